What follows belongs to an exercise in optimizing a design on an open flow for small area; a production flow would make more cautious choices.
Where RTL was checked, it was by simulation tests only, not by an equivalence proof against the original.
Runs are listed by start time; runs that overlapped did not see each other's results, and the first one shown may already differ from the original design.
The series may have gaps, and a smaller design here may also do less where the tests do not look.
The RTL of runs 15 to 17, 21 and 22 was laid out without a check of its function.
The clock port is modelled as an ideal driver; clocking choices that lean on that would not hold on a real chip.

File: flow/config.mk
export PLATFORM = sky130hd
export DESIGN_NAME = face_erode
export DESIGN_NICKNAME = face_erode
export VERILOG_FILES = /design/flow/design.v
export SDC_FILE = /design/flow/constraint.sdc
export NUM_CORES = 4
export LEC_CHECK = 0
export CAP_MARGIN = 20
export CORE_MARGIN = 2
export CORE_UTILIZATION = 40
export SLEW_MARGIN = 20
File: flow/constraint.sdc
create_clock -name core_clock -period 8.0 [get_ports {clk}]
set_input_delay 1.6000 -clock core_clock [delete_from_list [all_inputs] [get_ports {clk}]]
set_output_delay 1.6000 -clock core_clock [all_outputs]
set_load 0.01 [all_outputs]
File: flow/run.sh
#!/bin/bash
# synth_recipe.tcl (not shown) runs the flow's synth.tcl, then flattens the netlist and writes it again
# the make line also repeats each setting of config.mk as NAME=value (left out here)
make -C /OpenROAD-flow-scripts/flow DESIGN_CONFIG=/design/flow/config.mk WORK_HOME=/design/flow/orfs CLKGATE_MAP_FILE= SYNTH_SCRIPT=/design/flow/synth_recipe.tcl finish
File: flow/design.v
module face_erode #(
   parameter logic [11:0] H_DISP = 12'd480,
   parameter logic [11:0] V_DISP = 12'd272
) (
   input  logic        clk,
   input  logic        rst,
   input  logic        face_hsync,
   input  logic        face_vsync,
   input  logic [7:0]  face_data,
   input  logic        face_de,
   output logic        ero_hsync,
   output logic        ero_vsync,
   output logic [7:0]  ero_data,
   output logic        ero_de
);
   logic [11:0]       r_col;
   logic [11:0]       r_row;
   logic              r_wr_done;
   logic [H_DISP-1:0] r_lb1;
   logic [H_DISP-1:0] r_lb2;
   logic [2:0]        r_win_c1;
   logic [2:0]        r_win_c0;
   logic              r_e;
   logic              r_hs_d1;
   logic              r_vs_d1;
   logic              r_de_d1;
   logic              w_b;
   logic              w_r1;
   logic              w_r2;
   logic              w_de_fall;
   logic              w_vs_rise;
   logic              w_wr;
   logic              w_e;
   assign w_b       = |face_data;
   assign w_de_fall = r_de_d1 & ~face_de;
   assign w_vs_rise = face_vsync & ~r_vs_d1;
   assign w_wr      = face_de & ~r_wr_done;
   always_comb begin
      w_r1 = 1'b0;
      w_r2 = 1'b0;
      for (int i = 0; i < int'(H_DISP); i++) begin
         if (r_col == 12'(i)) begin
            w_r1 = r_lb1[i];
            w_r2 = r_lb2[i];
         end else begin
            w_r1 = w_r1;
            w_r2 = w_r2;
         end
      end
   end
   always_comb begin
      if ((r_row >= 12'd2) && (r_col >= 12'd2)) begin
         w_e = &{r_win_c1, r_win_c0, w_r2, w_r1, w_b};
      end else begin
         w_e = 1'b0;
      end
   end
   always_ff @(posedge clk or posedge rst) begin
      if (rst) begin
         r_col     <= 12'd0;
         r_row     <= 12'd0;
         r_wr_done <= 1'b0;
      end else begin
         if (face_de) begin
            if (r_col != H_DISP - 12'd1) begin
               r_col <= r_col + 12'd1;
            end else begin
               r_wr_done <= 1'b1;
            end
         end else if (w_de_fall) begin
            r_col     <= 12'd0;
            r_wr_done <= 1'b0;
         end
         if (w_vs_rise) begin
            r_row <= 12'd0;
         end else if (w_de_fall && (r_row != V_DISP - 12'd1)) begin
            r_row <= r_row + 12'd1;
         end
      end
   end
   always_ff @(posedge clk or posedge rst) begin
      if (rst) begin
         r_lb1 <= '0;
         r_lb2 <= '0;
      end else begin
         for (int i = 0; i < int'(H_DISP); i++) begin
            if (w_wr && (r_col == 12'(i))) begin
               r_lb2[i] <= r_lb1[i];
               r_lb1[i] <= w_b;
            end
         end
      end
   end
   always_ff @(posedge clk or posedge rst) begin
      if (rst) begin
         r_win_c1 <= 3'd0;
         r_win_c0 <= 3'd0;
         r_e      <= 1'b0;
         r_hs_d1  <= 1'b0;
         r_vs_d1  <= 1'b0;
         r_de_d1  <= 1'b0;
      end else begin
         if (face_de) begin
            r_win_c1 <= r_win_c0;
            r_win_c0 <= {w_r2, w_r1, w_b};
         end
         r_e     <= face_de & w_e;
         r_hs_d1 <= face_hsync;
         r_vs_d1 <= face_vsync;
         r_de_d1 <= face_de;
      end
   end
   always_ff @(posedge clk or posedge rst) begin
      if (rst) begin
         ero_hsync <= 1'b0;
         ero_vsync <= 1'b0;
         ero_de    <= 1'b0;
         ero_data  <= 8'h00;
      end else begin
         ero_hsync <= r_hs_d1;
         ero_vsync <= r_vs_d1;
         ero_de    <= r_de_d1;
         ero_data  <= (r_e & r_de_d1) ? 8'hFF : 8'h00;
      end
   end
endmodule
==> flow_summary_export.csv, run 1 <==
group,metric,value,unit
routing,post_drt_wl_per_cell,33.2,µm
final_layout,utilization,45.3,%
clock_tree,root_buffer,"clkbuf_16",
worst_setup_path,r2r_end,"r_win_c0[1]$_DFFE_PP0P_",
global_routing,grtUsageTotal,36.0,%
logic_synthesis,synthesis.area,0.0518,mm²
worst_hold_path,min_to,"ero_hsync$_DFF_PP0_",
logic_synthesis,synth-simple-area-share,16.6,%
logic_synthesis,synth_area_leaders,"dfrtp_1, mux2_2, nand2_1",
worst_setup_path,r2r_cells,17,
logic_synthesis,ys_ff_latch,999,
die,die_w,364,µm
final_layout,final_nets,5458,
sta,setup_violations,0,
placement,port_buffers,23,
global_routing,grt_pass1_wl,342000,µm
sta,maxSlewViolCount,0,
worst_setup_path,critical_path.endpoint_type,"flop",
sta,finalHoldViolations,0,
sta,fmax,0.150,GHz
worst_setup_path,crit_arrival,7.29,ns
placement,place_congestion,1.04,
logic_synthesis,synth_most_common_cell,"dfrtp_1",
logic_synthesis,synth_compound_area_share,20.4,%
global_routing,antenna_found_initial,14,
clock_tree,postCtsSetupRepairBufs,0,
sta,rsz0062_at_grt,"false",
routing,vias,48200,
clock_tree,cts.sinks,999,
worst_setup_path,r2r-start,"r_col[0]$_DFFE_PP0P_",
logic_synthesis,synth_comb_area_leader,"compound AO/OA/AOI/OAI gates",
logic_synthesis,synth_edf_count,0,
logic_synthesis,async_reset_ff_share,100,%
logic_synthesis,synth_top_area_share,48.3,%
routing,vias_per_cell,6.63,
clock_tree,clock_latency,0.80,ns
clock_tree,cts_resized,0,
worst_hold_path,worstHoldStart,"r_hs_d1$_DFF_PP0_",
clock_tree,clk_pin_slew,0.06,ns
final_layout,areaGrowthSynthToFinish,11.9,%
die,rows,131,
final_layout,drive_above_1_share,17.7,%
die,core-area,0.128,mm²
clock_tree,postCtsHoldBufs,0,
die,die_h,364,µm
sta,worstMarginPinSlew,1.30,ns
routing,dr.pass1.iters,6,
logic_synthesis,synth_common_cells,"dfrtp_1, nand2_1, o21ai_0, mux2_2, nor2_1",
run_status,outcome,"no timing/DRC/antenna violations",
global_routing,first_global_vias,45900,
worst_hold_path,hold_depth,0,
clock_tree,cts_tree,"done",
logic_synthesis,synth_mux_area_share,10.5,%
routing,drc,0,
logic_synthesis,synth_xor_area_share,0.288,%
placement,dp_hpwl,164000,µm
logic_synthesis,synth_area_leader_cell,"dfrtp_1",
worst_setup_path,worst_ep_required_time,8.64,ns
worst_setup_path,crit_type,"reg2reg",
logic_synthesis,synthCells,5522,
sta,setup_tns,0,ns
sta,period_minus_slack,6.65,ns
routing,drt-total-wl,242000,µm
routing,initialDrtViolationCount,6814,
die,start_util,40.4,%
logic_synthesis,yosysWarningCount,1,
sta,fin_crit_sh,83.2,%
job,drv_cap,0,
worst_hold_path,hp-class,"reg2reg",
clock_tree,cts_buffer_depth,3,
routing,ant_nets,0,
sta,skew,0.0544,ns
worst_setup_path,cp-start-kind,"flop",
global_routing,grt_remaining_overflow,0,
worst_setup_path,rrSetupSlack,1.35,ns
logic_synthesis,synth.distinct_cells,104,
logic_synthesis,synthFlopType,"dfrtp_1",
die,dieArea,0.132,mm²
worst_setup_path,crit_fanout,45,
clock_tree,cts-buffers-inserted,111,
die,ioPinCount,24,
logic_synthesis,seq_area_frac_synth,48.3,%
logic_synthesis,avgSynthCellArea,9.37,µm²
clock_tree,cts_max_level,3,
logic_synthesis,synth_adder_area_share,0.145,%
sta,slew_headroom,13.2,%
global_routing,grt_max_degree,170,
## flip-flops by register name, summed over array words and instances (netlist names)
name and flops:
r_win_c1 3, r_vs_d1 1, r_de_d1 1, ero_hsync 1
ero_vsync 1, ero_de 1, r_wr_done 1, r_win_c0 3
r_row 12, ero_data 1, r_e 1, r_col 12
r_lb1 480, r_lb2 480, r_hs_d1 1
## per-stage QoR
| stage | std cells | hold slack [ns] | worst slack, ns | area (µm²) |
|---|---|---|---|---|
| 2_1_floorplan | 5522 | 0.331 | -7.36 | 51800 |
| 3_3_place_gp | 7054 | 0.337 | 1.77 | 54000 |
| 3_5_place_dp | 7055 | 0.345 | 1.75 | 54000 |
| 4_1_cts | 7259 | 0.360 | 1.71 | 57900 |
| 5_1_grt | 7259 | 0.374 | 1.23 | 57900 |
| 6_report | 7269 | 0.353 | 1.35 | 57900 |
## cells in the final DEF, fill, tap and decap left out, types with 15 or more instances in the layout
cell / n
dfrtp_1: 997
nand2_1: 996
o21ai_0: 587
mux2_2: 481
nor2_1: 463
a21oi_1: 385
buf_4: 175
clkbuf_16: 112
a221oi_1: 73
o22ai_1: 73
nand3_1: 61
nor3_1: 60
o211ai_1: 57
a22oi_1: 50
a31oi_1: 49
a211oi_1: 45
nor2b_1: 43
o221ai_1: 42
nand2b_1: 36
a221o_1: 35
o31ai_1: 34
clkbuf_8: 30
nand3b_1: 25
nor2_2: 24
clkbuf_1: 23
clkdlybuf4s50_1: 23
nor4_1: 22
o21a_1: 22
a22o_1: 21
nand4_1: 20
and3_1: 15
## cell type report
type / instances / area, µm²
fill: 12300 / 70100
clock inverter: 39 / 614
multi-input combinational: 4099 / 25000
inverter: 18 / 71.3
antenna: 10 / 25.0
sequential: 999 / 25000
clock buffer: 165 / 3300
timing repair buffer: 210 / 1780
tap: 1729 / 2160
## worst max-delay path: stages (launching register included)
cell and delay [ns]:
dfrtp_1 0.50, inv_1 0.24, ha_4 0.53, buf_4 0.57
inv_2 0.47, buf_4 0.39, o31ai_1 0.23, nand2_1 0.12
a2111oi_2 0.49, a21oi_1 0.12, or4_1 0.41, nor4_1 0.86
o211ai_1 0.33, nand2_1 0.30, a211oi_1 0.11, o31ai_1 0.32
a31oi_1 0.19, o31a_1 0.27
## logic make-up (layout without fill, tap and decap cells)
| logic type | count (synthesis) | in the layout |
|---|---|---|
| adder cells (fa/ha/maj) | 6 | 6 |
| flip-flops | 999 | 999 |
| multiplexers | 482 | 482 |
| other | 0 | 10 |
| buffers and inverters | 424 | 432 |
| XOR/XNOR | 17 | 17 |
| AO/OA/AOI/OAI | 1677 | 1677 |
| AND/OR/NAND/NOR | 1917 | 1917 |
## per-layer routing
| metal | GRT usage [%] | share of wire [%] |
|---|---|---|
| met4 | 23.1 | 7.7 |
| met2 | 52.6 | 42 |
| met1 | 46.4 | 39 |
| met5 | 0 | 0.092 |
| met3 | 10.7 | 12 |
## worst max-delay path by stage
stage               slack, ns  cells past startpoint            startpoint                       to
finish                   1.35                     17  r_col[0]$_DFFE_PP0P_  r_win_c0[1]$_DFFE_PP0P_
global route             1.23                     17  r_col[0]$_DFFE_PP0P_            r_e$_DFF_PP0_
CTS                      1.71                     17  r_col[0]$_DFFE_PP0P_  r_win_c0[1]$_DFFE_PP0P_
detailed placement       1.75                     17  r_col[0]$_DFFE_PP0P_  r_win_c0[1]$_DFFE_PP0P_
global placement         1.77                     17  r_col[0]$_DFFE_PP0P_  r_win_c0[1]$_DFFE_PP0P_
floorplan               -7.36                      1                   rst    ero_data[6]$_DFF_PP0_
Power of run 1 is not shown: the default activity estimate is doubtful for this run.
==> run 2, diff against run 1 <==
==> flow/design.v (replaced) <==
module face_erode #(
   parameter logic [11:0] H_DISP = 12'd480,
   parameter logic [11:0] V_DISP = 12'd272
) (
   input  logic        clk,
   input  logic        rst,
   input  logic        face_hsync,
   input  logic        face_vsync,
   input  logic [7:0]  face_data,
   input  logic        face_de,
   output logic        ero_hsync,
   output logic        ero_vsync,
   output logic [7:0]  ero_data,
   output logic        ero_de
);
   localparam int NW = int'(H_DISP) / 5;    
   logic [7:0]  r_chain [NW-1];    
   logic [7:0]  r_s;               
   logic [2:0]  r_ph;              
   logic [1:0]  r_row;             
   logic [1:0]  r_win;             
   logic        r_e;
   logic        r_hs_d1;
   logic        r_vs_d1;
   logic        r_de_d1;
   logic        r_ero;
   logic        w_b;
   logic [1:0]  w_t;
   logic [1:0]  w_tn;
   logic        w_c;
   logic [7:0]  w_s;
   logic        w_last;
   assign w_b    = |face_data;
   assign w_t    = (r_s >= 8'd162) ? 2'd2 : (r_s >= 8'd81) ? 2'd1 : 2'd0;
   assign w_c    = w_b & w_t[1];
   assign w_tn   = w_b ? (w_t[1] | w_t[0] ? 2'd2 : 2'd1) : 2'd0;
   assign w_s    = 8'(r_s * 3) + 8'(w_t * 13) + 8'(w_tn);
   assign w_last = (r_ph == 3'd4);
   always_ff @(posedge clk) begin
      if (face_de && w_last) begin
         r_chain[0] <= w_s;
         for (int i = 1; i < NW - 1; i++) r_chain[i] <= r_chain[i-1];
      end
   end
   always_ff @(posedge clk) begin
      if (face_de) r_s <= w_last ? r_chain[NW-2] : w_s;
   end
   always_ff @(posedge clk or posedge rst) begin
      if (rst) begin
         r_ph    <= 3'd0;
         r_row   <= 2'd0;
         r_win   <= 2'd0;
         r_e     <= 1'b0;
         r_hs_d1 <= 1'b0;
         r_vs_d1 <= 1'b0;
         r_de_d1 <= 1'b0;
      end else begin
         if (face_de) r_ph <= w_last ? 3'd0 : r_ph + 3'd1;
         if (face_vsync && !r_vs_d1) r_row <= 2'd0;
         else if (r_de_d1 && !face_de && !r_row[1]) r_row <= r_row + 2'd1;
         r_win   <= face_de ? {r_win[0], w_c} : 2'd0;
         r_e     <= face_de & w_c & (&r_win) & r_row[1];
         r_hs_d1 <= face_hsync;
         r_vs_d1 <= face_vsync;
         r_de_d1 <= face_de;
      end
   end
   always_ff @(posedge clk or posedge rst) begin
      if (rst) begin
         ero_hsync <= 1'b0;
         ero_vsync <= 1'b0;
         ero_de    <= 1'b0;
         r_ero     <= 1'b0;
      end else begin
         ero_hsync <= r_hs_d1;
         ero_vsync <= r_vs_d1;
         ero_de    <= r_de_d1;
         r_ero     <= r_e;
      end
   end
   assign ero_data = {8{r_ero}};
endmodule
==> run 2 against run 1 <==
Area after synthesis is 52% lower. First-iteration DRC count is 88% lower. Hold slack worse by 0.0055 ns. Global-route usage is 26 points lower. Cell count is 74% lower. Worst setup slack better by 1.7 ns. Final area is 51% lower. Die area is 52% lower. Critical path type is now in2reg. Highest routed layer is now met4.
==> flow_summary_export.csv, run 2 <==
group,metric,value,unit
clock_tree,root_buffer,"clkbuf_16",
worst_setup_path,slowest_stage,"nor4_1",
global_routing,grt_remaining_overflow,0,
placement,dp_cells,1757,
sta,period_minus_slack,4.95,ns
worst_setup_path,max_stage_delay,0.48,ns
final_layout,final_area,0.0283,mm²
placement,place_congestion,0.772,
final_layout,largestRegisters,"r_chain: 760 flops, r_s: 8 flops, r_ph: 3 flops",
logic_synthesis,synth_area_leaders,"edfxtp_1, dfrtp_1, ha_1",
worst_setup_path,r2r_cells,15,
die,ioPinCount,24,
routing,drt-total-wl,30700,µm
logic_synthesis,seq_area_frac_synth,95.1,%
global_routing,first_global_vias,8396,
global_routing,grt_pass1_wl,47400,µm
final_layout,stdcell_count,1889,
final_layout,multiInputGateArea,0.00102,mm²
worst_setup_path,crit_start,"face_data[5]",
worst_setup_path,crit_buf_inv,2,
final_layout,regArea,0.0234,mm²
routing,drc,0,
sta,fmax,0.202,GHz
sta,maxSlewViolCount,0,
worst_setup_path,crit_family,"compound AO/OA/AOI/OAI gates",
routing,ant_nets,0,
sta,fin_crit_sh,61.9,%
placement,dp_hpwl,13900,µm
final_layout,largest_register_ffs,760,
routing,vias_per_cell,4.64,
logic_synthesis,yosysWarningCount,2,
sta,setup_violations,0,
clock_tree,cts-buffers-inserted,72,
logic_synthesis,async_reset_ff_share,1.92,%
final_layout,regMostFlops,"r_chain",
worst_setup_path,crit_chain,"clkdlybuf4s50_1 -> nor4_1 -> nand2_1 -> and2_1 -> fa_1 -> nor2_1 -> a31oi_1 -> o21ai_4 -> inv_2 -> fa_1 -> a21o_1 -> a21oi_1 -> o21bai_1 -> a2111o_1 -> o311ai_0",
worst_setup_path,crit_arrival,5.32,ns
worst_setup_path,r2r_end,"r_s[6]$_DFFE_PP_",
clock_tree,clock_latency,0.60,ns
global_routing,grt_max_degree,233,
sta,rsz0062_at_grt,"false",
logic_synthesis,synthFlopType,"edfxtp_1",
logic_synthesis,ys_ff_latch,783,
worst_setup_path,worst_ep_required_time,8.37,ns
final_layout,layout_common_cells,"edfxtp_1, clkbuf_16, inv_1",
clock_tree,cts.sinks,783,
worst_setup_path,r2r-start,"r_s[3]$_DFFE_PP_",
clock_tree,clk_pin_slew,0.06,ns
die,dieArea,0.0636,mm²
final_layout,n_fill_cell,4845,
placement,port_buffers,23,
routing,dr.pass1.iters,5,
routing,initialDrtViolationCount,787,
worst_setup_path,critical_path.endpoint_type,"flop",
worst_setup_path,crit_type,"in2reg",
die,die_h,252,µm
final_layout,layout_commonest_cell,"edfxtp_1",
logic_synthesis,synth_most_common_cell,"edfxtp_1",
sta,worstMarginPinSlew,0.708,ns
logic_synthesis,synth_edf_count,768,
worst_setup_path,cp-start-kind,"input pin",
sta,slew_headroom,52.8,%
job,drv_cap,0,
die,rows,90,
logic_synthesis,synth_top_area_share,93.6,%
clock_tree,cts_buffer_depth,3,
logic_synthesis,synthesis.area,0.0246,mm²
worst_setup_path,crit_fanout,5,
clock_tree,postCtsHoldBufs,0,
logic_synthesis,synth_common_cells,"edfxtp_1, inv_1, nand2_1, ha_1, dfrtp_1",
worst_setup_path,critPathMostFrequentCell,"fa_1",
logic_synthesis,synthCells,957,
clock_tree,cts_max_level,3,
die,die_w,252,µm
sta,skew,0.0170,ns
global_routing,grtUsageTotal,9.64,%
final_layout,final_nets,1088,
die,start_util,40.7,%
final_layout,areaGrowthSynthToFinish,15.0,%
clock_tree,cts_resized,0,
final_layout,drive_above_1_share,11.1,%
placement,placed_area,0.0259,mm²
die,core-area,0.0606,mm²
run_status,outcome,"no timing/DRC/antenna violations",
clock_tree,postCtsSetupRepairBufs,0,
logic_synthesis,avgSynthCellArea,25.8,µm²
routing,vias,8756,
global_routing,antenna_found_initial,0,
logic_synthesis,synth.distinct_cells,43,
worst_setup_path,crit_path_end,"r_s[6]$_DFFE_PP_",
logic_synthesis,synth_area_leader_cell,"edfxtp_1",
routing,post_drt_wl_per_cell,16.3,µm
worst_setup_path,worst-path-stages,15,
sta,finalHoldViolations,0,
worst_hold_path,hp-class,"reg2reg",
worst_setup_path,rrSetupSlack,3.58,ns
clock_tree,cts_tree,"done",
==> run 2: cell count changes in the layout (fill, tap and decap cells not counted), sizes merged, moves of 376 or more <==
cell    previous run  this run
nand2            998        20
edfxtp             0       768
nor2             494        12
o21ai            600        12
dfrtp            999        15
a21oi            385         9
mux2             481         0
==> run 2: layout make-up <==
cell class	count	share of cell area, %
multi-input cells	130	3.59
clock inverters	32	1.29
clock buffers	97	7.17
diodes	1	0.00883
well taps	782	3.45
repair buffers	31	1.34
inverters	33	0.455
flip-flops and latches	783	82.7
==> run 2: worst reg2reg max path, cell delays in order (launching register included) <==
cell	delay [ns]
edfxtp_1	0.47
or4_4	0.57
a31o_4	0.30
nand2b_1	0.20
and2_1	0.19
fa_1	0.48
nor2_1	0.12
a31oi_1	0.09
o21ai_4	0.13
inv_2	0.11
fa_1	0.46
a21o_1	0.19
a21oi_1	0.23
o21bai_1	0.13
a2111o_1	0.41
o311ai_0	0.12
==> run 2: metrics by stage <==
stage | setup WS (ns) | util [%] | hold WS, ns | TNS [ns]
3_3_place_gp | 2.55 | 42.7 | 0.333 | 0
3_5_place_dp | 2.46 | 42.7 | 0.336 | 0
4_1_cts | 3.08 | 46.7 | 0.350 | 0
2_1_floorplan | -5.39 | - | 0.331 | -4097.27
5_1_grt | 2.80 | 46.8 | 0.363 | 0
6_report | 3.05 | 46.8 | 0.348 | 0
==> run 2: metal layers <==
| layer | share of wire [%] | wire [µm] | global-route usage (%) |
|---|---|---|---|
| met5 | 0 | 0 | 0 |
| met4 | 2.9 | 897 | 4.21 |
| met3 | 5.3 | 1630 | 3.14 |
| met2 | 38 | 11700 | 11.6 |
| met1 | 54 | 16500 | 15.6 |
==> run 2: worst min-delay path by stage <==
stage                                  from                   to  cells past startpoint
after global routing      r_hs_d1$_DFF_PP0_  ero_hsync$_DFF_PP0_                      0
after detailed placement      r_e$_DFF_PP0_      r_ero$_DFF_PP0_                      0
final                         r_e$_DFF_PP0_      r_ero$_DFF_PP0_                      0
after floorplan           r_hs_d1$_DFF_PP0_  ero_hsync$_DFF_PP0_                      0
after CTS                     r_e$_DFF_PP0_      r_ero$_DFF_PP0_                      0
after global placement        r_e$_DFF_PP0_      r_ero$_DFF_PP0_                      0
==> run 2: cell families (layout without fill, tap and decap cells) <==
| family | Yosys count | count (layout) | share of synthesized area (%) |
|---|---|---|---|
| adder cells (fa/ha/maj) | 24 | 24 | 1.40 |
| buffers and inverters | 44 | 193 | 0.792 |
| flip-flops | 783 | 783 | 95.1 |
| AO/OA/AOI/OAI | 41 | 41 | 1.23 |
| other | 0 | 1 | 0 |
| AND/OR/NAND/NOR | 58 | 58 | 1.22 |
| XOR/XNOR | 7 | 7 | 0.249 |
Power of run 2 is not shown: the default activity estimate is doubtful for this run.
==> run 3, diff against run 2 <==
--- a/flow/config.mk
+++ b/flow/config.mk
@@ -9,3 +9,5 @@
 export CORE_MARGIN = 2
-export CORE_UTILIZATION = 40
+export CORE_UTILIZATION = 70
+export CTS_BUF_LIST = sky130_fd_sc_hd__clkbuf_4 sky130_fd_sc_hd__clkbuf_8
+export PLACE_DENSITY = 0.8
 export SLEW_MARGIN = 20
==> run 3 against run 2 <==
Largest cell class unchanged. Worst setup slack got worse by 0.042 ns. Utilization increased by 33 points. Critical path type unchanged. Clock-buffer cell count increased by 59.
==> flow_summary_export.csv, run 3 <==
group,metric,value,unit
run_status,outcome,"no timing/DRC/antenna violations",
die,die_w,192,µm
worst_setup_path,worst_ep_required_time,8.45,ns
clock_tree,cts_buffer_depth,3,
worst_setup_path,r2r_end,"r_s[6]$_DFFE_PP_",
routing,drc,0,
worst_setup_path,rrSetupSlack,3.57,ns
worst_setup_path,cp-start-kind,"input pin",
final_layout,final_nets,1128,
worst_setup_path,crit_arrival,5.45,ns
worst_hold_path,hp-class,"reg2reg",
final_layout,largestRegisters,"r_chain: 760 flops, r_s: 8 flops, r_ph: 3 flops",
clock_tree,clock_latency,0.69,ns
routing,vias_per_cell,5.51,
final_layout,layout_commonest_cell,"edfxtp_1",
global_routing,grtUsageTotal,18.6,%
clock_tree,cts-buffers-inserted,113,
logic_synthesis,synth_area_leader_cell,"edfxtp_1",
die,rows,68,
job,drv_cap,0,
final_layout,layout_common_cells,"edfxtp_1, clkbuf_8, clkbuf_4",
routing,drt-total-wl,32900,µm
routing,vias,9028,
logic_synthesis,synth.distinct_cells,43,
sta,rsz0062_at_grt,"false",
sta,fmax,0.200,GHz
sta,slew_headroom,42.6,%
worst_setup_path,r2r_cells,15,
final_layout,utilization,79.8,%
clock_tree,cts_resized,0,
placement,dp_hpwl,15500,µm
routing,dr.pass1.iters,5,
routing,post_drt_wl_per_cell,20.1,µm
placement,place_congestion,0.815,
logic_synthesis,synthesis.area,0.0246,mm²
sta,worstMarginPinSlew,0.858,ns
worst_setup_path,crit_fanout,5,
final_layout,areaGrowthSynthToFinish,12.2,%
sta,setup_tns,0,ns
global_routing,first_global_vias,8904,
global_routing,grt_remaining_overflow,0,
die,dieArea,0.0367,mm²
logic_synthesis,async_reset_ff_share,1.92,%
clock_tree,cts.sinks,783,
global_routing,grt_max_degree,135,
logic_synthesis,synth_top_area_share,93.6,%
worst_setup_path,crit_chain,"clkdlybuf4s50_1 -> nor4_1 -> nand2_1 -> and2_1 -> fa_1 -> nor2_1 -> a31oi_1 -> o21ai_4 -> inv_2 -> fa_1 -> a21o_1 -> a21oi_1 -> o21bai_1 -> a2111o_1 -> o311ai_0",
worst_setup_path,crit_family,"compound AO/OA/AOI/OAI gates",
logic_synthesis,synth_area_leaders,"edfxtp_1, dfrtp_1, ha_1",
logic_synthesis,synthCells,957,
sta,setup_violations,0,
sta,maxSlewViolCount,0,
placement,port_buffers,23,
worst_setup_path,critPathMostFrequentCell,"fa_1",
worst_hold_path,worstHoldStart,"r_hs_d1$_DFF_PP0_",
clock_tree,cts_max_level,3,
worst_setup_path,slowest_stage,"nor4_1",
clock_tree,root_buffer,"clkbuf_8",
final_layout,regMostFlops,"r_chain",
final_layout,largest_register_ffs,760,
final_layout,n_fill_cell,1468,
clock_tree,clk_pin_slew,0.06,ns
sta,period_minus_slack,4.99,ns
die,start_util,71.2,%
clock_tree,cts_tree,"done",
global_routing,grt_pass1_wl,49400,µm
die,die_h,192,µm
worst_hold_path,hold_depth,0,
global_routing,antenna_found_initial,1,
sta,holdWs,0.349,ns
logic_synthesis,yosysWarningCount,2,
worst_setup_path,max_stage_delay,0.55,ns
sta,finalHoldViolations,0,
worst_setup_path,critical_path.endpoint_type,"flop",
worst_setup_path,crit_type,"in2reg",
final_layout,regArea,0.0234,mm²
sta,fin_crit_sh,62.4,%
worst_setup_path,crit_buf_inv,2,
die,ioPinCount,24,
clock_tree,postCtsHoldBufs,0,
final_layout,drive_above_1_share,16.1,%
clock_tree,postCtsSetupRepairBufs,0,
sta,skew,0.0275,ns
final_layout,multiInputGateArea,0.00102,mm²
logic_synthesis,synthFlopType,"edfxtp_1",
logic_synthesis,synth_most_common_cell,"edfxtp_1",
worst_hold_path,min_to,"ero_hsync$_DFF_PP0_",
logic_synthesis,synth_common_cells,"edfxtp_1, inv_1, nand2_1, ha_1, dfrtp_1",
die,core-area,0.0346,mm²
logic_synthesis,synth_edf_count,768,
routing,initialDrtViolationCount,753,
logic_synthesis,ys_ff_latch,783,
logic_synthesis,seq_area_frac_synth,95.1,%
logic_synthesis,avgSynthCellArea,25.8,µm²
routing,ant_nets,0,
worst_setup_path,r2r-start,"r_s[3]$_DFFE_PP_",
-- run 3: cell count changes in the layout (fill, tap and decap cells not counted) --
cell,delta
buf_12,+2
buf_16,-2
buf_4,-1
bufinv_16,-8
clkbuf_1,-18
clkbuf_16,-78
clkbuf_4,+41
clkbuf_8,+114
clkinv_1,+28
clkinv_2,-4
clkinv_8,-1
inv_12,+1
inv_8,+3
-- run 3: worst max path at each step --
stage,from,end,slack [ns],cells past startpoint
global placement,face_data[1],r_s[6]$_DFFE_PP_,2.58,15
floorplan,face_de,r_chain[0][0]$_DFFE_PP_,-5.39,3
global route,face_data[5],r_s[6]$_DFFE_PP_,2.83,15
finish,face_data[1],r_s[6]$_DFFE_PP_,3.01,15
detailed placement,face_data[5],r_s[6]$_DFFE_PP_,2.34,15
CTS,face_data[1],r_s[6]$_DFFE_PP_,3.05,15
-- run 3: final cells by class --
class,instances,share of cell area [%]
Tap cell,455,2.06
Timing Repair Buffer,30,1.29
Antenna cell,1,0.00905
Clock buffer,156,6.84
Sequential cell,783,84.8
Clock inverter,51,0.887
Multi-Input combinational cell,130,3.68
Inverter,33,0.466
-- run 3: cells by family after synthesis --
| group | Yosys count | share of synthesized area [%] |
|---|---|---|
| buffers and inverters | 44 | 0.792 |
| adder cells (fa/ha/maj) | 24 | 1.40 |
| AO/OA/AOI/OAI | 41 | 1.23 |
| flip-flops | 783 | 95.1 |
| XOR/XNOR | 7 | 0.249 |
| AND/OR/NAND/NOR | 58 | 1.22 |
-- run 3: worst reg2reg max path, stage by stage, from the launching register on --
cell and delay (ns):
edfxtp_1 0.45, or4_4 0.56, a31o_4 0.30, nand2b_1 0.21, and2_1 0.20, fa_1 0.47
nor2_1 0.13, a31oi_1 0.09, o21ai_4 0.13, inv_2 0.11, fa_1 0.47, a21o_1 0.19
a21oi_1 0.21, o21bai_1 0.14, a2111o_1 0.42, o311ai_0 0.12
-- run 3: per-layer routing --
| metal | vias up | track usage, % | part of all wire [%] |
|---|---|---|---|
| met5 | - | 0 | 0 |
| met4 | 0 | 6.83 | 2.0 |
| met3 | 61 | 5.12 | 5.3 |
| met2 | 249 | 25.8 | 45 |
| met1 | 4624 | 29.1 | 48 |
| li1 | 4094 | - | - |
-- run 3: stage by stage --
stage	setup WS, ns	cells	area [µm²]
2_1_floorplan	-5.39	957	24700
3_3_place_gp	2.58	1431	25500
3_5_place_dp	2.34	1431	25500
4_1_cts	3.05	1638	27600
5_1_grt	2.83	1638	27600
6_report	3.01	1639	27700
Power of run 3 is not shown: the default activity estimate is doubtful for this run.
==> run 4, diff against run 3 <==
--- a/flow/config.mk
+++ b/flow/config.mk
@@ -7,2 +7,3 @@
 export LEC_CHECK = 0
+export ABC_AREA = 1
 export CAP_MARGIN = 20
@@ -10,3 +11,5 @@
 export CORE_UTILIZATION = 70
-export CTS_BUF_LIST = sky130_fd_sc_hd__clkbuf_4 sky130_fd_sc_hd__clkbuf_8
+export CTS_BUF_LIST = sky130_fd_sc_hd__clkbuf_8 sky130_fd_sc_hd__clkbuf_16
+export CTS_CLUSTER_DIAMETER = 50
+export CTS_CLUSTER_SIZE = 30
 export PLACE_DENSITY = 0.8
==> run 4 against run 3 <==
Still clean. Die area down 0.60%. Clock-buffer cell count decreased by 108. Area after synthesis shrank 0.62%. Global-route usage grew 0.53 points. Via count decreased by 5.3%. Synthesized cell count shrank 0.42%. First-iteration DRC count increased by 9.7%. Critical path depth increased by 2. Hold slack worse by 0.0015 ns. Critical path type unchanged. Critical endpoint unchanged. Highest routed layer unchanged.
==> flow_summary_export.csv, run 4 <==
group,metric,value,unit
run_status,outcome,"no timing/DRC/antenna violations",
sta,setup_tns,0,ns
placement,place_congestion,0.819,
worst_setup_path,crit_start,"face_data[5]",
sta,slew_headroom,32.3,%
sta,skew,0.0218,ns
worst_setup_path,rrSetupSlack,4.15,ns
routing,vias_per_cell,5.64,
clock_tree,clk_pin_slew,0.10,ns
logic_synthesis,synth_area_leaders,"edfxtp_1, dfrtp_1, ha_1",
worst_setup_path,critical_path.endpoint_type,"flop",
sta,period_minus_slack,4.29,ns
sta,rsz0062_at_grt,"false",
placement,port_buffers,23,
final_layout,regMostFlops,"r_chain",
clock_tree,cts-buffers-inserted,45,
clock_tree,cts_tree,"done",
logic_synthesis,ys_ff_latch,783,
final_layout,layout_common_cells,"edfxtp_1, clkbuf_16, inv_1",
job,drv_cap,0,
routing,post_drt_wl_per_cell,22.4,µm
final_layout,largest_register_ffs,760,
final_layout,stdcell_count,1515,
die,rows,68,
clock_tree,cts_buffer_depth,3,
clock_tree,clock_latency,0.58,ns
sta,setup_violations,0,
final_layout,diodes,0,
clock_tree,cts_max_level,2,
clock_tree,cts.sinks,783,
worst_setup_path,crit_type,"in2reg",
logic_synthesis,yosysWarningCount,2,
routing,dr.pass1.iters,7,
global_routing,grt_remaining_overflow,0,
worst_setup_path,crit_arrival,4.63,ns
global_routing,antenna_found_initial,0,
worst_setup_path,crit_path_end,"r_s[6]$_DFFE_PP_",
final_layout,largestRegisters,"r_chain: 760 flops, r_s: 8 flops, r_ph: 3 flops",
die,dieArea,0.0365,mm²
clock_tree,postCtsHoldBufs,0,
logic_synthesis,synthesis.area,0.0245,mm²
routing,ant_nets,0,
worst_setup_path,r2r_cells,19,
sta,fin_crit_sh,53.6,%
placement,dp_cells,1430,
die,core-area,0.0345,mm²
worst_setup_path,r2r-start,"r_s[6]$_DFFE_PP_",
worst_setup_path,crit_fanout,3,
logic_synthesis,synthCells,953,
clock_tree,root_buffer,"clkbuf_16",
final_layout,final_nets,1060,
sta,finalHoldViolations,0,
final_layout,drive_above_1_share,9.72,%
routing,initialDrtViolationCount,826,
routing,drc,0,
logic_synthesis,synth_common_cells,"edfxtp_1, inv_1, nand2_1, ha_1, dfrtp_1",
sta,worstMarginPinSlew,1.02,ns
die,start_util,71.1,%
die,die_h,191,µm
sta,fmax,0.233,GHz
logic_synthesis,avgSynthCellArea,25.7,µm²
final_layout,areaGrowthSynthToFinish,10.1,%
logic_synthesis,synth_edf_count,768,
worst_setup_path,r2r_end,"r_s[6]$_DFFE_PP_",
global_routing,grt_pass1_wl,50500,µm
logic_synthesis,async_reset_ff_share,1.92,%
logic_synthesis,synth_most_common_cell,"edfxtp_1",
worst_hold_path,hp-class,"reg2reg",
routing,drt-total-wl,33900,µm
logic_synthesis,synth_top_area_share,94.2,%
logic_synthesis,seq_area_frac_synth,95.7,%
sta,holdWs,0.348,ns
logic_synthesis,synth.distinct_cells,22,
global_routing,first_global_vias,8471,
die,die_w,191,µm
global_routing,grt_max_degree,194,
logic_synthesis,synth_area_leader_cell,"edfxtp_1",
worst_setup_path,worst_ep_required_time,8.34,ns
final_layout,layout_commonest_cell,"edfxtp_1",
logic_synthesis,synthFlopType,"edfxtp_1",
worst_setup_path,cp-start-kind,"input pin",
placement,dp_hpwl,15000,µm
clock_tree,cts_resized,0,
routing,vias,8550,
clock_tree,postCtsSetupRepairBufs,0,
die,ioPinCount,24,
sta,maxSlewViolCount,0,
global_routing,grtUsageTotal,19.1,%
==> run 4: cell count changes after synthesis, moves of 4 or more <==
cell     previous run  this run
nand3_1             5        11
o21ai_0            10         4
nand2_1            20        38
inv_1              32        39
xnor2_1             4         0
nand2_2             0         7
==> run 4: per-layer routing <==
metal  global-route usage, %  part of all wire [%]  up-vias  wire [µm]
met4                    5.18                   2.0        0        670
met2                    31.0                    49      203      16700
met3                    3.14                   4.0       56       1350
li1                        -                     -     3834          -
met5                       0                     0        -          0
met1                    27.9                    45     4457      15100
==> run 4: final cells by class <==
type | instances | area [µm²]
flip-flops and latches | 783 | 23400
fillers | 1598 | 7500
clock buffers | 48 | 1190
multi-input cells | 121 | 843
well taps | 455 | 569
clock inverters | 36 | 425
repair buffers | 32 | 347
inverters | 40 | 150
==> run 4: cell families (layout without fill, tap and decap cells) <==
group	count (synthesis)	after routing	share of synthesized area [%]
buffers and inverters	49	156	0.889
adders and majority gates	24	24	1.41
AOI/OAI and AO/OA	16	16	0.393
xor gates and xnor gates	6	6	0.215
and+or+nand+nor	75	75	1.39
DFF	783	783	95.7
==> run 4: stage by stage <==
stage | setup WS [ns] | instance area [µm²] | utilization, %
floorplan | -5.35 | 24500 | -
global placement | 3.38 | 25300 | 73.5
detailed placement | 3.28 | 25300 | 73.5
CTS | 3.73 | 26900 | 78.2
global route | 3.57 | 27000 | 78.2
finish | 3.71 | 27000 | 78.2
==> run 4: worst min path at each step <==
stage	depth (start not counted)	slack [ns]	to	startpoint
floorplan	0	0.33	ero_hsync$_DFF_PP0_	r_hs_d1$_DFF_PP0_
global placement	0	0.33	r_ero$_DFF_PP0_	r_e$_DFF_PP0_
detailed placement	0	0.34	r_ero$_DFF_PP0_	r_e$_DFF_PP0_
CTS	0	0.35	r_ero$_DFF_PP0_	r_e$_DFF_PP0_
global route	0	0.36	r_ero$_DFF_PP0_	r_e$_DFF_PP0_
finish	0	0.35	r_ero$_DFF_PP0_	r_e$_DFF_PP0_
==> run 4: worst max-delay path, stage by stage <==
cell             delay, ns
clkdlybuf4s50_1       0.39
nor2_1                0.09
nor3b_1               0.20
nand2_1               0.14
inv_1                 0.12
a21oi_1               0.06
fa_1                  0.45
nand3_2               0.09
nand2_2               0.08
fa_1                  0.46
nand3_1               0.10
nand2_1               0.10
a21oi_1               0.19
o21ai_0               0.17
xor2_1                0.21
nand2_1               0.09
nand2_1               0.06
Power of run 4 is not shown: the default activity estimate is doubtful for this run.
==> run 5, diff against run 4 <==
--- a/flow/config.mk
+++ b/flow/config.mk
@@ -11,5 +11,5 @@
 export CORE_UTILIZATION = 70
-export CTS_BUF_LIST = sky130_fd_sc_hd__clkbuf_8 sky130_fd_sc_hd__clkbuf_16
-export CTS_CLUSTER_DIAMETER = 50
-export CTS_CLUSTER_SIZE = 30
+export CTS_BUF_LIST = sky130_fd_sc_hd__clkbuf_4 sky130_fd_sc_hd__clkbuf_8
+export CTS_CLUSTER_DIAMETER = 40
+export CTS_CLUSTER_SIZE = 20
 export PLACE_DENSITY = 0.8
==> run 5 against run 4 <==
Sequential cell count stayed put. Clock skew is 0.013 ns higher. Utilization is 0.18 points lower. Synthesized cell count stayed put. Still clean. Routed wire length is 6.3% lower. First-iteration DRC count is 1.8% lower. Via count is 0.64% lower.
==> flow_summary_export.csv, run 5 <==
group,metric,value,unit
worst_hold_path,hold_depth,0,
worst_setup_path,rrSetupSlack,4.26,ns
logic_synthesis,synth_top_area_share,94.2,%
logic_synthesis,yosysWarningCount,2,
clock_tree,cts-buffers-inserted,66,
worst_hold_path,min_to,"ero_hsync$_DFF_PP0_",
final_layout,n_fill_cell,1539,
logic_synthesis,synth.distinct_cells,22,
routing,dr.pass1.iters,5,
die,rows,68,
global_routing,grt_pass1_wl,47500,µm
logic_synthesis,async_reset_ff_share,1.92,%
die,dieArea,0.0365,mm²
run_status,outcome,"no timing/DRC/antenna violations",
final_layout,regMostFlops,"r_chain",
worst_setup_path,crit_buf_inv,2,
global_routing,grt_max_degree,194,
die,core-area,0.0345,mm²
clock_tree,postCtsHoldBufs,0,
clock_tree,root_buffer,"clkbuf_8",
sta,maxSlewViolCount,0,
global_routing,first_global_vias,8344,
die,ioPinCount,24,
worst_setup_path,max_stage_delay,0.46,ns
final_layout,layout_commonest_cell,"edfxtp_1",
worst_setup_path,crit_chain,"clkdlybuf4s50_1 -> nor2_1 -> nor3b_1 -> nand2_1 -> inv_1 -> a21oi_1 -> fa_1 -> nand3_2 -> nand2_2 -> fa_1 -> nand3_1 -> nand2_1 -> a21oi_1 -> o21ai_0 -> xor2_1 -> nand2_1 -> nand2_1",
die,die_h,191,µm
placement,port_buffers,23,
global_routing,antenna_found_initial,1,
worst_setup_path,crit_type,"in2reg",
global_routing,grtUsageTotal,18.0,%
sta,worstMarginPinSlew,1.07,ns
worst_setup_path,worst_ep_required_time,8.39,ns
logic_synthesis,synthCells,953,
final_layout,areaGrowthSynthToFinish,9.84,%
worst_setup_path,worst-path-stages,17,
sta,slew_headroom,29.0,%
worst_hold_path,worstHoldStart,"r_hs_d1$_DFF_PP0_",
worst_hold_path,hp-class,"reg2reg",
routing,vias_per_cell,5.49,
logic_synthesis,synth_area_leader_cell,"edfxtp_1",
die,die_w,191,µm
final_layout,layout_common_cells,"edfxtp_1, clkbuf_8, inv_1",
placement,place_congestion,0.819,
worst_setup_path,r2r-start,"r_s[6]$_DFFE_PP_",
logic_synthesis,synthFlopType,"edfxtp_1",
worst_setup_path,crit_fanout,3,
routing,post_drt_wl_per_cell,20.5,µm
routing,drt-total-wl,31700,µm
worst_setup_path,crit_start,"face_data[5]",
final_layout,largest_register_ffs,760,
clock_tree,postCtsSetupRepairBufs,0,
worst_setup_path,crit_family,"simple AND/OR/NAND/NOR gates",
clock_tree,cts_tree,"done",
clock_tree,cts_resized,0,
sta,finalHoldViolations,0,
clock_tree,cts_max_level,3,
final_layout,utilization,78.1,%
worst_setup_path,critical_path.endpoint_type,"flop",
sta,setup_violations,0,
logic_synthesis,synth_area_leaders,"edfxtp_1, dfrtp_1, ha_1",
routing,vias,8495,
worst_setup_path,cp-start-kind,"input pin",
sta,fmax,0.246,GHz
logic_synthesis,synthesis.area,0.0245,mm²
logic_synthesis,ys_ff_latch,783,
worst_setup_path,r2r_cells,18,
worst_setup_path,slowest_stage,"fa_1",
routing,drc,0,
logic_synthesis,avgSynthCellArea,25.7,µm²
routing,ant_nets,0,
worst_setup_path,crit_arrival,4.46,ns
logic_synthesis,synth_common_cells,"edfxtp_1, inv_1, nand2_1, ha_1, dfrtp_1",
final_layout,largestRegisters,"r_chain: 760 flops, r_s: 8 flops, r_ph: 3 flops",
sta,skew,0.0345,ns
placement,dp_hpwl,15000,µm
die,start_util,71.1,%
logic_synthesis,synth_most_common_cell,"edfxtp_1",
final_layout,drive_above_1_share,12.3,%
clock_tree,cts.sinks,783,
clock_tree,clock_latency,0.62,ns
worst_setup_path,r2r_end,"r_s[7]$_DFFE_PP_",
sta,period_minus_slack,4.07,ns
global_routing,grt_remaining_overflow,0,
sta,fin_crit_sh,50.9,%
job,drv_cap,0,
logic_synthesis,seq_area_frac_synth,95.7,%
routing,initialDrtViolationCount,811,
worst_setup_path,critPathMostFrequentCell,"nand2_1",
clock_tree,clk_pin_slew,0.11,ns
clock_tree,cts_buffer_depth,3,
logic_synthesis,synth_edf_count,768,
final_layout,final_nets,1080,
sta,rsz0062_at_grt,"false",
## run 5: cell counts after synthesis
No cell type changed its count.
## run 5: per-layer routing
layer  up-vias  global-route usage, %  routed length [µm]
met2       171                   27.2               15100
met5         -                      0                   0
li1       3875                      -                   -
met4         0                   5.95                 594
met1      4402                   27.1               14800
met3        47                   4.15                1250
## run 5: stage by stage
step	worst slack [ns]	std cells	setup TNS, ns	hold slack (ns)	area [µm²]
final	3.93	1547	0	0.364	26900
after global routing	3.82	1546	0	0.371	26900
after CTS	3.97	1546	0	0.367	26900
after detailed placement	3.28	1430	0	0.337	25300
after global placement	3.38	1430	0	0.333	25300
after floorplan	-5.35	953	-4070.20	0.331	24500
## run 5: cell families (layout without fill, tap and decap cells)
kind of cell,count (synthesis),in the layout,synth area share (%)
AO/OA/AOI/OAI,16,16,0.393
XOR/XNOR,6,6,0.215
adder cells (fa/ha/maj),24,24,1.41
buffers and inverters,49,187,0.889
flip-flops,783,783,95.7
other,0,1,0
AND/OR/NAND/NOR,75,75,1.39
## run 5: worst reg2reg max path: stages (launching register included)
cell and delay, ns:
edfxtp_1 0.43, inv_1 0.07, ha_1 0.19, nand2_1 0.07, inv_1 0.07, a21oi_4 0.21, inv_1 0.11, nor2_1 0.29
ha_1 0.22, inv_1 0.05, fa_1 0.49, inv_1 0.05, ha_1 0.21, a21oi_1 0.33, o21ai_0 0.15, a21oi_1 0.22
nand3_1 0.13, nand3_1 0.13, nand2_1 0.07
## run 5: area by class of cell
type / count / area [µm²] / area share (%)
Antenna cell: 1 / 2.50 / 0.00930
Clock buffer: 75 / 1010 / 3.74
Clock inverter: 41 / 572 / 2.13
Inverter: 40 / 150 / 0.558
Multi-Input combinational cell: 121 / 843 / 3.13
Sequential cell: 783 / 23400 / 87.1
Tap cell: 455 / 569 / 2.12
Timing Repair Buffer: 31 / 319 / 1.19
## run 5: worst max path at each step
stage	end	slack, ns
6_report	r_s[6]$_DFFE_PP_	3.93
5_1_grt	r_s[6]$_DFFE_PP_	3.82
4_1_cts	r_s[6]$_DFFE_PP_	3.97
3_5_place_dp	r_chain[10][7]$_DFFE_PP_	3.28
3_3_place_gp	r_chain[20][2]$_DFFE_PP_	3.38
2_1_floorplan	r_chain[0][0]$_DFFE_PP_	-5.35
Power of run 5 is not shown: the default activity estimate is doubtful for this run.
==> run 6, diff against run 5 <==
==> flow/flow/run.sh (new file) <==
#!/bin/bash
# Standard layout, with CTS told not to add dummy loads and port buffers of the
# smallest buffer. Each tool's output goes to its own log here and under orfs/logs.
set -euo pipefail
export CTS_ARGS="-sink_clustering_enable -repair_clock_nets -dont_use_dummy_load -sink_clustering_size 30 -sink_clustering_max_diameter 50 -buf_list {sky130_fd_sc_hd__clkbuf_8 sky130_fd_sc_hd__clkbuf_16}"
export BUFFER_PORTS_ARGS="-buffer_cell sky130_fd_sc_hd__buf_1"
bash standard.sh finish > standard_finish.log 2>&1
==> flow/standard.sh (new file) <==
#!/bin/bash
# synth_recipe.tcl (not shown) runs the flow's synth.tcl, then flattens the netlist and writes it again
# the make line also repeats each setting of config.mk as NAME=value (left out here)
make -C /OpenROAD-flow-scripts/flow DESIGN_CONFIG=/design/flow/config.mk WORK_HOME=/design/flow/orfs CLKGATE_MAP_FILE= SYNTH_SCRIPT=/design/flow/synth_recipe.tcl "${@:-finish}"
==> flow/config.mk (replaced) <==
export PLATFORM = sky130hd
export DESIGN_NAME = face_erode
export DESIGN_NICKNAME = face_erode
export VERILOG_FILES = /design/flow/design.v
export SDC_FILE = /design/flow/constraint.sdc
export NUM_CORES = 4
export LEC_CHECK = 0
export ABC_AREA = 1
export CAP_MARGIN = 0
export CORE_MARGIN = 2
export CORE_UTILIZATION = 70
export PLACE_DENSITY = 0.8
export SLEW_MARGIN = 0
removed: flow/run.sh
==> run 6 against run 5 <==
Routed wire length rose by 0.56%. Area after synthesis unchanged. Largest cell class unchanged. Clock skew is 0.018 ns higher. Non-clock buffer count is 2 lower. Sequential cell count unchanged. Hold slack got worse by 0.015 ns. Register-to-register slack gained 0.09 ns. Global-route usage is 0.074 points lower. Clock-buffer cell count shrank 31. Sequential share of layout area up 2.1 points.
==> flow_summary_export.csv, run 6 <==
group,metric,value,unit
worst_setup_path,worst_ep_required_time,8.16,ns
worst_setup_path,crit_arrival,4.43,ns
logic_synthesis,synthCells,953,
global_routing,grt_max_degree,220,
final_layout,layout_commonest_cell,"edfxtp_1",
final_layout,drive_above_1_share,6.29,%
placement,dp_cells,1428,
clock_tree,cts_resized,0,
global_routing,grt_pass1_wl,47600,µm
clock_tree,cts_max_level,2,
clock_tree,root_buffer,"clkbuf_16",
global_routing,first_global_vias,8363,
worst_hold_path,hp-class,"reg2reg",
final_layout,areaGrowthSynthToFinish,7.26,%
final_layout,final_area,0.0263,mm²
job,drv_cap,0,
worst_setup_path,r2r-start,"r_s[6]$_DFFE_PP_",
sta,setup_violations,0,
worst_hold_path,min_to,"r_ero$_DFF_PP0_",
final_layout,final_nets,1056,
worst_setup_path,crit_fanout,142,
routing,drc,0,
placement,placed_area,0.0252,mm²
sta,fmax,0.235,GHz
global_routing,grt_remaining_overflow,0,
worst_hold_path,worstHoldStart,"r_e$_DFF_PP0_",
routing,ant_nets,0,
clock_tree,cts.sinks,783,
placement,place_congestion,0.836,
routing,drt-total-wl,31900,µm
worst_setup_path,crit_type,"in2reg",
logic_synthesis,synth_top_area_share,94.2,%
logic_synthesis,synth_area_leaders,"edfxtp_1, dfrtp_1, ha_1",
final_layout,stdcell_count,1472,
placement,port_buffers,23,
clock_tree,postCtsSetupRepairBufs,0,
worst_setup_path,r2r_end,"r_s[7]$_DFFE_PP_",
routing,vias_per_cell,5.68,
placement,pre_cts_ws,3.17,ns
logic_synthesis,async_reset_ff_share,1.92,%
die,die_w,191,µm
logic_synthesis,synth_common_cells,"edfxtp_1, inv_1, nand2_1, ha_1, dfrtp_1",
die,start_util,71.1,%
clock_tree,clock_latency,0.58,ns
logic_synthesis,seq_area_frac_synth,95.7,%
clock_tree,cts-buffers-inserted,44,
clock_tree,postCtsHoldBufs,0,
logic_synthesis,ys_ff_latch,783,
sta,skew,0.0521,ns
global_routing,antenna_found_initial,0,
die,core-area,0.0345,mm²
sta,rsz0062_at_grt,"false",
clock_tree,cts_tree,"done",
logic_synthesis,synth_area_leader_cell,"edfxtp_1",
clock_tree,cts_buffer_depth,3,
die,ioPinCount,24,
worst_setup_path,critical_path.endpoint_type,"flop",
sta,maxSlewViolCount,0,
worst_setup_path,crit_chain,"buf_1 -> inv_1 -> nor2_4 -> buf_12 -> buf_4",
worst_setup_path,crit_start,"face_de",
sta,slew_headroom,25.4,%
logic_synthesis,synth.distinct_cells,22,
worst_setup_path,max_stage_delay,0.63,ns
logic_synthesis,yosysWarningCount,2,
logic_synthesis,synthesis.area,0.0245,mm²
sta,finalHoldViolations,0,
sta,fin_crit_sh,53.3,%
sta,period_minus_slack,4.26,ns
worst_hold_path,hold_depth,0,
clock_tree,clk_pin_slew,0.06,ns
die,die_h,191,µm
worst_setup_path,slowest_stage,"buf_4",
worst_setup_path,rrSetupSlack,4.35,ns
routing,vias,8358,
logic_synthesis,synthFlopType,"edfxtp_1",
final_layout,regMostFlops,"r_chain",
global_routing,grtUsageTotal,18.0,%
sta,fin_ws,3.74,ns
logic_synthesis,avgSynthCellArea,25.7,µm²
worst_setup_path,cp-start-kind,"input pin",
routing,dr.pass1.iters,6,
sta,setup_tns,0,ns
run_status,outcome,"no timing/DRC/antenna violations",
sta,worstMarginPinSlew,1.12,ns
routing,post_drt_wl_per_cell,21.7,µm
routing,initialDrtViolationCount,801,
final_layout,layout_common_cells,"edfxtp_1, clkbuf_16, inv_1",
die,rows,68,
final_layout,diodes,0,
die,dieArea,0.0365,mm²
placement,dp_hpwl,15100,µm
logic_synthesis,synth_most_common_cell,"edfxtp_1",
final_layout,largestRegisters,"r_chain: 760 flops, r_s: 8 flops, r_ph: 3 flops",
worst_setup_path,r2r_cells,17,
logic_synthesis,synth_edf_count,768,
final_layout,largest_register_ffs,760,
## run 6: logic make-up after synthesis
logic type | synth area share (%)
AOI/OAI and AO/OA | 0.393
xor gates and xnor gates | 0.215
adders and majority gates | 1.41
buffers and inverters | 0.889
DFF | 95.7
and+or+nand+nor | 1.39
## run 6: layer usage
layer	routed length, µm	share of wire, %	global-route usage, %
met4	733	2.3	6.04
met1	14700	46	26.5
met5	0	0	0
met2	15100	47	28.2
met3	1370	4.3	3.34
## run 6: through the flow
step                      utilization [%]  hold slack [ns]
final                                76.2            0.349
after global placement               73.0            0.333
after CTS                            76.2            0.349
after floorplan                         -            0.331
after detailed placement             73.0            0.335
after global routing                 76.2            0.369
## run 6: how the worst max path moves through the flow
stage	end	slack, ns	cells after the start
2_1_floorplan	r_chain[0][0]$_DFFE_PP_	-5.35	2
3_3_place_gp	r_chain[75][7]$_DFFE_PP_	3.30	5
3_5_place_dp	r_chain[69][6]$_DFFE_PP_	3.17	5
4_1_cts	r_chain[72][6]$_DFFE_PP_	3.77	5
5_1_grt	r_chain[72][6]$_DFFE_PP_	3.47	5
6_report	r_chain[61][1]$_DFFE_PP_	3.74	5
## run 6: critical path, delay by kind of cell
kind / cells / cell delay (ns)
simple gates: 1 / 0.62
buf+inv: 4 / 2.08
## run 6: final cells by class
class / count / area, µm²
clock buffer: 44 / 1100
fill: 1722 / 8190
inverter: 40 / 150
multi-input combinational: 121 / 843
sequential: 783 / 23400
tap: 455 / 569
timing repair buffer: 29 / 169
Power of run 6 is not shown: the default activity estimate is doubtful for this run.
==> run 7, diff against run 6 <==
==> flow/flow/run.sh (replaced) <==
#!/bin/bash
# Standard layout, with CTS told not to add dummy loads and port buffers of the
# smallest buffer. Each tool's output goes to its own log here and under orfs/logs.
set -euo pipefail
export CTS_ARGS="-sink_clustering_enable -repair_clock_nets -dont_use_dummy_load -sink_clustering_size 16 -sink_clustering_max_diameter 30 -buf_list {sky130_fd_sc_hd__clkbuf_4 sky130_fd_sc_hd__clkbuf_8}"
export BUFFER_PORTS_ARGS="-buffer_cell sky130_fd_sc_hd__buf_1"
bash standard.sh finish > standard_finish.log 2>&1
==> run 7 against run 6 <==
Still clean on timing, DRC and antenna. Synthesized cell count stayed put. Utilization rose by 1.2 points. Hold slack got worse by 0.0085 ns. Sequential cell count did not move. Critical path depth stayed put. Register-to-register slack gained 0.02 ns. First-iteration DRC count up 6.5%. Clock-buffer cell count is 66 higher. Largest cell class unchanged. Highest routed layer unchanged.
==> flow_summary_export.csv, run 7 <==
group,metric,value,unit
final_layout,largest_register_ffs,760,
clock_tree,cts.sinks,783,
placement,place_congestion,0.836,
sta,maxSlewViolCount,0,
sta,worstMarginPinSlew,1.17,ns
final_layout,layout_commonest_cell,"edfxtp_1",
die,core-area,0.0345,mm²
sta,setup_violations,0,
die,rows,68,
placement,dp_hpwl,15100,µm
global_routing,grt_pass1_wl,47600,µm
final_layout,diodes,0,
run_status,outcome,"no timing/DRC/antenna violations",
logic_synthesis,synth_area_leaders,"edfxtp_1, dfrtp_1, ha_1",
die,die_h,191,µm
clock_tree,cts_tree,"done",
sta,rsz0062_at_grt,"false",
logic_synthesis,ys_ff_latch,783,
global_routing,grt_max_degree,220,
logic_synthesis,synth_common_cells,"edfxtp_1, inv_1, nand2_1, ha_1, dfrtp_1",
logic_synthesis,seq_area_frac_synth,95.7,%
logic_synthesis,avgSynthCellArea,25.7,µm²
worst_setup_path,cp-start-kind,"input pin",
final_layout,multiInputGateArea,843,µm²
worst_setup_path,crit_fanout,142,
global_routing,first_global_vias,8706,
routing,vias_per_cell,5.64,
worst_setup_path,r2r_cells,19,
clock_tree,cts-buffers-inserted,110,
sta,fin_crit_sh,52.5,%
sta,period_minus_slack,4.20,ns
worst_setup_path,max_stage_delay,0.63,ns
logic_synthesis,synth_most_common_cell,"edfxtp_1",
sta,skew,0.0693,ns
final_layout,final_nets,1122,
logic_synthesis,async_reset_ff_share,1.92,%
sta,slew_headroom,22.0,%
die,die_w,191,µm
clock_tree,postCtsHoldBufs,0,
clock_tree,cts_max_level,3,
logic_synthesis,synthesis.area,0.0245,mm²
worst_setup_path,crit_path_end,"r_chain[67][1]$_DFFE_PP_",
logic_synthesis,synth_top_area_share,94.2,%
worst_setup_path,critical_path.endpoint_type,"flop",
worst_setup_path,r2r_end,"r_s[6]$_DFFE_PP_",
final_layout,n_fill_cell,1591,
worst_hold_path,hp-class,"reg2reg",
worst_setup_path,worst_ep_required_time,8.23,ns
sta,finalHoldViolations,0,
die,ioPinCount,24,
clock_tree,cts_buffer_depth,3,
global_routing,antenna_found_initial,0,
routing,dr.pass1.iters,5,
job,drv_cap,0,
final_layout,drive_above_1_share,12.0,%
logic_synthesis,synthFlopType,"edfxtp_1",
worst_setup_path,crit_start,"face_de",
worst_setup_path,slowest_stage,"buf_4",
final_layout,stdcell_count,1538,
routing,drt-total-wl,31500,µm
placement,dp_cells,1428,
sta,fmax,0.238,GHz
worst_setup_path,rrSetupSlack,4.37,ns
routing,drc,0,
worst_setup_path,crit_arrival,4.43,ns
placement,port_buffers,23,
routing,vias,8669,
worst_setup_path,crit_type,"in2reg",
clock_tree,cts_resized,0,
worst_setup_path,worst-path-stages,5,
global_routing,grt_remaining_overflow,0,
worst_setup_path,crit_chain,"buf_1 -> inv_1 -> nor2_4 -> buf_12 -> buf_4",
routing,initialDrtViolationCount,853,
clock_tree,clock_latency,0.66,ns
logic_synthesis,synth.distinct_cells,22,
clock_tree,root_buffer,"clkbuf_8",
clock_tree,postCtsSetupRepairBufs,0,
routing,post_drt_wl_per_cell,20.5,µm
worst_setup_path,crit_buf_inv,4,
logic_synthesis,synthCells,953,
final_layout,regArea,0.0234,mm²
final_layout,areaGrowthSynthToFinish,8.95,%
clock_tree,clk_pin_slew,0.05,ns
die,dieArea,0.0365,mm²
routing,ant_nets,0,
final_layout,largestRegisters,"r_chain: 760 flops, r_s: 8 flops, r_ph: 3 flops",
worst_setup_path,crit_family,"buffers and inverters",
worst_setup_path,r2r-start,"r_s[6]$_DFFE_PP_",
logic_synthesis,yosysWarningCount,2,
global_routing,grtUsageTotal,17.9,%
die,start_util,71.1,%
logic_synthesis,synth_area_leader_cell,"edfxtp_1",
final_layout,regMostFlops,"r_chain",
logic_synthesis,synth_edf_count,768,
final_layout,layout_common_cells,"edfxtp_1, clkbuf_8, inv_1",
==> run 7: kinds of logic (layout without fill, tap and decap cells) <==
family / after synthesis / after routing / synth area share [%]
xor gates and xnor gates: 6 / 6 / 0.215
and+or+nand+nor: 75 / 75 / 1.39
AOI/OAI and AO/OA: 16 / 16 / 0.393
adders and majority gates: 24 / 24 / 1.41
DFF: 783 / 783 / 95.7
buffers and inverters: 49 / 179 / 0.889
==> run 7: final cells by class <==
cell class / count / share of cell area (%)
sequential: 783 / 87.8
clock buffer: 110 / 5.67
multi-input combinational: 121 / 3.16
tap: 455 / 2.13
timing repair buffer: 29 / 0.633
inverter: 40 / 0.563
==> run 7: per-stage QoR <==
step / cell area, µm² / hold slack [ns] / worst slack, ns / TNS (ns) / util (%)
after floorplan: 24500 / 0.331 / -5.35 / -4070.20 / -
after detailed placement: 25200 / 0.335 / 3.17 / 0 / 73.0
after CTS: 26700 / 0.342 / 3.87 / 0 / 77.4
after global placement: 25200 / 0.333 / 3.30 / 0 / 73.0
final: 26700 / 0.340 / 3.80 / 0 / 77.4
after global routing: 26700 / 0.365 / 3.60 / 0 / 77.4
==> run 7: worst min path at each step <==
stage | endpoint | cells past startpoint | start
after floorplan | ero_hsync$_DFF_PP0_ | 0 | r_hs_d1$_DFF_PP0_
after global placement | ero_hsync$_DFF_PP0_ | 0 | r_hs_d1$_DFF_PP0_
after detailed placement | r_ero$_DFF_PP0_ | 0 | r_e$_DFF_PP0_
after CTS | r_ero$_DFF_PP0_ | 0 | r_e$_DFF_PP0_
after global routing | r_ero$_DFF_PP0_ | 0 | r_e$_DFF_PP0_
final | r_ero$_DFF_PP0_ | 0 | r_e$_DFF_PP0_
==> run 7: layer usage <==
layer	track usage [%]	part of all wire, %
met3	4.74	5.1
met4	7.01	1.9
met5	0	0
met2	25.7	46
met1	27.4	47
Power of run 7 is not shown: the default activity estimate is doubtful for this run.
==> run 8, diff against run 7 <==
==> flow/flow/run.sh (replaced) <==
#!/bin/bash
# Standard layout, with CTS told not to add dummy loads and port buffers of the
# smallest buffer. Each tool's output goes to its own log here and under orfs/logs.
set -euo pipefail
export CTS_ARGS="-sink_clustering_enable -repair_clock_nets -dont_use_dummy_load -sink_clustering_size 25 -sink_clustering_max_diameter 40 -buf_list {sky130_fd_sc_hd__clkbuf_8}"
export BUFFER_PORTS_ARGS="-buffer_cell sky130_fd_sc_hd__buf_1"
bash standard.sh finish > standard_finish.log 2>&1
==> run 8 against run 7 <==
Non-clock buffer count unchanged. Final area is 2.2% lower. Worst setup slack gained 0.010 ns. Sequential share of layout area increased by 2.0 points. Fmax up 0.25%.
==> flow_summary_export.csv, run 8 <==
group,metric,value,unit
run_status,outcome,"no timing/DRC/antenna violations",
clock_tree,cts_tree,"done",
clock_tree,postCtsHoldBufs,0,
final_layout,final_nets,1079,
logic_synthesis,ys_ff_latch,783,
logic_synthesis,synth_top_area_share,94.2,%
final_layout,layout_commonest_cell,"edfxtp_1",
worst_setup_path,critical_path.endpoint_type,"flop",
final_layout,areaGrowthSynthToFinish,6.53,%
clock_tree,cts-buffers-inserted,67,
worst_hold_path,hp-class,"reg2reg",
logic_synthesis,synthCells,953,
routing,drt-total-wl,30200,µm
worst_setup_path,crit_buf_inv,4,
die,start_util,71.1,%
sta,maxSlewViolCount,0,
placement,place_congestion,0.836,
global_routing,first_global_vias,8228,
sta,setup_tns,0,ns
die,die_w,191,µm
sta,slew_headroom,24.9,%
final_layout,largest_register_ffs,760,
placement,port_buffers,23,
placement,dp_hpwl,15100,µm
sta,skew,0.0680,ns
global_routing,antenna_found_initial,0,
global_routing,grtUsageTotal,17.0,%
job,drv_cap,0,
routing,ant_nets,0,
clock_tree,postCtsSetupRepairBufs,0,
die,core-area,0.0345,mm²
sta,setup_violations,0,
logic_synthesis,avgSynthCellArea,25.7,µm²
final_layout,layout_common_cells,"edfxtp_1, clkbuf_8, inv_1",
routing,dr.pass1.iters,5,
worst_setup_path,slowest_stage,"buf_4",
die,dieArea,0.0365,mm²
logic_synthesis,synth_edf_count,768,
clock_tree,cts_buffer_depth,3,
logic_synthesis,synth_area_leaders,"edfxtp_1, dfrtp_1, ha_1",
sta,finalHoldViolations,0,
logic_synthesis,synth_area_leader_cell,"edfxtp_1",
routing,drc,0,
die,rows,68,
logic_synthesis,seq_area_frac_synth,95.7,%
sta,period_minus_slack,4.19,ns
worst_setup_path,cp-start-kind,"input pin",
final_layout,diodes,0,
clock_tree,root_buffer,"clkbuf_8",
clock_tree,cts.sinks,783,
global_routing,grt_remaining_overflow,0,
clock_tree,cts_resized,0,
die,ioPinCount,24,
clock_tree,clock_latency,0.62,ns
global_routing,grt_pass1_wl,45200,µm
logic_synthesis,yosysWarningCount,2,
worst_setup_path,crit_chain,"buf_1 -> inv_1 -> nor2_4 -> buf_12 -> buf_4",
sta,fmax,0.239,GHz
routing,initialDrtViolationCount,868,
clock_tree,cts_max_level,3,
worst_setup_path,crit_arrival,4.39,ns
logic_synthesis,synth_most_common_cell,"edfxtp_1",
logic_synthesis,async_reset_ff_share,1.92,%
worst_setup_path,worst_ep_required_time,8.20,ns
sta,rsz0062_at_grt,"false",
die,die_h,191,µm
worst_setup_path,crit_fanout,142,
sta,worstMarginPinSlew,1.13,ns
clock_tree,clk_pin_slew,0.10,ns
logic_synthesis,synth_common_cells,"edfxtp_1, inv_1, nand2_1, ha_1, dfrtp_1",
final_layout,largestRegisters,"r_chain: 760 flops, r_s: 8 flops, r_ph: 3 flops",
logic_synthesis,synthesis.area,0.0245,mm²
logic_synthesis,synth.distinct_cells,22,
worst_setup_path,max_stage_delay,0.63,ns
routing,vias_per_cell,5.63,
final_layout,regMostFlops,"r_chain",
sta,fin_crit_sh,52.4,%
final_layout,utilization,75.7,%
global_routing,grt_max_degree,220,
routing,vias,8418,
worst_setup_path,crit_family,"buffers and inverters",
logic_synthesis,synthFlopType,"edfxtp_1",
worst_setup_path,crit_type,"in2reg",
final_layout,drive_above_1_share,8.37,%
routing,post_drt_wl_per_cell,20.2,µm
run 8: cell counts after synthesis:
Identical to the previous run, type by type.
run 8: area by class of cell:
type,instances,area (µm²)
clock buffer,67,922
sequential,783,23400
tap,455,569
inverter,40,150
timing repair buffer,29,169
fill,1699,8370
multi-input combinational,121,843
run 8: worst reg2reg max path, stage by stage, from the launching register on:
cell	delay (ns)
edfxtp_1	0.43
inv_1	0.07
ha_1	0.20
nand2_1	0.07
inv_1	0.07
a21oi_4	0.20
inv_1	0.11
ha_1	0.29
inv_1	0.06
fa_1	0.52
inv_1	0.08
ha_1	0.36
a21oi_1	0.26
o21ai_0	0.15
a21oi_1	0.22
nand3_1	0.13
and2_1	0.17
run 8: cells by family (layout without fill, tap and decap cells):
kind of cell	Yosys count	count (layout)	synth area share, %
fa+ha+maj	24	24	1.41
simple gates	75	75	1.39
buf+inv	49	136	0.889
flops	783	783	95.7
compound gates	16	16	0.393
xor+xnor	6	6	0.215
run 8: per-layer routing:
metal	part of all wire, %	GRT usage, %	vias to the layer above
li1	-	-	3819
met1	49	26.3	4298
met2	44	24.3	227
met3	4.8	4.02	74
met4	2.6	6.63	0
met5	0	0	-
run 8: final timing paths:
kind / cells past startpoint / start / slack, ns / to
worst min-delay path: 0 / r_e$_DFF_PP0_ / 0.30 / r_ero$_DFF_PP0_
worst max register to register: 16 / r_s[6]$_DFFE_PP_ / 4.34 / r_chain[0][7]$_DFFE_PP_
worst max-delay path: 5 / face_de / 3.81 / r_chain[71][1]$_DFFE_PP_
worst min register to register: 0 / r_e$_DFF_PP0_ / 0.30 / r_ero$_DFF_PP0_
max in group asynchronous: 2 / rst / 6.62 / ero_vsync$_DFF_PP0_
min in group asynchronous: 2 / rst / 0.98 / r_row[0]$_DFFE_PP0P_
run 8: stage by stage:
stage,area (µm²),hold WS (ns),setup WS [ns],instances
floorplan,24500,0.331,-5.35,953
global placement,25200,0.333,3.30,1428
detailed placement,25200,0.335,3.17,1428
CTS,26100,0.302,3.86,1495
global route,26100,0.322,3.57,1495
finish,26100,0.302,3.81,1495
Power of run 8 is not shown: the default activity estimate is doubtful for this run.
==> run 9, diff against run 8 <==
==> flow/flow/run.sh (replaced) <==
#!/bin/bash
# Standard layout, with CTS told not to add dummy loads and port buffers of the
# smallest buffer. Each tool's output goes to its own log here and under orfs/logs.
set -euo pipefail
export CTS_ARGS="-sink_clustering_enable -repair_clock_nets -dont_use_dummy_load -sink_clustering_size 22 -sink_clustering_max_diameter 35 -buf_list {sky130_fd_sc_hd__clkbuf_8}"
export BUFFER_PORTS_ARGS="-buffer_cell sky130_fd_sc_hd__buf_1"
bash standard.sh finish > standard_finish.log 2>&1
==> run 9 against run 8 <==
Sequential cell count did not move. Critical path depth did not move. Routed wire length rose by 0.85%. Worst setup slack got worse by 0.013 ns. Final area rose by 0.84%. Register-to-register slack barely moved. Critical endpoint is now r_chain[67][7]$_DFFE_PP_. Non-clock buffer count did not move.
==> flow_summary_export.csv, run 9 <==
group,metric,value,unit
run_status,outcome,"no timing/DRC/antenna violations",
worst_setup_path,crit_chain,"buf_1 -> inv_1 -> nor2_4 -> buf_12 -> buf_4",
worst_setup_path,max_stage_delay,0.63,ns
sta,maxSlewViolCount,0,
final_layout,n_fill_cell,1663,
global_routing,first_global_vias,8396,
clock_tree,cts-buffers-inserted,83,
logic_synthesis,synth.distinct_cells,22,
sta,period_minus_slack,4.20,ns
logic_synthesis,synthesis.area,0.0245,mm²
clock_tree,clk_pin_slew,0.05,ns
sta,finalHoldViolations,0,
global_routing,grt_pass1_wl,45700,µm
clock_tree,root_buffer,"clkbuf_8",
routing,vias_per_cell,5.63,
sta,fmax,0.238,GHz
worst_setup_path,crit_arrival,4.39,ns
clock_tree,cts_max_level,3,
placement,port_buffers,23,
final_layout,largest_register_ffs,760,
logic_synthesis,yosysWarningCount,2,
die,ioPinCount,24,
die,rows,68,
job,drv_cap,0,
routing,vias,8500,
logic_synthesis,synth_most_common_cell,"edfxtp_1",
logic_synthesis,ys_ff_latch,783,
clock_tree,cts.sinks,783,
final_layout,drive_above_1_share,9.75,%
final_layout,areaGrowthSynthToFinish,7.43,%
sta,setup_tns,0,ns
clock_tree,postCtsHoldBufs,0,
logic_synthesis,synthCells,953,
worst_setup_path,critical_path.endpoint_type,"flop",
worst_setup_path,cp-start-kind,"input pin",
final_layout,layout_commonest_cell,"edfxtp_1",
global_routing,grt_remaining_overflow,0,
logic_synthesis,synth_top_area_share,94.2,%
worst_setup_path,worst_ep_required_time,8.19,ns
worst_setup_path,crit_fanout,142,
clock_tree,clock_latency,0.64,ns
final_layout,regArea,0.0234,mm²
die,start_util,71.1,%
final_layout,regMostFlops,"r_chain",
global_routing,grt_max_degree,220,
logic_synthesis,synth_edf_count,768,
logic_synthesis,seq_area_frac_synth,95.7,%
final_layout,diodes,0,
die,dieArea,0.0365,mm²
global_routing,grtUsageMet2,24.7,%
final_layout,largestRegisters,"r_chain: 760 flops, r_s: 8 flops, r_ph: 3 flops",
routing,post_drt_wl_per_cell,20.1,µm
final_layout,final_nets,1095,
sta,holdWs,0.346,ns
sta,skew,0.0766,ns
routing,initialDrtViolationCount,803,
final_layout,layout_common_cells,"edfxtp_1, clkbuf_8, inv_1",
placement,place_congestion,0.836,
logic_synthesis,synth_area_leader_cell,"edfxtp_1",
sta,fin_crit_sh,52.5,%
global_routing,antenna_found_initial,0,
final_layout,stdcell_count,1511,
global_routing,grt_use_met3,3.87,%
global_routing,grtUsageTotal,17.1,%
global_routing,met1_usage,26.3,%
die,die_h,191,µm
logic_synthesis,avgSynthCellArea,25.7,µm²
clock_tree,cts_resized,0,
clock_tree,cts_tree,"done",
clock_tree,postCtsSetupRepairBufs,0,
global_routing,gr-max-usage-layer,"met1",
worst_setup_path,crit_family,"buffers and inverters",
logic_synthesis,synth_area_leaders,"edfxtp_1, dfrtp_1, ha_1",
worst_setup_path,crit_buf_inv,4,
worst_setup_path,crit_type,"in2reg",
final_layout,utilization,76.4,%
die,core-area,0.0345,mm²
placement,dp_cells,1428,
sta,setup_violations,0,
routing,dr.pass1.iters,5,
sta,worstMarginPinSlew,1.15,ns
logic_synthesis,synth_common_cells,"edfxtp_1, inv_1, nand2_1, ha_1, dfrtp_1",
worst_setup_path,slowest_stage,"buf_4",
sta,slew_headroom,23.1,%
final_layout,multiInputGateArea,843,µm²
sta,rsz0062_at_grt,"false",
routing,drc,0,
clock_tree,cts_buffer_depth,3,
routing,drt-total-wl,30400,µm
logic_synthesis,synthFlopType,"edfxtp_1",
placement,dp_hpwl,15100,µm
die,die_w,191,µm
worst_hold_path,hp-class,"reg2reg",
routing,ant_nets,0,
logic_synthesis,async_reset_ff_share,1.92,%
[run 9: cell families after synthesis]
group                    after synthesis  synth area share, %
XOR/XNOR                               6                0.215
AO/OA/AOI/OAI                         16                0.393
adder cells (fa/ha/maj)               24                 1.41
buffers and inverters                 49                0.889
AND/OR/NAND/NOR                       75                 1.39
flip-flops                           783                 95.7
[run 9: layout make-up]
type                    instances  share of cell area (%)
flip-flops and latches        783                    89.1
clock buffers                  83                    4.34
multi-input cells             121                    3.21
well taps                     455                    2.16
repair buffers                 29                   0.642
inverters                      40                   0.571
[run 9: final timing paths]
path | start | to | slack (ns) | depth (start not counted)
worst max-delay path | face_de | r_chain[67][7]$_DFFE_PP_ | 3.80 | 5
worst min-delay path | r_e$_DFF_PP0_ | r_ero$_DFF_PP0_ | 0.35 | 0
worst max register to register | r_s[6]$_DFFE_PP_ | r_chain[0][7]$_DFFE_PP_ | 4.35 | 16
worst min register to register | r_e$_DFF_PP0_ | r_ero$_DFF_PP0_ | 0.35 | 0
max in group asynchronous | rst | r_ph[0]$_DFFE_PP0P_ | 6.58 | 2
min in group asynchronous | rst | r_ero$_DFF_PP0_ | 1.02 | 2
[run 9: stage by stage]
stage	cell area, µm²	setup slack [ns]
6_report	26300	3.80
3_3_place_gp	25200	3.30
5_1_grt	26300	3.57
4_1_cts	26300	3.84
3_5_place_dp	25200	3.17
2_1_floorplan	24500	-5.35
[run 9: worst register-to-register path, cell delays in order (launching register included)]
cell      delay, ns
edfxtp_1       0.41
inv_1          0.07
ha_1           0.20
nand2_1        0.07
inv_1          0.07
a21oi_4        0.21
inv_1          0.11
ha_1           0.29
inv_1          0.06
fa_1           0.52
inv_1          0.08
ha_1           0.36
a21oi_1        0.27
o21ai_0        0.15
a21oi_1        0.22
nand3_1        0.14
and2_1         0.17
[run 9: metal layers]
metal  part of all wire, %  vias up
met2                    45      218
met4                   2.4        0
met5                     0        -
met3                   4.7       62
li1                      -     3846
met1                    48     4374
Power of run 9 is not shown: the default activity estimate is doubtful for this run.
==> run 10, diff against run 9 <==
==> flow/flow/run.sh (replaced) <==
#!/bin/bash
# Standard layout, with CTS told not to add dummy loads, port buffers of the
# smallest buffer, and leaf clock buffers sized down to a clock-pin slew target
# after CTS (flow/leaf_size.tcl). Each tool's output goes to its own log here
# and under orfs/logs.
set -euo pipefail
export CTS_ARGS="-sink_clustering_enable -repair_clock_nets -dont_use_dummy_load -sink_clustering_size 22 -sink_clustering_max_diameter 35 -buf_list {sky130_fd_sc_hd__clkbuf_8}"
export BUFFER_PORTS_ARGS="-buffer_cell sky130_fd_sc_hd__buf_1"
export POST_CTS_TCL="$PWD/flow/leaf_size.tcl"
export LEAF_SLEW_TARGET_PS=105
bash standard.sh finish > standard_finish.log 2>&1
==> flow/flow/leaf_size.tcl (new file) <==
# POST_CTS hook: give each leaf clock buffer the smallest clkbuf size whose
# flip-flop clock pins all see a slew under the target (placement estimate).
set leaf_sizes {sky130_fd_sc_hd__clkbuf_1 sky130_fd_sc_hd__clkbuf_2 sky130_fd_sc_hd__clkbuf_4 sky130_fd_sc_hd__clkbuf_8 sky130_fd_sc_hd__clkbuf_16}
set target [expr {$::env(LEAF_SLEW_TARGET_PS) * 1e-12}]

proc pin_worst_slew {pin} {
  set w 0
  foreach e {rise fall} {
    foreach a {min max} {
      set s [sta::time_ui_sta [get_property $pin slew_${a}_$e]]
      if {$s > $w} { set w $s }
    }
  }
  return $w
}

proc leaf_sinks {inst} {
  set out [get_pins -of_objects $inst -filter "direction==output"]
  set net [get_nets -of_objects $out]
  set sinks {}
  foreach p [get_pins -of_objects $net -filter "direction==input"] {
    if {[get_property $p is_clock] || [string match */CLK [get_full_name $p]]} { lappend sinks $p }
  }
  return $sinks
}

proc worst_of {pins} {
  set w 0
  foreach p $pins { set s [pin_worst_slew $p]; if {$s > $w} { set w $s } }
  return $w
}

estimate_parasitics -placement
set leaves {}
foreach inst [get_cells *] {
  if {![string match "sky130_fd_sc_hd__clkbuf*" [get_property $inst ref_name]]} continue
  set sinks [leaf_sinks $inst]
  set ff 0
  foreach p $sinks { if {[string match */CLK [get_full_name $p]]} { incr ff } }
  if {$ff > 0} { lappend leaves [list $inst $sinks] }
}
puts "leaf_size: [llength $leaves] leaf clock buffers, target [expr {$target * 1e12}] ps"
for {set pass 0} {$pass < 3} {incr pass} {
  set changed 0
  foreach l $leaves {
    lassign $l inst sinks
    set name [get_full_name $inst]
    set cur [get_property $inst ref_name]
    set pick [lindex $leaf_sizes end]
    foreach m $leaf_sizes {
      replace_cell $name $m
      if {[worst_of $sinks] <= $target} { set pick $m; break }
    }
    replace_cell $name $pick
    if {$pick ne $cur} { incr changed }
  }
  set w 0
  foreach p [all_registers -clock_pins -edge_triggered] { set s [pin_worst_slew $p]; if {$s > $w} { set w $s } }
  puts "leaf_size: pass $pass changed $changed worst clock-pin slew [expr {$w * 1e12}] ps"
  if {$changed == 0} break
}
detailed_placement
estimate_parasitics -placement
set w 0
foreach p [all_registers -clock_pins -edge_triggered] { set s [pin_worst_slew $p]; if {$s > $w} { set w $s } }
puts "leaf_size: after legalisation worst clock-pin slew [expr {$w * 1e12}] ps"
report_worst_slack -min
report_worst_slack -max
==> run 10 against run 9 <==
Still clean on timing, DRC and antenna. Non-clock buffer count is the same. Worst setup slack gained 0.020 ns. Area after synthesis is the same. Clock-buffer cell count is the same. Fmax grew 0.47%. Routed wire length shrank 0.19%. Sequential share of layout area grew 0.85 points. Utilization shrank 0.72 points. Via count shrank 0.13%. Die area is the same. Critical path depth is the same. Critical endpoint is now r_chain[60][1]$_DFFE_PP_. Largest cell class unchanged.
==> flow_summary_export.csv, run 10 <==
group,metric,value,unit
run_status,outcome,"no timing/DRC/antenna violations",
global_routing,grt_pass1_wl,45700,µm
worst_setup_path,crit_start,"face_de",
clock_tree,cts_tree,"done",
logic_synthesis,avgSynthCellArea,25.7,µm²
worst_setup_path,crit_fanout,142,
logic_synthesis,seq_area_frac_synth,95.7,%
global_routing,antenna_found_initial,0,
die,dieArea,0.0365,mm²
routing,vias,8489,
final_layout,largestRegisters,"r_chain: 760 flops, r_s: 8 flops, r_ph: 3 flops",
final_layout,n_fill_cell,1722,
placement,place_congestion,0.836,
final_layout,largest_register_ffs,760,
logic_synthesis,ys_ff_latch,783,
sta,fin_crit_sh,52.3,%
routing,vias_per_cell,5.62,
worst_hold_path,hp-class,"reg2reg",
final_layout,areaGrowthSynthToFinish,6.42,%
global_routing,first_global_vias,8398,
routing,initialDrtViolationCount,796,
routing,post_drt_wl_per_cell,20.1,µm
worst_hold_path,worstHoldStart,"r_e$_DFF_PP0_",
sta,finalHoldViolations,0,
routing,drc,0,
sta,fmax,0.239,GHz
logic_synthesis,synth_edf_count,768,
logic_synthesis,synth_most_common_cell,"edfxtp_1",
logic_synthesis,synth.distinct_cells,22,
sta,period_minus_slack,4.18,ns
die,core-area,0.0345,mm²
die,ioPinCount,24,
sta,setup_violations,0,
worst_setup_path,crit_type,"in2reg",
worst_setup_path,crit_chain,"buf_1 -> inv_1 -> nor2_4 -> buf_12 -> buf_4",
die,die_w,191,µm
sta,slew_headroom,27.0,%
final_layout,final_nets,1095,
routing,ant_nets,0,
routing,drt-total-wl,30400,µm
die,rows,68,
final_layout,drive_above_1_share,9.75,%
worst_setup_path,worst-path-stages,5,
global_routing,grt_max_degree,220,
placement,dp_cells,1428,
worst_setup_path,r2r-start,"r_s[6]$_DFFE_PP_",
die,die_h,191,µm
worst_setup_path,cp-start-kind,"input pin",
routing,dr.pass1.iters,6,
logic_synthesis,synthCells,953,
worst_setup_path,r2r_cells,16,
final_layout,layout_common_cells,"edfxtp_1, clkbuf_8, inv_1",
die,start_util,71.1,%
sta,skew,0.0540,ns
logic_synthesis,synth_top_area_share,94.2,%
clock_tree,cts.sinks,783,
global_routing,grt_remaining_overflow,0,
final_layout,stdcell_count,1511,
worst_setup_path,max_stage_delay,0.63,ns
worst_hold_path,hold_depth,0,
worst_setup_path,rrSetupSlack,4.32,ns
worst_setup_path,critical_path.endpoint_type,"flop",
logic_synthesis,synthesis.area,0.0245,mm²
sta,rsz0062_at_grt,"false",
job,drv_cap,0,
logic_synthesis,yosysWarningCount,2,
logic_synthesis,synth_common_cells,"edfxtp_1, inv_1, nand2_1, ha_1, dfrtp_1",
worst_setup_path,crit_arrival,4.36,ns
clock_tree,clk_pin_slew,0.08,ns
worst_setup_path,crit_family,"buffers and inverters",
worst_setup_path,worst_ep_required_time,8.18,ns
final_layout,regMostFlops,"r_chain",
logic_synthesis,synthFlopType,"edfxtp_1",
placement,dp_hpwl,15100,µm
global_routing,grtUsageTotal,17.1,%
final_layout,diodes,0,
clock_tree,clock_latency,0.61,ns
placement,port_buffers,23,
logic_synthesis,synth_area_leaders,"edfxtp_1, dfrtp_1, ha_1",
worst_setup_path,slowest_stage,"buf_4",
final_layout,layout_commonest_cell,"edfxtp_1",
logic_synthesis,async_reset_ff_share,1.92,%
sta,maxSlewViolCount,0,
sta,worstMarginPinSlew,1.09,ns
logic_synthesis,synth_area_leader_cell,"edfxtp_1",
worst_setup_path,crit_buf_inv,4,
==> run 10: changes by cell type in the layout (fill, tap and decap cells not counted) <==
cell / previous run / this run
clkbuf_8: 83 / 45
clkbuf_4: 0 / 34
clkbuf_2: 0 / 4
==> run 10: cell families (layout without fill, tap and decap cells) <==
group | Yosys count | after routing | share of synthesized area (%)
simple gates | 75 | 75 | 1.39
xor+xnor | 6 | 6 | 0.215
fa+ha+maj | 24 | 24 | 1.41
buf+inv | 49 | 152 | 0.889
compound gates | 16 | 16 | 0.393
flops | 783 | 783 | 95.7
==> run 10: worst paths after layout <==
kind	end
min	r_ero$_DFF_PP0_
min in group asynchronous	r_e$_DFF_PP0_
max	r_chain[60][1]$_DFFE_PP_
max in group asynchronous	r_ph[0]$_DFFE_PP0P_
min reg2reg	r_ero$_DFF_PP0_
max reg2reg	r_chain[0][7]$_DFFE_PP_
==> run 10: stage by stage <==
| step | hold slack, ns | TNS [ns] | util [%] | setup slack [ns] | area, µm² |
|---|---|---|---|---|---|
| 6_report | 0.352 | 0 | 75.6 | 3.82 | 26100 |
| 5_1_grt | 0.373 | 0 | 75.6 | 3.58 | 26100 |
| 3_5_place_dp | 0.335 | 0 | 73.0 | 3.17 | 25200 |
| 3_3_place_gp | 0.333 | 0 | 73.0 | 3.30 | 25200 |
| 2_1_floorplan | 0.331 | -4070.20 | - | -5.35 | 24500 |
==> run 10: layout make-up <==
cell class / instances / area, µm² / area share, %
flip-flops and latches: 783 / 23400 / 89.9
clock buffers: 83 / 895 / 3.43
multi-input cells: 121 / 843 / 3.24
well taps: 455 / 569 / 2.18
repair buffers: 29 / 169 / 0.648
inverters: 40 / 150 / 0.576
==> run 10: metal layers <==
metal | wire, µm | track usage [%] | part of all wire (%) | vias to the layer above
li1 | - | - | - | 3852
met1 | 14500 | 26.3 | 48 | 4359
met2 | 13700 | 24.7 | 45 | 218
met3 | 1510 | 3.91 | 5.0 | 60
met4 | 702 | 6.63 | 2.3 | 0
met5 | 0 | 0 | 0 | -
Power of run 10 is not shown: the default activity estimate is doubtful for this run.
==> run 11, diff against run 10 <==
--- a/flow/design.v
+++ b/flow/design.v
@@ -27,3 +27,6 @@
    logic        w_b;
-   logic [1:0]  w_t;
+   logic        w_t1;              
+   logic        w_t2;              
+   logic        w_t3;              
+   logic [1:0]  w_k;
    logic [1:0]  w_tn;
@@ -33,7 +36,10 @@
    assign w_b    = |face_data;
-   assign w_t    = (r_s >= 8'd162) ? 2'd2 : (r_s >= 8'd81) ? 2'd1 : 2'd0;
-   assign w_c    = w_b & w_t[1];
-   assign w_tn   = w_b ? (w_t[1] | w_t[0] ? 2'd2 : 2'd1) : 2'd0;
-   assign w_s    = 8'(r_s * 3) + 8'(w_t * 13) + 8'(w_tn);
-   assign w_last = (r_ph == 3'd4);
+   assign w_t1   = (r_s >= 8'd81);
+   assign w_t2   = (r_s >= 8'd162);
+   assign w_t3   = (r_s >= 8'd243);
+   assign w_k    = w_t3 ? 2'd3 : w_t2 ? 2'd2 : {1'b0, w_t1};
+   assign w_c    = w_b & w_t2;
+   assign w_tn   = w_b ? (w_t1 ? 2'd2 : 2'd1) : 2'd0;
+   assign w_s    = 8'(r_s * 3) + 8'(w_k * 13) + 8'(w_tn);
+   assign w_last = r_ph[2];
    always_ff @(posedge clk) begin
==> flow/flow/run.sh (replaced) <==
#!/bin/bash
# Standard layout, with CTS told not to add dummy loads, port buffers of the
# smallest buffer, and leaf clock buffers sized down to a clock-pin slew target
# after CTS (flow/leaf_size.tcl). Each tool's output goes to its own log here
# and under orfs/logs.
set -euo pipefail
export CTS_ARGS="-sink_clustering_enable -repair_clock_nets -dont_use_dummy_load -sink_clustering_size 30 -sink_clustering_max_diameter 45 -buf_list {sky130_fd_sc_hd__clkbuf_16}"
export BUFFER_PORTS_ARGS="-buffer_cell sky130_fd_sc_hd__buf_1"
export POST_CTS_TCL="$PWD/flow/leaf_size.tcl"
export LEAF_SLEW_TARGET_PS=116
bash standard.sh finish > standard_finish.log 2>&1
==> run 11 against run 10 <==
Critical path type is now reg2reg. Still clean on timing, DRC and antenna. Clock skew down 0.0099 ns. Sequential share of layout area up 0.34 points. Routed wire length up 8.3%. Final area down 0.38%.
==> flow_summary_export.csv, run 11 <==
group,metric,value,unit
final_layout,largestRegisters,"r_chain: 760 flops, r_s: 8 flops, r_ph: 3 flops",
sta,slew_headroom,28.6,%
global_routing,grt_pass1_wl,48200,µm
worst_setup_path,worst_ep_required_time,8.31,ns
worst_setup_path,crit_start,"r_s[6]$_DFFE_PP_",
worst_hold_path,hp-class,"reg2reg",
placement,dp_hpwl,14700,µm
worst_setup_path,crit_path_end,"r_chain[0][7]$_DFFE_PP_",
routing,drt-total-wl,32900,µm
worst_setup_path,slowest_stage,"fa_1",
final_layout,regMostFlops,"r_chain",
logic_synthesis,async_reset_ff_share,1.92,%
worst_setup_path,critPathMostFrequentCell,"a21oi_1",
logic_synthesis,synth_edf_count,768,
final_layout,layout_common_cells,"edfxtp_1, nand2_1, clkbuf_8",
final_layout,multiInputGateArea,855,µm²
worst_setup_path,r2r_cells,14,
worst_setup_path,crit_type,"reg2reg",
die,ioPinCount,24,
worst_setup_path,crit_chain,"ha_1 -> a21oi_1 -> nand2_2 -> a21oi_2 -> a21oi_1 -> ha_1 -> or2_2 -> fa_1 -> ha_1 -> a21oi_1 -> o21ai_0 -> a21oi_1 -> nand3_1 -> and2_1",
logic_synthesis,synth_area_leader_cell,"edfxtp_1",
global_routing,antenna_found_initial,0,
sta,setup_violations,0,
global_routing,grt_max_degree,209,
die,dieArea,0.0364,mm²
final_layout,drive_above_1_share,7.02,%
clock_tree,clk_pin_slew,0.10,ns
sta,finalHoldViolations,0,
worst_setup_path,r2r_end,"r_chain[0][7]$_DFFE_PP_",
logic_synthesis,seq_area_frac_synth,95.9,%
worst_setup_path,r2r-start,"r_s[6]$_DFFE_PP_",
worst_setup_path,crit_buf_inv,0,
final_layout,diodes,0,
final_layout,areaGrowthSynthToFinish,6.25,%
placement,port_buffers,23,
sta,period_minus_slack,4.23,ns
die,rows,68,
worst_setup_path,cp-start-kind,"flop",
routing,ant_nets,0,
routing,drc,0,
final_layout,largest_register_ffs,760,
worst_setup_path,crit_arrival,4.55,ns
sta,maxSlewViolCount,0,
sta,fin_ws,3.77,ns
logic_synthesis,synth_area_leaders,"edfxtp_1, dfrtp_1, ha_1",
logic_synthesis,synthCells,941,
run_status,outcome,"no timing/DRC/antenna violations",
logic_synthesis,synth.distinct_cells,26,
clock_tree,clock_latency,0.56,ns
logic_synthesis,yosysWarningCount,2,
worst_setup_path,critical_path.endpoint_type,"flop",
final_layout,final_nets,1050,
worst_setup_path,rrSetupSlack,3.77,ns
logic_synthesis,avgSynthCellArea,26.0,µm²
worst_setup_path,worst-path-stages,14,
sta,fmax,0.236,GHz
logic_synthesis,ys_ff_latch,783,
routing,initialDrtViolationCount,923,
worst_setup_path,crit_fanout,4,
global_routing,grt_remaining_overflow,0,
placement,place_congestion,0.804,
worst_setup_path,max_stage_delay,0.49,ns
global_routing,grtUsageTotal,18.3,%
sta,rsz0062_at_grt,"false",
routing,vias_per_cell,5.73,
die,die_w,191,µm
placement,pre_cts_ws,3.82,ns
logic_synthesis,synthFlopType,"edfxtp_1",
clock_tree,cts_tree,"done",
sta,fin_crit_sh,52.9,%
worst_setup_path,crit_family,"compound AO/OA/AOI/OAI gates",
routing,vias,8406,
final_layout,layout_commonest_cell,"edfxtp_1",
logic_synthesis,synth_top_area_share,94.4,%
sta,worstMarginPinSlew,1.07,ns
logic_synthesis,synthesis.area,0.0244,mm²
routing,post_drt_wl_per_cell,22.4,µm
die,core-area,0.0345,mm²
routing,dr.pass1.iters,5,
final_layout,regArea,0.0234,mm²
sta,skew,0.0441,ns
logic_synthesis,synth_common_cells,"edfxtp_1, nand2_1, inv_1, ha_1, dfrtp_1",
global_routing,first_global_vias,8153,
clock_tree,cts.sinks,783,
logic_synthesis,synth_most_common_cell,"edfxtp_1",
final_layout,n_fill_cell,1729,
die,die_h,191,µm
job,drv_cap,0,
die,start_util,70.9,%
## run 11: changes by cell type in the layout (fill, tap and decap cells not counted), moves of 3 or more
cell,before,now
nand2_1,38,41
nor3b_1,3,0
nand2_2,7,3
clkbuf_16,0,15
clkbuf_2,4,0
clkbuf_8,45,30
inv_1,39,24
clkbuf_4,34,5
nor2_1,9,12
## run 11: worst min path at each step
stage               slack [ns]                   to  cells after the start               from
floorplan                 0.33  ero_hsync$_DFF_PP0_                      0  r_hs_d1$_DFF_PP0_
global placement          0.33  ero_hsync$_DFF_PP0_                      0  r_hs_d1$_DFF_PP0_
detailed placement        0.37  ero_hsync$_DFF_PP0_                      0  r_hs_d1$_DFF_PP0_
global route              0.38  ero_hsync$_DFF_PP0_                      0  r_hs_d1$_DFF_PP0_
finish                    0.37  ero_hsync$_DFF_PP0_                      0  r_hs_d1$_DFF_PP0_
## run 11: kinds of logic (layout without fill, tap and decap cells)
kind of cell / after synthesis / after routing / share of synthesized area [%]
and+or+nand+nor: 75 / 75 / 1.35
adders and majority gates: 23 / 23 / 1.36
DFF: 783 / 783 / 95.9
AOI/OAI and AO/OA: 18 / 18 / 0.435
xor gates and xnor gates: 7 / 7 / 0.282
buffers and inverters: 35 / 106 / 0.660
## run 11: layout make-up
class,count,share of cell area [%]
clock buffer,50,3.18
inverter,26,0.390
multi-input combinational,123,3.29
sequential,783,90.3
tap,455,2.19
timing repair buffer,30,0.679
## run 11: routing by layer
layer,GRT usage (%),vias to the layer above,part of all wire (%)
li1,-,3752,-
met1,27.8,4371,45
met2,28.4,218,48
met3,2.83,65,4.4
met4,5.61,0,2.3
met5,0,-,0
## run 11: worst reg2reg max path, cell delays in order, from the launching register on
cell and delay (ns):
edfxtp_1 0.46, ha_1 0.24, a21oi_1 0.24, nand2_2 0.14, a21oi_2 0.29, a21oi_1 0.11, ha_1 0.21, or2_2 0.31
fa_1 0.49, ha_1 0.41, a21oi_1 0.35, o21ai_0 0.18, a21oi_1 0.21, nand3_1 0.14, and2_1 0.20
## run 11: per-stage QoR
step                      hold slack (ns)  instances  utilization, %  cell area (µm²)  setup TNS, ns
after detailed placement            0.369       1417            73.0            25100              0
after global placement              0.333       1417            73.0            25100              0
after global routing                0.379       1467            75.4            26000              0
final                               0.371       1467            75.4            26000              0
after floorplan                     0.331        941               -            24500       -4185.63
Power of run 11 is not shown: the default activity estimate is doubtful for this run.
==> run 12, diff against run 11 <==
--- a/flow/flow/run.sh
+++ b/flow/flow/run.sh
@@ -6,3 +6,3 @@
 set -euo pipefail
-export CTS_ARGS="-sink_clustering_enable -repair_clock_nets -dont_use_dummy_load -sink_clustering_size 30 -sink_clustering_max_diameter 45 -buf_list {sky130_fd_sc_hd__clkbuf_16}"
+export CTS_ARGS="-sink_clustering_enable -repair_clock_nets -dont_use_dummy_load -sink_clustering_size 22 -sink_clustering_max_diameter 35 -buf_list {sky130_fd_sc_hd__clkbuf_8}"
 export BUFFER_PORTS_ARGS="-buffer_cell sky130_fd_sc_hd__buf_1"
==> run 12 against run 11 <==
Via count fell by 0.74%. Non-clock buffer count stayed put. Routed wire length is 9.6% lower. Sequential cell count unchanged. Clock-buffer cell count increased by 31. Clock skew increased by 0.024 ns. Critical endpoint unchanged. Highest routed layer unchanged.
==> flow_summary_export.csv, run 12 <==
group,metric,value,unit
run_status,outcome,"no timing/DRC/antenna violations",
sta,holdWs,0.375,ns
die,dieArea,0.0364,mm²
logic_synthesis,avgSynthCellArea,26.0,µm²
die,rows,68,
placement,pre_cts_ws,3.82,ns
global_routing,grt_remaining_overflow,0,
routing,vias_per_cell,5.57,
worst_setup_path,max_stage_delay,0.46,ns
logic_synthesis,synth_edf_count,768,
sta,worstMarginPinSlew,1.09,ns
placement,dp_hpwl,14700,µm
routing,drt-total-wl,29700,µm
sta,fin_crit_sh,48.6,%
worst_setup_path,crit_type,"reg2reg",
placement,place_congestion,0.804,
die,die_h,191,µm
global_routing,grtUsageTotal,16.8,%
global_routing,grt_max_degree,209,
sta,rsz0062_at_grt,"false",
worst_setup_path,crit_chain,"ha_1 -> a21oi_1 -> nand2_2 -> a21oi_2 -> a21oi_1 -> ha_1 -> or2_2 -> fa_1 -> ha_1 -> a21oi_1 -> o21ai_0 -> a21oi_1 -> nand3_1 -> and2_1",
global_routing,antenna_found_initial,0,
final_layout,n_fill_cell,1742,
logic_synthesis,synth_area_leaders,"edfxtp_1, dfrtp_1, ha_1",
final_layout,largest_register_ffs,760,
clock_tree,cts_tree,"done",
final_layout,regMostFlops,"r_chain",
global_routing,first_global_vias,8015,
worst_setup_path,critical_path.endpoint_type,"flop",
die,core-area,0.0345,mm²
final_layout,diodes,0,
routing,vias,8344,
final_layout,drive_above_1_share,9.78,%
final_layout,final_nets,1081,
global_routing,grt_pass1_wl,44700,µm
worst_setup_path,crit_arrival,4.25,ns
final_layout,layout_commonest_cell,"edfxtp_1",
logic_synthesis,synth_most_common_cell,"edfxtp_1",
die,die_w,191,µm
logic_synthesis,synthCells,941,
worst_setup_path,critPathMostFrequentCell,"a21oi_1",
worst_setup_path,crit_fanout,4,
die,start_util,70.9,%
logic_synthesis,ys_ff_latch,783,
routing,initialDrtViolationCount,824,
logic_synthesis,async_reset_ff_share,1.92,%
clock_tree,cts.sinks,783,
clock_tree,clock_latency,0.63,ns
worst_setup_path,slowest_stage,"edfxtp_1",
routing,post_drt_wl_per_cell,19.8,µm
logic_synthesis,synth.distinct_cells,26,
sta,fin_ws,4.11,ns
logic_synthesis,yosysWarningCount,2,
die,ioPinCount,24,
sta,slew_headroom,27.1,%
logic_synthesis,synth_common_cells,"edfxtp_1, nand2_1, inv_1, ha_1, dfrtp_1",
logic_synthesis,synthesis.area,0.0244,mm²
routing,ant_nets,0,
sta,skew,0.0677,ns
sta,fmax,0.257,GHz
job,drv_cap,0,
routing,drc,0,
final_layout,layout_common_cells,"edfxtp_1, clkbuf_4, nand2_1",
logic_synthesis,seq_area_frac_synth,95.9,%
worst_setup_path,cp-start-kind,"flop",
routing,dr.pass1.iters,5,
worst_setup_path,worst_ep_required_time,8.36,ns
final_layout,largestRegisters,"r_chain: 760 flops, r_s: 8 flops, r_ph: 3 flops",
final_layout,areaGrowthSynthToFinish,6.07,%
final_layout,utilization,75.2,%
placement,port_buffers,23,
sta,period_minus_slack,3.89,ns
worst_hold_path,hp-class,"reg2reg",
sta,finalHoldViolations,0,
sta,setup_violations,0,
logic_synthesis,synthFlopType,"edfxtp_1",
logic_synthesis,synth_area_leader_cell,"edfxtp_1",
sta,maxSlewViolCount,0,
clock_tree,clk_pin_slew,0.10,ns
logic_synthesis,synth_top_area_share,94.4,%
run 12: cell count changes in the layout (fill, tap and decap cells not counted), sizes merged:
cell,delta
clkbuf,+31
run 12: cells by family after synthesis:
| logic type | count (synthesis) | share of synthesized area, % |
|---|---|---|
| flip-flops | 783 | 95.9 |
| AND/OR/NAND/NOR | 75 | 1.35 |
| buffers and inverters | 35 | 0.660 |
| adder cells (fa/ha/maj) | 23 | 1.36 |
| AO/OA/AOI/OAI | 18 | 0.435 |
| XOR/XNOR | 7 | 0.282 |
run 12: worst paths after layout:
kind | cells past startpoint | endpoint | from | slack [ns]
worst max-delay path | 14 | r_chain[0][7]$_DFFE_PP_ | r_s[6]$_DFFE_PP_ | 4.11
worst min-delay path | 0 | ero_hsync$_DFF_PP0_ | r_hs_d1$_DFF_PP0_ | 0.38
worst max register to register | 14 | r_chain[0][7]$_DFFE_PP_ | r_s[6]$_DFFE_PP_ | 4.11
worst min register to register | 0 | ero_hsync$_DFF_PP0_ | r_hs_d1$_DFF_PP0_ | 0.38
max in group asynchronous | 2 | r_ph[1]$_DFFE_PP0P_ | rst | 6.61
min in group asynchronous | 2 | r_ero$_DFF_PP0_ | rst | 0.99
run 12: routing by layer:
layer | vias to the layer above | global-route usage [%] | wire length, µm
met5 | - | 0 | 0
met4 | 0 | 5.96 | 668
met3 | 53 | 4.29 | 1320
met2 | 169 | 23.5 | 13300
met1 | 4293 | 26.6 | 14400
li1 | 3829 | - | -
run 12: through the flow:
stage                     setup TNS (ns)  instance area [µm²]  instances
after global placement                 0                25100       1417
after detailed placement               0                25100       1417
after global routing                   0                25900       1498
after floorplan                 -4185.63                24500        941
final                                  0                25900       1498
run 12: worst max-delay path, delay by kind of cell, from the launching register on:
family | cells | cell delay (ns)
flops | 1 | 0.46
compound gates | 6 | 1.21
simple gates | 4 | 0.73
fa+ha+maj | 4 | 1.26
run 12: final cells by class:
class                           instances  area, µm²  area share (%)
Clock buffer                           81        782            3.02
Inverter                               26        101           0.391
Multi-Input combinational cell        123        855            3.30
Sequential cell                       783      23400            90.4
Tap cell                              455        569            2.20
Timing Repair Buffer                   30        176           0.681
Power of run 12 is not shown: the default activity estimate is doubtful for this run.
==> run 13, diff against run 12 <==
--- a/flow/flow/run.sh
+++ b/flow/flow/run.sh
@@ -10,2 +10,3 @@
 export LEAF_SLEW_TARGET_PS=116
+export RECOVER_POWER=1
 bash standard.sh finish > standard_finish.log 2>&1
--- a/flow/flow/leaf_size.tcl
+++ b/flow/flow/leaf_size.tcl
@@ -61,2 +61,28 @@
 }
+# Then the clock buffers above the leaves, smallest first, as long as no
+# clock pin goes over the target.
+proc worst_clk_pin {} {
+  set w 0
+  foreach p [all_registers -clock_pins -edge_triggered] { set s [pin_worst_slew $p]; if {$s > $w} { set w $s } }
+  return $w
+}
+set leaf_names {}
+foreach l $leaves { lappend leaf_names [get_full_name [lindex $l 0]] }
+foreach inst [get_cells *] {
+  set name [get_full_name $inst]
+  if {![string match "sky130_fd_sc_hd__clkbuf*" [get_property $inst ref_name]]} continue
+  if {[lsearch -exact $leaf_names $name] >= 0} continue
+  set cur [get_property $inst ref_name]
+  set pick $cur
+  foreach m $leaf_sizes {
+    if {$m eq $cur} break
+    replace_cell $name $m
+    if {[worst_clk_pin] <= $target && [sta::max_slew_violation_count] == 0} { set pick $m; break }
+  }
+  replace_cell $name $pick
+  puts "leaf_size: tree buffer $name $cur -> $pick"
+}
+if {$::env(RECOVER_POWER)} {
+  repair_timing -recover_power 100
+}
 detailed_placement
==> run 13 against run 12 <==
The flow now stops in 4_1_cts. Synthesized cell count unchanged. Area after synthesis unchanged.
==> flow_summary_export.csv, run 13 <==
group,metric,value,unit
logic_synthesis,async_reset_ff_share,1.92,%
die,die_h,191,µm
logic_synthesis,synthCells,941,
logic_synthesis,synthFlopType,"edfxtp_1",
run_status,haltStage,"4_1_cts",
logic_synthesis,synth_area_leader_cell,"edfxtp_1",
logic_synthesis,synth_top_area_share,94.4,%
logic_synthesis,synthesis.area,0.0244,mm²
run_status,error,"[ERROR EST-0104] inconsistent parasitics state",
clock_tree,cts.sinks,783,
logic_synthesis,avgSynthCellArea,26.0,µm²
logic_synthesis,synth_edf_count,768,
placement,port_buffers,23,
placement,dp_hpwl,14700,µm
die,die_w,191,µm
logic_synthesis,seq_area_frac_synth,95.9,%
die,start_util,70.9,%
run_status,outcome,"aborted with a tool error",
logic_synthesis,yosysWarningCount,2,
placement,place_congestion,0.804,
logic_synthesis,synth_most_common_cell,"edfxtp_1",
logic_synthesis,synth.distinct_cells,26,
die,ioPinCount,24,
logic_synthesis,synth_common_cells,"edfxtp_1, nand2_1, inv_1, ha_1, dfrtp_1",
logic_synthesis,synth_area_leaders,"edfxtp_1, dfrtp_1, ha_1",
logic_synthesis,ys_ff_latch,783,
die,rows,68,
## run 13: worst max path at each step
stage               slack (ns)  cells past startpoint                       to
floorplan                -5.50                      2  r_chain[0][0]$_DFFE_PP_
global placement          4.01                     17         r_s[6]$_DFFE_PP_
detailed placement        3.82                     17         r_s[6]$_DFFE_PP_
## run 13: cell families after synthesis
kind of cell / synth area share, %
flops: 95.9
xor+xnor: 0.282
simple gates: 1.35
fa+ha+maj: 1.36
compound gates: 0.435
buf+inv: 0.660
## run 13: stage by stage
stage | cell area (µm²) | worst slack [ns] | cells
3_3_place_gp | 25100 | 4.01 | 1417
2_1_floorplan | 24500 | -5.50 | 941
3_5_place_dp | 25100 | 3.82 | 1417
==> run 14, diff against run 13 <==
--- a/flow/flow/run.sh
+++ b/flow/flow/run.sh
@@ -10,3 +10,2 @@
 export LEAF_SLEW_TARGET_PS=116
-export RECOVER_POWER=1
 bash standard.sh finish > standard_finish.log 2>&1
--- a/flow/flow/leaf_size.tcl
+++ b/flow/flow/leaf_size.tcl
@@ -61,28 +61,2 @@
 }
-# Then the clock buffers above the leaves, smallest first, as long as no
-# clock pin goes over the target.
-proc worst_clk_pin {} {
-  set w 0
-  foreach p [all_registers -clock_pins -edge_triggered] { set s [pin_worst_slew $p]; if {$s > $w} { set w $s } }
-  return $w
-}
-set leaf_names {}
-foreach l $leaves { lappend leaf_names [get_full_name [lindex $l 0]] }
-foreach inst [get_cells *] {
-  set name [get_full_name $inst]
-  if {![string match "sky130_fd_sc_hd__clkbuf*" [get_property $inst ref_name]]} continue
-  if {[lsearch -exact $leaf_names $name] >= 0} continue
-  set cur [get_property $inst ref_name]
-  set pick $cur
-  foreach m $leaf_sizes {
-    if {$m eq $cur} break
-    replace_cell $name $m
-    if {[worst_clk_pin] <= $target && [sta::max_slew_violation_count] == 0} { set pick $m; break }
-  }
-  replace_cell $name $pick
-  puts "leaf_size: tree buffer $name $cur -> $pick"
-}
-if {$::env(RECOVER_POWER)} {
-  repair_timing -recover_power 100
-}
 detailed_placement
--- a/flow/config.mk
+++ b/flow/config.mk
@@ -7,3 +7,2 @@
 export LEC_CHECK = 0
-export ABC_AREA = 1
 export CAP_MARGIN = 0
==> run 14 against run 13 <==
Synthesized cell count is 2.1% lower. Area after synthesis is 0.12% higher. Now clean on timing, DRC and antenna.
==> flow_summary_export.csv, run 14 <==
group,metric,value,unit
job,drv_cap,0,
global_routing,antenna_found_initial,1,
worst_setup_path,crit_buf_inv,1,
routing,vias,8501,
routing,post_drt_wl_per_cell,21.3,µm
worst_hold_path,hold_depth,0,
logic_synthesis,synth_mux_area_share,0.153,%
global_routing,first_global_vias,8224,
clock_tree,cts_tree,"done",
worst_setup_path,worst_ep_required_time,8.36,ns
die,rows,68,
worst_setup_path,crit_family,"simple AND/OR/NAND/NOR gates",
sta,worstMarginPinSlew,1.00,ns
worst_setup_path,max_stage_delay,0.55,ns
final_layout,largest_register_ffs,760,
sta,fmax,0.229,GHz
worst_setup_path,r2r_end,"r_s[7]$_DFFE_PP_",
die,start_util,71.0,%
sta,slew_headroom,33.1,%
final_layout,final_nets,1062,
global_routing,grt_remaining_overflow,0,
logic_synthesis,synth_xor_area_share,0.215,%
logic_synthesis,synth_area_leader_cell,"edfxtp_1",
worst_hold_path,hp-class,"reg2reg",
die,die_w,191,µm
worst_setup_path,critical_path.endpoint_type,"flop",
sta,fin_crit_sh,54.5,%
logic_synthesis,synth_adder_area_share,1.36,%
logic_synthesis,synth_most_common_cell,"edfxtp_1",
worst_setup_path,slowest_stage,"or4_1",
routing,drt-total-wl,31500,µm
logic_synthesis,synthCells,921,
final_layout,diodes,0,
logic_synthesis,synth-simple-area-share,1.16,%
routing,drc,0,
logic_synthesis,synth_edf_count,768,
final_layout,drive_above_1_share,9.86,%
worst_setup_path,crit_type,"reg2reg",
logic_synthesis,avgSynthCellArea,26.6,µm²
worst_hold_path,worstHoldStart,"r_hs_d1$_DFF_PP0_",
placement,placed_area,0.0252,mm²
final_layout,n_fill_cell,1710,
worst_setup_path,rrSetupSlack,3.64,ns
placement,dp_hpwl,16100,µm
die,ioPinCount,24,
logic_synthesis,synthesis.area,0.0245,mm²
sta,rsz0062_at_grt,"false",
logic_synthesis,synth_common_cells,"edfxtp_1, ha_1, inv_1, dfrtp_1, nor2_1",
placement,dp_cells,1395,
global_routing,grt_max_degree,193,
logic_synthesis,synth_comb_area_leader,"adder cells",
logic_synthesis,seq_area_frac_synth,95.8,%
global_routing,grtUsageTotal,17.8,%
worst_hold_path,min_to,"ero_hsync$_DFF_PP0_",
final_layout,stdcell_count,1479,
clock_tree,clk_pin_slew,0.11,ns
sta,setup_tns,0,ns
sta,holdWs,0.332,ns
worst_setup_path,crit_fanout,5,
sta,skew,0.0724,ns
logic_synthesis,ys_ff_latch,783,
sta,setup_violations,0,
worst_setup_path,r2r-start,"r_s[1]$_DFFE_PP_",
routing,dr.pass1.iters,5,
die,dieArea,0.0365,mm²
worst_setup_path,crit_chain,"or4_1 -> a31oi_1 -> inv_1 -> nor2_1 -> nor2_1 -> ha_1 -> or2_2 -> fa_1 -> ha_1 -> a21oi_1 -> o21bai_1 -> a221oi_1 -> and3_1 -> o31ai_1",
logic_synthesis,yosysWarningCount,2,
final_layout,regMostFlops,"r_chain",
routing,initialDrtViolationCount,763,
clock_tree,cts.sinks,783,
logic_synthesis,async_reset_ff_share,1.92,%
worst_setup_path,worst-path-stages,14,
routing,ant_nets,0,
global_routing,grt_pass1_wl,47100,µm
run_status,outcome,"no timing/DRC/antenna violations",
sta,finalHoldViolations,0,
logic_synthesis,synth_area_leaders,"edfxtp_1, dfrtp_1, ha_1",
final_layout,layout_common_cells,"edfxtp_1, clkbuf_4, clkbuf_8",
logic_synthesis,synthFlopType,"edfxtp_1",
die,core-area,0.0345,mm²
sta,period_minus_slack,4.36,ns
final_layout,final_area,0.0260,mm²
logic_synthesis,synth_compound_area_share,0.788,%
worst_setup_path,r2r_cells,14,
worst_setup_path,cp-start-kind,"flop",
logic_synthesis,synth_top_area_share,94.3,%
final_layout,areaGrowthSynthToFinish,6.08,%
sta,maxSlewViolCount,0,
placement,port_buffers,23,
final_layout,layout_commonest_cell,"edfxtp_1",
worst_setup_path,crit_arrival,4.72,ns
die,die_h,191,µm
routing,vias_per_cell,5.75,
logic_synthesis,synth.distinct_cells,43,
final_layout,largestRegisters,"r_chain: 760 flops, r_s: 8 flops, r_ph: 3 flops",
clock_tree,clock_latency,0.61,ns
placement,place_congestion,0.758,
-- run 14: changes by cell type after synthesis, sizes merged, moves of 3 or more --
cell   previous run  this run
and2              4         1
nand3            10         5
nand2            46        12
xnor2             1         5
a21oi            13         7
inv              25        17
mux2              0         3
nor4              0         3
nor2b             0         3
xor2              6         1
-- run 14: worst max-delay path by stage --
stage                     start                       end
2_1_floorplan           face_de   r_chain[0][0]$_DFFE_PP_
3_3_place_gp            face_de  r_chain[28][5]$_DFFE_PP_
3_5_place_dp            face_de  r_chain[29][5]$_DFFE_PP_
5_1_grt                 face_de  r_chain[22][6]$_DFFE_PP_
6_report       r_s[1]$_DFFE_PP_          r_s[7]$_DFFE_PP_
-- run 14: cell type report --
class                   instances  area [µm²]  area share [%]
well taps                     455         569            2.19
inverters                      17        63.8           0.246
repair buffers                 29         181           0.699
clock buffers                  84         796            3.07
multi-input cells             111         906            3.49
flip-flops and latches        783       23400            90.3
-- run 14: stage by stage --
step,setup slack (ns),util [%]
3_5_place_dp,3.17,73.0
3_3_place_gp,3.36,73.0
6_report,3.64,75.3
2_1_floorplan,-5.37,-
5_1_grt,3.56,75.3
-- run 14: per-layer routing --
layer	vias up	GRT usage, %	wire [µm]
li1	3828	-	-
met1	4383	28.4	15000
met2	226	25.0	14200
met3	62	4.37	1710
met4	2	5.75	641
met5	-	0	10
-- run 14: cell families after synthesis --
group,Yosys count
adders and majority gates,23
and+or+nand+nor,52
muxes,3
buffers and inverters,27
xor gates and xnor gates,6
AOI/OAI and AO/OA,27
DFF,783
Power of run 14 is not shown: the default activity estimate is doubtful for this run.
==> run 15, diff against run 14 <==
--- a/flow/design.v
+++ b/flow/design.v
@@ -20,4 +20,3 @@
    logic [1:0]  r_row;             
-   logic [1:0]  r_win;             
-   logic        r_e;
+   logic [1:0]  r_run;             
    logic        r_hs_d1;
@@ -57,4 +56,3 @@
          r_row   <= 2'd0;
-         r_win   <= 2'd0;
-         r_e     <= 1'b0;
+         r_run   <= 2'd0;
          r_hs_d1 <= 1'b0;
@@ -66,4 +64,4 @@
          else if (r_de_d1 && !face_de && !r_row[1]) r_row <= r_row + 2'd1;
-         r_win   <= face_de ? {r_win[0], w_c} : 2'd0;
-         r_e     <= face_de & w_c & (&r_win) & r_row[1];
+         if (face_de && w_c) r_run <= r_run + {1'b0, ~&r_run};
+         else r_run <= 2'd0;
          r_hs_d1 <= face_hsync;
@@ -83,3 +81,3 @@
          ero_de    <= r_de_d1;
-         r_ero     <= r_e;
+         r_ero     <= (&r_run) & r_row[1];
       end
--- a/flow/config.mk
+++ b/flow/config.mk
@@ -7,2 +7,3 @@
 export LEC_CHECK = 0
+export ABC_AREA = 1
 export CAP_MARGIN = 0
==> run 15 against run 14 <==
Still clean. Final area hardly changed. First-iteration DRC count is 11% higher. Routed wire length is 5.2% lower. Clock skew is 0.0048 ns higher. Critical endpoint is now r_chain[0][7]$_DFFE_PP_.
==> flow_summary_export.csv, run 15 <==
group,metric,value,unit
logic_synthesis,synthFlopType,"edfxtp_1",
logic_synthesis,async_reset_ff_share,1.79,%
global_routing,antenna_found_initial,1,
worst_setup_path,r2r_cells,17,
global_routing,grtUsageTotal,16.9,%
worst_setup_path,crit_family,"adder cells",
placement,port_buffers,23,
final_layout,drive_above_1_share,10.7,%
logic_synthesis,synth_area_leader_cell,"edfxtp_1",
worst_setup_path,rrSetupSlack,4.04,ns
worst_setup_path,cp-start-kind,"flop",
worst_setup_path,max_stage_delay,0.50,ns
die,dieArea,0.0365,mm²
logic_synthesis,synth_most_common_cell,"edfxtp_1",
global_routing,first_global_vias,8078,
placement,place_congestion,0.784,
final_layout,largest_register_ffs,760,
worst_setup_path,r2r_end,"r_chain[0][7]$_DFFE_PP_",
routing,post_drt_wl_per_cell,19.7,µm
die,start_util,71.1,%
worst_setup_path,r2r-start,"r_s[6]$_DFFE_PP_",
logic_synthesis,yosysWarningCount,2,
worst_setup_path,crit_path_end,"r_chain[0][7]$_DFFE_PP_",
logic_synthesis,synth_area_leaders,"edfxtp_1, dfrtp_1, ha_1",
routing,ant_nets,0,
routing,vias_per_cell,5.54,
run_status,outcome,"no timing/DRC/antenna violations",
worst_setup_path,crit_type,"reg2reg",
logic_synthesis,synth_top_area_share,94.2,%
worst_hold_path,worstHoldStart,"r_hs_d1$_DFF_PP0_",
logic_synthesis,synth.distinct_cells,29,
sta,finalHoldViolations,0,
logic_synthesis,seq_area_frac_synth,95.6,%
final_layout,regMostFlops,"r_chain",
sta,maxSlewViolCount,0,
final_layout,layout_commonest_cell,"edfxtp_1",
routing,dr.pass1.iters,5,
final_layout,areaGrowthSynthToFinish,6.04,%
worst_setup_path,crit_arrival,4.34,ns
die,die_h,191,µm
worst_setup_path,critical_path.endpoint_type,"flop",
worst_setup_path,worst_ep_required_time,8.39,ns
sta,skew,0.0772,ns
logic_synthesis,avgSynthCellArea,25.7,µm²
logic_synthesis,synth_edf_count,768,
worst_setup_path,crit_chain,"ha_1 -> a21oi_1 -> nand2_2 -> a21oi_1 -> inv_1 -> ha_1 -> inv_1 -> fa_1 -> inv_1 -> ha_1 -> a21oi_1 -> nor2_1 -> a211oi_2 -> nand2_4 -> nand2_2 -> nand3_1 -> and2_1",
worst_setup_path,slowest_stage,"fa_1",
clock_tree,cts_tree,"done",
final_layout,layout_common_cells,"edfxtp_1, clkbuf_4, inv_1",
clock_tree,clk_pin_slew,0.09,ns
logic_synthesis,synth_common_cells,"edfxtp_1, inv_1, nand2_1, ha_1, a21oi_1",
routing,initialDrtViolationCount,849,
sta,rsz0062_at_grt,"false",
sta,fin_crit_sh,49.5,%
logic_synthesis,synthCells,954,
clock_tree,cts.sinks,782,
routing,drt-total-wl,29800,µm
sta,slew_headroom,23.2,%
die,die_w,191,µm
worst_setup_path,worst-path-stages,17,
die,ioPinCount,24,
job,drv_cap,0,
routing,drc,0,
placement,dp_hpwl,14800,µm
sta,period_minus_slack,3.96,ns
logic_synthesis,ys_ff_latch,782,
worst_setup_path,crit_fanout,5,
worst_setup_path,crit_start,"r_s[6]$_DFFE_PP_",
final_layout,largestRegisters,"r_chain: 760 flops, r_s: 8 flops, r_ph: 3 flops",
global_routing,grt_pass1_wl,44800,µm
final_layout,diodes,0,
final_layout,final_nets,1098,
final_layout,utilization,75.3,%
global_routing,grt_remaining_overflow,0,
worst_setup_path,crit_buf_inv,3,
global_routing,grt_max_degree,238,
sta,setup_violations,0,
worst_hold_path,hp-class,"reg2reg",
routing,vias,8394,
sta,worstMarginPinSlew,1.15,ns
die,rows,68,
sta,fmax,0.253,GHz
clock_tree,clock_latency,0.64,ns
die,core-area,0.0345,mm²
logic_synthesis,synthesis.area,0.0245,mm²
==> run 15: how the worst min path moves through the flow <==
stage,end,slack [ns],depth (start not counted)
after global placement,ero_hsync$_DFF_PP0_,0.33,0
after floorplan,ero_hsync$_DFF_PP0_,0.33,0
after global routing,r_chain[48][7]$_DFFE_PP_,0.36,0
final,ero_hsync$_DFF_PP0_,0.36,0
after detailed placement,ero_hsync$_DFF_PP0_,0.34,0
==> run 15: cells by family after synthesis <==
family	synth area share (%)
AOI/OAI and AO/OA	0.429
xor gates and xnor gates	0.245
adders and majority gates	1.36
buffers and inverters	0.879
DFF	95.6
and+or+nand+nor	1.47
==> run 15: per-layer routing <==
| layer | wire length [µm] | GRT usage [%] | up-vias |
|---|---|---|---|
| met5 | 11 | 0 | - |
| met1 | 14400 | 27.0 | 4257 |
| li1 | - | - | 3878 |
| met2 | 13300 | 23.1 | 189 |
| met3 | 1410 | 4.63 | 68 |
| met4 | 728 | 6.47 | 2 |
==> run 15: area by class of cell <==
class	count	area, µm²
sequential	782	23400
fill	1735	8490
multi-input combinational	123	873
clock buffer	88	797
tap	455	569
timing repair buffer	28	161
inverter	39	150
==> run 15: per-stage QoR <==
stage	area [µm²]	setup TNS [ns]	setup WS (ns)	instances	hold WS, ns
floorplan	24500	-4185.28	-5.50	954	0.331
global placement	25200	0	3.64	1427	0.332
detailed placement	25200	0	3.51	1427	0.342
global route	26000	0	3.82	1515	0.365
finish	26000	0	4.04	1515	0.361
Power of run 15 is not shown: the default activity estimate is doubtful for this run.
==> run 16, diff against run 15 <==
==> flow/design.v (replaced) <==
module face_erode #(
   parameter logic [11:0] H_DISP = 12'd480,
   parameter logic [11:0] V_DISP = 12'd272
) (
   input  logic        clk,
   input  logic        rst,
   input  logic        face_hsync,
   input  logic        face_vsync,
   input  logic [7:0]  face_data,
   input  logic        face_de,
   output logic        ero_hsync,
   output logic        ero_vsync,
   output logic [7:0]  ero_data,
   output logic        ero_de
);
   localparam int K  = 12;                   
   localparam int NB = int'(H_DISP) / K;    
   localparam int M  = 14;                   
   localparam logic [2:0] S_F0 = 3'd0, S_F1 = 3'd1, S_F2 = 3'd2,
                          S_Y2 = 3'd4, S_Y1 = 3'd5, S_Z2 = 3'd6, S_Z1 = 3'd7;
   logic [M-1:0] r_chain [NB-1];   
   logic [M-1:0] r_r;              
   logic [M-1:0] r_w;              
   logic [2:0]   r_sr;             
   logic [2:0]   r_sw;             
   logic [3:0]   r_ph;             
   logic [1:0]   r_row;            
   logic         r_b1;             
   logic         r_b2;             
   logic         r_e;
   logic         r_hs_d1;
   logic         r_vs_d1;
   logic         r_de_d1;
   logic         r_ero;
   logic         w_b;
   logic         w_r3;
   logic         w_first;
   logic         w_last;
   logic [M-1:0] c_f2;             
   logic [M-1:0] c_z2;             
   logic [M-1:0] c_f2f1;           
   logic [M-1:0] c_f2y2;           
   logic [2:0]   w_sr;
   logic [M-1:0] w_t1r;
   logic [M-1:0] w_t2r;
   logic         w_lt1;
   logic         w_lt2;
   logic [1:0]   w_lr;             
   logic [M-1:0] w_offr;
   logic [2:0]   w_srn;
   logic [2:0]   w_sw;
   logic [1:0]   w_lw;             
   logic [M-1:0] w_offw;
   logic [M-1:0] w_wn;
   logic [2:0]   w_swn;
   function automatic logic [2:0] next_state(input logic [2:0] s, input logic [1:0] l);
      case (s)
         S_F0:    next_state = (l == 2'd2) ? S_F2 : (l == 2'd1) ? S_F1 : S_F0;
         S_F1:    next_state = (l == 2'd2) ? S_F2 : (l == 2'd1) ? S_F1 : S_Z2;
         S_F2:    next_state = (l == 2'd2) ? S_F2 : (l == 2'd1) ? S_Y2 : S_Z2;
         S_Y2:    next_state = (l != 2'd0) ? S_Y1 : S_Z2;
         S_Y1:    next_state = (l != 2'd0) ? S_F1 : S_Z2;
         S_Z2:    next_state = S_Z1;
         default: next_state = S_F0;
      endcase
   endfunction
   assign w_b     = |face_data;
   assign w_r3    = w_b & r_b1 & r_b2;
   assign w_first = (r_ph == 4'd0);
   assign w_last  = (r_ph == 4'(K - 1));
   assign c_f2   = (r_ph == 4'd0) ? 14'd3652 :
                    (r_ph == 4'd1) ? 14'd1740 :
                    (r_ph == 4'd2) ? 14'd837 :
                    (r_ph == 4'd3) ? 14'd403 :
                    (r_ph == 4'd4) ? 14'd190 :
                    (r_ph == 4'd5) ? 14'd86 :
                    (r_ph == 4'd6) ? 14'd38 :
                    (r_ph == 4'd7) ? 14'd18 :
                    (r_ph == 4'd8) ? 14'd10 :
                    (r_ph == 4'd9) ? 14'd6 :
                    (r_ph == 4'd10) ? 14'd3 :
                    14'd1;
   assign c_z2   = (r_ph == 4'd0) ? 14'd1749 :
                    (r_ph == 4'd1) ? 14'd819 :
                    (r_ph == 4'd2) ? 14'd383 :
                    (r_ph == 4'd3) ? 14'd183 :
                    (r_ph == 4'd4) ? 14'd91 :
                    (r_ph == 4'd5) ? 14'd46 :
                    (r_ph == 4'd6) ? 14'd22 :
                    (r_ph == 4'd7) ? 14'd9 :
                    (r_ph == 4'd8) ? 14'd3 :
                    (r_ph == 4'd9) ? 14'd1 :
                    (r_ph == 4'd10) ? 14'd1 :
                    14'd1;
   assign c_f2f1 = (r_ph == 4'd0) ? 14'd8544 :
                    (r_ph == 4'd1) ? 14'd4073 :
                    (r_ph == 4'd2) ? 14'd1950 :
                    (r_ph == 4'd3) ? 14'd930 :
                    (r_ph == 4'd4) ? 14'd436 :
                    (r_ph == 4'd5) ? 14'd200 :
                    (r_ph == 4'd6) ? 14'd92 :
                    (r_ph == 4'd7) ? 14'd45 :
                    (r_ph == 4'd8) ? 14'd24 :
                    (r_ph == 4'd9) ? 14'd13 :
                    (r_ph == 4'd10) ? 14'd6 :
                    14'd2;
   assign c_f2y2 = (r_ph == 4'd0) ? 14'd5967 :
                    (r_ph == 4'd1) ? 14'd2833 :
                    (r_ph == 4'd2) ? 14'd1357 :
                    (r_ph == 4'd3) ? 14'd654 :
                    (r_ph == 4'd4) ? 14'd312 :
                    (r_ph == 4'd5) ? 14'd144 :
                    (r_ph == 4'd6) ? 14'd64 :
                    (r_ph == 4'd7) ? 14'd29 :
                    (r_ph == 4'd8) ? 14'd15 :
                    (r_ph == 4'd9) ? 14'd9 :
                    (r_ph == 4'd10) ? 14'd5 :
                    14'd2;
   assign w_sr  = w_first ? S_F0 : r_sr;
   assign w_t1r = !w_sr[2] ? c_f2 : c_z2;
   assign w_t2r = (w_sr == S_F2) ? c_f2y2 : c_f2f1;
   assign w_lt1 = (r_r < w_t1r);
   assign w_lt2 = (r_r < w_t2r);
   always_comb begin
      if (!w_sr[2]) begin
         w_lr   = w_lt1 ? 2'd2 : w_lt2 ? 2'd1 : 2'd0;
         w_offr = w_lt1 ? '0 : w_lt2 ? w_t1r : w_t2r;
      end else if (!w_sr[1]) begin
         w_lr   = w_lt1 ? 2'd0 : 2'd1;
         w_offr = w_lt1 ? '0 : w_t1r;
      end else begin
         w_lr   = 2'd0;
         w_offr = '0;
      end
   end
   assign w_srn = next_state(w_sr, w_lr);
   assign w_lw = w_r3 ? ((w_lr != 2'd0) ? 2'd2 : 2'd1) : 2'd0;
   assign w_sw = w_first ? S_F0 : r_sw;
   always_comb begin
      if (!w_sw[2]) begin
         w_offw = (w_lw == 2'd2) ? '0 : (w_lw == 2'd1) ? c_f2 :
                  (w_sw == S_F2) ? c_f2y2 : c_f2f1;
      end else if (!w_sw[1]) begin
         w_offw = (w_lw == 2'd0) ? '0 : c_z2;
      end else begin
         w_offw = '0;
      end
   end
   assign w_wn  = (w_first ? '0 : r_w) + w_offw;
   assign w_swn = next_state(w_sw, w_lw);
   always_ff @(posedge clk) begin
      if (face_de && w_last) begin
         r_chain[0] <= w_wn;
         for (int i = 1; i < NB - 1; i++) r_chain[i] <= r_chain[i-1];
      end
   end
   always_ff @(posedge clk) begin
      if (face_de) begin
         r_r  <= w_last ? r_chain[NB-2] : r_r - w_offr;
         r_w  <= w_wn;
         r_sr <= w_srn;
         r_sw <= w_swn;
      end
   end
   always_ff @(posedge clk or posedge rst) begin
      if (rst) begin
         r_ph    <= 4'd0;
         r_row   <= 2'd0;
         r_b1    <= 1'b0;
         r_b2    <= 1'b0;
         r_e     <= 1'b0;
         r_hs_d1 <= 1'b0;
         r_vs_d1 <= 1'b0;
         r_de_d1 <= 1'b0;
      end else begin
         if (face_de) r_ph <= w_last ? 4'd0 : r_ph + 4'd1;
         if (face_vsync && !r_vs_d1) r_row <= 2'd0;
         else if (r_de_d1 && !face_de && !r_row[1]) r_row <= r_row + 2'd1;
         r_b1    <= face_de & w_b;
         r_b2    <= face_de & r_b1;
         r_e     <= face_de & w_r3 & (w_lr == 2'd2) & r_row[1];
         r_hs_d1 <= face_hsync;
         r_vs_d1 <= face_vsync;
         r_de_d1 <= face_de;
      end
   end
   always_ff @(posedge clk or posedge rst) begin
      if (rst) begin
         ero_hsync <= 1'b0;
         ero_vsync <= 1'b0;
         ero_de    <= 1'b0;
         r_ero     <= 1'b0;
      end else begin
         ero_hsync <= r_hs_d1;
         ero_vsync <= r_vs_d1;
         ero_de    <= r_de_d1;
         r_ero     <= r_e;
      end
   end
   assign ero_data = {8{r_ero}};
endmodule
==> run 16 against run 15 <==
First-iteration DRC count rose by 61%. Hold slack improved by 0.0015 ns. Utilization fell by 0.30 points. Non-clock buffer count rose by 9. Still clean. Critical path type unchanged. Via count rose by 32%. Fmax fell by 47%. Worst setup slack got worse by 3.6 ns. Critical path depth rose by 18. Clock skew rose by 0.023 ns. Area after synthesis fell by 11%.
==> flow_summary_export.csv, run 16 <==
group,metric,value,unit
sta,maxSlewViolCount,0,
sta,setup_tns,0,ns
logic_synthesis,synth_most_common_cell,"edfxtp_1",
logic_synthesis,avgSynthCellArea,16.7,µm²
sta,skew,0.100,ns
worst_setup_path,crit_type,"reg2reg",
routing,vias,11000,
final_layout,final_nets,1458,
sta,fmax,0.133,GHz
final_layout,largest_register_ffs,546,
logic_synthesis,synth_area_leaders,"edfxtp_1, ha_1, nand2_1",
logic_synthesis,async_reset_ff_share,2.68,%
worst_setup_path,crit_buf_inv,6,
clock_tree,clk_pin_slew,0.11,ns
routing,post_drt_wl_per_cell,23.8,µm
sta,rsz0062_at_grt,"false",
logic_synthesis,synthCells,1302,
worst_setup_path,cp-start-kind,"flop",
logic_synthesis,synth_common_cells,"edfxtp_1, nand2_1, inv_1, nor2_1, o21ai_0",
placement,dp_hpwl,27100,µm
worst_setup_path,max_stage_delay,0.47,ns
job,drv_cap,0,
die,rows,64,
global_routing,grt_remaining_overflow,0,
final_layout,regMostFlops,"r_chain",
worst_setup_path,critical_path.endpoint_type,"flop",
clock_tree,clock_latency,0.62,ns
final_layout,largestRegisters,"r_chain: 546 flops, r_r: 14 flops, r_w: 14 flops",
final_layout,areaGrowthSynthToFinish,5.71,%
global_routing,grt_pass1_wl,63800,µm
die,core-area,0.0306,mm²
sta,holdWs,0.362,ns
logic_synthesis,synth.distinct_cells,51,
logic_synthesis,ys_ff_latch,596,
logic_synthesis,yosysWarningCount,2,
logic_synthesis,seq_area_frac_synth,82.0,%
worst_setup_path,worst_ep_required_time,8.37,ns
placement,place_congestion,0.974,
sta,fin_crit_sh,93.9,%
routing,ant_nets,0,
worst_setup_path,slowest_stage,"ha_1",
sta,period_minus_slack,7.51,ns
routing,initialDrtViolationCount,1370,
clock_tree,cts.sinks,596,
logic_synthesis,synth_edf_count,580,
global_routing,antenna_found_initial,1,
routing,vias_per_cell,6.20,
die,die_h,180,µm
final_layout,layout_commonest_cell,"edfxtp_1",
die,ioPinCount,24,
global_routing,first_global_vias,11100,
final_layout,n_fill_cell,1681,
sta,finalHoldViolations,0,
sta,setup_violations,0,
routing,drc,0,
routing,dr.pass1.iters,6,
worst_setup_path,crit_fanout,23,
final_layout,layout_common_cells,"edfxtp_1, nand2_1, inv_1",
routing,drt-total-wl,42500,µm
final_layout,drive_above_1_share,9.10,%
die,die_w,180,µm
logic_synthesis,synth_area_leader_cell,"edfxtp_1",
run_status,outcome,"no timing/DRC/antenna violations",
die,start_util,71.0,%
logic_synthesis,synthFlopType,"edfxtp_1",
sta,slew_headroom,24.6,%
sta,worstMarginPinSlew,1.13,ns
logic_synthesis,synth_top_area_share,80.2,%
worst_setup_path,crit_arrival,7.89,ns
worst_hold_path,hp-class,"reg2reg",
die,dieArea,0.0324,mm²
worst_setup_path,crit_family,"compound AO/OA/AOI/OAI gates",
global_routing,grtUsageTotal,26.5,%
global_routing,grt_max_degree,216,
logic_synthesis,synthesis.area,0.0217,mm²
placement,port_buffers,23,
clock_tree,cts_tree,"done",
## run 16: final cells by class
cell class	instances	area, µm²	area share, %
Sequential cell	596	17800	77.6
Antenna cell	1	2.50	0.0109
Multi-Input combinational cell	579	3380	14.7
Inverter	103	394	1.72
Clock buffer	69	646	2.81
Tap cell	396	495	2.16
Timing Repair Buffer	37	218	0.948
## run 16: worst reg2reg max path: cells and delay by family (launching register included)
kind            cells  cell delay (ns)
compound gates     17             3.31
fa+ha+maj           4             1.30
buf+inv             6             1.15
simple gates        7             0.74
flops               1             0.42
xor+xnor            1             0.36
## run 16: per-layer routing
layer | wire length (µm) | part of all wire [%] | GRT usage (%)
met3 | 3180 | 7.5 | 4.47
met1 | 16900 | 40 | 36.3
met4 | 1970 | 4.6 | 11.2
met5 | 0 | 0 | 0
met2 | 20400 | 48 | 43.2
## run 16: worst paths after layout
| path | endpoint | from | slack, ns | cells after the start |
|---|---|---|---|---|
| hold reg to reg | r_ero$_DFF_PP0_ | r_e$_DFF_PP0_ | 0.36 | 0 |
| hold / removal | r_ero$_DFF_PP0_ | r_e$_DFF_PP0_ | 0.36 | 0 |
| setup reg to reg | r_chain[0][13]$_DFFE_PP_ | r_ph[0]$_DFFE_PP0P_ | 0.49 | 35 |
| max in group asynchronous | ero_hsync$_DFF_PP0_ | rst | 6.54 | 2 |
| setup / recovery | r_chain[0][13]$_DFFE_PP_ | r_ph[0]$_DFFE_PP0P_ | 0.49 | 35 |
| min in group asynchronous | r_de_d1$_DFF_PP0_ | rst | 1.01 | 2 |
## run 16: stage by stage
stage | util (%) | instances | instance area, µm² | setup slack (ns)
3_5_place_dp | 72.8 | 1708 | 22300 | 0.332
3_3_place_gp | 72.8 | 1708 | 22300 | 0.963
5_1_grt | 75.0 | 1780 | 23000 | 0.0296
6_report | 75.0 | 1781 | 23000 | 0.485
2_1_floorplan | - | 1303 | 21700 | -2.13
## run 16: cells by family (layout without fill, tap and decap cells)
logic type | count (synthesis) | count (layout) | synth area share, %
DFF | 596 | 596 | 82.0
adders and majority gates | 59 | 59 | 3.47
other | 2 | 4 | 0.0346
buffers and inverters | 128 | 209 | 2.50
AOI/OAI and AO/OA | 176 | 176 | 4.66
xor gates and xnor gates | 15 | 15 | 0.605
and+or+nand+nor | 326 | 326 | 6.68
Power of run 16 is not shown: the default activity estimate is doubtful for this run.
==> run 17, diff against run 16 <==
--- a/flow/design.v
+++ b/flow/design.v
@@ -15,5 +15,5 @@
 );
-   localparam int K  = 12;                   
+   localparam int K  = 8;                   
    localparam int NB = int'(H_DISP) / K;    
-   localparam int M  = 14;                   
+   localparam int M  = 10;                   
    localparam logic [2:0] S_F0 = 3'd0, S_F1 = 3'd1, S_F2 = 3'd2,
@@ -70,50 +70,34 @@
    assign w_last  = (r_ph == 4'(K - 1));
-   assign c_f2   = (r_ph == 4'd0) ? 14'd3652 :
-                    (r_ph == 4'd1) ? 14'd1740 :
-                    (r_ph == 4'd2) ? 14'd837 :
-                    (r_ph == 4'd3) ? 14'd403 :
-                    (r_ph == 4'd4) ? 14'd190 :
-                    (r_ph == 4'd5) ? 14'd86 :
-                    (r_ph == 4'd6) ? 14'd38 :
-                    (r_ph == 4'd7) ? 14'd18 :
-                    (r_ph == 4'd8) ? 14'd10 :
-                    (r_ph == 4'd9) ? 14'd6 :
-                    (r_ph == 4'd10) ? 14'd3 :
-                    14'd1;
-   assign c_z2   = (r_ph == 4'd0) ? 14'd1749 :
-                    (r_ph == 4'd1) ? 14'd819 :
-                    (r_ph == 4'd2) ? 14'd383 :
-                    (r_ph == 4'd3) ? 14'd183 :
-                    (r_ph == 4'd4) ? 14'd91 :
-                    (r_ph == 4'd5) ? 14'd46 :
-                    (r_ph == 4'd6) ? 14'd22 :
-                    (r_ph == 4'd7) ? 14'd9 :
-                    (r_ph == 4'd8) ? 14'd3 :
-                    (r_ph == 4'd9) ? 14'd1 :
-                    (r_ph == 4'd10) ? 14'd1 :
-                    14'd1;
-   assign c_f2f1 = (r_ph == 4'd0) ? 14'd8544 :
-                    (r_ph == 4'd1) ? 14'd4073 :
-                    (r_ph == 4'd2) ? 14'd1950 :
-                    (r_ph == 4'd3) ? 14'd930 :
-                    (r_ph == 4'd4) ? 14'd436 :
-                    (r_ph == 4'd5) ? 14'd200 :
-                    (r_ph == 4'd6) ? 14'd92 :
-                    (r_ph == 4'd7) ? 14'd45 :
-                    (r_ph == 4'd8) ? 14'd24 :
-                    (r_ph == 4'd9) ? 14'd13 :
-                    (r_ph == 4'd10) ? 14'd6 :
-                    14'd2;
-   assign c_f2y2 = (r_ph == 4'd0) ? 14'd5967 :
-                    (r_ph == 4'd1) ? 14'd2833 :
-                    (r_ph == 4'd2) ? 14'd1357 :
-                    (r_ph == 4'd3) ? 14'd654 :
-                    (r_ph == 4'd4) ? 14'd312 :
-                    (r_ph == 4'd5) ? 14'd144 :
-                    (r_ph == 4'd6) ? 14'd64 :
-                    (r_ph == 4'd7) ? 14'd29 :
-                    (r_ph == 4'd8) ? 14'd15 :
-                    (r_ph == 4'd9) ? 14'd9 :
-                    (r_ph == 4'd10) ? 14'd5 :
-                    14'd2;
+   assign c_f2   = (r_ph == 4'd0) ? 10'd190 :
+                    (r_ph == 4'd1) ? 10'd86 :
+                    (r_ph == 4'd2) ? 10'd38 :
+                    (r_ph == 4'd3) ? 10'd18 :
+                    (r_ph == 4'd4) ? 10'd10 :
+                    (r_ph == 4'd5) ? 10'd6 :
+                    (r_ph == 4'd6) ? 10'd3 :
+                    10'd1;
+   assign c_z2   = (r_ph == 4'd0) ? 10'd91 :
+                    (r_ph == 4'd1) ? 10'd46 :
+                    (r_ph == 4'd2) ? 10'd22 :
+                    (r_ph == 4'd3) ? 10'd9 :
+                    (r_ph == 4'd4) ? 10'd3 :
+                    (r_ph == 4'd5) ? 10'd1 :
+                    (r_ph == 4'd6) ? 10'd1 :
+                    10'd1;
+   assign c_f2f1 = (r_ph == 4'd0) ? 10'd436 :
+                    (r_ph == 4'd1) ? 10'd200 :
+                    (r_ph == 4'd2) ? 10'd92 :
+                    (r_ph == 4'd3) ? 10'd45 :
+                    (r_ph == 4'd4) ? 10'd24 :
+                    (r_ph == 4'd5) ? 10'd13 :
+                    (r_ph == 4'd6) ? 10'd6 :
+                    10'd2;
+   assign c_f2y2 = (r_ph == 4'd0) ? 10'd312 :
+                    (r_ph == 4'd1) ? 10'd144 :
+                    (r_ph == 4'd2) ? 10'd64 :
+                    (r_ph == 4'd3) ? 10'd29 :
+                    (r_ph == 4'd4) ? 10'd15 :
+                    (r_ph == 4'd5) ? 10'd9 :
+                    (r_ph == 4'd6) ? 10'd5 :
+                    10'd2;
    assign w_sr  = w_first ? S_F0 : r_sr;
--- a/flow/flow/run.sh
+++ b/flow/flow/run.sh
@@ -9,3 +9,3 @@
 export POST_CTS_TCL="$PWD/flow/leaf_size.tcl"
-export LEAF_SLEW_TARGET_PS=116
+export LEAF_SLEW_TARGET_PS=110
 bash standard.sh finish > standard_finish.log 2>&1
==> run 17 against run 16 <==
Still clean. First-iteration DRC count down 37%. Fmax up 14%. Utilization up 0.27 points. Area after synthesis down 0.21%. Register-to-register slack better by 0.93 ns. Cell count down 10%. Synthesized cell count down 14%. Via count down 17%. Non-clock buffer count down 9.
==> flow_summary_export.csv, run 17 <==
group,metric,value,unit
run_status,outcome,"no timing/DRC/antenna violations",
die,ioPinCount,24,
worst_setup_path,worst_ep_required_time,8.32,ns
sta,finalHoldViolations,0,
logic_synthesis,synthFlopType,"edfxtp_1",
logic_synthesis,synth.distinct_cells,45,
die,start_util,71.0,%
worst_setup_path,critical_path.endpoint_type,"flop",
final_layout,regMostFlops,"r_chain",
clock_tree,clk_pin_slew,0.10,ns
sta,maxSlewViolCount,0,
logic_synthesis,ys_ff_latch,632,
logic_synthesis,synth_edf_count,616,
routing,post_drt_wl_per_cell,20.8,µm
sta,setup_violations,0,
die,core-area,0.0305,mm²
worst_setup_path,slowest_stage,"a21oi_1",
routing,ant_nets,0,
logic_synthesis,synth_top_area_share,85.4,%
routing,vias,9218,
global_routing,antenna_found_initial,0,
logic_synthesis,synthCells,1116,
final_layout,final_nets,1259,
sta,period_minus_slack,6.58,ns
logic_synthesis,synth_area_leaders,"edfxtp_1, ha_1, nand2_1",
final_layout,layout_commonest_cell,"edfxtp_1",
worst_setup_path,max_stage_delay,0.58,ns
global_routing,grtUsageTotal,20.8,%
logic_synthesis,seq_area_frac_synth,87.2,%
logic_synthesis,synth_area_leader_cell,"edfxtp_1",
routing,drt-total-wl,33300,µm
placement,place_congestion,0.909,
global_routing,grt_remaining_overflow,0,
final_layout,diodes,0,
logic_synthesis,synth_most_common_cell,"edfxtp_1",
sta,rsz0062_at_grt,"false",
sta,setup_tns,0,ns
global_routing,grt_pass1_wl,50900,µm
worst_setup_path,crit_arrival,6.91,ns
routing,dr.pass1.iters,6,
die,rows,64,
placement,port_buffers,23,
final_layout,layout_common_cells,"edfxtp_1, nand2_1, inv_1",
sta,worstMarginPinSlew,1.07,ns
clock_tree,cts.sinks,632,
die,dieArea,0.0324,mm²
worst_setup_path,critPathMostFrequentCell,"nand2_1",
logic_synthesis,avgSynthCellArea,19.4,µm²
routing,drc,0,
final_layout,largestRegisters,"r_chain: 590 flops, r_r: 10 flops, r_w: 10 flops",
worst_setup_path,crit_fanout,10,
global_routing,first_global_vias,9215,
final_layout,drive_above_1_share,9.49,%
die,die_h,180,µm
sta,fmax,0.152,GHz
sta,fin_crit_sh,82.3,%
job,drv_cap,0,
final_layout,largest_register_ffs,590,
placement,dp_hpwl,19600,µm
global_routing,grt_max_degree,216,
worst_setup_path,cp-start-kind,"flop",
clock_tree,clock_latency,0.60,ns
logic_synthesis,yosysWarningCount,2,
clock_tree,cts_tree,"done",
worst_hold_path,hp-class,"reg2reg",
die,die_w,180,µm
final_layout,areaGrowthSynthToFinish,6.05,%
logic_synthesis,async_reset_ff_share,2.53,%
routing,vias_per_cell,5.77,
routing,initialDrtViolationCount,867,
sta,slew_headroom,28.6,%
worst_hold_path,hold_depth,0,
logic_synthesis,synth_common_cells,"edfxtp_1, nand2_1, inv_1, nor2_1, ha_1",
sta,skew,0.0892,ns
worst_setup_path,crit_type,"reg2reg",
sta,holdWs,0.291,ns
worst_setup_path,r2r_cells,37,
logic_synthesis,synthesis.area,0.0217,mm²
## run 17: layout make-up
| type | instances | area (µm²) |
|---|---|---|
| sequential | 632 | 18900 |
| fill | 1579 | 7530 |
| multi-input combinational | 397 | 2430 |
| clock buffer | 71 | 714 |
| tap | 396 | 495 |
| inverter | 73 | 277 |
| timing repair buffer | 28 | 163 |
## run 17: cell families after synthesis
| family | count (synthesis) | share of synthesized area [%] |
|---|---|---|
| and+or+nand+nor | 238 | 5.33 |
| xor gates and xnor gates | 14 | 0.566 |
| AOI/OAI and AO/OA | 102 | 2.67 |
| buffers and inverters | 87 | 1.67 |
| DFF | 632 | 87.2 |
| adders and majority gates | 43 | 2.55 |
## run 17: metrics by stage
step           std cells  util, %  setup slack, ns  instance area (µm²)
6_report            1597     75.3             1.42                23000
5_1_grt             1597     75.3            0.867                23000
3_5_place_dp        1526     73.0             1.57                22300
3_3_place_gp        1526     73.0             1.87                22300
2_1_floorplan       1116        -            -2.79                21700
## run 17: path summary, 6_finish.rpt
kind,start,endpoint,slack (ns)
worst max-delay path,r_ph[0]$_DFFE_PP0P_,r_chain[0][8]$_DFFE_PP_,1.42
worst min-delay path,r_e$_DFF_PP0_,r_ero$_DFF_PP0_,0.29
worst max register to register,r_ph[0]$_DFFE_PP0P_,r_chain[0][8]$_DFFE_PP_,1.42
worst min register to register,r_e$_DFF_PP0_,r_ero$_DFF_PP0_,0.29
max in group asynchronous,rst,r_e$_DFF_PP0_,6.43
min in group asynchronous,rst,r_ph[0]$_DFFE_PP0P_,1.05
## run 17: per-layer routing
metal / vias to the layer above / GRT usage [%] / part of all wire, %
met5: - / 0 / 0
met1: 4596 / 31.3 / 46
met4: 0 / 6.50 / 2.4
met2: 252 / 31.9 / 46
li1: 4305 / - / -
met3: 65 / 4.11 / 5.2
## run 17: worst max-delay path, delay by kind of cell (launching register included)
kind | cells | cell delay [ns]
AND/OR/NAND/NOR | 15 | 1.31
buffers and inverters | 5 | 0.60
XOR/XNOR | 1 | 0.13
adder cells (fa/ha/maj) | 5 | 1.66
flip-flops | 1 | 0.42
AO/OA/AOI/OAI | 11 | 2.14
Power of run 17 is not shown: the default activity estimate is doubtful for this run.
==> run 18, diff against run 17 <==
--- a/flow/design.v
+++ b/flow/design.v
@@ -15,5 +15,5 @@
 );
-   localparam int K  = 8;                   
+   localparam int K  = 10;                   
    localparam int NB = int'(H_DISP) / K;    
-   localparam int M  = 10;                   
+   localparam int M  = 12;                   
    localparam logic [2:0] S_F0 = 3'd0, S_F1 = 3'd1, S_F2 = 3'd2,
@@ -70,34 +70,42 @@
    assign w_last  = (r_ph == 4'(K - 1));
-   assign c_f2   = (r_ph == 4'd0) ? 10'd190 :
-                    (r_ph == 4'd1) ? 10'd86 :
-                    (r_ph == 4'd2) ? 10'd38 :
-                    (r_ph == 4'd3) ? 10'd18 :
-                    (r_ph == 4'd4) ? 10'd10 :
-                    (r_ph == 4'd5) ? 10'd6 :
-                    (r_ph == 4'd6) ? 10'd3 :
-                    10'd1;
-   assign c_z2   = (r_ph == 4'd0) ? 10'd91 :
-                    (r_ph == 4'd1) ? 10'd46 :
-                    (r_ph == 4'd2) ? 10'd22 :
-                    (r_ph == 4'd3) ? 10'd9 :
-                    (r_ph == 4'd4) ? 10'd3 :
-                    (r_ph == 4'd5) ? 10'd1 :
-                    (r_ph == 4'd6) ? 10'd1 :
-                    10'd1;
-   assign c_f2f1 = (r_ph == 4'd0) ? 10'd436 :
-                    (r_ph == 4'd1) ? 10'd200 :
-                    (r_ph == 4'd2) ? 10'd92 :
-                    (r_ph == 4'd3) ? 10'd45 :
-                    (r_ph == 4'd4) ? 10'd24 :
-                    (r_ph == 4'd5) ? 10'd13 :
-                    (r_ph == 4'd6) ? 10'd6 :
-                    10'd2;
-   assign c_f2y2 = (r_ph == 4'd0) ? 10'd312 :
-                    (r_ph == 4'd1) ? 10'd144 :
-                    (r_ph == 4'd2) ? 10'd64 :
-                    (r_ph == 4'd3) ? 10'd29 :
-                    (r_ph == 4'd4) ? 10'd15 :
-                    (r_ph == 4'd5) ? 10'd9 :
-                    (r_ph == 4'd6) ? 10'd5 :
-                    10'd2;
+   assign c_f2   = (r_ph == 4'd0) ? 12'd837 :
+                    (r_ph == 4'd1) ? 12'd403 :
+                    (r_ph == 4'd2) ? 12'd190 :
+                    (r_ph == 4'd3) ? 12'd86 :
+                    (r_ph == 4'd4) ? 12'd38 :
+                    (r_ph == 4'd5) ? 12'd18 :
+                    (r_ph == 4'd6) ? 12'd10 :
+                    (r_ph == 4'd7) ? 12'd6 :
+                    (r_ph == 4'd8) ? 12'd3 :
+                    12'd1;
+   assign c_z2   = (r_ph == 4'd0) ? 12'd383 :
+                    (r_ph == 4'd1) ? 12'd183 :
+                    (r_ph == 4'd2) ? 12'd91 :
+                    (r_ph == 4'd3) ? 12'd46 :
+                    (r_ph == 4'd4) ? 12'd22 :
+                    (r_ph == 4'd5) ? 12'd9 :
+                    (r_ph == 4'd6) ? 12'd3 :
+                    (r_ph == 4'd7) ? 12'd1 :
+                    (r_ph == 4'd8) ? 12'd1 :
+                    12'd1;
+   assign c_f2f1 = (r_ph == 4'd0) ? 12'd1950 :
+                    (r_ph == 4'd1) ? 12'd930 :
+                    (r_ph == 4'd2) ? 12'd436 :
+                    (r_ph == 4'd3) ? 12'd200 :
+                    (r_ph == 4'd4) ? 12'd92 :
+                    (r_ph == 4'd5) ? 12'd45 :
+                    (r_ph == 4'd6) ? 12'd24 :
+                    (r_ph == 4'd7) ? 12'd13 :
+                    (r_ph == 4'd8) ? 12'd6 :
+                    12'd2;
+   assign c_f2y2 = (r_ph == 4'd0) ? 12'd1357 :
+                    (r_ph == 4'd1) ? 12'd654 :
+                    (r_ph == 4'd2) ? 12'd312 :
+                    (r_ph == 4'd3) ? 12'd144 :
+                    (r_ph == 4'd4) ? 12'd64 :
+                    (r_ph == 4'd5) ? 12'd29 :
+                    (r_ph == 4'd6) ? 12'd15 :
+                    (r_ph == 4'd7) ? 12'd9 :
+                    (r_ph == 4'd8) ? 12'd5 :
+                    12'd2;
    assign w_sr  = w_first ? S_F0 : r_sr;
==> run 18 against run 17 <==
Synthesized cell count is 5.4% higher. Sequential share of layout area shrank 1.7 points. Clock-buffer cell count is the same. Via count is 5.2% higher. Clock skew down 0.0077 ns. Fmax up 0.25%. Largest cell class unchanged.
==> flow_summary_export.csv, run 18 <==
group,metric,value,unit
clock_tree,clk_pin_slew,0.07,ns
worst_setup_path,cp-start-kind,"flop",
global_routing,grt_max_degree,193,
sta,finalHoldViolations,0,
die,rows,63,
logic_synthesis,synth_area_leader_cell,"edfxtp_1",
final_layout,largest_register_ffs,564,
global_routing,first_global_vias,9601,
worst_setup_path,crit_start,"r_ph[3]$_DFFE_PP0P_",
die,ioPinCount,24,
worst_setup_path,crit_type,"reg2reg",
worst_setup_path,crit_arrival,6.95,ns
final_layout,layout_common_cells,"edfxtp_1, nand2_1, inv_1",
sta,fmax,0.152,GHz
placement,dp_cells,1580,
sta,worstMarginPinSlew,0.951,ns
worst_setup_path,r2r-start,"r_ph[3]$_DFFE_PP0P_",
routing,vias_per_cell,5.87,
logic_synthesis,synthCells,1176,
logic_synthesis,synthFlopType,"edfxtp_1",
placement,dp_hpwl,21600,µm
logic_synthesis,seq_area_frac_synth,85.3,%
logic_synthesis,ys_ff_latch,610,
worst_hold_path,worstHoldStart,"r_hs_d1$_DFF_PP0_",
worst_setup_path,critPathMostFrequentCell,"inv_1",
die,die_w,179,µm
worst_setup_path,critical_path.endpoint_type,"flop",
final_layout,regMostFlops,"r_chain",
final_layout,utilization,75.8,%
die,dieArea,0.0320,mm²
logic_synthesis,synth_most_common_cell,"edfxtp_1",
routing,drt-total-wl,35200,µm
final_layout,final_nets,1323,
logic_synthesis,synth_area_leaders,"edfxtp_1, ha_1, nand2_1",
logic_synthesis,synth_top_area_share,83.4,%
placement,place_congestion,0.877,
routing,initialDrtViolationCount,1196,
clock_tree,clock_latency,0.58,ns
final_layout,areaGrowthSynthToFinish,5.93,%
die,die_h,179,µm
logic_synthesis,synth_edf_count,594,
placement,port_buffers,23,
worst_setup_path,crit_fanout,9,
routing,post_drt_wl_per_cell,21.3,µm
routing,vias,9693,
routing,dr.pass1.iters,6,
final_layout,layout_commonest_cell,"edfxtp_1",
global_routing,grt_remaining_overflow,0,
worst_hold_path,hp-class,"reg2reg",
logic_synthesis,async_reset_ff_share,2.62,%
sta,skew,0.0815,ns
logic_synthesis,synth_common_cells,"edfxtp_1, nand2_1, inv_1, nor2_1, ha_1",
worst_setup_path,slowest_stage,"dfrtp_1",
sta,rsz0062_at_grt,"false",
final_layout,largestRegisters,"r_chain: 564 flops, r_r: 12 flops, r_w: 12 flops",
final_layout,final_area,0.0226,mm²
sta,setup_violations,0,
logic_synthesis,yosysWarningCount,2,
die,start_util,71.6,%
worst_setup_path,max_stage_delay,0.47,ns
run_status,outcome,"no timing/DRC/antenna violations",
sta,slew_headroom,36.6,%
global_routing,grtUsageTotal,23.1,%
worst_setup_path,worst_ep_required_time,8.39,ns
final_layout,stdcell_count,1651,
sta,fin_crit_sh,82.1,%
clock_tree,cts.sinks,610,
sta,period_minus_slack,6.56,ns
die,core-area,0.0299,mm²
job,drv_cap,0,
clock_tree,cts_tree,"done",
sta,maxSlewViolCount,0,
global_routing,grt_pass1_wl,53700,µm
routing,ant_nets,0,
routing,drc,0,
logic_synthesis,synthesis.area,0.0214,mm²
final_layout,n_fill_cell,1584,
global_routing,antenna_found_initial,0,
placement,placed_area,0.0220,mm²
final_layout,drive_above_1_share,8.72,%
logic_synthesis,synth.distinct_cells,47,
final_layout,diodes,0,
logic_synthesis,avgSynthCellArea,18.2,µm²
## run 18: worst paths after layout
kind                                             to  slack, ns  cells after the start
max                        r_chain[0][11]$_DFFE_PP_       1.44                     33
min                             ero_hsync$_DFF_PP0_       0.35                      0
max reg2reg                r_chain[0][11]$_DFFE_PP_       1.44                     33
min reg2reg                     ero_hsync$_DFF_PP0_       0.35                      0
max in group asynchronous           r_ero$_DFF_PP0_       6.37                      2
min in group asynchronous             r_e$_DFF_PP0_       1.12                      2
## run 18: through the flow
| step | setup TNS [ns] | hold slack, ns | setup slack (ns) |
|---|---|---|---|
| 6_report | 0 | 0.349 | 1.44 |
| 5_1_grt | 0 | 0.368 | 0.760 |
| 3_5_place_dp | 0 | 0.335 | 1.54 |
| 3_3_place_gp | 0 | 0.332 | 1.97 |
| 2_1_floorplan | -1412.51 | 0.331 | -2.50 |
## run 18: kinds of logic (layout without fill, tap and decap cells)
family / count (synthesis) / after routing / share of synthesized area, %
DFF: 610 / 610 / 85.3
and+or+nand+nor: 277 / 277 / 5.92
xor gates and xnor gates: 16 / 16 / 0.655
AOI/OAI and AO/OA: 121 / 121 / 3.24
adders and majority gates: 47 / 47 / 2.82
buffers and inverters: 105 / 190 / 2.05
## run 18: area by class of cell
type	count	area (µm²)	area share [%]
well taps	390	488	2.15
inverters	89	337	1.49
clock buffers	71	684	3.02
repair buffers	30	190	0.840
multi-input cells	461	2710	12.0
flip-flops and latches	610	18200	80.5
## run 18: worst max-delay path, delay by kind of cell (launching register included)
kind                       cells  cell delay [ns]
DFF                            1             0.47
AOI/OAI and AO/OA             11             2.31
xor gates and xnor gates       1             0.24
adders and majority gates      3             0.90
buffers and inverters          7             1.03
and+or+nand+nor               11             1.41
## run 18: layer usage
| layer | part of all wire, % | vias to the layer above | global-route usage [%] | routed length (µm) |
|---|---|---|---|---|
| met3 | 6.7 | 94 | 4.41 | 2350 |
| met4 | 2.9 | 0 | 8.74 | 1030 |
| li1 | - | 4511 | - | - |
| met2 | 47 | 380 | 36.0 | 16700 |
| met1 | 43 | 4708 | 33.2 | 15100 |
| met5 | 0 | - | 0 | 0 |
Power of run 18 is not shown: the default activity estimate is doubtful for this run.
==> run 19, diff against run 18 <==
--- a/flow/flow/run.sh
+++ b/flow/flow/run.sh
@@ -6,3 +6,3 @@
 set -euo pipefail
-export CTS_ARGS="-sink_clustering_enable -repair_clock_nets -dont_use_dummy_load -sink_clustering_size 22 -sink_clustering_max_diameter 35 -buf_list {sky130_fd_sc_hd__clkbuf_8}"
+export CTS_ARGS="-sink_clustering_enable -repair_clock_nets -dont_use_dummy_load -sink_clustering_size 28 -sink_clustering_max_diameter 45 -buf_list {sky130_fd_sc_hd__clkbuf_8}"
 export BUFFER_PORTS_ARGS="-buffer_cell sky130_fd_sc_hd__buf_1"
==> run 19 against run 18 <==
Clock-buffer cell count is 28 lower. Non-clock buffer count did not move. First-iteration DRC count down 2.2%. Hold slack about the same. Fmax shrank 0.97%. Still clean.
==> flow_summary_export.csv, run 19 <==
group,metric,value,unit
logic_synthesis,synth_edf_count,594,
global_routing,grt_pass1_wl,54200,µm
clock_tree,cts.sinks,610,
worst_setup_path,crit_family,"compound AO/OA/AOI/OAI gates",
worst_setup_path,crit_start,"r_ph[3]$_DFFE_PP0P_",
die,dieArea,0.0320,mm²
logic_synthesis,synth_most_common_cell,"edfxtp_1",
worst_setup_path,r2r_end,"r_chain[0][11]$_DFFE_PP_",
global_routing,first_global_vias,9467,
placement,pre_cts_ws,1.54,ns
worst_hold_path,worstHoldStart,"r_hs_d1$_DFF_PP0_",
routing,post_drt_wl_per_cell,22.0,µm
routing,dr.pass1.iters,5,
sta,worstMarginPinSlew,0.971,ns
placement,port_buffers,23,
routing,vias_per_cell,5.93,
sta,fmax,0.151,GHz
worst_setup_path,crit_buf_inv,7,
sta,finalHoldViolations,0,
logic_synthesis,seq_area_frac_synth,85.3,%
logic_synthesis,synthFlopType,"edfxtp_1",
worst_setup_path,r2r-start,"r_ph[3]$_DFFE_PP0P_",
worst_setup_path,r2r_cells,33,
sta,fin_ws,1.37,ns
worst_setup_path,worst_ep_required_time,8.40,ns
global_routing,antenna_found_initial,1,
global_routing,grtUsageTotal,23.3,%
worst_hold_path,hp-class,"reg2reg",
final_layout,largestRegisters,"r_chain: 564 flops, r_r: 12 flops, r_w: 12 flops",
worst_hold_path,hold_depth,0,
worst_setup_path,crit_arrival,7.02,ns
routing,ant_nets,0,
final_layout,regMostFlops,"r_chain",
die,rows,63,
routing,initialDrtViolationCount,1170,
worst_setup_path,cp-start-kind,"flop",
logic_synthesis,yosysWarningCount,2,
sta,maxSlewViolCount,0,
sta,holdWs,0.349,ns
logic_synthesis,async_reset_ff_share,2.62,%
worst_setup_path,slowest_stage,"dfrtp_1",
sta,skew,0.0681,ns
clock_tree,clk_pin_slew,0.09,ns
sta,setup_tns,0,ns
logic_synthesis,synthesis.area,0.0214,mm²
logic_synthesis,synth_top_area_share,83.4,%
placement,place_congestion,0.877,
placement,dp_hpwl,21600,µm
global_routing,grt_max_degree,193,
run_status,outcome,"no timing/DRC/antenna violations",
worst_setup_path,crit_fanout,9,
final_layout,diodes,0,
sta,setup_violations,0,
worst_setup_path,crit_type,"reg2reg",
sta,slew_headroom,35.2,%
clock_tree,cts_tree,"done",
final_layout,layout_commonest_cell,"edfxtp_1",
final_layout,drive_above_1_share,6.65,%
routing,vias,9629,
logic_synthesis,avgSynthCellArea,18.2,µm²
sta,fin_crit_sh,82.9,%
die,ioPinCount,24,
die,core-area,0.0299,mm²
final_layout,largest_register_ffs,564,
logic_synthesis,synth_area_leader_cell,"edfxtp_1",
die,die_w,179,µm
worst_setup_path,max_stage_delay,0.49,ns
logic_synthesis,synth_common_cells,"edfxtp_1, nand2_1, inv_1, nor2_1, ha_1",
routing,drc,0,
logic_synthesis,synthCells,1176,
final_layout,final_nets,1295,
logic_synthesis,synth.distinct_cells,47,
logic_synthesis,ys_ff_latch,610,
worst_setup_path,critPathMostFrequentCell,"inv_1",
sta,rsz0062_at_grt,"false",
global_routing,grt_remaining_overflow,0,
worst_hold_path,min_to,"ero_hsync$_DFF_PP0_",
sta,period_minus_slack,6.63,ns
job,drv_cap,0,
worst_setup_path,critical_path.endpoint_type,"flop",
routing,drt-total-wl,35700,µm
final_layout,areaGrowthSynthToFinish,5.72,%
logic_synthesis,synth_area_leaders,"edfxtp_1, ha_1, nand2_1",
final_layout,layout_common_cells,"edfxtp_1, nand2_1, inv_1",
worst_setup_path,rrSetupSlack,1.37,ns
die,start_util,71.6,%
die,die_h,179,µm
clock_tree,clock_latency,0.59,ns
## run 19: worst reg2reg max path: cells and delay by family, from the launching register on
family | cells | cell delay (ns)
compound gates | 11 | 2.36
simple gates | 11 | 1.42
flops | 1 | 0.49
buf+inv | 7 | 1.05
xor+xnor | 1 | 0.25
fa+ha+maj | 3 | 0.90
## run 19: layer usage
layer | vias up | global-route usage, % | routed length (µm)
met3 | 74 | 4.24 | 2470
met1 | 4714 | 33.4 | 15100
li1 | 4441 | - | -
met4 | 0 | 7.59 | 1060
met2 | 400 | 37.2 | 17100
met5 | - | 0 | 0
## run 19: worst max path at each step
stage                                          end  slack, ns  depth (start not counted)
after detailed placement  r_chain[0][11]$_DFFE_PP_       1.54                         33
final                     r_chain[0][11]$_DFFE_PP_       1.37                         33
after global routing      r_chain[0][11]$_DFFE_PP_       0.68                         33
after floorplan            r_chain[0][0]$_DFFE_PP_      -2.50                          2
after global placement    r_chain[0][11]$_DFFE_PP_       1.97                         33
## run 19: logic make-up after synthesis
kind of cell             share of synthesized area (%)
adder cells (fa/ha/maj)                           2.82
XOR/XNOR                                         0.655
buffers and inverters                             2.05
AO/OA/AOI/OAI                                     3.24
flip-flops                                        85.3
AND/OR/NAND/NOR                                   5.92
## run 19: final cells by class
cell class	instances	area (µm²)
multi-input combinational	461	2710
sequential	610	18200
inverter	89	337
fill	1571	7270
timing repair buffer	30	190
tap	390	488
clock buffer	43	639
## run 19: metrics by stage
stage               util (%)  cells  area (µm²)
finish                  75.7   1623       22600
global route            75.7   1623       22600
global placement        73.5   1580       22000
detailed placement      73.5   1580       22000
floorplan                  -   1176       21400
Power of run 19 is not shown: the default activity estimate is doubtful for this run.
==> run 20, diff against run 19 <==
==> flow/flow/run.sh (replaced) <==
#!/bin/bash
# Standard layout, with CTS told not to add dummy loads, port buffers of the
# smallest buffer, and leaf clock buffers sized down to a clock-pin slew target
# after CTS (flow/leaf_size.tcl). Each tool's output goes to its own log here
# and under orfs/logs.
set -euo pipefail
export CTS_ARGS="-sink_clustering_enable -repair_clock_nets -dont_use_dummy_load -sink_clustering_size 22 -sink_clustering_max_diameter 35 -buf_list {sky130_fd_sc_hd__clkbuf_8}"
export BUFFER_PORTS_ARGS="-buffer_cell sky130_fd_sc_hd__buf_1"
export POST_CTS_TCL="$PWD/flow/leaf_size.tcl"
export LEAF_SLEW_TARGET_PS=114
bash standard.sh finish > standard_finish.log 2>&1
==> run 20 against run 19 <==
Still clean. Clock-buffer cell count grew 28. Via count is 1.5% higher. Area after synthesis unchanged. Synthesized cell count did not move. Fmax increased by 1.4%. Routed wire length is 1.5% lower.
==> flow_summary_export.csv, run 20 <==
group,metric,value,unit
worst_hold_path,worstHoldStart,"r_hs_d1$_DFF_PP0_",
final_layout,layout_commonest_cell,"edfxtp_1",
logic_synthesis,seq_area_frac_synth,85.3,%
final_layout,areaGrowthSynthToFinish,5.85,%
worst_setup_path,crit_type,"reg2reg",
placement,dp_hpwl,21600,µm
worst_setup_path,crit_arrival,6.92,ns
worst_hold_path,hp-class,"reg2reg",
die,start_util,71.6,%
global_routing,first_global_vias,9601,
final_layout,final_nets,1323,
worst_setup_path,slowest_stage,"dfrtp_1",
routing,ant_nets,0,
logic_synthesis,synthCells,1176,
final_layout,n_fill_cell,1590,
global_routing,grt_pass1_wl,53700,µm
sta,worstMarginPinSlew,0.948,ns
worst_setup_path,r2r_cells,33,
clock_tree,clk_pin_slew,0.07,ns
final_layout,drive_above_1_share,8.72,%
routing,drt-total-wl,35200,µm
placement,place_congestion,0.877,
sta,slew_headroom,36.8,%
worst_setup_path,max_stage_delay,0.47,ns
sta,rsz0062_at_grt,"false",
logic_synthesis,synthesis.area,0.0214,mm²
sta,finalHoldViolations,0,
sta,maxSlewViolCount,0,
logic_synthesis,synth_edf_count,594,
worst_setup_path,r2r_end,"r_chain[0][11]$_DFFE_PP_",
run_status,outcome,"no timing/DRC/antenna violations",
logic_synthesis,avgSynthCellArea,18.2,µm²
final_layout,regArea,0.0182,mm²
routing,vias_per_cell,5.92,
final_layout,regMostFlops,"r_chain",
worst_setup_path,critical_path.endpoint_type,"flop",
global_routing,grt_max_degree,193,
logic_synthesis,synth_area_leader_cell,"edfxtp_1",
worst_setup_path,critPathMostFrequentCell,"inv_1",
final_layout,largestRegisters,"r_chain: 564 flops, r_r: 12 flops, r_w: 12 flops",
logic_synthesis,synth_most_common_cell,"edfxtp_1",
final_layout,largest_register_ffs,564,
worst_setup_path,rrSetupSlack,1.47,ns
die,ioPinCount,24,
sta,fmax,0.153,GHz
sta,period_minus_slack,6.53,ns
worst_hold_path,hold_depth,0,
routing,dr.pass1.iters,6,
clock_tree,cts_tree,"done",
routing,initialDrtViolationCount,1169,
routing,vias,9771,
worst_hold_path,min_to,"ero_hsync$_DFF_PP0_",
die,dieArea,0.0320,mm²
logic_synthesis,synth.distinct_cells,47,
die,die_h,179,µm
final_layout,diodes,0,
die,core-area,0.0299,mm²
logic_synthesis,ys_ff_latch,610,
logic_synthesis,synth_common_cells,"edfxtp_1, nand2_1, inv_1, nor2_1, ha_1",
global_routing,antenna_found_initial,0,
routing,drc,0,
logic_synthesis,async_reset_ff_share,2.62,%
sta,fin_crit_sh,81.7,%
sta,setup_violations,0,
die,die_w,179,µm
routing,post_drt_wl_per_cell,21.3,µm
final_layout,multiInputGateArea,0.00271,mm²
logic_synthesis,synth_area_leaders,"edfxtp_1, ha_1, nand2_1",
logic_synthesis,synth_top_area_share,83.4,%
final_layout,layout_common_cells,"edfxtp_1, nand2_1, inv_1",
job,drv_cap,0,
placement,dp_cells,1580,
worst_setup_path,r2r-start,"r_ph[3]$_DFFE_PP0P_",
die,rows,63,
logic_synthesis,yosysWarningCount,2,
sta,setup_tns,0,ns
worst_setup_path,crit_fanout,9,
clock_tree,cts.sinks,610,
global_routing,grtUsageTotal,23.1,%
placement,port_buffers,23,
logic_synthesis,synthFlopType,"edfxtp_1",
final_layout,stdcell_count,1651,
worst_setup_path,cp-start-kind,"flop",
global_routing,grt_remaining_overflow,0,
worst_setup_path,worst_ep_required_time,8.38,ns
clock_tree,clock_latency,0.59,ns
sta,skew,0.0833,ns
[run 20: cell types whose count changed in the layout (fill, tap and decap cells not counted), sizes merged]
cell	change
clkbuf	+28
[run 20: critical path, delay by kind of cell, from the launching register on]
kind / cells / cell delay (ns)
AND/OR/NAND/NOR: 11 / 1.40
buffers and inverters: 7 / 1.02
flip-flops: 1 / 0.47
adder cells (fa/ha/maj): 3 / 0.89
AO/OA/AOI/OAI: 11 / 2.29
XOR/XNOR: 1 / 0.25
[run 20: layer usage]
metal | wire (µm) | up-vias | global-route usage, %
li1 | - | 4520 | -
met1 | 15100 | 4762 | 33.2
met2 | 16800 | 378 | 36.0
met3 | 2200 | 111 | 4.41
met4 | 1110 | 0 | 8.74
met5 | 0 | - | 0
[run 20: worst max-delay path by stage]
| stage | startpoint | endpoint | slack (ns) |
|---|---|---|---|
| 2_1_floorplan | face_de | r_chain[0][0]$_DFFE_PP_ | -2.50 |
| 3_3_place_gp | r_ph[3]$_DFFE_PP0P_ | r_chain[0][11]$_DFFE_PP_ | 1.97 |
| 3_5_place_dp | r_ph[3]$_DFFE_PP0P_ | r_chain[0][11]$_DFFE_PP_ | 1.54 |
| 5_1_grt | r_ph[3]$_DFFE_PP0P_ | r_chain[0][11]$_DFFE_PP_ | 0.76 |
| 6_report | r_ph[3]$_DFFE_PP0P_ | r_chain[0][11]$_DFFE_PP_ | 1.47 |
[run 20: layout make-up]
type	count	area share, %
clock buffers	71	2.95
inverters	89	1.49
multi-input cells	461	12.0
flip-flops and latches	610	80.6
repair buffers	30	0.840
well taps	390	2.16
[run 20: kinds of logic (layout without fill, tap and decap cells)]
group / Yosys count / in the layout / synth area share (%)
xor+xnor: 16 / 16 / 0.655
fa+ha+maj: 47 / 47 / 2.82
flops: 610 / 610 / 85.3
buf+inv: 105 / 190 / 2.05
simple gates: 277 / 277 / 5.92
compound gates: 121 / 121 / 3.24
[run 20: through the flow]
step / setup slack (ns) / area [µm²] / hold WS [ns] / utilization [%]
6_report: 1.47 / 22600 / 0.349 / 75.7
5_1_grt: 0.760 / 22600 / 0.368 / 75.7
3_5_place_dp: 1.54 / 22000 / 0.335 / 73.5
3_3_place_gp: 1.97 / 22000 / 0.332 / 73.5
2_1_floorplan: -2.50 / 21400 / 0.331 / -
Power of run 20 is not shown: the default activity estimate is doubtful for this run.
==> run 21, diff against run 20 <==
--- a/flow/design.v
+++ b/flow/design.v
@@ -149,8 +149,8 @@
    always_ff @(posedge clk) begin
-      if (face_de) begin
-         r_r  <= w_last ? r_chain[NB-2] : r_r - w_offr;
-         r_w  <= w_wn;
-         r_sr <= w_srn;
-         r_sw <= w_swn;
-      end
+      if (face_de) r_r <= w_last ? r_chain[NB-2] : r_r - w_offr;
+   end
+   always_ff @(posedge clk) begin
+      r_w  <= w_wn;
+      r_sr <= w_srn;
+      r_sw <= w_swn;
    end
==> flow/flow/run.sh (replaced) <==
#!/bin/bash
# Standard layout, with CTS told not to add dummy loads, port buffers of the
# smallest buffer, and leaf clock buffers sized down to a clock-pin slew target
# after CTS (flow/leaf_size.tcl). Each tool's output goes to its own log here
# and under orfs/logs.
set -euo pipefail
export CTS_ARGS="-sink_clustering_enable -repair_clock_nets -dont_use_dummy_load -sink_clustering_size 34 -sink_clustering_max_diameter 55 -buf_list {sky130_fd_sc_hd__clkbuf_8}"
export BUFFER_PORTS_ARGS="-buffer_cell sky130_fd_sc_hd__buf_1"
export POST_CTS_TCL="$PWD/flow/leaf_size.tcl"
export LEAF_SLEW_TARGET_PS=110
bash standard.sh finish > standard_finish.log 2>&1
==> run 21 against run 20 <==
Critical path depth unchanged. Clock-buffer cell count down 34. Sequential share of layout area barely moved. Clock skew decreased by 0.011 ns. Register-to-register slack lost 0.70 ns. Cell count fell by 1.8%. Fmax down 9.7%. Hold slack improved by 0.016 ns. Worst setup slack lost 0.70 ns. Global-route usage is 3.8 points higher.
==> flow_summary_export.csv, run 21 <==
group,metric,value,unit
run_status,outcome,"no timing/DRC/antenna violations",
routing,vias_per_cell,6.19,
final_layout,final_nets,1293,
routing,ant_nets,0,
final_layout,largest_register_ffs,564,
sta,maxSlewViolCount,0,
sta,fin_crit_sh,90.5,%
global_routing,grtUsageTotal,26.8,%
routing,drt-total-wl,41400,µm
die,ioPinCount,24,
logic_synthesis,seq_area_frac_synth,85.3,%
worst_setup_path,r2r-start,"r_ph[0]$_DFFE_PP0P_",
worst_setup_path,worst_ep_required_time,8.37,ns
sta,slew_headroom,22.4,%
worst_hold_path,hp-class,"reg2reg",
worst_setup_path,crit_start,"r_ph[0]$_DFFE_PP0P_",
final_layout,diodes,0,
die,die_w,178,µm
routing,initialDrtViolationCount,1331,
logic_synthesis,async_reset_ff_share,2.62,%
worst_setup_path,critPathMostFrequentCell,"nor2_1",
logic_synthesis,synthCells,1181,
logic_synthesis,synth_common_cells,"edfxtp_1, nand2_1, nor2_1, inv_1, nand3_1",
die,start_util,71.2,%
worst_setup_path,max_stage_delay,0.56,ns
sta,finalHoldViolations,0,
job,drv_cap,0,
clock_tree,cts.sinks,610,
final_layout,regMostFlops,"r_chain",
sta,setup_tns,0,ns
sta,period_minus_slack,7.24,ns
worst_setup_path,critical_path.endpoint_type,"flop",
global_routing,grt_remaining_overflow,0,
die,rows,63,
final_layout,utilization,75.4,%
logic_synthesis,synthFlopType,"edfxtp_1",
routing,post_drt_wl_per_cell,25.6,µm
global_routing,grt_pass1_wl,60500,µm
die,die_h,178,µm
final_layout,largestRegisters,"r_chain: 564 flops, r_r: 12 flops, r_w: 12 flops",
sta,fmax,0.138,GHz
routing,vias,10000,
placement,dp_hpwl,25500,µm
clock_tree,clk_pin_slew,0.08,ns
sta,setup_violations,0,
sta,rsz0062_at_grt,"false",
final_layout,areaGrowthSynthToFinish,5.83,%
final_layout,layout_common_cells,"edfxtp_1, nand2_1, nor2_1",
logic_synthesis,synth_area_leaders,"edfxtp_1, ha_1, nand2_1",
placement,port_buffers,23,
final_layout,layout_commonest_cell,"edfxtp_1",
die,dieArea,0.0317,mm²
logic_synthesis,synthesis.area,0.0212,mm²
routing,drc,0,
worst_setup_path,slowest_stage,"dfrtp_1",
global_routing,first_global_vias,9975,
global_routing,antenna_found_initial,0,
logic_synthesis,synth.distinct_cells,48,
worst_setup_path,crit_arrival,7.60,ns
global_routing,grt_max_degree,162,
worst_hold_path,hold_depth,0,
clock_tree,cts_tree,"done",
sta,skew,0.0725,ns
logic_synthesis,synth_edf_count,576,
die,core-area,0.0297,mm²
placement,place_congestion,0.904,
logic_synthesis,synth_most_common_cell,"edfxtp_1",
clock_tree,clock_latency,0.60,ns
logic_synthesis,avgSynthCellArea,17.9,µm²
worst_hold_path,worstHoldStart,"r_hs_d1$_DFF_PP0_",
final_layout,drive_above_1_share,5.61,%
sta,holdWs,0.365,ns
sta,worstMarginPinSlew,1.16,ns
worst_setup_path,crit_fanout,11,
routing,dr.pass1.iters,6,
worst_setup_path,r2r_cells,33,
logic_synthesis,synth_area_leader_cell,"edfxtp_1",
logic_synthesis,ys_ff_latch,610,
worst_setup_path,cp-start-kind,"flop",
logic_synthesis,synth_top_area_share,81.7,%
worst_setup_path,crit_type,"reg2reg",
logic_synthesis,yosysWarningCount,2,
## run 21: changes by cell type after synthesis, sizes merged, moves of 3 or more
cell / delta
nor2: +19
dfxtp: +18
edfxtp: -18
nand3: +18
inv: -12
nand4: -11
o21ai: -7
o2111ai: -4
nand2: -3
nor4: -3
xor2: +3
## run 21: kinds of logic (layout without fill, tap and decap cells)
kind of cell               Yosys count  in the layout  synth area share (%)
AOI/OAI and AO/OA                  114            114                  3.04
xor gates and xnor gates            17             17                 0.703
adders and majority gates           47             47                  2.85
buffers and inverters               94            144                  1.89
DFF                                610            610                  85.3
and+or+nand+nor                    299            299                  6.22
## run 21: path summary, 6_finish.rpt
path | slack, ns | end
setup / recovery | 0.76 | r_chain[0][10]$_DFFE_PP_
setup reg to reg | 0.76 | r_chain[0][10]$_DFFE_PP_
max in group asynchronous | 6.48 | r_b1$_DFF_PP0_
hold reg to reg | 0.37 | ero_hsync$_DFF_PP0_
min in group asynchronous | 1.10 | ero_de$_DFF_PP0_
hold / removal | 0.37 | ero_hsync$_DFF_PP0_
## run 21: per-layer routing
metal  vias up  share of wire, %  GRT usage, %
met5         -                 0             0
met4         0               4.5          11.0
met3       125               6.9          4.67
met2       538                51          45.7
met1      4947                38          34.7
li1       4417                 -             -
## run 21: cell type report
| type | instances | area (µm²) |
|---|---|---|
| Tap cell | 390 | 488 |
| Multi-Input combinational cell | 477 | 2730 |
| Sequential cell | 610 | 18100 |
| Inverter | 77 | 289 |
| Timing Repair Buffer | 30 | 201 |
| Fill cell | 1581 | 7310 |
| Clock buffer | 37 | 639 |
## run 21: metrics by stage
| stage | cell area (µm²) | std cells | worst slack [ns] |
|---|---|---|---|
| 6_report | 22400 | 1621 | 0.761 |
| 2_1_floorplan | 21200 | 1181 | -2.55 |
| 5_1_grt | 22400 | 1621 | 0.263 |
| 3_5_place_dp | 21800 | 1584 | 0.805 |
| 3_3_place_gp | 21800 | 1584 | 1.15 |
## run 21: worst max-delay path: cells and delay by family (launching register included)
family | cells | cell delay (ns)
DFF | 1 | 0.56
and+or+nand+nor | 15 | 2.62
AOI/OAI and AO/OA | 9 | 1.70
buffers and inverters | 4 | 0.58
adders and majority gates | 4 | 1.35
xor gates and xnor gates | 1 | 0.24
Power of run 21 is not shown: the default activity estimate is doubtful for this run.
==> run 22, diff against run 21 <==
--- a/flow/flow/run.sh
+++ b/flow/flow/run.sh
@@ -6,3 +6,3 @@
 set -euo pipefail
-export CTS_ARGS="-sink_clustering_enable -repair_clock_nets -dont_use_dummy_load -sink_clustering_size 34 -sink_clustering_max_diameter 55 -buf_list {sky130_fd_sc_hd__clkbuf_8}"
+export CTS_ARGS="-sink_clustering_enable -repair_clock_nets -dont_use_dummy_load -sink_clustering_size 28 -sink_clustering_max_diameter 45 -buf_list {sky130_fd_sc_hd__clkbuf_8}"
 export BUFFER_PORTS_ARGS="-buffer_cell sky130_fd_sc_hd__buf_1"
==> run 22 against run 21 <==
Largest cell class unchanged. Cell count is 0.68% higher. Utilization about the same. Sequential cell count unchanged.
==> flow_summary_export.csv, run 22 <==
group,metric,value,unit
die,start_util,71.2,%
worst_setup_path,crit_buf_inv,4,
sta,slew_headroom,22.9,%
logic_synthesis,synth_top_area_share,81.7,%
global_routing,grt_max_degree,162,
worst_setup_path,rrSetupSlack,0.69,ns
routing,drt-total-wl,40600,µm
die,die_h,178,µm
clock_tree,cts.sinks,610,
global_routing,grt_pass1_wl,59900,µm
worst_setup_path,crit_type,"reg2reg",
sta,fmax,0.137,GHz
logic_synthesis,seq_area_frac_synth,85.3,%
die,die_w,178,µm
final_layout,n_fill_cell,1608,
worst_setup_path,cp-start-kind,"flop",
logic_synthesis,ys_ff_latch,610,
routing,initialDrtViolationCount,1179,
placement,port_buffers,23,
worst_setup_path,r2r_end,"r_chain[0][10]$_DFFE_PP_",
routing,route.met3.wl,2880,µm
final_layout,utilization,75.4,%
sta,holdWs,0.353,ns
logic_synthesis,synth_area_leader_cell,"edfxtp_1",
sta,skew,0.0768,ns
routing,dr.pass1.iters,7,
die,ioPinCount,24,
placement,dp_hpwl,25500,µm
logic_synthesis,avgSynthCellArea,17.9,µm²
final_layout,diodes,0,
sta,rsz0062_at_grt,"false",
logic_synthesis,synthFlopType,"edfxtp_1",
logic_synthesis,synthesis.area,0.0212,mm²
clock_tree,clock_latency,0.61,ns
final_layout,drive_above_1_share,6.44,%
worst_setup_path,worst_ep_required_time,8.39,ns
worst_setup_path,max_stage_delay,0.63,ns
worst_setup_path,critPathMostFrequentCell,"nor2_1",
logic_synthesis,synth_most_common_cell,"edfxtp_1",
die,dieArea,0.0317,mm²
sta,period_minus_slack,7.31,ns
worst_hold_path,min_to,"ero_hsync$_DFF_PP0_",
sta,maxSlewViolCount,0,
logic_synthesis,synth.distinct_cells,48,
sta,setup_violations,0,
worst_setup_path,r2r-start,"r_ph[0]$_DFFE_PP0P_",
worst_setup_path,crit_arrival,7.70,ns
sta,finalHoldViolations,0,
logic_synthesis,async_reset_ff_share,2.62,%
global_routing,grtUsageTotal,26.4,%
job,drv_cap,0,
final_layout,regMostFlops,"r_chain",
final_layout,largestRegisters,"r_chain: 564 flops, r_r: 12 flops, r_w: 12 flops",
worst_hold_path,worstHoldStart,"r_hs_d1$_DFF_PP0_",
routing,drt-met1-wl,15800,µm
routing,post_drt_wl_per_cell,24.9,µm
worst_setup_path,crit_family,"simple AND/OR/NAND/NOR gates",
global_routing,grt_remaining_overflow,0,
worst_hold_path,hp-class,"reg2reg",
logic_synthesis,yosysWarningCount,2,
final_layout,layout_commonest_cell,"edfxtp_1",
clock_tree,cts_tree,"done",
routing,ant_nets,0,
worst_setup_path,slowest_stage,"nor4_2",
worst_setup_path,crit_fanout,11,
routing,vias,10100,
routing,vias_per_cell,6.17,
logic_synthesis,synth_common_cells,"edfxtp_1, nand2_1, nor2_1, inv_1, nand3_1",
routing,drc,0,
placement,placed_area,0.0218,mm²
final_layout,layout_common_cells,"edfxtp_1, nand2_1, nor2_1",
placement,place_congestion,0.904,
die,rows,63,
logic_synthesis,synth_edf_count,576,
routing,top_layer,"met4",
logic_synthesis,synthCells,1181,
worst_setup_path,r2r_cells,33,
sta,fin_crit_sh,91.4,%
final_layout,final_nets,1304,
global_routing,antenna_found_initial,0,
worst_setup_path,critical_path.endpoint_type,"flop",
run_status,outcome,"no timing/DRC/antenna violations",
global_routing,first_global_vias,9962,
logic_synthesis,synth_area_leaders,"edfxtp_1, ha_1, nand2_1",
final_layout,final_area,0.0224,mm²
final_layout,areaGrowthSynthToFinish,5.84,%
sta,setup_tns,0,ns
sta,worstMarginPinSlew,1.16,ns
clock_tree,clk_pin_slew,0.09,ns
die,core-area,0.0297,mm²
worst_hold_path,hold_depth,0,
final_layout,largest_register_ffs,564,
routing,route.met2.wl,19900,µm
-- run 22: layout make-up --
type	instances	area [µm²]	share of cell area (%)
Clock buffer	48	651	2.90
Multi-Input combinational cell	477	2720	12.1
Inverter	77	289	1.29
Timing Repair Buffer	30	201	0.899
Sequential cell	610	18100	80.6
Tap cell	390	488	2.18
-- run 22: logic make-up (layout without fill, tap and decap cells) --
family          Yosys count  in the layout  synth area share, %
compound gates          114            114                 3.04
buf+inv                  94            155                 1.89
simple gates            299            299                 6.22
flops                   610            610                 85.3
xor+xnor                 17             17                0.703
fa+ha+maj                47             47                 2.85
-- run 22: worst max-delay path by stage --
stage / startpoint / to / slack, ns / cells past startpoint
after detailed placement: r_ph[0]$_DFFE_PP0P_ / r_chain[0][10]$_DFFE_PP_ / 0.80 / 33
after global placement: r_ph[0]$_DFFE_PP0P_ / r_chain[0][10]$_DFFE_PP_ / 1.15 / 33
after floorplan: face_de / r_chain[0][0]$_DFFE_PP_ / -2.55 / 2
final: r_ph[0]$_DFFE_PP0P_ / r_chain[0][10]$_DFFE_PP_ / 0.69 / 33
after global routing: r_ph[0]$_DFFE_PP0P_ / r_chain[0][10]$_DFFE_PP_ / 0.06 / 33
-- run 22: per-stage QoR --
| stage | cells | setup WS, ns |
|---|---|---|
| finish | 1632 | 0.692 |
| global route | 1632 | 0.0555 |
| detailed placement | 1584 | 0.805 |
| global placement | 1584 | 1.15 |
| floorplan | 1181 | -2.55 |
-- run 22: metal layers --
layer  up-vias  track usage [%]
met1      4999             34.6
met2       496             43.1
met5         -                0
li1       4445                -
met3       131             5.53
met4         0             12.2
Power of run 22 is not shown: the default activity estimate is doubtful for this run.

==> what the ideal ports hide <==
No port has a modelled driver above. Below, the same layouts with a new extraction and two added sets of constraints.
Step 1: set_driving_cell puts a clkbuf_16 on clk and a buf_2 on each other input, an assumption about the parent block.
Step 2 also shifts input and output timing later by t, the mid clock arrival at the registers, as if the neighbouring blocks saw the same clock.
a / b / c = ideal / step 1 / step 2; a / b = the first two.
run	shift t [ns]	slack for setup (ns)	hold slack, ns	worst slew at a driven data input, ns
run 1	0.847	1.346 / 1.346 / 1.346	0.353 / 0.353 / 0.353	0.06
run 2	0.645	3.050 / 3.066 / 2.421	0.348 / 0.348 / 0.348	0.07
run 3	0.720	3.008 / 3.031 / 2.310	0.349 / 0.349 / 0.349	0.04
run 4	0.625	3.711 / 3.740 / 3.115	0.348 / 0.348 / 0.348	0.04
run 5	0.654	3.928 / 3.950 / 3.296	0.364 / 0.364 / 0.364	0.04
run 6	0.605	3.739 / 3.762 / 3.157	0.349 / 0.349 / 0.349	0.04
run 7	0.675	3.802 / 3.822 / 3.147	0.340 / 0.340 / 0.340	0.05
run 8	0.643	3.812 / 3.834 / 3.191	0.302 / 0.302 / 0.302	0.04
run 9	0.640	3.798 / 3.817 / 3.177	0.346 / 0.346 / 0.346	0.04
run 10	0.626	3.818 / 3.837 / 3.211	0.352 / 0.352 / 0.352	0.04
run 11	0.589	3.769 / 3.769 / 3.646	0.371 / 0.371 / 0.371	0.03
run 12	0.641	4.113 / 4.113 / 3.785	0.375 / 0.375 / 0.375	0.03
run 14	0.637	3.638 / 3.638 / 3.164	0.332 / 0.332 / 0.332	0.05
run 15	0.650	4.043 / 4.043 / 3.518	0.361 / 0.361 / 0.361	0.04
run 16	0.612	0.485 / 0.485 / 0.485	0.362 / 0.362 / 0.362	0.06
run 17	0.603	1.419 / 1.419 / 1.419	0.291 / 0.291 / 0.291	0.04
run 18	0.596	1.436 / 1.436 / 1.436	0.349 / 0.349 / 0.349	0.05
run 19	0.609	1.371 / 1.371 / 1.371	0.349 / 0.349 / 0.349	0.05
run 20	0.596	1.466 / 1.466 / 1.466	0.349 / 0.349 / 0.349	0.05
run 21	0.605	0.761 / 0.761 / 0.761	0.365 / 0.365 / 0.365	0.03
run 22	0.612	0.692 / 0.692 / 0.692	0.353 / 0.353 / 0.353	0.03
After both steps every run listed still meets setup and hold. The setup slack of run 3, which loses most, moves by +0.023 ns with the drivers and by -0.698 ns with both steps.
